What follows belongs to an exercise in optimizing a design on an open flow for small area; a production flow would make more cautious choices.
RTL that was checked went through simulation tests only; none was proved equivalent to the original.
The runs stand in the order in which they began. Some may have run side by side, so a run need not build on the results above it, and the first need not be the original design.
Some runs may be left out. An edit can pass the tests and still lose a function that they never use.
Function not checked in runs 1 and 10: the RTL went through the layout flow alone.
Power is estimated from default activity; no workload was simulated. The flow treats the clock pin as an ideal source, which a real chip does not have.

## constraint.sdc

```tcl
create_clock -name core_clock -period 5.0 [get_ports {Clk}]
set_input_delay 1.0000 -clock core_clock [delete_from_list [all_inputs] [get_ports {Clk}]]
set_output_delay 1.0000 -clock core_clock [all_outputs]
set_load 0.01 [all_outputs]
```

## config.mk

```make
export PLATFORM = sky130hd
export DESIGN_NAME = palette_mapper
export DESIGN_NICKNAME = palette_mapper
export VERILOG_FILES = /design/flow/design.v
export SDC_FILE = /design/flow/constraint.sdc
export NUM_CORES = 4
export LEC_CHECK = 0
export CAP_MARGIN = 20
export CORE_MARGIN = 2
export CORE_UTILIZATION = 40
export SLEW_MARGIN = 20
```

## design.v

```verilog
package palette_pkg;
    localparam int CODE_W = 6;
    localparam int CHAN_W = 8;
    typedef struct packed {
        logic [CHAN_W-1:0] r;
        logic [CHAN_W-1:0] g;
        logic [CHAN_W-1:0] b;
    } rgb_t;
    localparam logic [CODE_W-1:0] C_WHITE  = 6'd0;
    localparam logic [CODE_W-1:0] C_BLACK  = 6'd1;
    localparam logic [CODE_W-1:0] C_GREEN  = 6'd2;
    localparam logic [CODE_W-1:0] C_RED    = 6'd3;
    localparam logic [CODE_W-1:0] C_LBLUE  = 6'd4;
    localparam logic [CODE_W-1:0] C_YELLOW = 6'd5;
    localparam logic [CODE_W-1:0] C_GREY   = 6'd6;
    localparam logic [CODE_W-1:0] C_ORANGE = 6'd7;
    localparam logic [CODE_W-1:0] C_BROWN  = 6'd8;
    localparam int N_DEFAULTS = 9;
    localparam logic [N_DEFAULTS*24-1:0] DEFAULT_PALETTE = {
        24'h663300, 24'hf27a00, 24'hb2b2b0, 24'hf1ff0a, 24'h5db1f0,
        24'hd80222, 24'h27b212, 24'h000000, 24'hffffff
    };
endpackage
module palette_regfile
#(
    parameter int ENTRIES = 64,
    parameter int CODE_W  = palette_pkg::CODE_W,
    parameter int CHAN_W  = palette_pkg::CHAN_W
) (
    input  logic                clk,
    input  logic                rst_n,
    input  logic                wr_en,
    input  logic [CODE_W-1:0]   wr_addr,
    input  logic [3*CHAN_W-1:0] wr_rgb,
    input  logic [CODE_W-1:0]   rd_addr,
    output logic [3*CHAN_W-1:0] rd_rgb
);
    localparam int IDX_W = (ENTRIES > 1) ? $clog2(ENTRIES) : 1;
    logic [3*CHAN_W-1:0] mem_r [ENTRIES];
    logic                wr_ok_s;
    logic                rd_ok_s;
    function automatic logic [3*CHAN_W-1:0] default_entry(input int idx);
        logic [23:0] d_s;
        logic [31:0] r_s;
        logic [31:0] g_s;
        logic [31:0] b_s;
        if (idx < palette_pkg::N_DEFAULTS) begin
            d_s = palette_pkg::DEFAULT_PALETTE[24*idx +: 24];
        end else begin
            d_s = '0;
        end
        r_s = {24'h000000, d_s[23:16]};
        g_s = {24'h000000, d_s[15:8]};
        b_s = {24'h000000, d_s[7:0]};
        if (CHAN_W < 8) begin
            r_s = r_s >> (8 - CHAN_W);
            g_s = g_s >> (8 - CHAN_W);
            b_s = b_s >> (8 - CHAN_W);
        end
        default_entry = {r_s[CHAN_W-1:0], g_s[CHAN_W-1:0], b_s[CHAN_W-1:0]};
    endfunction
    function automatic logic in_range(input logic [CODE_W-1:0] addr);
        in_range = ({1'b0, addr} < (CODE_W+1)'(ENTRIES));
    endfunction
    assign wr_ok_s = wr_en & in_range(wr_addr);
    assign rd_ok_s = in_range(rd_addr);
    always_ff @(posedge clk) begin
        if (!rst_n) begin
            for (int i = 0; i < ENTRIES; i++) begin
                mem_r[i] <= default_entry(i);
            end
        end else if (wr_ok_s) begin
            mem_r[wr_addr[IDX_W-1:0]] <= wr_rgb;
        end
    end
    always_comb begin
        rd_rgb = '0;
        if (rd_ok_s) begin
            rd_rgb = mem_r[rd_addr[IDX_W-1:0]];
        end else begin
            rd_rgb = '0;
        end
    end
endmodule
module palette_mapper
#(
    parameter int CODE_W  = palette_pkg::CODE_W,
    parameter int ENTRIES = 64,
    parameter int CHAN_W  = palette_pkg::CHAN_W
) (
    input  logic                Clk,
    input  logic                Reset_n,
    input  logic                pix_valid,
    input  logic                blank,
    input  logic [CODE_W-1:0]   colorcode,
    input  logic [1:0]          dim,
    input  logic                wr_en,
    input  logic [CODE_W-1:0]   wr_addr,
    input  logic [3*CHAN_W-1:0] wr_rgb,
    output logic                out_valid,
    output logic [CHAN_W-1:0]   VGA_R,
    output logic [CHAN_W-1:0]   VGA_G,
    output logic [CHAN_W-1:0]   VGA_B
);
    logic                valid1_r;
    logic                blank1_r;
    logic [CODE_W-1:0]   code1_r;
    logic [1:0]          dim1_r;
    logic [3*CHAN_W-1:0] rd_rgb_s;
    logic [CHAN_W-1:0]   r_s;
    logic [CHAN_W-1:0]   g_s;
    logic [CHAN_W-1:0]   b_s;
    palette_regfile #(
        .ENTRIES (ENTRIES),
        .CODE_W  (CODE_W),
        .CHAN_W  (CHAN_W)
    ) u_regfile (
        .clk     (Clk),
        .rst_n   (Reset_n),
        .wr_en   (wr_en),
        .wr_addr (wr_addr),
        .wr_rgb  (wr_rgb),
        .rd_addr (code1_r),
        .rd_rgb  (rd_rgb_s)
    );
    always_ff @(posedge Clk) begin
        if (!Reset_n) begin
            valid1_r <= 1'b0;
            blank1_r <= 1'b0;
            code1_r  <= '0;
            dim1_r   <= 2'd0;
        end else begin
            valid1_r <= pix_valid;
            blank1_r <= blank;
            code1_r  <= colorcode;
            dim1_r   <= dim;
        end
    end
    always_comb begin
        r_s = '0;
        g_s = '0;
        b_s = '0;
        if (valid1_r && !blank1_r) begin
            r_s = rd_rgb_s[3*CHAN_W-1 -: CHAN_W] >> dim1_r;
            g_s = rd_rgb_s[2*CHAN_W-1 -: CHAN_W] >> dim1_r;
            b_s = rd_rgb_s[CHAN_W-1   -: CHAN_W] >> dim1_r;
        end else begin
            r_s = '0;
            g_s = '0;
            b_s = '0;
        end
    end
    always_ff @(posedge Clk) begin
        if (!Reset_n) begin
            out_valid <= 1'b0;
            VGA_R     <= '0;
            VGA_G     <= '0;
            VGA_B     <= '0;
        end else begin
            out_valid <= valid1_r;
            VGA_R     <= r_s;
            VGA_G     <= g_s;
            VGA_B     <= b_s;
        end
    end
endmodule
```

## run.sh

```bash
#!/bin/bash
# synth_recipe.tcl (not shown) runs the flow's synth.tcl, then flattens the netlist and writes it again
# the make line also repeats each setting of config.mk as NAME=value (left out here)
make -C /OpenROAD-flow-scripts/flow DESIGN_CONFIG=/design/flow/config.mk WORK_HOME=/design/flow/orfs CLKGATE_MAP_FILE= SYNTH_SCRIPT=/design/flow/synth_recipe.tcl finish
```

==> metrics.md, run 1 <==
| Metric | Value |
|---|---|
| Status | no timing/DRC/antenna violations |
| Synth warnings | 2 |
| Cell count after synthesis | 4613 |
| IO Port Bufs | 67 |
| Synth-to-Final Area Change | 13.0% |
| DP Cell Count | 6827 |
| Pins Over Slew Limit | 0 |
| Setup violators final | 0 |
| Die Area | 0.183 sq mm |
| Clock root cell | clkbuf_16 |
| Hold wc startpoint | valid1_r$_SDFF_PN0_ |
| Skew final | 0.0352 ns |
| Worst-path clk slew | 0.06 ns |
| CTS tree | built |
| Gpl congestion | 0.963 |
| Max Freq | 244 MHz |
| Routed vias/inst | 5.79 |
| Synth Flop Type | edfxtp_1 |
| CTS sink cnt | 1571 |
| Multi-input logic area | 0.0232 sq mm |
| Final worst slack | 0.908 ns |
| Gates resized, CTS repair | 0 |
| Crit path DAT | 4.73 ns |
| Share of cells above drive strength 1 | 0.224 |
| Post-route insts no fill | 7126 |
| Cell row count | 155 |
| Syn_area_per_cell | 15.5 sq um |
| Slew margin rel. | 0.214 |
| Die Span Y | 427 um |
| Aggregate routed wire length | 229000 um |
| Fill cell count | 15200 |
| GRT Overall Usage | 0.252 |
| Post-CTS Repair Setup Buffers | 0 |
| Pwr Density | 367 mW/mm^2 |
| Max-cap violation count | 0 |
| CP Capture Type | flop |
| Top cells by area, synth | edfxtp_1 (64%), mux4_2 (13%), and2_1 (13%) |
| Final Hold Fails | 0 |
| Tot Pwr | 29.7 mW |
| Core ar. | 0.178 sq mm |
| Nets | 4683 |
| Via count | 41300 |
| Pin count of the biggest net entering global routing | 65 |
| Data required time at the worst endpoint | 5.64 ns |
| Synth top area share | 0.644 |
| Synth cell types | 63 |
| Starting Density | 0.402 |
| Cell taking the most area after synthesis | edfxtp_1 |
| Post-synth EDFFs | 1536 |
| Total gr overflow | 0 |
| CP Class | flop to flop |
| TritonCTS Buffers | 166 |
| Synthesized area | 0.0717 sq mm |
| CTS HTree Levels | 4 |
| Post-Place Setup Slack | 0.730 ns |
| Most frequent cells in the layout | edfxtp_1 (1536), and2_1 (1457), mux4_2 (413), buf_4 (252), clkbuf_16 (171) |
| Drt wl/cell | 32.1 um |
| Register area | 0.0468 sq mm |
| DR pass1 iterations | 5 |
| Critical path peak fanout | 35 |
| Initial antenna violation count | 22 |
| First-pass GRT wire length | 321000 um |
| Most common cell after layout, fill and taps aside | edfxtp_1 |
| Final min period | 4.09 ns |
| Vias in the first global route | 40700 |
| Worst-Margin Slew | 1.17 ns |
| CTS Hold Buffers Added | 0 |
| Initial DRC Count | 5870 |
| RSZ-0062 raised after global routing | false |
| IO Pins | 68 |
| Skew-Pair Late Insertion Delay | 0.82 ns |
| Post-synthesis sequential area ratio | 0.653 |
| Setup TNS | 0 ns |
| Routed Antenna Nets | 0 |
| # DRC | 0 |
| Synth Register Bits | 1571 |
| CP startpoint kind | flop |
| Die X | 427 um |
| Detailed-placement wirelength estimate | 139000 um |
| Worst min path class | flop to flop |
| Clock Path Buffers | 3 |
| Max VDD drop | 0.000388 V |
| P_leak | 27.3 nW |
| Tcrit/Tclk final | 0.818 |
| Async SR Flop Fraction | 0 |
==> state kept, by name, indices dropped and copies added (netlist names), named ones only <==
signal           flops
VGA_B                8
out_valid            1
dim1_r               2
VGA_G                8
blank1_r             1
VGA_R                8
valid1_r             1
u_regfile.mem_r   1536
==> where the power goes <==
part | switching (mW) | internal, mW | total [mW]
combinational | 1.59 | 0.889 | 2.48
clock | 5.20 | 6.66 | 11.9
sequential | 0.247 | 15.1 | 15.3
total | 7.04 | 22.6 | 29.7
==> Yosys cell counts (all sizes together), types with 33 or more instances <==
cell and n:
mux2i 78, mux4 413, buf 120, or3 101, o21ai 91, edfxtp 1536
dfxtp 35, nor2 99, clkbuf 356, nand2 97, and2 1460, a22oi 33
==> logic make-up after synthesis <==
| logic type | Yosys count | share of synthesized area |
|---|---|---|
| and+or+nand+nor | 1813 | 0.151 |
| DFF | 1571 | 0.653 |
| muxes | 512 | 0.144 |
| buffers and inverters | 485 | 0.0297 |
| AOI/OAI and AO/OA | 232 | 0.0214 |
==> per-stage QoR <==
stage | utilization | hold slack, ns | area (sq um)
floorplan | - | 0.438 | 71700
global placement | 0.426 | 0.463 | 75800
detailed placement | 0.426 | 0.477 | 75900
CTS | 0.454 | 0.503 | 80900
global route | 0.454 | 0.547 | 80900
finish | 0.454 | 0.498 | 80900
==> cell type report <==
| cell class | instances | share of cell area |
|---|---|---|
| clock buffers | 209 | 0.0546 |
| clock inverters | 89 | 0.00833 |
| well taps | 2355 | 0.0364 |
| repair buffers | 335 | 0.0343 |
| flip-flops and latches | 1571 | 0.579 |
| inverters | 9 | 0.000448 |
| diodes | 1 | 0.0000309 |
| multi-input cells | 2557 | 0.287 |
==> per-layer routing <==
layer / vias up / share of wire / track usage
met5: - / 0.00014 / 0
met4: 6 / 0.047 / 0.110
met3: 393 / 0.089 / 0.0482
met2: 2148 / 0.46 / 0.387
met1: 21600 / 0.40 / 0.349
li1: 17100 / - / -
==> worst paths after layout <==
check / end / slack, ns / cells after the start
setup / recovery: VGA_G[2]$_SDFF_PN0_ / 0.91 / 9
hold / removal: out_valid$_SDFF_PN0_ / 0.50 / 2
setup reg to reg: VGA_G[2]$_SDFF_PN0_ / 0.91 / 9
hold reg to reg: out_valid$_SDFF_PN0_ / 0.50 / 2
==> critical path, stage by stage (launching register included) <==
cell and delay, ns:
dfxtp_4 0.92, buf_4 0.31, inv_1 0.07, buf_4 0.30, mux2i_1 0.58, a32oi_1 0.40
a31oi_1 0.54, o31ai_1 0.23, a22oi_1 0.23, o221ai_1 0.24
==> run 2, diff against run 1 <==
--- a/design.v
+++ b/design.v
@@ -37,7 +37,5 @@
 );
-    localparam int IDX_W = (ENTRIES > 1) ? $clog2(ENTRIES) : 1;
-    logic [3*CHAN_W-1:0] mem_r [ENTRIES];
-    logic                wr_ok_s;
-    logic                rd_ok_s;
-    function automatic logic [3*CHAN_W-1:0] default_entry(input int idx);
+    localparam int W  = 3*CHAN_W;
+    localparam int NG = (ENTRIES + 2) / 3;    
+    function automatic logic [W-1:0] default_entry(input int idx);
         logic [23:0] d_s;
@@ -61,24 +59,79 @@
     endfunction
-    function automatic logic in_range(input logic [CODE_W-1:0] addr);
-        in_range = ({1'b0, addr} < (CODE_W+1)'(ENTRIES));
-    endfunction
-    assign wr_ok_s = wr_en & in_range(wr_addr);
-    assign rd_ok_s = in_range(rd_addr);
+    logic                 phase_r;
+    logic [W-1:0]         mem_r [ENTRIES];
+    logic [ENTRIES-1:0]   wsel_s;    
+    logic [ENTRIES-1:0]   nsel_s;    
+    logic [W-1:0]         wbus0_s;   
+    logic [W-1:0]         wbus1_s;   
+    logic [3*NG-1:0]      rsel_s;    
+    logic [W-1:0]         rd_s;
     always_ff @(posedge clk) begin
-        if (!rst_n) begin
-            for (int i = 0; i < ENTRIES; i++) begin
-                mem_r[i] <= default_entry(i);
-            end
-        end else if (wr_ok_s) begin
-            mem_r[wr_addr[IDX_W-1:0]] <= wr_rgb;
+        phase_r <= rst_n & ~phase_r;
+    end
+    always_comb begin
+        for (int j = 0; j < W; j++) begin
+            wbus0_s[j] = ~rst_n | ~wr_en | (wr_rgb[j] ^ phase_r);
+            wbus1_s[j] = rst_n & (~wr_en | (wr_rgb[j] ^ phase_r));
+        end
+        for (int i = 0; i < ENTRIES; i++) begin
+            wsel_s[i] = ~rst_n | (wr_en & (wr_addr == CODE_W'(i)));
+            nsel_s[i] = rst_n & (wr_addr != CODE_W'(i));
+        end
+        rsel_s = '0;
+        for (int i = 0; i < ENTRIES; i++) begin
+            rsel_s[i] = (rd_addr == CODE_W'(i));
         end
     end
-    always_comb begin
-        rd_rgb = '0;
-        if (rd_ok_s) begin
-            rd_rgb = mem_r[rd_addr[IDX_W-1:0]];
-        end else begin
-            rd_rgb = '0;
+    for (genvar i = 0; i < ENTRIES; i++) begin : g_row
+        localparam logic [W-1:0] DEF = default_entry(i);
+        logic [W-1:0] next_s;
+        for (genvar j = 0; j < W; j++) begin : g_bit
+            palette_wgate u_wg (
+                .q    (mem_r[i][j]),
+                .wsel (wsel_s[i]),
+                .nsel (nsel_s[i]),
+                .wbus (DEF[j] ? wbus1_s[j] : wbus0_s[j]),
+                .d    (next_s[j])
+            );
+        end
+        always_ff @(posedge clk) begin
+            mem_r[i] <= next_s;
         end
     end
+    for (genvar j = 0; j < W; j++) begin : g_rd
+        logic [NG-1:0]   part_n_s;    
+        logic [3*NG-1:0] col_s;
+        for (genvar i = 0; i < 3*NG; i++) begin : g_col
+            if (i < ENTRIES) begin : g_e
+                assign col_s[i] = mem_r[i][j];
+            end else begin : g_z
+                assign col_s[i] = 1'b0;
+            end
+        end
+        for (genvar k = 0; k < NG; k++) begin : g_part
+            palette_rgate u_rg (
+                .d   (col_s[3*k +: 3]),
+                .sel (rsel_s[3*k +: 3]),
+                .y_n (part_n_s[k])
+            );
+        end
+        assign rd_s[j] = ~&part_n_s;
+    end
+    assign rd_rgb = rd_s ^ {W{phase_r}};
+endmodule
+module palette_wgate (
+    input  logic q,
+    input  logic wsel,
+    input  logic nsel,
+    input  logic wbus,
+    output logic d
+);
+    assign d = ~((q | wsel) & (nsel | wbus));
+endmodule
+module palette_rgate (
+    input  logic [2:0] d,
+    input  logic [2:0] sel,
+    output logic       y_n
+);
+    assign y_n = ~|(d & sel);
 endmodule
@@ -105,3 +158,3 @@
     logic                valid1_r;
-    logic                blank1_r;
+    logic                show1_r;    
     logic [CODE_W-1:0]   code1_r;
@@ -126,40 +179,17 @@
     always_ff @(posedge Clk) begin
-        if (!Reset_n) begin
-            valid1_r <= 1'b0;
-            blank1_r <= 1'b0;
-            code1_r  <= '0;
-            dim1_r   <= 2'd0;
-        end else begin
-            valid1_r <= pix_valid;
-            blank1_r <= blank;
-            code1_r  <= colorcode;
-            dim1_r   <= dim;
-        end
+        valid1_r <= Reset_n & pix_valid;
+        show1_r  <= Reset_n & pix_valid & ~blank;
+        code1_r  <= colorcode;
+        dim1_r   <= dim;
     end
     always_comb begin
-        r_s = '0;
-        g_s = '0;
-        b_s = '0;
-        if (valid1_r && !blank1_r) begin
-            r_s = rd_rgb_s[3*CHAN_W-1 -: CHAN_W] >> dim1_r;
-            g_s = rd_rgb_s[2*CHAN_W-1 -: CHAN_W] >> dim1_r;
-            b_s = rd_rgb_s[CHAN_W-1   -: CHAN_W] >> dim1_r;
-        end else begin
-            r_s = '0;
-            g_s = '0;
-            b_s = '0;
-        end
+        r_s = rd_rgb_s[3*CHAN_W-1 -: CHAN_W] >> dim1_r;
+        g_s = rd_rgb_s[2*CHAN_W-1 -: CHAN_W] >> dim1_r;
+        b_s = rd_rgb_s[CHAN_W-1   -: CHAN_W] >> dim1_r;
     end
     always_ff @(posedge Clk) begin
-        if (!Reset_n) begin
-            out_valid <= 1'b0;
-            VGA_R     <= '0;
-            VGA_G     <= '0;
-            VGA_B     <= '0;
-        end else begin
-            out_valid <= valid1_r;
-            VGA_R     <= r_s;
-            VGA_G     <= g_s;
-            VGA_B     <= b_s;
-        end
+        out_valid <= Reset_n & valid1_r;
+        VGA_R     <= (Reset_n & show1_r) ? r_s : '0;
+        VGA_G     <= (Reset_n & show1_r) ? g_s : '0;
+        VGA_B     <= (Reset_n & show1_r) ? b_s : '0;
     end
--- a/config.mk
+++ b/config.mk
@@ -9,3 +9,4 @@
 export CORE_MARGIN = 2
-export CORE_UTILIZATION = 40
+export CORE_UTILIZATION = 60
 export SLEW_MARGIN = 20
+export SYNTH_HIERARCHICAL = 1
==> metrics.md, run 2 <==
| Metric | Value |
|---|---|
| Status | no timing/DRC/antenna violations |
| Initial antenna violation count | 11 (-50%) |
| CP Capture Type | flop |
| Pins Over Slew Limit | 0 (unchanged) |
| Skew-Pair Late Insertion Delay | 0.78 ns (-0.04 ns) |
| Cell with the most instances after synthesis | dfxtp_1 |
| Die Span Y | 293 um (-31%) |
| Cell taking the most area after synthesis | dfxtp_1 |
| DR pass1 iterations | 14 (+9) |
| Setup violators final | 0 (unchanged) |
| Max VDD drop | 0.000452 V (+16%) |
| Total gr overflow | 0 (unchanged) |
| Final Hold Fails | 0 (unchanged) |
| Gpl congestion | 0.951 (-1.3%) |
| Cell count after synthesis | 4259 (-7.7%) |
| Initial DRC Count | 8353 (+42%) |
| Post-Place Setup Slack | 0.527 ns (-0.203 ns) |
| Tot Pwr | 29.3 mW (-1.3%) |
| Biggest register | u_regfile.mem_r |
| Setup TNS | 0 ns (unchanged) |
| CP Capture Point | VGA_B[2]$_SDFF_PN0_ |
| # DRC | 0 (unchanged) |
| Synth cell types | 37 (-41%) |
| Starting Density | 0.604 (+0.201) |
| Share of cells above drive strength 1 | 0.122 (-0.102) |
| Synth Register Bits | 1572 (+0.064%) |
| Min Hold Slack | 0.432 ns (-0.0659 ns) |
| Drt wl/cell | 33.0 um (+2.8%) |
| Synthesized area | 0.0503 sq mm (-30%) |
| Final Instance Area | 0.0597 sq mm (-26%) |
| Die X | 293 um (-31%) |
| Post-synthesis sequential area ratio | 0.626 (-0.0274) |
| Async SR Flop Fraction | 0 (unchanged) |
| Final min period | 4.80 ns (+0.704 ns) |
| Worst-path clk slew | 0.06 ns (about the same) |
| CTS Hold Buffers Added | 0 (unchanged) |
| Post-CTS Repair Setup Buffers | 0 (unchanged) |
| GRT Overall Usage | 0.440 (+0.188) |
| Pin count of the biggest net entering global routing | 127 (+95%) |
| Synth top area share | 0.626 (-0.0177) |
| CTS sink cnt | 1572 (+0.064%) |
| Max reg flops | 1536 (unchanged) |
| Skew final | 0.0159 ns (-0.0193 ns) |
| P_leak | 21.9 nW (-20%) |
| Crit. Startpoint | code1_r[4]$_DFF_P_ |
| Util after Layout | 0.717 (+0.263) |
| DP Cell Count | 5667 (-17%) |
| Tcrit/Tclk final | 0.959 (+0.141) |
| Reg2Reg Depth | 11 (+2) |
| Synth-to-Final Area Change | 18.8% |
| Aggregate routed wire length | 196000 um (-14%) |
| Nets | 4786 (+2.2%) |
| Final worst slack | 0.204 ns (-0.704 ns) |
| RSZ-0062 raised after global routing | false |
| CTS tree | built |
| Post-route insts no fill | 5945 (-17%) |
| Routed Antenna Nets | 0 (unchanged) |
| Routed vias/inst | 7.92 (+37%) |
| Die Area | 0.0861 sq mm (-53%) |
| Worst min path class | flop to flop |
| CTS HTree Levels | 4 (unchanged) |
| Synth Flop Type | dfxtp_1 |
| Reg-to-reg endpoint | VGA_B[2]$_SDFF_PN0_ |
| Worst-Margin Slew | 1.18 ns (+0.0132 ns) |
| IO Port Bufs | 67 (unchanged) |
| Core ar. | 0.0833 sq mm (-53%) |
| TritonCTS Buffers | 154 (-7.2%) |
| Via count | 47100 (+14%) |
| Critical path peak fanout | 24 (-31%) |
| First-pass GRT wire length | 286000 um (-11%) |
| Slew margin rel. | 0.205 (-0.00885) |
| Pwr Density | 491 mW/mm^2 (+34%) |
| Most common cell after layout, fill and taps aside | dfxtp_1 |
| R2R setup slack | 0.20 ns (-0.70 ns) |
| IO Pins | 68 (unchanged) |
| Register area | 0.0315 sq mm (-33%) |
| CP Class | flop to flop |
| Top cells by area, synth | dfxtp_1 (63%), o22ai_1 (19%), a222oi_1 (11%) |
| Cell row count | 106 (-32%) |
| Data required time at the worst endpoint | 5.63 ns (about the same) |
| Syn_area_per_cell | 11.8 sq um (-24%) |
| Multi-input logic area | 0.0193 sq mm (-17%) |
| Clock root cell | clkbuf_16 |
| Clock Path Buffers | 3 (unchanged) |
| Post-synth EDFFs | 0 (-100%) |
| Vias in the first global route | 43400 (+6.6%) |
| Max-cap violation count | 0 (unchanged) |
| Most frequent cells in the layout | dfxtp_1 (1571), o22ai_1 (1552), a222oi_1 (528), buf_4 (214), clkbuf_16 (160) |
| Crit path DAT | 5.42 ns (+0.69 ns) |
| Hold Crit Depth | 1 (-1) |
| Gates resized, CTS repair | 0 (unchanged) |
| Fill cell count | 6131 (-60%) |
| Max Freq | 209 MHz (-15%) |
| Synth warnings | 10 (+8) |
| Detailed-placement wirelength estimate | 121000 um (-13%) |
| CP startpoint kind | flop |
| Post-DP Area | 0.0545 sq mm (-28%) |
| Post-synth top cells | dfxtp_1 (1572), o22ai_1 (1552), a222oi_1 (528) |
| R2r startpoint | code1_r[4]$_DFF_P_ |
## run 2: worst max-delay path, cell delays in order, from the launching register on
cell and delay, ns:
dfxtp_1 0.32, nand2_1 0.56, nor2_1 0.15, buf_4 0.29, a222oi_1 0.62, nand4_1 0.75, nor4_1 0.98, buf_4 0.24
nand4_1 0.13, xor2_1 0.20, mux2i_1 0.27, o22ai_1 0.12
## run 2: final cells by class
class | count | area share
sequential | 1572 | 0.527
antenna | 1 | 0.0000419
clock buffer | 226 | 0.0761
timing repair buffer | 286 | 0.0398
clock inverter | 51 | 0.0111
multi-input combinational | 2726 | 0.323
tap | 1080 | 0.0226
inverter | 3 | 0.000189
## run 2: logic make-up (layout without fill, tap and decap cells)
logic type	count (synthesis)	count (layout)	synth area share
flip-flops	1572	1572	0.626
XOR/XNOR	48	48	0.00836
buffers and inverters	56	566	0.00657
AO/OA/AOI/OAI	2234	2234	0.318
AND/OR/NAND/NOR	327	327	0.0365
multiplexers	21	21	0.00418
other	1	97	0.0000746
## run 2: per-module statistics from Yosys, one instance, submodules excluded, a selection
module / cells / times used / flip-flops and latches
palette_rgate: 1 / 528 / 0
palette_wgate: 1 / 1536 / 0
palette_mapper: 95 / 1 / 35
## run 2: routing by layer
layer	track usage	share of wire	up-vias
met2	0.631	0.42	3453
li1	-	-	19800
met1	0.591	0.38	23200
met4	0.251	0.065	16
met3	0.132	0.13	593
met5	0	0.00055	-
## run 2: where the power goes
part | total, mW | internal (mW) | switching, mW
clock network | 11.9 | 7.02 | 4.89
logic | 2.70 | 0.987 | 1.72
registers | 14.7 | 13.9 | 0.778
## run 2: worst min path at each step
stage / start / end / slack [ns]
6_report: valid1_r$_DFF_P_ / out_valid$_DFF_P_ / 0.43
2_1_floorplan: valid1_r$_DFF_P_ / out_valid$_DFF_P_ / 0.41
4_1_cts: valid1_r$_DFF_P_ / out_valid$_DFF_P_ / 0.43
3_3_place_gp: valid1_r$_DFF_P_ / out_valid$_DFF_P_ / 0.42
5_1_grt: u_regfile.mem_r[33][21]$_DFF_P_ / u_regfile.mem_r[33][21]$_DFF_P_ / 0.45
3_5_place_dp: valid1_r$_DFF_P_ / out_valid$_DFF_P_ / 0.42
==> run 3, diff against run 2 <==
--- a/design.v
+++ b/design.v
@@ -65,3 +65,3 @@
     logic [W-1:0]         wbus1_s;   
-    logic [3*NG-1:0]      rsel_s;    
+    logic [ENTRIES-1:0]   rsel_s;    
     logic [W-1:0]         rd_s;
@@ -79,3 +79,2 @@
         end
-        rsel_s = '0;
         for (int i = 0; i < ENTRIES; i++) begin
@@ -102,16 +101,22 @@
         logic [NG-1:0]   part_n_s;    
-        logic [3*NG-1:0] col_s;
-        for (genvar i = 0; i < 3*NG; i++) begin : g_col
-            if (i < ENTRIES) begin : g_e
-                assign col_s[i] = mem_r[i][j];
-            end else begin : g_z
-                assign col_s[i] = 1'b0;
+        for (genvar k = 0; k < NG; k++) begin : g_part
+            if (3*k + 2 < ENTRIES) begin : g_3
+                palette_rgate u_rg (
+                    .d   ({mem_r[3*k+2][j], mem_r[3*k+1][j], mem_r[3*k][j]}),
+                    .sel (rsel_s[3*k +: 3]),
+                    .y_n (part_n_s[k])
+                );
+            end else if (3*k + 1 < ENTRIES) begin : g_2
+                palette_rgate2 u_rg (
+                    .d   ({mem_r[3*k+1][j], mem_r[3*k][j]}),
+                    .sel (rsel_s[3*k +: 2]),
+                    .y_n (part_n_s[k])
+                );
+            end else begin : g_1
+                palette_rgate1 u_rg (
+                    .d   (mem_r[3*k][j]),
+                    .sel (rsel_s[3*k]),
+                    .y_n (part_n_s[k])
+                );
             end
-        end
-        for (genvar k = 0; k < NG; k++) begin : g_part
-            palette_rgate u_rg (
-                .d   (col_s[3*k +: 3]),
-                .sel (rsel_s[3*k +: 3]),
-                .y_n (part_n_s[k])
-            );
         end
@@ -136,2 +141,16 @@
     assign y_n = ~|(d & sel);
+endmodule
+module palette_rgate2 (
+    input  logic [1:0] d,
+    input  logic [1:0] sel,
+    output logic       y_n
+);
+    assign y_n = ~|(d & sel);
+endmodule
+module palette_rgate1 (
+    input  logic d,
+    input  logic sel,
+    output logic y_n
+);
+    assign y_n = ~(d & sel);
 endmodule
--- a/config.mk
+++ b/config.mk
@@ -7,6 +7,8 @@
 export LEC_CHECK = 0
-export CAP_MARGIN = 20
+export CAP_MARGIN = 5
 export CORE_MARGIN = 2
 export CORE_UTILIZATION = 60
-export SLEW_MARGIN = 20
+export CTS_CLUSTER_DIAMETER = 100
+export CTS_CLUSTER_SIZE = 25
+export SLEW_MARGIN = 5
 export SYNTH_HIERARCHICAL = 1
==> metrics.md, run 3 <==
| Metric | Value |
|---|---|
| Status | no timing/DRC/antenna violations |
| Most common cell after layout, fill and taps aside | dfxtp_1 |
| Die X | 293 um (-0.15%) |
| # DRC | 0 (unchanged) |
| Reg-to-reg endpoint | VGA_B[3]$_SDFF_PN0_ |
| Register area | 0.0315 sq mm (unchanged) |
| Core ar. | 0.0824 sq mm (-1.1%) |
| Total gr overflow | 0 (unchanged) |
| Util after Layout | 0.676 (-0.0407) |
| Via count | 46000 (-2.4%) |
| Crit. Startpoint | code1_r[4]$_DFF_P_ |
| Routed vias/inst | 8.17 (+3.2%) |
| Data required time at the worst endpoint | 5.54 ns (-0.09 ns) |
| Nets | 4584 (-4.2%) |
| Post-synth EDFFs | 0 (unchanged) |
| Pwr Density | 430 mW/mm^2 (-12%) |
| CP Depth | 10 (-1) |
| Aggregate routed wire length | 195000 um (-0.66%) |
| Final worst slack | 0.628 ns (+0.424 ns) |
| Skew-Pair Late Insertion Delay | 0.69 ns (-0.09 ns) |
| Worst-path clk slew | 0.11 ns (+0.05 ns) |
| Cell row count | 105 (-0.94%) |
| Async SR Flop Fraction | 0 (unchanged) |
| CTS sink cnt | 1572 (unchanged) |
| Synth-to-Final Area Change | 11.1% |
| Family with the most delay on the worst path | simple AND/OR/NAND/NOR gates |
| R2R setup slack | 0.63 ns (+0.42 ns) |
| Skew final | 0.0213 ns (+0.00542 ns) |
| First-pass GRT wire length | 283000 um (-1.1%) |
| Most frequent cells in the layout | dfxtp_1 (1571), o22ai_1 (1552), a222oi_1 (504), buf_4 (188), nand4_1 (122) |
| Reg2Reg Depth | 10 (-1) |
| GRT Overall Usage | 0.436 (-0.00377) |
| Synth Register Bits | 1572 (unchanged) |
| Hold wc startpoint | valid1_r$_DFF_P_ |
| Vias in the first global route | 41300 (-4.8%) |
| TritonCTS Buffers | 72 (-53%) |
| Syn_area_per_cell | 11.8 sq um (-0.28%) |
| CP Class | flop to flop |
| DR pass1 iterations | 15 (+1) |
| CTS Hold Buffers Added | 0 (unchanged) |
| Worst-Margin Slew | 1.37 ns (+0.191 ns) |
| CP startpoint kind | flop |
| Synth cell types | 36 (-2.7%) |
| CP Capture Point | VGA_B[3]$_SDFF_PN0_ |
| Post-synth top cells | dfxtp_1 (1572), o22ai_1 (1552), a222oi_1 (504) |
| Ordered cell list for the critical path | or2_2, nor2_2, a222oi_1, nand4_1, nor4_1, buf_4, nand4_1, xor2_1, mux2i_1, o22ai_1 |
| RSZ-0062 raised after global routing | false |
| Worst path slowest cell | a222oi_1 |
| Tcrit/Tclk final | 0.874 (-0.0848) |
| R2r startpoint | code1_r[4]$_DFF_P_ |
| Initial DRC Count | 9784 (+17%) |
| Top cells by area, synth | dfxtp_1 (63%), o22ai_1 (19%), a222oi_1 (10%) |
| Fill cell count | 6473 (+5.6%) |
| Biggest register | u_regfile.mem_r |
| Clock root cell | clkbuf_16 |
| Cell taking the most area after synthesis | dfxtp_1 |
| Tot Pwr | 23.9 mW (-18%) |
| CTS HTree Levels | 3 (-1) |
| Final min period | 4.37 ns (-0.424 ns) |
| Gpl congestion | 1.03 (+8.2%) |
| Max reg flops | 1536 (unchanged) |
| Pins Over Slew Limit | 0 (unchanged) |
| Multi-input logic area | 0.0187 sq mm (-2.9%) |
| Setup TNS | 0 ns (unchanged) |
| IO Port Bufs | 67 (unchanged) |
| Die Span Y | 293 um (-0.15%) |
| CP Buf/Inv Count | 1 (-1) |
| Share of cells above drive strength 1 | 0.0882 (-0.0335) |
| Synth top area share | 0.628 (+0.00192) |
| Final Hold Fails | 0 (unchanged) |
| Critical path peak fanout | 16 (-33%) |
| Detailed-placement wirelength estimate | 122000 um (+0.13%) |
| Synth Flop Type | dfxtp_1 |
| DP Cell Count | 5537 (-2.3%) |
| Post-Place Setup Slack | 0.881 ns (+0.354 ns) |
| Max VDD drop | 0.000325 V (-28%) |
| Post-CTS Repair Setup Buffers | 0 (unchanged) |
| Cell count after synthesis | 4258 (-0.023%) |
| Slew margin rel. | 0.0771 (-0.128) |
| Die Area | 0.0859 sq mm (-0.30%) |
| Setup violators final | 0 (unchanged) |
| Max Freq | 229 MHz (+9.7%) |
| Cell with the most instances after synthesis | dfxtp_1 |
| CP Capture Type | flop |
| Gates resized, CTS repair | 0 (unchanged) |
| Pin count of the biggest net entering global routing | 73 (-43%) |
| Crit path DAT | 4.91 ns (-0.51 ns) |
| Initial antenna violation count | 11 (unchanged) |
| Most used cell, CP | nand4_1 |
| Clock Path Buffers | 3 (unchanged) |
| Post-route insts no fill | 5623 (-5.4%) |
| Synthesized area | 0.0501 sq mm (-0.31%) |
| CTS tree | built |
| IO Pins | 68 (unchanged) |
| Routed Antenna Nets | 0 (unchanged) |
| P_leak | 19.9 nW (-9.2%) |
| CP peak stage delay | 0.96 ns (-0.02 ns) |
| Drt wl/cell | 34.7 um (+5.0%) |
| Starting Density | 0.608 (+0.00485) |
| Synth warnings | 10 (unchanged) |
| Worst min path class | flop to flop |
| Max-cap violation count | 0 (unchanged) |
| Post-synthesis sequential area ratio | 0.628 (+0.00192) |
==> run 3: cell types whose count changed after synthesis, sizes merged <==
cell | previous run | this run
conb | 1 | 0
nand2 | 45 | 69
a222oi | 528 | 504
==> run 3: how the worst min path moves through the flow <==
stage | end | slack (ns) | cells after the start
final | out_valid$_DFF_P_ | 0.44 | 1
after global routing | u_regfile.mem_r[34][5]$_DFF_P_ | 0.46 | 1
after CTS | u_regfile.mem_r[30][21]$_DFF_P_ | 0.45 | 1
after detailed placement | out_valid$_DFF_P_ | 0.43 | 1
after global placement | out_valid$_DFF_P_ | 0.41 | 1
after floorplan | out_valid$_DFF_P_ | 0.41 | 1
==> run 3: routing by layer <==
| layer | share of wire | global-route usage | up-vias |
|---|---|---|---|
| met3 | 0.14 | 0.125 | 499 |
| met2 | 0.42 | 0.632 | 3540 |
| met1 | 0.39 | 0.609 | 22700 |
| met4 | 0.050 | 0.188 | 14 |
| li1 | - | - | 19200 |
| met5 | 0.00044 | 0 | - |
==> run 3: kinds of logic (layout without fill, tap and decap cells) <==
family / after synthesis / after routing / synth area share
multiplexers: 21 / 21 / 0.00419
AO/OA/AOI/OAI: 2210 / 2210 / 0.314
flip-flops: 1572 / 1572 / 0.628
AND/OR/NAND/NOR: 351 / 351 / 0.0384
XOR/XNOR: 48 / 48 / 0.00839
other: 0 / 5 / 0
buffers and inverters: 56 / 346 / 0.00659
==> run 3: modules after synthesis, one instance, submodules excluded, a selection <==
module          area [sq um]  copies in the design  cells
palette_rgate1          3.75                    24      1
palette_mapper          1200                     1     95
palette_wgate           6.26                  1536      1
palette_rgate           10.0                   504      1
==> run 3: worst reg2reg max path, stage by stage (launching register included) <==
cell and delay, ns:
dfxtp_1 0.39, or2_2 0.41, nor2_2 0.30, a222oi_1 0.98
nand4_1 0.65, nor4_1 0.67, buf_4 0.20, nand4_1 0.10
xor2_1 0.18, mux2i_1 0.25, o22ai_1 0.11
==> run 3: area by class of cell <==
class	instances	area share
Inverter	3	0.000202
Sequential cell	1572	0.565
Clock inverter	7	0.00151
Clock buffer	74	0.0329
Tap cell	1070	0.0240
Timing Repair Buffer	262	0.0399
Multi-Input combinational cell	2630	0.336
Antenna cell	5	0.000225
==> run 3: through the flow <==
step                      cell area (sq um)  hold WS, ns
after CTS                             55700        0.450
after global placement                53800        0.414
after floorplan                       50100        0.412
after detailed placement              53800        0.427
after global routing                  55700        0.457
final                                 55700        0.438
==> run 3: where the power goes <==
part           switching (mW)  internal (mW)
clock                    3.94           2.67
combinational            1.67          0.970
sequential              0.785           13.9
total                    6.39           17.5
==> run 4, diff against run 3 <==
--- a/config.mk
+++ b/config.mk
@@ -7,3 +7,3 @@
 export LEC_CHECK = 0
-export CAP_MARGIN = 5
+export CAP_MARGIN = 20
 export CORE_MARGIN = 2
@@ -12,3 +12,3 @@
 export CTS_CLUSTER_SIZE = 25
-export SLEW_MARGIN = 5
+export SLEW_MARGIN = 20
 export SYNTH_HIERARCHICAL = 1
==> metrics.md, run 4 <==
| Metric | Value |
|---|---|
| Pins Over Slew Limit | 0 (unchanged) |
| First-pass GRT wire length | 283000 um (-0.24%) |
| Cell count after synthesis | 4258 (unchanged) |
| Via count | 45900 (-0.12%) |
| Max VDD drop | 0.000310 V (-4.5%) |
| CP Class | flop to flop |
| Gpl congestion | 1.03 (unchanged) |
| Cell row count | 105 (unchanged) |
| M3 GR Usage | 0.124 (-0.000303) |
| GRT Overall Usage | 0.435 (-0.00105) |
| CTS Hold Buffers Added | 0 (unchanged) |
| Post-Place Setup Slack | 0.889 ns (+0.00836 ns) |
| Synth top area share | 0.628 (unchanged) |
| Adder-Cell Fraction of Synth Area | 0 (unchanged) |
| Clock Path Buffers | 3 (unchanged) |
| Top cells by area, synth | dfxtp_1 (63%), o22ai_1 (19%), a222oi_1 (10%) |
| Synth-to-Final Area Change | 11.2% (about the same) |
| Worst-Margin Slew | 1.22 ns (-0.151 ns) |
| Max Freq | 226 MHz (-1.0%) |
| Simple-Gate Fraction of Synth Area | 0.0384 (unchanged) |
| TritonCTS Buffers | 72 (unchanged) |
| Synth Register Bits | 1572 (unchanged) |
| Initial DRC Count | 9646 (-1.4%) |
| Slew margin rel. | 0.179 (+0.102) |
| Skew-Pair Late Insertion Delay | 0.69 ns (about the same) |
| Most frequent cells in the layout | dfxtp_1 (1571), o22ai_1 (1552), a222oi_1 (504), buf_4 (188), nand4_1 (122) |
| Data required time at the worst endpoint | 5.53 ns (about the same) |
| Complex-gate fraction of the synthesized area | 0.314 (unchanged) |
| Nets | 4586 (+0.044%) |
| Setup TNS | 0 ns (unchanged) |
| Routed Antenna Nets | 0 (unchanged) |
| Min Hold Slack | 0.430 ns (-0.00728 ns) |
| Pin count of the biggest net entering global routing | 73 (unchanged) |
| CTS tree | built |
| DR pass1 iterations | 14 (-1) |
| XOR/XNOR Fraction of Synth Area | 0.00839 (unchanged) |
| Util after Layout | 0.677 (about the same) |
| Global routing's busiest layer | met2 |
| Drt wl/cell | 34.7 um (about the same) |
| RSZ-0062 raised after global routing | false |
| Fill cell count | 6438 (-0.54%) |
| Status | no timing/DRC/antenna violations |
| Worst min path class | flop to flop |
| Clock root cell | clkbuf_16 |
| Final min period | 4.42 ns (+0.0457 ns) |
| Setup violators final | 0 (unchanged) |
| IO Pins | 68 (unchanged) |
| Aggregate routed wire length | 195000 um (+0.11%) |
| Gates resized, CTS repair | 0 (unchanged) |
| R2r startpoint | code1_r[4]$_DFF_P_ |
| Multi-input logic area | 0.0187 sq mm (about the same) |
| Die Span Y | 293 um (unchanged) |
| CP Capture Type | flop |
| IO Port Bufs | 67 (unchanged) |
| Detailed-placement wirelength estimate | 122000 um (about the same) |
| Reg-to-reg endpoint | VGA_B[0]$_SDFF_PN0_ |
| Post-synthesis sequential area ratio | 0.628 (unchanged) |
| Synth warnings | 10 (unchanged) |
| Max-cap violation count | 0 (unchanged) |
| Biggest register | u_regfile.mem_r |
| Met2 GRT Util | 0.636 (+0.00393) |
| Cell taking the most area after synthesis | dfxtp_1 |
| CP startpoint kind | flop |
| Async SR Flop Fraction | 0 (unchanged) |
| Post-synth top cells | dfxtp_1 (1572), o22ai_1 (1552), a222oi_1 (504) |
| R2R setup slack | 0.58 ns (-0.05 ns) |
| Routed vias/inst | 8.16 (-0.17%) |
| Die Area | 0.0859 sq mm (unchanged) |
| Hold wc startpoint | valid1_r$_DFF_P_ |
| Die X | 293 um (unchanged) |
| Register area | 0.0315 sq mm (unchanged) |
| Most common cell after layout, fill and taps aside | dfxtp_1 |
| Starting Density | 0.608 (unchanged) |
| CTS HTree Levels | 3 (unchanged) |
| Synth cell types | 36 (unchanged) |
| Cell with the most instances after synthesis | dfxtp_1 |
| Final worst slack | 0.582 ns (-0.0457 ns) |
| Worst-path clk slew | 0.11 ns (about the same) |
| Syn_area_per_cell | 11.8 sq um (unchanged) |
| Crit path DAT | 4.95 ns (+0.04 ns) |
| Final Hold Fails | 0 (unchanged) |
| Vias in the first global route | 41100 (-0.40%) |
| Mux contribution to synthesized area | 0.00419 (unchanged) |
| Hold Crit Depth | 1 (unchanged) |
| Initial antenna violation count | 17 (+6) |
| Hold EP | out_valid$_DFF_P_ |
| Pwr Density | 430 mW/mm^2 (about the same) |
| Largest family of logic cells by synthesized area | compound AO/OA/AOI/OAI gates |
| Post-synth EDFFs | 0 (unchanged) |
| Reg2Reg Depth | 9 (-1) |
| Critical path peak fanout | 16 (unchanged) |
| GR met1 Demand/Resource | 0.604 (-0.00450) |
| Tcrit/Tclk final | 0.884 (+0.00913) |
| Post-CTS Repair Setup Buffers | 0 (unchanged) |
| Share of cells above drive strength 1 | 0.0886 (+0.000401) |
| # DRC | 0 (unchanged) |
| Max reg flops | 1536 (unchanged) |
| Core ar. | 0.0824 sq mm (unchanged) |
| Skew final | 0.0265 ns (+0.00522 ns) |
| Synthesized area | 0.0501 sq mm (unchanged) |
| Total gr overflow | 0 (unchanged) |
| Synth Flop Type | dfxtp_1 |
| CTS sink cnt | 1572 (unchanged) |
| P_leak | 19.9 nW (about the same) |
[run 4: cell counts after synthesis]
No cell type changed its count.
[run 4: worst max path at each step]
stage	startpoint	slack [ns]	depth (start not counted)	end
CTS	code1_r[3]$_DFF_P_	0.84	12	VGA_B[3]$_SDFF_PN0_
global route	code1_r[4]$_DFF_P_	0.66	10	VGA_B[0]$_SDFF_PN0_
floorplan	wr_en	1.87	5	u_regfile.mem_r[16][0]$_DFF_P_
finish	code1_r[4]$_DFF_P_	0.58	9	VGA_B[0]$_SDFF_PN0_
global placement	code1_r[0]$_DFF_P_	0.89	12	VGA_G[3]$_SDFF_PN0_
detailed placement	code1_r[3]$_DFF_P_	0.89	12	VGA_B[3]$_SDFF_PN0_
[run 4: per-layer routing]
layer / wire length [um] / part of all wire / vias to the layer above
met1: 76100 / 0.39 / 22700
met5: 149 / 0.00076 / -
met2: 82700 / 0.42 / 3453
li1: - / - / 19200
met4: 10000 / 0.051 / 24
met3: 26300 / 0.13 / 535
[run 4: logic make-up after synthesis]
family / count (synthesis)
AOI/OAI and AO/OA: 2210
xor gates and xnor gates: 48
buffers and inverters: 56
DFF: 1572
muxes: 21
and+or+nand+nor: 351
[run 4: Yosys stat by module, one instance, submodules excluded, excerpt]
| module | flops+latches | cell area [sq um] |
|---|---|---|
| palette_mapper | 35 | 1200 |
| palette_rgate1 | 0 | 3.75 |
| palette_wgate | 0 | 6.26 |
| palette_rgate | 0 | 10.0 |
[run 4: worst max-delay path, cell delays in order (launching register included)]
cell and delay (ns):
dfxtp_1 0.37, or2_2 0.42, nor2_2 0.29, a222oi_1 0.90
nand4_1 0.43, nor4_1 1.07, nand4_1 0.21, xor2_1 0.20
mux2i_1 0.23, o22ai_1 0.12
[run 4: layout make-up]
class / count / area share
Sequential cell: 1572 / 0.565
Multi-Input combinational cell: 2630 / 0.336
Timing Repair Buffer: 264 / 0.0404
Clock buffer: 74 / 0.0328
Tap cell: 1070 / 0.0240
Clock inverter: 7 / 0.00150
Antenna cell: 6 / 0.000269
Inverter: 3 / 0.000202
[run 4: stage by stage]
step	area (sq um)	total power, mW	instances
final	55700	24.0	5626
after global routing	55700	24.6	5620
after CTS	55700	23.8	5619
after detailed placement	53800	17.5	5538
after global placement	53800	17.4	5537
after floorplan	50100	16.3	4258
[run 4: power by group]
group	internal (mW)	switching, mW
Clock	2.67	3.97
Sequential	13.9	0.786
Combinational	0.971	1.67
==> run 5, diff against run 4 <==
--- a/design.v
+++ b/design.v
@@ -37,4 +37,8 @@
 );
-    localparam int W  = 3*CHAN_W;
-    localparam int NG = (ENTRIES + 2) / 3;    
+    localparam int W    = 3*CHAN_W;
+    localparam int LO_W = CODE_W / 2;             
+    localparam int HI_W = CODE_W - LO_W;
+    localparam int NLO  = 1 << LO_W;
+    localparam int NHI  = 1 << HI_W;
+    localparam int NG   = (ENTRIES + 1) / 2;      
     function automatic logic [W-1:0] default_entry(input int idx);
@@ -61,7 +65,12 @@
     logic [W-1:0]         mem_r [ENTRIES];
-    logic [ENTRIES-1:0]   wsel_s;    
-    logic [ENTRIES-1:0]   nsel_s;    
+    logic [NHI-1:0]       whi_s;     
+    logic [NLO-1:0]       wlo_s;     
+    logic [NLO-1:0]       wlo_en_s;  
+    logic [NHI-1:0]       rhi_s;     
+    logic [NLO-1:0]       rlo_s;     
+    logic [2*NG-1:0]      wsel_s;    
+    logic [2*NG-1:0]      nsel_s;    
+    logic [2*NG-1:0]      rsel_n_s;  
     logic [W-1:0]         wbus0_s;   
     logic [W-1:0]         wbus1_s;   
-    logic [ENTRIES-1:0]   rsel_s;    
     logic [W-1:0]         rd_s;
@@ -75,8 +84,21 @@
         end
-        for (int i = 0; i < ENTRIES; i++) begin
-            wsel_s[i] = ~rst_n | (wr_en & (wr_addr == CODE_W'(i)));
-            nsel_s[i] = rst_n & (wr_addr != CODE_W'(i));
-        end
-        for (int i = 0; i < ENTRIES; i++) begin
-            rsel_s[i] = (rd_addr == CODE_W'(i));
+        for (int k = 0; k < NHI; k++) begin
+            whi_s[k] = ~rst_n | (wr_addr[CODE_W-1:LO_W] == HI_W'(k));
+            rhi_s[k] = (rd_addr[CODE_W-1:LO_W] == HI_W'(k));
+        end
+        for (int m = 0; m < NLO; m++) begin
+            wlo_s[m]    = ~rst_n | (wr_addr[LO_W-1:0] == LO_W'(m));
+            wlo_en_s[m] = ~rst_n | (wr_en & (wr_addr[LO_W-1:0] == LO_W'(m)));
+            rlo_s[m]    = (rd_addr[LO_W-1:0] == LO_W'(m));
+        end
+    end
+    for (genvar i = 0; i < 2*NG; i++) begin : g_sel
+        if (i < ENTRIES) begin : g_e
+            palette_and2 u_ws (.a(whi_s[i / NLO]), .b(wlo_en_s[i % NLO]), .y  (wsel_s[i]));
+            palette_nand2 u_ns (.a(whi_s[i / NLO]), .b(wlo_s[i % NLO]),   .y_n(nsel_s[i]));
+            palette_nand2 u_rs (.a(rhi_s[i / NLO]), .b(rlo_s[i % NLO]),   .y_n(rsel_n_s[i]));
+        end else begin : g_pad
+            assign wsel_s[i]   = 1'b0;
+            assign nsel_s[i]   = 1'b1;
+            assign rsel_n_s[i] = 1'b1;
         end
@@ -100,25 +122,15 @@
     for (genvar j = 0; j < W; j++) begin : g_rd
-        logic [NG-1:0]   part_n_s;    
+        logic [NG-1:0] part_n_s;    
         for (genvar k = 0; k < NG; k++) begin : g_part
-            if (3*k + 2 < ENTRIES) begin : g_3
+            if (2*k + 1 < ENTRIES) begin : g_2
                 palette_rgate u_rg (
-                    .d   ({mem_r[3*k+2][j], mem_r[3*k+1][j], mem_r[3*k][j]}),
-                    .sel (rsel_s[3*k +: 3]),
-                    .y_n (part_n_s[k])
-                );
-            end else if (3*k + 1 < ENTRIES) begin : g_2
-                palette_rgate2 u_rg (
-                    .d   ({mem_r[3*k+1][j], mem_r[3*k][j]}),
-                    .sel (rsel_s[3*k +: 2]),
-                    .y_n (part_n_s[k])
+                    .d     ({mem_r[2*k+1][j], mem_r[2*k][j]}),
+                    .sel_n (rsel_n_s[2*k +: 2]),
+                    .y     (part_n_s[k])
                 );
             end else begin : g_1
-                palette_rgate1 u_rg (
-                    .d   (mem_r[3*k][j]),
-                    .sel (rsel_s[3*k]),
-                    .y_n (part_n_s[k])
-                );
+                assign part_n_s[k] = ~(mem_r[2*k][j] | rsel_n_s[2*k]);
             end
         end
-        assign rd_s[j] = ~&part_n_s;
+        assign rd_s[j] = ~|part_n_s;
     end
@@ -136,21 +148,21 @@
 module palette_rgate (
-    input  logic [2:0] d,
-    input  logic [2:0] sel,
-    output logic       y_n
-);
-    assign y_n = ~|(d & sel);
-endmodule
-module palette_rgate2 (
     input  logic [1:0] d,
-    input  logic [1:0] sel,
-    output logic       y_n
-);
-    assign y_n = ~|(d & sel);
-endmodule
-module palette_rgate1 (
-    input  logic d,
-    input  logic sel,
+    input  logic [1:0] sel_n,
+    output logic       y
+);
+    assign y = ~((d[0] | sel_n[0]) & (d[1] | sel_n[1]));
+endmodule
+module palette_and2 (
+    input  logic a,
+    input  logic b,
+    output logic y
+);
+    assign y = a & b;
+endmodule
+module palette_nand2 (
+    input  logic a,
+    input  logic b,
     output logic y_n
 );
-    assign y_n = ~(d & sel);
+    assign y_n = ~(a & b);
 endmodule
--- a/config.mk
+++ b/config.mk
@@ -7,3 +7,3 @@
 export LEC_CHECK = 0
-export CAP_MARGIN = 20
+export CAP_MARGIN = 5
 export CORE_MARGIN = 2
@@ -12,3 +12,3 @@
 export CTS_CLUSTER_SIZE = 25
-export SLEW_MARGIN = 20
+export SLEW_MARGIN = 5
 export SYNTH_HIERARCHICAL = 1
==> metrics.md, run 5 <==
| Metric | Value |
|---|---|
| CP Buf/Inv Count | 1 (+1) |
| Pins Over Slew Limit | 9 (+9) |
| Status | complete, but fails checks |
| Top cells by area, synth | dfxtp_1 (63%), o22ai_1 (29%), nor4_1 (2.1%) |
| Pwr Density | 464 mW/mm^2 (+7.8%) |
| Crit path DAT | 5.14 ns (+0.19 ns) |
| Initial DRC Count | 7012 (-27%) |
| Cell with the most instances after synthesis | o22ai_1 |
| Max Freq | 216 MHz (-4.4%) |
| Logic pwr share | 0.141 (+0.031) |
| CP Class | flop to flop |
| # DRC | 0 (unchanged) |
| Int Power | 18.9 mW (+7.7%) |
| Fill cell count | 6651 (+3.3%) |
| Synth-to-Final Area Change | 12.5% |
| GRT Overall Usage | 0.447 (+0.0118) |
| Share of cells above drive strength 1 | 0.0925 (+0.00392) |
| Aggregate routed wire length | 200000 um (+2.2%) |
| Synth cell types | 36 (unchanged) |
| Gpl congestion | 0.987 (-4.1%) |
| Max-cap violation count | 1 (+1) |
| Failing Checks | max-capacitance violations, max-slew violations |
| Clock network power share | 0.252 (-0.025) |
| Drt wl/cell | 32.9 um (-5.2%) |
| Tot Pwr | 26.2 mW (+9.2%) |
| Skew-Pair Late Insertion Delay | 0.69 ns (about the same) |
| Die Span Y | 293 um (about the same) |
| Most common cell after layout, fill and taps aside | o22ai_1 |
| Starting Density | 0.603 (-0.00520) |
| First-pass GRT wire length | 289000 um (+2.1%) |
| Max VDD drop | 0.000364 V (+17%) |
| Sw power | 7.29 mW (+13%) |
| Seq pwr share | 0.607 (-0.006) |
| Gates resized, CTS repair | 0 (unchanged) |
| Slew margin rel. | -0.0223 (-0.201) |
| Synth Register Bits | 1572 (unchanged) |
| Setup violators final | 0 (unchanged) |
| TritonCTS Buffers | 72 (unchanged) |
| Via count | 47100 (+2.6%) |
| Post-CTS Repair Setup Buffers | 0 (unchanged) |
| Detailed-placement wirelength estimate | 125000 um (+2.6%) |
| Family with the most delay on the worst path | simple AND/OR/NAND/NOR gates |
| Setup TNS | 0 ns (unchanged) |
| Vias in the first global route | 42700 (+3.8%) |
| Final worst slack | 0.378 ns (-0.204 ns) |
| Biggest register | u_regfile.mem_r |
| Skew final | 0.0381 ns (+0.0116 ns) |
| Final min period | 4.62 ns (+0.204 ns) |
| Initial antenna violation count | 6 (-11) |
| Synthesized area | 0.0502 sq mm (about the same) |
| Routed vias/inst | 7.76 (-4.9%) |
| CP Capture Type | flop |
| Register area | 0.0315 sq mm (about the same) |
| Worst-Margin Slew | 1.52 ns (+0.301 ns) |
| CTS Hold Buffers Added | 0 (unchanged) |
| Critical path peak fanout | 18 (+2) |
| Tcrit/Tclk final | 0.924 (+0.0409) |
| Post-synth top cells | o22ai_1 (2320), dfxtp_1 (1572), nor4_1 (168) |
| Switching share of power | 0.278 (+0.0102) |
| Clock root cell | clkbuf_16 |
| Clock Path Buffers | 3 (unchanged) |
| IO Port Bufs | 67 (unchanged) |
| Most used cell, CP | o22ai_1 |
| Final Hold Fails | 0 (unchanged) |
| Post-Place Setup Slack | 0.853 ns (-0.0357 ns) |
| Syn_area_per_cell | 11.0 sq um (-6.6%) |
| Cell row count | 106 (+0.95%) |
| RSZ-0062 raised after global routing | false |
| Cell taking the most area after synthesis | dfxtp_1 |
| Worst min path class | flop to flop |
| P_leak | 20.8 nW (+4.3%) |
| Total gr overflow | 0 (unchanged) |
| Die X | 293 um (about the same) |
| Data required time at the worst endpoint | 5.52 ns (about the same) |
| CP startpoint kind | flop |
| Die Area | 0.0859 sq mm (about the same) |
| Async SR Flop Fraction | 0 (unchanged) |
| Synth Flop Type | dfxtp_1 |
| Nets | 5023 (+9.5%) |
| Ordered cell list for the critical path | nor3_1, nand2_1, o22ai_1, nor4_1, buf_4, nand4_1, nor2_1, xor2_1, mux2i_1, o22ai_1 |
| Multi-input logic area | 0.0188 sq mm (+0.11%) |
| DR pass1 iterations | 9 (-5) |
| Cell count after synthesis | 4563 (+7.2%) |
| CP peak stage delay | 1.21 ns (+0.14 ns) |
| Pin count of the biggest net entering global routing | 63 (-14%) |
| CTS tree | built |
| Routed Antenna Nets | 0 (unchanged) |
| Post-synthesis sequential area ratio | 0.627 (about the same) |
| CTS sink cnt | 1572 (unchanged) |
| IO Pins | 68 (unchanged) |
| Post-synth EDFFs | 0 (unchanged) |
| Worst path slowest cell | nor3_1 |
| Max reg flops | 1536 (unchanged) |
| Core ar. | 0.0832 sq mm (+0.95%) |
| Most frequent cells in the layout | o22ai_1 (2320), dfxtp_1 (1571), buf_4 (296), nor4_1 (147), nand2_1 (137) |
| Worst-path clk slew | 0.10 ns (about the same) |
| Synth top area share | 0.627 (about the same) |
| CTS HTree Levels | 3 (unchanged) |
| Synth warnings | 10 (unchanged) |
[run 5: changes by cell type after synthesis, sizes merged, moves of 74 or more]
cell    change
a222oi    -504
nand4      -74
o22ai     +768
nor4      +168
nand2      +92
[run 5: stage by stage]
stage / std cells / area, sq um / hold WS (ns) / util
after floorplan: 4563 / 50200 / 0.412 / -
after global placement: 5985 / 54500 / 0.416 / 0.656
after detailed placement: 5986 / 54500 / 0.438 / 0.656
after CTS: 6064 / 56400 / 0.450 / 0.679
after global routing: 6065 / 56400 / 0.457 / 0.679
final: 6067 / 56400 / 0.447 / 0.679
[run 5: worst paths after layout]
check                                                startpoint                         endpoint  slack, ns  cells after the start
worst max-delay path                         code1_r[5]$_DFF_P_              VGA_R[1]$_SDFF_PN0_       0.38                     10
worst min-delay path            u_regfile.mem_r[41][13]$_DFF_P_  u_regfile.mem_r[41][13]$_DFF_P_       0.45                      1
worst max register to register               code1_r[5]$_DFF_P_              VGA_R[1]$_SDFF_PN0_       0.38                     10
worst min register to register  u_regfile.mem_r[41][13]$_DFF_P_  u_regfile.mem_r[41][13]$_DFF_P_       0.45                      1
[run 5: routing by layer]
| layer | wire length, um | vias up | part of all wire | track usage |
|---|---|---|---|---|
| met5 | 43 | - | 0.00022 | 0 |
| met3 | 25000 | 619 | 0.13 | 0.121 |
| li1 | - | 20000 | - | - |
| met1 | 77100 | 23300 | 0.39 | 0.604 |
| met4 | 13600 | 6 | 0.068 | 0.264 |
| met2 | 83900 | 3216 | 0.42 | 0.643 |
[run 5: cells by family after synthesis]
logic type | count (synthesis) | share of synthesized area
AO/OA/AOI/OAI | 2366 | 0.296
XOR/XNOR | 48 | 0.00838
buffers and inverters | 30 | 0.00409
flip-flops | 1572 | 0.627
multiplexers | 21 | 0.00419
AND/OR/NAND/NOR | 526 | 0.0599
[run 5: power groups by stage]
stage               Sequential (mW)  Combinational [mW]  Clock [mW]
finish                         15.9                3.69        6.59
global route                   16.1                3.83        7.00
CTS                            15.8                3.52        6.56
detailed placement             16.1                3.53           0
global placement               16.0                3.41           0
floorplan                      15.8                2.27           0
[run 5: modules after synthesis (local to each module, per instance), excerpt]
module	flip-flops and latches	cells inside	cell area, sq um
palette_mapper	35	95	1200
palette_and2	0	1	6.26
palette_rgate	0	1	6.26
palette_wgate	0	1	6.26
palette_nand2	0	1	3.75
[run 5: layout make-up]
cell class	instances	share of cell area
flip-flops and latches	1572	0.558
clock buffers	74	0.0328
repair buffers	367	0.0523
multi-input cells	2961	0.332
diodes	3	0.000133
well taps	1080	0.0239
inverters	6	0.000399
clock inverters	4	0.000687
==> run 6, diff against run 5 <==
==> flow/run.sh (new file) <==
#!/bin/bash
set -o pipefail
export BUFFER_PORTS_ARGS="-buffer_cell sky130_fd_sc_hd__buf_1"
export CTS_ARGS="-sink_clustering_enable -repair_clock_nets -sink_clustering_size 25 -sink_clustering_max_diameter 100 -dont_use_dummy_load"
bash standard.sh > standard.log 2>&1
==> standard.sh (new file) <==
#!/bin/bash
# synth_recipe.tcl (not shown) runs the flow's synth.tcl, then flattens the netlist and writes it again
# the make line also repeats each setting of config.mk as NAME=value (left out here)
make -C /OpenROAD-flow-scripts/flow DESIGN_CONFIG=/design/flow/config.mk WORK_HOME=/design/flow/orfs CLKGATE_MAP_FILE= SYNTH_SCRIPT=/design/flow/synth_recipe.tcl "${@:-finish}"
removed: run.sh
==> metrics.md, run 6 <==
| Metric | Value |
|---|---|
| First-pass GRT wire length | 291000 um (+0.67%) |
| Reg-to-reg endpoint | VGA_G[1]$_SDFF_PN0_ |
| TritonCTS Buffers | 72 (unchanged) |
| R2R setup slack | 0.45 ns (+0.07 ns) |
| Worst min path class | primary input to flop |
| Aggregate routed wire length | 203000 um (+1.5%) |
| Biggest register | u_regfile.mem_r |
| Detailed-placement wirelength estimate | 125000 um (+0.58%) |
| Slew margin rel. | -0.0507 (-0.0284) |
| Share of cells above drive strength 1 | 0.0841 (-0.00844) |
| CP Capture Type | flop |
| Synth warnings | 10 (unchanged) |
| CP Class | flop to flop |
| RSZ-0062 raised after global routing | false |
| Met2 GRT Util | 0.649 (+0.00624) |
| Status | complete, but fails checks |
| Data required time at the worst endpoint | 5.51 ns (about the same) |
| Tcrit/Tclk final | 0.910 (-0.0145) |
| Setup violators final | 0 (unchanged) |
| Post-synthesis sequential area ratio | 0.627 (unchanged) |
| Reg2Reg Depth | 11 (+1) |
| Async SR Flop Fraction | 0 (unchanged) |
| Cell count after synthesis | 4563 (unchanged) |
| Initial antenna violation count | 6 (unchanged) |
| Most frequent cells in the layout | o22ai_1 (2320), dfxtp_1 (1571), buf_4 (252), nor4_1 (148), nand2_1 (137) |
| Most common cell after layout, fill and taps aside | o22ai_1 |
| Routed Antenna Nets | 0 (unchanged) |
| Via count | 46600 (-0.95%) |
| Crit path DAT | 5.06 ns (-0.08 ns) |
| CTS sink cnt | 1572 (unchanged) |
| Max reg flops | 1536 (unchanged) |
| GRT Overall Usage | 0.452 (+0.00531) |
| CP startpoint kind | flop |
| Post-Place Setup Slack | 0.813 ns (-0.0407 ns) |
| Cell row count | 106 (unchanged) |
| Skew-Pair Late Insertion Delay | 0.68 ns (about the same) |
| Util after Layout | 0.670 (-0.00910) |
| M3 GR Usage | 0.120 (-0.000832) |
| Post-CTS Repair Setup Buffers | 0 (unchanged) |
| Max Freq | 220 MHz (+1.6%) |
| Nets | 4982 (-0.82%) |
| Global routing's busiest layer | met2 |
| Pin count of the biggest net entering global routing | 64 (+1.6%) |
| Clock Path Buffers | 3 (unchanged) |
| Synth Flop Type | dfxtp_1 |
| Synthesized area | 0.0502 sq mm (unchanged) |
| Drt wl/cell | 33.7 um (+2.3%) |
| Worst-path clk slew | 0.11 ns (about the same) |
| Worst-Margin Slew | 1.56 ns (+0.0399 ns) |
| Gpl congestion | 0.973 (-1.4%) |
| # DRC | 0 (unchanged) |
| Max VDD drop | 0.000328 V (-10%) |
| Final Hold Fails | 0 (unchanged) |
| Hold EP | dim1_r[1]$_DFF_P_ |
| Max-cap violation count | 3 (+2) |
| Routed vias/inst | 7.75 (-0.19%) |
| IO Pins | 68 (unchanged) |
| Gates resized, CTS repair | 0 (unchanged) |
| Final min period | 4.55 ns (-0.0725 ns) |
| Synth-to-Final Area Change | 11.0% |
| Ordered cell list for the critical path | nor3b_2, nand2_1, buf_4, o22ai_1, nor4_1, buf_4, nand4_1, nor2_1, xor2_1, mux2i_1, o22ai_1 |
| Pwr Density | 467 mW/mm^2 (+0.63%) |
| Post-DP Area | 0.0539 sq mm (-1.2%) |
| Skew final | 0.0606 ns (+0.0225 ns) |
| Setup TNS | 0 ns (unchanged) |
| Hold wc startpoint | dim[1] |
| Total gr overflow | 0 (unchanged) |
| P_leak | 20.4 nW (-1.8%) |
| Die Area | 0.0859 sq mm (unchanged) |
| Fill cell count | 6726 (+1.1%) |
| IO Port Bufs | 67 (unchanged) |
| Worst path slowest cell | nor3b_2 |
| Die Span Y | 293 um (unchanged) |
| Synth top area share | 0.627 (unchanged) |
| Vias in the first global route | 42400 (-0.55%) |
| Clock root cell | clkbuf_16 |
| Final worst slack | 0.450 ns (+0.0725 ns) |
| Core ar. | 0.0832 sq mm (unchanged) |
| Cell with the most instances after synthesis | o22ai_1 |
| GR met1 Demand/Resource | 0.597 (-0.00634) |
| CTS tree | built |
| Post-synth top cells | o22ai_1 (2320), dfxtp_1 (1572), nor4_1 (168) |
| CP peak stage delay | 1.16 ns (-0.05 ns) |
| Synth Register Bits | 1572 (unchanged) |
| CTS Hold Buffers Added | 0 (unchanged) |
| Starting Density | 0.603 (unchanged) |
| Syn_area_per_cell | 11.0 sq um (unchanged) |
| Failing Checks | max-capacitance violations, max-slew violations |
| Synth cell types | 36 (unchanged) |
| Top cells by area, synth | dfxtp_1 (63%), o22ai_1 (29%), nor4_1 (2.1%) |
| CTS HTree Levels | 3 (unchanged) |
| Pins Over Slew Limit | 14 (+5) |
| Initial DRC Count | 7115 (+1.5%) |
| Critical path peak fanout | 16 (-2) |
| Final Instance Area | 0.0557 sq mm (-1.3%) |
| Cell taking the most area after synthesis | dfxtp_1 |
| Post-synth EDFFs | 0 (unchanged) |
| DR pass1 iterations | 6 (-3) |
| Hold Crit Depth | 1 (unchanged) |
| Die X | 293 um (unchanged) |
| R2r startpoint | code1_r[0]$_DFF_P_ |
-- run 6: cell counts after synthesis --
Identical to the previous run, type by type.
-- run 6: cell families (layout without fill, tap and decap cells) --
| kind of cell | after synthesis | count (layout) | synth area share |
|---|---|---|---|
| AOI/OAI and AO/OA | 2366 | 2366 | 0.296 |
| xor gates and xnor gates | 48 | 48 | 0.00838 |
| buffers and inverters | 30 | 404 | 0.00409 |
| DFF | 1572 | 1572 | 0.627 |
| muxes | 21 | 21 | 0.00419 |
| other | 0 | 4 | 0 |
| and+or+nand+nor | 526 | 526 | 0.0599 |
-- run 6: modules after synthesis (local to each module, per instance), excerpt --
module / area, sq um / flip-flops and latches / cells
palette_wgate: 6.26 / 0 / 1
palette_nand2: 3.75 / 0 / 1
palette_mapper: 1200 / 35 / 95
palette_rgate: 6.26 / 0 / 1
palette_and2: 6.26 / 0 / 1
-- run 6: critical path, delay by kind of cell (launching register included) --
kind                   cells  cell delay [ns]
flip-flops                 1             0.43
AND/OR/NAND/NOR            5             2.44
AO/OA/AOI/OAI              2             0.48
buffers and inverters      2             0.59
multiplexers               1             0.28
XOR/XNOR                   1             0.17
-- run 6: power by group --
group / total (mW) / switching, mW / internal, mW
sequential: 15.9 / 1.17 / 14.7
clock: 6.45 / 3.86 / 2.60
combinational: 3.64 / 2.19 / 1.45
total: 26.0 / 7.22 / 18.8
-- run 6: metrics by stage --
step	std cells	power (mW)	hold WS, ns
floorplan	4563	18.1	0.412
global placement	5945	19.4	0.416
detailed placement	5945	19.6	0.425
CTS	6017	25.7	0.434
global route	6017	26.7	0.435
finish	6021	26.0	0.444
-- run 6: final cells by class --
class	instances	area (sq um)	share of cell area
tap	1080	1350	0.0243
inverter	6	22.5	0.000404
antenna	4	10.0	0.000180
multi-input combinational	2961	18700	0.337
timing repair buffer	326	2280	0.0410
sequential	1572	31500	0.565
clock buffer	72	1800	0.0324
-- run 6: worst max-delay path by stage --
stage / start / endpoint / slack [ns] / depth (start not counted)
after detailed placement: code1_r[0]$_DFF_P_ / VGA_G[1]$_SDFF_PN0_ / 0.81 / 11
after floorplan: wr_addr[0] / u_regfile.mem_r[16][0]$_DFF_P_ / 2.18 / 5
after CTS: code1_r[0]$_DFF_P_ / VGA_G[1]$_SDFF_PN0_ / 0.79 / 11
after global placement: code1_r[0]$_DFF_P_ / VGA_G[1]$_SDFF_PN0_ / 0.86 / 11
final: code1_r[0]$_DFF_P_ / VGA_G[1]$_SDFF_PN0_ / 0.45 / 11
after global routing: code1_r[0]$_DFF_P_ / VGA_G[1]$_SDFF_PN0_ / 0.52 / 11
-- run 6: layer usage --
metal	vias to the layer above	wire length (um)
met5	-	46
li1	19900	-
met1	22800	76400
met2	3233	84500
met4	8	16200
met3	680	25600
==> run 7, diff against run 6 <==
==> run.sh (new file) <==
#!/bin/bash
# synth_recipe.tcl (not shown) runs the flow's synth.tcl, then flattens the netlist and writes it again
# the make line also repeats each setting of config.mk as NAME=value (left out here)
make -C /OpenROAD-flow-scripts/flow DESIGN_CONFIG=/design/flow/config.mk WORK_HOME=/design/flow/orfs CLKGATE_MAP_FILE= SYNTH_SCRIPT=/design/flow/synth_recipe.tcl finish
--- a/config.mk
+++ b/config.mk
@@ -7,3 +7,3 @@
 export LEC_CHECK = 0
-export CAP_MARGIN = 5
+export CAP_MARGIN = 20
 export CORE_MARGIN = 2
@@ -12,3 +12,4 @@
 export CTS_CLUSTER_SIZE = 25
-export SLEW_MARGIN = 5
+export GPL_TIMING_DRIVEN = 0
+export SLEW_MARGIN = 20
 export SYNTH_HIERARCHICAL = 1
removed: flow/run.sh
removed: standard.sh
==> metrics.md, run 7 <==
| Metric | Value |
|---|---|
| Status | complete, but fails checks |
| Failing Checks | negative setup slack |
| Crit. Startpoint | code1_r[0]$_DFF_P_ |
| Post-synth EDFFs | 0 (unchanged) |
| Via count | 45200 (-3.0%) |
| Most common cell after layout, fill and taps aside | o22ai_1 |
| Cell count after synthesis | 4563 (unchanged) |
| CTS tree | built |
| Worst-path clk slew | 0.09 ns (-0.02 ns) |
| Vias in the first global route | 41100 (-3.1%) |
| Final min period | 5.15 ns (+0.598 ns) |
| R2R setup slack | -0.15 ns (-0.60 ns) |
| Core ar. | 0.0832 sq mm (unchanged) |
| Pwr Density | 469 mW/mm^2 (+0.49%) |
| Die X | 293 um (unchanged) |
| Cell row count | 106 (unchanged) |
| Top cells by area, synth | dfxtp_1 (63%), o22ai_1 (29%), nor4_1 (2.1%) |
| Clock root cell | clkbuf_16 |
| Switching share of power | 0.276 (-0.00142) |
| Die Span Y | 293 um (unchanged) |
| Max-cap violation count | 0 (-3) |
| Tcrit/Tclk final | 1.03 (+0.120) |
| Clock Path Buffers | 3 (unchanged) |
| Async SR Flop Fraction | 0 (unchanged) |
| Total gr overflow | 0 (unchanged) |
| Max Freq | 194 MHz (-12%) |
| Most frequent cells in the layout | o22ai_1 (2320), dfxtp_1 (1572), nor4_1 (144), nand2_1 (124), clkbuf_16 (74) |
| Slew margin rel. | 0.125 (+0.176) |
| Pin count of the biggest net entering global routing | 59 (-7.8%) |
| Synthesized area | 0.0502 sq mm (unchanged) |
| Synth warnings | 10 (unchanged) |
| Share of cells above drive strength 1 | 0.0605 (-0.0236) |
| Synth Flop Type | dfxtp_1 |
| CP Class | flop to flop |
| RSZ-0062 raised after global routing | false |
| Synth-to-Final Area Change | 10.7% |
| Synth cell types | 36 (unchanged) |
| Seq pwr share | 0.609 (-0.003) |
| R2r startpoint | code1_r[0]$_DFF_P_ |
| Crit path DAT | 5.65 ns (+0.59 ns) |
| Synth top area share | 0.627 (unchanged) |
| Int Power | 18.8 mW (+0.37%) |
| GRT Overall Usage | 0.422 (-0.0303) |
| Post-CTS Repair Setup Buffers | 0 (unchanged) |
| Detailed-placement wirelength estimate | 116000 um (-7.4%) |
| Gpl congestion | 0.954 (-2.0%) |
| CP Buf/Inv Count | 0 (-2) |
| P_leak | 20.1 nW (-1.3%) |
| Post-synth top cells | o22ai_1 (2320), dfxtp_1 (1572), nor4_1 (168) |
| Worst path slowest cell | nor4_1 |
| CP peak stage delay | 1.05 ns (-0.11 ns) |
| DR pass1 iterations | 7 (+1) |
| CP startpoint kind | flop |
| IO Port Bufs | 65 (-3.0%) |
| CP Capture Point | VGA_B[3]$_SDFF_PN0_ |
| Max reg flops | 1536 (unchanged) |
| Routed vias/inst | 7.74 (about the same) |
| Family with the most delay on the worst path | simple AND/OR/NAND/NOR gates |
| Syn_area_per_cell | 11.0 sq um (unchanged) |
| Skew-Pair Late Insertion Delay | 0.67 ns (about the same) |
| Final worst slack | -0.147 ns (-0.598 ns) |
| TritonCTS Buffers | 72 (unchanged) |
| Reg-to-reg endpoint | VGA_B[3]$_SDFF_PN0_ |
| Min Hold Slack | 0.440 ns (-0.00404 ns) |
| Post-route insts no fill | 5843 (-3.0%) |
| Nets | 4801 (-3.6%) |
| CTS HTree Levels | 3 (unchanged) |
| Hold Crit Depth | 1 (unchanged) |
| Aggregate routed wire length | 189000 um (-6.8%) |
| Logic pwr share | 0.139 (about the same) |
| Cell with the most instances after synthesis | o22ai_1 |
| Max VDD drop | 0.000356 V (+8.7%) |
| Data required time at the worst endpoint | 5.50 ns (about the same) |
| CP Capture Type | flop |
| Final Hold Fails | 0 (unchanged) |
| Synth Register Bits | 1572 (unchanged) |
| Clock network power share | 0.252 (+0.004) |
| CP Depth | 9 (-2) |
| Drt wl/cell | 32.3 um (-3.9%) |
| Util after Layout | 0.668 (-0.00209) |
| # DRC | 0 (unchanged) |
| CTS Hold Buffers Added | 0 (unchanged) |
| Setup violators final | 18 (+18) |
| Die Area | 0.0859 sq mm (unchanged) |
| Worst-Margin Slew | 1.30 ns (-0.262 ns) |
| Initial DRC Count | 5907 (-17%) |
| Skew final | 0.0247 ns (-0.0359 ns) |
| DP Cell Count | 5752 (-3.2%) |
| Most used cell, CP | o22ai_1 |
| Cell taking the most area after synthesis | dfxtp_1 |
| Gates resized, CTS repair | 0 (unchanged) |
| Sw power | 7.20 mW (-0.34%) |
| Reg2Reg Depth | 9 (-2) |
| Pins Over Slew Limit | 0 (-14) |
| Worst min path class | flop to flop |
| Critical path peak fanout | 24 (+8) |
| Starting Density | 0.603 (unchanged) |
| Initial antenna violation count | 2 (-4) |
| First-pass GRT wire length | 274000 um (-5.8%) |
| Biggest register | u_regfile.mem_r |
| Routed Antenna Nets | 0 (unchanged) |
| CTS sink cnt | 1572 (unchanged) |
| Ordered cell list for the critical path | and3b_1, nand2_1, o22ai_1, nor4_1, nand4_1, nor2_1, xor2_1, mux2i_1, o22ai_1 |
| IO Pins | 68 (unchanged) |
| Post-synthesis sequential area ratio | 0.627 (unchanged) |
==> run 7: worst register-to-register path: cells and delay by family, from the launching register on <==
kind	cells	cell delay [ns]
multiplexers	1	0.13
AND/OR/NAND/NOR	5	3.49
flip-flops	1	0.54
XOR/XNOR	1	0.21
AO/OA/AOI/OAI	2	0.63
==> run 7: worst min path at each step <==
stage / start / end
floorplan: valid1_r$_DFF_P_ / out_valid$_DFF_P_
global placement: valid1_r$_DFF_P_ / out_valid$_DFF_P_
detailed placement: valid1_r$_DFF_P_ / out_valid$_DFF_P_
CTS: valid1_r$_DFF_P_ / out_valid$_DFF_P_
global route: u_regfile.mem_r[46][14]$_DFF_P_ / u_regfile.mem_r[46][14]$_DFF_P_
finish: valid1_r$_DFF_P_ / out_valid$_DFF_P_
==> run 7: cells by family (layout without fill, tap and decap cells) <==
logic type / count (synthesis) / in the layout / synth area share
flip-flops: 1572 / 1572 / 0.627
multiplexers: 21 / 21 / 0.00419
buffers and inverters: 30 / 229 / 0.00409
AND/OR/NAND/NOR: 526 / 526 / 0.0599
AO/OA/AOI/OAI: 2366 / 2366 / 0.296
other: 0 / 1 / 0
XOR/XNOR: 48 / 48 / 0.00838
==> run 7: metal layers <==
| metal | vias to the layer above | GRT usage | wire length [um] | share of wire |
|---|---|---|---|---|
| met3 | 600 | 0.0944 | 20400 | 0.11 |
| met1 | 22300 | 0.551 | 72100 | 0.38 |
| li1 | 19600 | - | - | - |
| met2 | 2736 | 0.627 | 82100 | 0.43 |
| met5 | - | 0 | 15 | 0.000079 |
| met4 | 2 | 0.286 | 14400 | 0.076 |
==> run 7: Yosys stat by module, one instance, submodules excluded, a selection <==
module	area [sq um]	copies in the design	cells	flops+latches
palette_and2	6.26	64	1	0
palette_nand2	3.75	128	1	0
palette_mapper	1200	1	95	35
palette_rgate	6.26	768	1	0
palette_wgate	6.26	1536	1	0
==> run 7: power by group through the flow <==
stage / clock network [mW] / registers [mW] / logic (mW)
floorplan: 0 / 15.8 / 2.27
global placement: 0 / 16.0 / 3.26
detailed placement: 0 / 16.1 / 3.46
CTS: 6.58 / 15.8 / 3.45
global route: 7.00 / 16.1 / 3.78
finish: 6.56 / 15.9 / 3.62
==> run 7: final cells by class <==
| class | count | area [sq um] |
|---|---|---|
| antenna | 1 | 2.50 |
| buffer | 24 | 183 |
| clock buffer | 74 | 1850 |
| clock inverter | 4 | 38.8 |
| fill | 6615 | 27600 |
| inverter | 6 | 22.5 |
| multi-input combinational | 2961 | 19000 |
| sequential | 1572 | 31500 |
| tap | 1080 | 1350 |
| timing repair buffer | 121 | 1600 |
==> run 7: metrics by stage <==
step / power [mW] / setup WS (ns) / setup TNS, ns / cell area, sq um
floorplan: 18.1 / 2.18 / 0 / 50200
global placement: 19.3 / -1.21 / -542.22 / 52200
detailed placement: 19.5 / 0.216 / 0 / 53300
CTS: 25.8 / 0.167 / 0 / 55200
global route: 26.9 / 0.0109 / 0 / 55500
finish: 26.0 / -0.147 / -1.41 / 55500
==> run 8, diff against run 7 <==
==> flow/run.sh (new file) <==
#!/bin/bash
# The standard layout (standard.sh, unchanged synthesis), with two changes:
#  - the port buffers are the smallest buffer, sky130_fd_sc_hd__buf_1;
#  - the clock tree is built without dummy loads.
# standard.sh's full output goes to standard.log here; ORFS keeps each step's log under orfs/logs.
set -o pipefail
export BUFFER_PORTS_ARGS="-buffer_cell sky130_fd_sc_hd__buf_1"
export CTS_ARGS="-sink_clustering_enable -repair_clock_nets -sink_clustering_size 25 -sink_clustering_max_diameter 100 -dont_use_dummy_load"
bash standard.sh > standard.log 2>&1
==> standard.sh (new file) <==
#!/bin/bash
# synth_recipe.tcl (not shown) runs the flow's synth.tcl, then flattens the netlist and writes it again
# the make line also repeats each setting of config.mk as NAME=value (left out here)
make -C /OpenROAD-flow-scripts/flow DESIGN_CONFIG=/design/flow/config.mk WORK_HOME=/design/flow/orfs CLKGATE_MAP_FILE= SYNTH_SCRIPT=/design/flow/synth_recipe.tcl "${@:-finish}"
--- a/config.mk
+++ b/config.mk
@@ -12,3 +12,2 @@
 export CTS_CLUSTER_SIZE = 25
-export GPL_TIMING_DRIVEN = 0
 export SLEW_MARGIN = 20
removed: run.sh
==> metrics.md, run 8 <==
| Metric | Value |
|---|---|
| RSZ-0062 raised after global routing | false |
| Gates resized, CTS repair | 0 (unchanged) |
| Biggest register | u_regfile.mem_r |
| Pin count of the biggest net entering global routing | 64 (+8.5%) |
| Critical path peak fanout | 14 (-42%) |
| Drt wl/cell | 33.9 um (+4.9%) |
| Max VDD drop | 0.000335 V (-6.0%) |
| Initial antenna violation count | 9 (+7) |
| Pwr Density | 467 mW/mm^2 (-0.46%) |
| Routed Antenna Nets | 0 (unchanged) |
| Clock root cell | clkbuf_16 |
| CTS sink cnt | 1572 (unchanged) |
| Post-synth EDFFs | 0 (unchanged) |
| Core ar. | 0.0832 sq mm (unchanged) |
| Tcrit/Tclk final | 0.848 (-0.181) |
| Synth-to-Final Area Change | 11.2% |
| Ordered cell list for the critical path | and3b_1, nand2_1, buf_4, o22ai_1, nor4_1, nand4_1, nor2_1, xor2_1, mux2i_1, o22ai_1 |
| GRT Overall Usage | 0.456 (+0.0345) |
| Hold Crit Depth | 1 (unchanged) |
| Die Span Y | 293 um (unchanged) |
| Vias in the first global route | 42600 (+3.6%) |
| Setup violators final | 0 (-18) |
| Nets | 4984 (+3.8%) |
| CTS Hold Buffers Added | 0 (unchanged) |
| Top cells by area, synth | dfxtp_1 (63%), o22ai_1 (29%), nor4_1 (2.1%) |
| Initial DRC Count | 7407 (+25%) |
| IO Pins | 68 (unchanged) |
| Via count | 47100 (+4.1%) |
| First-pass GRT wire length | 293000 um (+7.0%) |
| Fill cell count | 6718 (+1.6%) |
| TritonCTS Buffers | 72 (unchanged) |
| Crit. Startpoint | code1_r[1]$_DFF_P_ |
| Slew margin rel. | 0.129 (+0.00342) |
| Most used cell, CP | o22ai_1 |
| P_leak | 20.4 nW (+1.5%) |
| Async SR Flop Fraction | 0 (unchanged) |
| Reg2Reg Depth | 10 (+1) |
| Post-synthesis sequential area ratio | 0.627 (unchanged) |
| # DRC | 0 (unchanged) |
| CP Buf/Inv Count | 1 (+1) |
| Final min period | 4.24 ns (-0.907 ns) |
| Worst min path class | flop to flop |
| Setup TNS | 0 ns (+1.41 ns) |
| Post-CTS Repair Setup Buffers | 0 (unchanged) |
| Die Area | 0.0859 sq mm (unchanged) |
| Most frequent cells in the layout | o22ai_1 (2320), dfxtp_1 (1571), buf_4 (253), nor4_1 (142), nand2_1 (137) |
| Share of cells above drive strength 1 | 0.0865 (+0.0260) |
| Final Hold Fails | 0 (unchanged) |
| Data required time at the worst endpoint | 5.55 ns (+0.05 ns) |
| Synthesized area | 0.0502 sq mm (unchanged) |
| Syn_area_per_cell | 11.0 sq um (unchanged) |
| DR pass1 iterations | 8 (+1) |
| Reg-to-reg endpoint | VGA_R[2]$_SDFF_PN0_ |
| Skew-Pair Late Insertion Delay | 0.68 ns (about the same) |
| Cell row count | 106 (unchanged) |
| Die X | 293 um (unchanged) |
| Family with the most delay on the worst path | simple AND/OR/NAND/NOR gates |
| R2R setup slack | 0.76 ns (+0.91 ns) |
| R2r startpoint | code1_r[1]$_DFF_P_ |
| CTS tree | built |
| IO Port Bufs | 67 (+3.1%) |
| CP Capture Point | VGA_R[2]$_SDFF_PN0_ |
| CP peak stage delay | 0.89 ns (-0.16 ns) |
| Max reg flops | 1536 (unchanged) |
| Routed vias/inst | 7.82 (+0.99%) |
| CP Capture Type | flop |
| Starting Density | 0.603 (unchanged) |
| Total gr overflow | 0 (unchanged) |
| Synth top area share | 0.627 (unchanged) |
| Worst-path clk slew | 0.10 ns (about the same) |
| CTS HTree Levels | 3 (unchanged) |
| Synth cell types | 36 (unchanged) |
| Detailed-placement wirelength estimate | 126000 um (+8.3%) |
| Max-cap violation count | 0 (unchanged) |
| CP Class | flop to flop |
| Skew final | 0.0534 ns (+0.0288 ns) |
| Synth Flop Type | dfxtp_1 |
| Post-synth top cells | o22ai_1 (2320), dfxtp_1 (1572), nor4_1 (168) |
| Crit path DAT | 4.79 ns (-0.86 ns) |
| Post-Place Setup Slack | 1.05 ns (+0.839 ns) |
| Worst-Margin Slew | 1.30 ns (+0.00370 ns) |
| Worst path slowest cell | nor4_1 |
| Final worst slack | 0.760 ns (+0.907 ns) |
| Max Freq | 236 MHz (+21%) |
| Cell taking the most area after synthesis | dfxtp_1 |
| CP Depth | 10 (+1) |
| Cell count after synthesis | 4563 (unchanged) |
| Pins Over Slew Limit | 0 (unchanged) |
| Cell with the most instances after synthesis | o22ai_1 |
| Aggregate routed wire length | 204000 um (+8.1%) |
| Clock Path Buffers | 3 (unchanged) |
| Gpl congestion | 0.973 (+2.0%) |
| Status | no timing/DRC/antenna violations |
| CP startpoint kind | flop |
| Most common cell after layout, fill and taps aside | o22ai_1 |
| Synth Register Bits | 1572 (unchanged) |
| Synth warnings | 10 (unchanged) |
-- run 8: cell counts after synthesis --
Identical to the previous run, type by type.
-- run 8: modules after synthesis, one instance, submodules excluded, a selection --
| module | times used | cell area, sq um | cells inside |
|---|---|---|---|
| palette_rgate | 768 | 6.26 | 1 |
| palette_and2 | 64 | 6.26 | 1 |
| palette_wgate | 1536 | 6.26 | 1 |
| palette_mapper | 1 | 1200 | 95 |
| palette_nand2 | 128 | 3.75 | 1 |
-- run 8: power by group --
part	total, mW	internal (mW)	switching [mW]
registers	15.9	14.7	1.18
clock network	6.48	2.60	3.88
logic	3.65	1.45	2.20
total	26.0	18.8	7.26
-- run 8: stage by stage --
stage / std cells / util / power, mW / hold slack [ns] / instance area (sq um)
floorplan: 4563 / - / 18.1 / 0.412 / 50200
global placement: 5945 / 0.648 / 19.4 / 0.416 / 53900
detailed placement: 5947 / 0.649 / 19.6 / 0.425 / 53900
CTS: 6019 / 0.670 / 25.8 / 0.448 / 55700
global route: 6019 / 0.671 / 26.8 / 0.451 / 55800
finish: 6022 / 0.671 / 26.0 / 0.445 / 55800
-- run 8: final cells by class --
cell class,count,area [sq um],share of cell area
Sequential cell,1572,31500,0.564
Multi-Input combinational cell,2961,18800,0.337
Timing Repair Buffer,328,2320,0.0416
Clock buffer,72,1800,0.0323
Tap cell,1080,1350,0.0242
Inverter,6,22.5,0.000404
Antenna cell,3,7.51,0.000135
-- run 8: logic make-up (layout without fill, tap and decap cells) --
| group | Yosys count | in the layout | synth area share |
|---|---|---|---|
| AO/OA/AOI/OAI | 2366 | 2366 | 0.296 |
| flip-flops | 1572 | 1572 | 0.627 |
| AND/OR/NAND/NOR | 526 | 526 | 0.0599 |
| XOR/XNOR | 48 | 48 | 0.00838 |
| buffers and inverters | 30 | 406 | 0.00409 |
| multiplexers | 21 | 21 | 0.00419 |
| other | 0 | 3 | 0 |
-- run 8: worst min-delay path by stage --
stage | start | to | slack, ns
6_report | u_regfile.mem_r[27][9]$_DFF_P_ | u_regfile.mem_r[27][9]$_DFF_P_ | 0.44
5_1_grt | dim[1] | dim1_r[1]$_DFF_P_ | 0.45
4_1_cts | valid1_r$_DFF_P_ | out_valid$_DFF_P_ | 0.45
3_5_place_dp | valid1_r$_DFF_P_ | out_valid$_DFF_P_ | 0.42
3_3_place_gp | valid1_r$_DFF_P_ | out_valid$_DFF_P_ | 0.42
2_1_floorplan | valid1_r$_DFF_P_ | out_valid$_DFF_P_ | 0.41
-- run 8: metal layers --
layer	vias up	global-route usage	routed length, um
met1	23100	0.604	76800
li1	19900	-	-
met2	3334	0.656	85800
met4	14	0.301	16100
met5	-	0.00567	146
met3	707	0.124	25500
==> run 9, diff against run 8 <==
==> run.sh (new file) <==
#!/bin/bash
# synth_recipe.tcl (not shown) runs the flow's synth.tcl, then flattens the netlist and writes it again
# the make line also repeats each setting of config.mk as NAME=value (left out here)
make -C /OpenROAD-flow-scripts/flow DESIGN_CONFIG=/design/flow/config.mk WORK_HOME=/design/flow/orfs CLKGATE_MAP_FILE= SYNTH_SCRIPT=/design/flow/synth_recipe.tcl finish
--- a/config.mk
+++ b/config.mk
@@ -9,3 +9,3 @@
 export CORE_MARGIN = 2
-export CORE_UTILIZATION = 60
+export CORE_UTILIZATION = 68
 export CTS_CLUSTER_DIAMETER = 100
removed: flow/run.sh
removed: standard.sh
==> metrics.md, run 9 <==
| Metric | Value |
|---|---|
| GRT Overall Usage | 0.509 (+0.0522) |
| Post-synth top cells | o22ai_1 (2320), dfxtp_1 (1572), nor4_1 (168) |
| Max-cap violation count | 0 (unchanged) |
| Most frequent cells in the layout | o22ai_1 (2320), dfxtp_1 (1571), buf_4 (233), nor4_1 (158), nand2_1 (135) |
| Final min period | 4.52 ns (+0.276 ns) |
| Detailed-placement wirelength estimate | 125000 um (-0.30%) |
| Synth cell types | 36 (unchanged) |
| Cell row count | 99 (-6.6%) |
| Die Area | 0.0760 sq mm (-12%) |
| CTS HTree Levels | 3 (unchanged) |
| Nets | 4971 (-0.26%) |
| Post-synthesis sequential area ratio | 0.627 (unchanged) |
| Data required time at the worst endpoint | 5.53 ns (-0.02 ns) |
| Int Power | 18.9 mW (+0.71%) |
| Synth Register Bits | 1572 (unchanged) |
| Initial antenna violation count | 6 (-3) |
| Post-synth EDFFs | 0 (unchanged) |
| CTS Hold Buffers Added | 0 (unchanged) |
| Switching share of power | 0.279 (about the same) |
| Worst-path clk slew | 0.10 ns (about the same) |
| Sw power | 7.32 mW (+0.79%) |
| Cell with the most instances after synthesis | o22ai_1 |
| Biggest register | u_regfile.mem_r |
| Total gr overflow | 0 (unchanged) |
| DR pass1 iterations | 7 (-1) |
| Pwr Density | 469 mW/mm^2 (+0.43%) |
| Routed Antenna Nets | 0 (unchanged) |
| First-pass GRT wire length | 287000 um (-1.9%) |
| Setup violators final | 0 (unchanged) |
| Core ar. | 0.0730 sq mm (-12%) |
| Clock Path Buffers | 3 (unchanged) |
| Cell taking the most area after synthesis | dfxtp_1 |
| CTS sink cnt | 1572 (unchanged) |
| TritonCTS Buffers | 72 (unchanged) |
| Skew-Pair Late Insertion Delay | 0.68 ns (about the same) |
| Routed vias/inst | 8.18 (+4.7%) |
| CP Capture Type | flop |
| Slew margin rel. | 0.0345 (-0.0942) |
| Via count | 48200 (+2.5%) |
| Synthesized area | 0.0502 sq mm (unchanged) |
| Synth top area share | 0.627 (unchanged) |
| Max Freq | 221 MHz (-6.1%) |
| Logic pwr share | 0.141 (about the same) |
| Pin count of the biggest net entering global routing | 63 (-1.6%) |
| Syn_area_per_cell | 11.0 sq um (unchanged) |
| Setup TNS | 0 ns (unchanged) |
| Initial DRC Count | 8060 (+8.8%) |
| IO Pins | 68 (unchanged) |
| Worst min path class | flop to flop |
| Synth-to-Final Area Change | 11.5% |
| Skew final | 0.0235 ns (-0.0299 ns) |
| Pins Over Slew Limit | 0 (unchanged) |
| Synth warnings | 10 (unchanged) |
| Die X | 276 um (-6.0%) |
| Aggregate routed wire length | 201000 um (-1.8%) |
| Clock network power share | 0.251 (+0.002) |
| Starting Density | 0.688 (+0.0843) |
| Max VDD drop | 0.000417 V (+25%) |
| Crit path DAT | 5.04 ns (+0.25 ns) |
| Post-CTS Repair Setup Buffers | 0 (unchanged) |
| Async SR Flop Fraction | 0 (unchanged) |
| Gates resized, CTS repair | 0 (unchanged) |
| Die Span Y | 276 um (-6.0%) |
| Top cells by area, synth | dfxtp_1 (63%), o22ai_1 (29%), nor4_1 (2.1%) |
| Cell count after synthesis | 4563 (unchanged) |
| Gpl congestion | 1.04 (+6.7%) |
| IO Port Bufs | 67 (unchanged) |
| RSZ-0062 raised after global routing | false |
| P_leak | 20.5 nW (+0.42%) |
| Most common cell after layout, fill and taps aside | o22ai_1 |
| Tcrit/Tclk final | 0.903 (+0.0551) |
| Status | no timing/DRC/antenna violations |
| Vias in the first global route | 43700 (+2.6%) |
| Worst-Margin Slew | 1.43 ns (+0.131 ns) |
| CP Class | flop to flop |
| Share of cells above drive strength 1 | 0.0821 (-0.00435) |
| Drt wl/cell | 34.1 um (+0.36%) |
| Synth Flop Type | dfxtp_1 |
| Critical path peak fanout | 20 (+6) |
| Seq pwr share | 0.608 (-0.003) |
| Final Hold Fails | 0 (unchanged) |
| CTS tree | built |
| Clock root cell | clkbuf_16 |
| CP startpoint kind | flop |
| Max reg flops | 1536 (unchanged) |
| Util after Layout | 0.767 (+0.0961) |
| # DRC | 0 (unchanged) |
run 9: cell counts after synthesis:
Identical to the previous run, type by type.
run 9: cell type report:
class	instances	area [sq um]
inverter	6	22.5
fill	5133	17000
timing repair buffer	315	2700
multi-input combinational	2961	18600
clock buffer	75	1880
antenna	3	7.51
sequential	1572	31500
clock inverter	4	31.3
tap	959	1200
run 9: power by group through the flow:
stage	logic (mW)	clock network [mW]	registers, mW
CTS	3.48	6.51	15.9
floorplan	2.27	0	15.8
global placement	3.34	0	16.0
detailed placement	3.47	0	16.1
global route	3.80	6.91	16.1
finish	3.68	6.59	15.9
run 9: worst paths after layout:
kind / from / end / slack (ns) / cells past startpoint
hold reg to reg: valid1_r$_DFF_P_ / out_valid$_DFF_P_ / 0.44 / 1
hold / removal: valid1_r$_DFF_P_ / out_valid$_DFF_P_ / 0.44 / 1
setup / recovery: code1_r[0]$_DFF_P_ / VGA_G[2]$_SDFF_PN0_ / 0.48 / 9
setup reg to reg: code1_r[0]$_DFF_P_ / VGA_G[2]$_SDFF_PN0_ / 0.48 / 9
run 9: Yosys stat by module, one instance, submodules excluded, excerpt:
| module | cells | flops+latches | copies in the design | area, sq um |
|---|---|---|---|---|
| palette_mapper | 95 | 35 | 1 | 1200 |
| palette_wgate | 1 | 0 | 1536 | 6.26 |
| palette_rgate | 1 | 0 | 768 | 6.26 |
| palette_nand2 | 1 | 0 | 128 | 3.75 |
| palette_and2 | 1 | 0 | 64 | 6.26 |
run 9: routing by layer:
layer / wire, um / share of wire / track usage
met5: 34 / 0.00017 / 0.00125
met3: 28200 / 0.14 / 0.173
met2: 83700 / 0.42 / 0.734
met1: 69300 / 0.35 / 0.625
met4: 19600 / 0.097 / 0.399
run 9: metrics by stage:
| stage | hold slack (ns) | instances | area (sq um) | power [mW] | setup WS (ns) |
|---|---|---|---|---|---|
| final | 0.445 | 5895 | 55900 | 26.2 | 0.484 |
| after global routing | 0.455 | 5892 | 55900 | 26.8 | 0.707 |
| after CTS | 0.449 | 5889 | 55900 | 25.8 | 0.742 |
| after detailed placement | 0.426 | 5810 | 53900 | 19.6 | 0.779 |
| after global placement | 0.414 | 5810 | 53900 | 19.4 | 0.852 |
| after floorplan | 0.412 | 4563 | 50200 | 18.1 | 2.18 |
run 9: cell families (layout without fill, tap and decap cells):
| logic type | Yosys count | in the layout | synth area share |
|---|---|---|---|
| other | 0 | 3 | 0 |
| flip-flops | 1572 | 1572 | 0.627 |
| AND/OR/NAND/NOR | 526 | 526 | 0.0599 |
| multiplexers | 21 | 21 | 0.00419 |
| XOR/XNOR | 48 | 48 | 0.00838 |
| AO/OA/AOI/OAI | 2366 | 2366 | 0.296 |
| buffers and inverters | 30 | 400 | 0.00409 |
run 9: worst max-delay path, cell delays in order (launching register included):
cell and delay, ns:
dfxtp_1 0.43, and3b_1 0.52, nand2_1 0.86, o22ai_1 0.24, nor4_1 1.22, nand4_1 0.36, nor2_1 0.24, xor2_1 0.12
mux2i_1 0.25, o22ai_1 0.13
==> run 10, diff against run 9 <==
--- a/design.v
+++ b/design.v
@@ -43,2 +43,4 @@
     localparam int NG   = (ENTRIES + 1) / 2;      
+    localparam int NS   = 2;                      
+    localparam int SW   = (W + NS - 1) / NS;
     function automatic logic [W-1:0] default_entry(input int idx);
@@ -70,5 +72,5 @@
     logic [NLO-1:0]       rlo_s;     
-    logic [2*NG-1:0]      wsel_s;    
-    logic [2*NG-1:0]      nsel_s;    
-    logic [2*NG-1:0]      rsel_n_s;  
+    logic [2*NG-1:0]      wsel_s [NS];    
+    logic [2*NG-1:0]      nsel_s [NS];    
+    logic [2*NG-1:0]      rsel_n_s [NS];  
     logic [W-1:0]         wbus0_s;   
@@ -94,11 +96,13 @@
     end
-    for (genvar i = 0; i < 2*NG; i++) begin : g_sel
-        if (i < ENTRIES) begin : g_e
-            palette_and2 u_ws (.a(whi_s[i / NLO]), .b(wlo_en_s[i % NLO]), .y  (wsel_s[i]));
-            palette_nand2 u_ns (.a(whi_s[i / NLO]), .b(wlo_s[i % NLO]),   .y_n(nsel_s[i]));
-            palette_nand2 u_rs (.a(rhi_s[i / NLO]), .b(rlo_s[i % NLO]),   .y_n(rsel_n_s[i]));
-        end else begin : g_pad
-            assign wsel_s[i]   = 1'b0;
-            assign nsel_s[i]   = 1'b1;
-            assign rsel_n_s[i] = 1'b1;
+    for (genvar c = 0; c < NS; c++) begin : g_copy
+        for (genvar i = 0; i < 2*NG; i++) begin : g_sel
+            if (i < ENTRIES) begin : g_e
+                palette_and2 u_ws (.a(whi_s[i / NLO]), .b(wlo_en_s[i % NLO]), .y  (wsel_s[c][i]));
+                palette_nand2 u_ns (.a(whi_s[i / NLO]), .b(wlo_s[i % NLO]),   .y_n(nsel_s[c][i]));
+                palette_nand2 u_rs (.a(rhi_s[i / NLO]), .b(rlo_s[i % NLO]),   .y_n(rsel_n_s[c][i]));
+            end else begin : g_pad
+                assign wsel_s[c][i]   = 1'b0;
+                assign nsel_s[c][i]   = 1'b1;
+                assign rsel_n_s[c][i] = 1'b1;
+            end
         end
@@ -111,4 +115,4 @@
                 .q    (mem_r[i][j]),
-                .wsel (wsel_s[i]),
-                .nsel (nsel_s[i]),
+                .wsel (wsel_s[j / SW][i]),
+                .nsel (nsel_s[j / SW][i]),
                 .wbus (DEF[j] ? wbus1_s[j] : wbus0_s[j]),
@@ -127,3 +131,3 @@
                     .d     ({mem_r[2*k+1][j], mem_r[2*k][j]}),
-                    .sel_n (rsel_n_s[2*k +: 2]),
+                    .sel_n (rsel_n_s[j / SW][2*k +: 2]),
                     .y     (part_n_s[k])
@@ -131,3 +135,3 @@
             end else begin : g_1
-                assign part_n_s[k] = ~(mem_r[2*k][j] | rsel_n_s[2*k]);
+                assign part_n_s[k] = ~(mem_r[2*k][j] | rsel_n_s[j / SW][2*k]);
             end
==> flow/run.sh (new file) <==
#!/bin/bash
# The standard layout (standard.sh, unchanged synthesis), with two changes:
#  - the port buffers are the smallest buffer, sky130_fd_sc_hd__buf_1;
#  - the clock tree is built without dummy loads;
#  - timing-driven global placement does not keep its trial buffers.
# standard.sh's full output goes to standard.log here; ORFS keeps each step's log under orfs/logs.
set -o pipefail
export BUFFER_PORTS_ARGS="-buffer_cell sky130_fd_sc_hd__buf_1"
export GPL_KEEP_OVERFLOW=0
export CTS_ARGS="-sink_clustering_enable -repair_clock_nets -sink_clustering_size 25 -sink_clustering_max_diameter 100 -dont_use_dummy_load"
bash standard.sh > standard.log 2>&1
==> standard.sh (new file) <==
#!/bin/bash
# synth_recipe.tcl (not shown) runs the flow's synth.tcl, then flattens the netlist and writes it again
# the make line also repeats each setting of config.mk as NAME=value (left out here)
make -C /OpenROAD-flow-scripts/flow DESIGN_CONFIG=/design/flow/config.mk WORK_HOME=/design/flow/orfs CLKGATE_MAP_FILE= SYNTH_SCRIPT=/design/flow/synth_recipe.tcl "${@:-finish}"
--- a/config.mk
+++ b/config.mk
@@ -9,3 +9,3 @@
 export CORE_MARGIN = 2
-export CORE_UTILIZATION = 68
+export CORE_UTILIZATION = 60
 export CTS_CLUSTER_DIAMETER = 100
removed: run.sh
==> metrics.md, run 10 <==
| Metric | Value |
|---|---|
| Status | no timing/DRC/antenna violations |
| Worst path slowest cell | nor4_1 |
| Synth warnings | 13 (+3) |
| Post-CTS Repair Setup Buffers | 0 (unchanged) |
| # DRC | 0 (unchanged) |
| Clock root cell | clkbuf_16 |
| TritonCTS Buffers | 72 (unchanged) |
| Slew margin rel. | 0.173 (+0.139) |
| Worst-path clk slew | 0.10 ns (about the same) |
| Synth Flop Type | dfxtp_1 |
| Most frequent cells in the layout | o22ai_1 (2320), dfxtp_1 (1570), nand2_1 (261), nor4_1 (168), and2_1 (130) |
| Cell row count | 106 (+7.1%) |
| Die Area | 0.0874 sq mm (+15%) |
| Reg-to-reg endpoint | VGA_G[4]$_SDFF_PN0_ |
| Die X | 296 um (+7.3%) |
| Pwr Density | 461 mW/mm^2 (-1.6%) |
| R2r startpoint | code1_r[0]$_DFF_P_ |
| Final Hold Fails | 0 (unchanged) |
| Max Freq | 240 MHz (+8.6%) |
| Die Span Y | 296 um (+7.3%) |
| Tcrit/Tclk final | 0.832 (-0.0714) |
| Hold Crit Depth | 1 (unchanged) |
| R2R setup slack | 0.84 ns (+0.36 ns) |
| Most used cell, CP | o22ai_1 |
| Hold wc startpoint | dim[0] |
| Max VDD drop | 0.000366 V (-12%) |
| Critical path peak fanout | 12 (-40%) |
| Max reg flops | 1536 (unchanged) |
| Ordered cell list for the critical path | nor3_2, buf_6, buf_4, nand2_1, o22ai_1, nor4_1, nand4_1, nor2_1, xor2_1, mux2i_1, o22ai_1 |
| Fill cell count | 6747 (+31%) |
| IO Pins | 68 (unchanged) |
| Final worst slack | 0.841 ns (+0.357 ns) |
| CP Capture Type | flop |
| Crit path DAT | 4.67 ns (-0.37 ns) |
| CTS Hold Buffers Added | 0 (unchanged) |
| Aggregate routed wire length | 190000 um (-5.5%) |
| Async SR Flop Fraction | 0 (unchanged) |
| Total gr overflow | 0 (unchanged) |
| CTS tree | built |
| Tot Pwr | 26.0 mW (-0.76%) |
| Synth-to-Final Area Change | 10.5% |
| First-pass GRT wire length | 275000 um (-4.4%) |
| P_leak | 20.4 nW (-0.42%) |
| Hold EP | dim1_r[0]$_DFF_P_ |
| Post-Place Setup Slack | 1.18 ns (+0.396 ns) |
| Initial antenna violation count | 11 (+5) |
| Via count | 46600 (-3.5%) |
| Synth top area share | 0.617 (-0.0108) |
| CP startpoint kind | flop |
| CTS HTree Levels | 3 (unchanged) |
| Cell with the most instances after synthesis | o22ai_1 |
| Detailed-placement wirelength estimate | 126000 um (+0.66%) |
| Share of cells above drive strength 1 | 0.0503 (-0.0318) |
| GRT Overall Usage | 0.417 (-0.0920) |
| DR pass1 iterations | 8 (+1) |
| CTS sink cnt | 1572 (unchanged) |
| Post-synthesis sequential area ratio | 0.617 (-0.0108) |
| Final Instance Area | 0.0564 sq mm (+0.82%) |
| Worst-Margin Slew | 1.23 ns (-0.206 ns) |
| Starting Density | 0.608 (-0.0795) |
| Synth Register Bits | 1572 (unchanged) |
| Top cells by area, synth | dfxtp_1 (62%), o22ai_1 (28%), nand2_1 (2.1%) |
| Post-synth EDFFs | 0 (unchanged) |
| Setup TNS | 0 ns (unchanged) |
| Gpl congestion | 0.924 (-11%) |
| Reg2Reg Depth | 11 (+2) |
| Worst min path class | primary input to flop |
| Util after Layout | 0.672 (-0.0950) |
| Synthesized area | 0.0510 sq mm (+1.8%) |
| Max-cap violation count | 0 (unchanged) |
| Routed vias/inst | 7.64 (-6.7%) |
| Core ar. | 0.0840 sq mm (+15%) |
| Skew-Pair Late Insertion Delay | 0.68 ns (about the same) |
| Routed Antenna Nets | 0 (unchanged) |
| Skew final | 0.0367 ns (+0.0132 ns) |
| Clock Path Buffers | 3 (unchanged) |
| Post-DP Area | 0.0546 sq mm (+1.1%) |
| IO Port Bufs | 67 (unchanged) |
| Setup violators final | 0 (unchanged) |
| CP Class | flop to flop |
| RSZ-0062 raised after global routing | false |
| Pin count of the biggest net entering global routing | 52 (-17%) |
| Most common cell after layout, fill and taps aside | o22ai_1 |
| Cell taking the most area after synthesis | dfxtp_1 |
| Nets | 4996 (+0.50%) |
| Final min period | 4.16 ns (-0.357 ns) |
| CP peak stage delay | 1.06 ns (-0.16 ns) |
| Post-synth top cells | o22ai_1 (2320), dfxtp_1 (1572), nand2_1 (289) |
| Cell count after synthesis | 4755 (+4.2%) |
| Drt wl/cell | 31.1 um (-8.6%) |
| Pins Over Slew Limit | 0 (unchanged) |
| Vias in the first global route | 42400 (-3.0%) |
| Data required time at the worst endpoint | 5.51 ns (-0.02 ns) |
| Syn_area_per_cell | 10.7 sq um (-2.4%) |
| Synth cell types | 36 (unchanged) |
| Initial DRC Count | 6936 (-14%) |
| Gates resized, CTS repair | 0 (unchanged) |
| Biggest register | u_regfile.mem_r |
==> run 10: changes by cell type after synthesis <==
cell	previous run	this run
and2_1	67	131
nand2_1	161	289
==> run 10: cell type report <==
| cell class | count | area (sq um) | share of cell area |
|---|---|---|---|
| sequential | 1572 | 31500 | 0.558 |
| multi-input combinational | 3153 | 19800 | 0.352 |
| timing repair buffer | 148 | 1810 | 0.0322 |
| clock buffer | 72 | 1800 | 0.0319 |
| tap | 1134 | 1420 | 0.0252 |
| antenna | 14 | 35.0 | 0.000621 |
| inverter | 6 | 22.5 | 0.000399 |
==> run 10: report_power, final <==
group / internal, mW / switching [mW] / leakage [nW]
Combinational: 1.47 / 2.14 / 6.30
Clock: 2.59 / 3.86 / 0.887
Sequential: 14.7 / 1.24 / 13.2
Total: 18.8 / 7.23 / 20.4
==> run 10: routing by layer <==
layer | share of wire | vias up | routed length [um] | track usage
li1 | - | 20200 | - | -
met1 | 0.39 | 22600 | 74300 | 0.562
met2 | 0.43 | 3078 | 81800 | 0.618
met3 | 0.11 | 683 | 21700 | 0.0992
met4 | 0.063 | 14 | 11900 | 0.230
met5 | 0.00052 | - | 98 | 0
==> run 10: kinds of logic after synthesis <==
family / synth area share
compound gates: 0.291
flops: 0.617
simple gates: 0.0762
xor+xnor: 0.00824
buf+inv: 0.00402
mux: 0.00412
==> run 10: metrics by stage <==
stage,hold WS [ns],cells
2_1_floorplan,0.412,4755
3_3_place_gp,0.416,5932
3_5_place_dp,0.438,6013
4_1_cts,0.394,6085
5_1_grt,0.399,6091
6_report,0.408,6099
==> run 10: critical path: cells and delay by family, from the launching register on <==
family	cells	cell delay [ns]
simple gates	5	2.19
xor+xnor	1	0.11
buf+inv	2	0.40
flops	1	0.48
compound gates	2	0.36
mux	1	0.47
==> run 10: worst max-delay path by stage <==
stage | start | end | slack, ns
CTS | code1_r[0]$_DFF_P_ | VGA_G[4]$_SDFF_PN0_ | 1.18
detailed placement | wr_en | u_regfile.mem_r[0][4]$_DFF_P_ | 1.18
finish | code1_r[0]$_DFF_P_ | VGA_G[4]$_SDFF_PN0_ | 0.84
global placement | Reset_n | u_regfile.mem_r[14][15]$_DFF_P_ | -3.95
global route | code1_r[3]$_DFF_P_ | VGA_G[3]$_SDFF_PN0_ | 0.94
floorplan | wr_addr[4] | u_regfile.mem_r[16][0]$_DFF_P_ | 1.64
==> run 10: modules after synthesis, one instance, submodules excluded, excerpt <==
module	cells inside	area (sq um)
palette_and2	1	6.26
palette_mapper	95	1200
palette_nand2	1	3.75
palette_rgate	1	6.26
palette_wgate	1	6.26
==> run 11, diff against run 10 <==
==> design.v: back to that of run 5 <==
--- a/config.mk
+++ b/config.mk
@@ -9,3 +9,3 @@
 export CORE_MARGIN = 2
-export CORE_UTILIZATION = 60
+export CORE_UTILIZATION = 52
 export CTS_CLUSTER_DIAMETER = 100
==> metrics.md, run 11 <==
| Metric | Value |
|---|---|
| Syn_area_per_cell | 11.0 sq um (+2.4%) |
| Drt wl/cell | 33.3 um (+7.0%) |
| Synth-to-Final Area Change | 10.5% (about the same) |
| Synthesized area | 0.0502 sq mm (-1.7%) |
| Pwr Density | 469 mW/mm^2 (+1.6%) |
| Critical path peak fanout | 24 (+12) |
| R2R setup slack | 0.16 ns (-0.68 ns) |
| Max VDD drop | 0.000325 V (-11%) |
| Clock Path Buffers | 3 (unchanged) |
| R2r startpoint | code1_r[1]$_DFF_P_ |
| Worst min path class | primary input to flop |
| Final Instance Area | 0.0554 sq mm (-1.7%) |
| Clock root cell | clkbuf_16 |
| CP peak stage delay | 0.88 ns (-0.18 ns) |
| Synth Flop Type | dfxtp_1 |
| Gates resized, CTS repair | 0 (unchanged) |
| Worst-path clk slew | 0.10 ns (about the same) |
| Hold EP | dim1_r[1]$_DFF_P_ |
| Max Freq | 207 MHz (-14%) |
| Final min period | 4.84 ns (+0.679 ns) |
| CP startpoint kind | flop |
| DR pass1 iterations | 5 (-3) |
| Biggest register | u_regfile.mem_r |
| P_leak | 20.0 nW (-2.3%) |
| Synth cell types | 36 (unchanged) |
| Skew-Pair Late Insertion Delay | 0.68 ns (about the same) |
| Aggregate routed wire length | 200000 um (+5.6%) |
| Post-synthesis sequential area ratio | 0.627 (+0.0108) |
| Core ar. | 0.0953 sq mm (+14%) |
| Most frequent cells in the layout | o22ai_1 (2320), dfxtp_1 (1570), nor4_1 (120), nand2_1 (96) |
| Share of cells above drive strength 1 | 0.0722 (+0.0219) |
| CTS Hold Buffers Added | 0 (unchanged) |
| Hold wc startpoint | dim[1] |
| Data required time at the worst endpoint | 5.55 ns (+0.04 ns) |
| Synth top area share | 0.627 (+0.0108) |
| Synth Register Bits | 1572 (unchanged) |
| Total gr overflow | 0 (unchanged) |
| Max-cap violation count | 0 (unchanged) |
| Worst path slowest cell | nand2_1 |
| Cell with the most instances after synthesis | o22ai_1 |
| CP Capture Type | flop |
| Async SR Flop Fraction | 0 (unchanged) |
| GRT Overall Usage | 0.390 (-0.0263) |
| Die Area | 0.0990 sq mm (+13%) |
| Cell row count | 113 (+6.6%) |
| Reg2Reg Depth | 9 (-2) |
| Initial antenna violation count | 12 (+1) |
| Status | no timing/DRC/antenna violations |
| CTS tree | built |
| RSZ-0062 raised after global routing | false |
| Most used cell, CP | o22ai_1 |
| TritonCTS Buffers | 72 (unchanged) |
| Cell taking the most area after synthesis | dfxtp_1 |
| Post-synth EDFFs | 0 (unchanged) |
| Slew margin rel. | 0.111 (-0.0622) |
| IO Port Bufs | 67 (unchanged) |
| Tcrit/Tclk final | 0.968 (+0.136) |
| Final Hold Fails | 0 (unchanged) |
| Synth warnings | 10 (-3) |
| Hold Crit Depth | 1 (unchanged) |
| Crit path DAT | 5.39 ns (+0.72 ns) |
| Detailed-placement wirelength estimate | 128000 um (+1.5%) |
| CTS HTree Levels | 3 (unchanged) |
| Routed vias/inst | 7.54 (-1.3%) |
| # DRC | 0 (unchanged) |
| Die X | 315 um (+6.4%) |
| Skew final | 0.0257 ns (-0.0110 ns) |
| Worst-Margin Slew | 1.32 ns (+0.0925 ns) |
| Most common cell after layout, fill and taps aside | o22ai_1 |
| Final worst slack | 0.162 ns (-0.679 ns) |
| Max reg flops | 1536 (unchanged) |
| Post-CTS Repair Setup Buffers | 0 (unchanged) |
| Ordered cell list for the critical path | and3b_1, nand2_1, o22ai_1, nor4_2, nand4_1, nor2_1, xor2_1, mux2i_1, o22ai_1 |
| Nets | 4796 (-4.0%) |
| Vias in the first global route | 40600 (-4.2%) |
| Reg-to-reg endpoint | VGA_R[0]$_SDFF_PN0_ |
| Pins Over Slew Limit | 0 (unchanged) |
| Post-DP Area | 0.0534 sq mm (-2.2%) |
| Util after Layout | 0.582 (-0.0900) |
| CP Class | flop to flop |
| Starting Density | 0.526 (-0.0816) |
| Routed Antenna Nets | 0 (unchanged) |
| Gpl congestion | 0.979 (+6.0%) |
| Top cells by area, synth | dfxtp_1 (63%), o22ai_1 (29%), nor4_1 (2.1%) |
| Via count | 45400 (-2.5%) |
| Post-Place Setup Slack | 0.413 ns (-0.762 ns) |
| Cell count after synthesis | 4563 (-4.0%) |
| Setup violators final | 0 (unchanged) |
| IO Pins | 68 (unchanged) |
| Die Span Y | 315 um (+6.4%) |
| First-pass GRT wire length | 289000 um (+5.2%) |
| Post-synth top cells | o22ai_1 (2320), dfxtp_1 (1572), nor4_1 (168) |
| Fill cell count | 8293 (+23%) |
| CTS sink cnt | 1572 (unchanged) |
| Initial DRC Count | 5850 (-16%) |
| Pin count of the biggest net entering global routing | 50 (-3.8%) |
-- run 11: worst max-delay path by stage --
stage | startpoint | endpoint | slack (ns) | depth (start not counted)
after floorplan | wr_addr[0] | u_regfile.mem_r[16][0]$_DFF_P_ | 2.18 | 5
after global placement | Reset_n | u_regfile.mem_r[50][0]$_DFF_P_ | -1.54 | 4
after detailed placement | code1_r[2]$_DFF_P_ | VGA_R[4]$_SDFF_PN0_ | 0.41 | 9
after CTS | code1_r[2]$_DFF_P_ | VGA_R[4]$_SDFF_PN0_ | 0.36 | 9
after global routing | code1_r[1]$_DFF_P_ | VGA_R[0]$_SDFF_PN0_ | 0.23 | 9
final | code1_r[1]$_DFF_P_ | VGA_R[0]$_SDFF_PN0_ | 0.16 | 9
-- run 11: layout make-up --
cell class / instances / area [sq um] / share of cell area
antenna: 4 / 10.0 / 0.000181
clock buffer: 72 / 1800 / 0.0325
inverter: 6 / 22.5 / 0.000406
multi-input combinational: 2961 / 19200 / 0.347
sequential: 1572 / 31500 / 0.568
tap: 1265 / 1580 / 0.0285
timing repair buffer: 140 / 1340 / 0.0242
-- run 11: power breakdown --
part	total, mW	internal, mW	switching, mW
logic	3.62	1.41	2.20
registers	15.9	14.7	1.14
clock network	6.50	2.60	3.90
-- run 11: stage by stage --
| step | cells | TNS [ns] | hold slack (ns) | total power, mW |
|---|---|---|---|---|
| final | 6020 | 0 | 0.417 | 26.0 |
| after global routing | 6016 | 0 | 0.392 | 26.8 |
| after CTS | 6006 | 0 | 0.390 | 25.8 |
| after detailed placement | 5934 | 0 | 0.433 | 19.6 |
| after global placement | 5871 | -1887.24 | 0.418 | 19.3 |
| after floorplan | 4563 | 0 | 0.412 | 18.1 |
-- run 11: logic make-up after synthesis --
group | after synthesis | synth area share
XOR/XNOR | 48 | 0.00838
multiplexers | 21 | 0.00419
flip-flops | 1572 | 0.627
buffers and inverters | 30 | 0.00409
AND/OR/NAND/NOR | 526 | 0.0599
AO/OA/AOI/OAI | 2366 | 0.296
-- run 11: layer usage --
metal  GRT usage  share of wire  up-vias  routed length [um]
met4       0.153          0.046        6                9220
li1            -              -    19500                   -
met3       0.108           0.12      414               23200
met5           0        0.00017        -                  35
met2       0.546           0.41     2738               82700
met1       0.568           0.43    22700               85200
-- run 11: worst max-delay path: cells and delay by family (launching register included) --
family / cells / cell delay (ns)
compound gates: 2 / 0.59
xor+xnor: 1 / 0.22
flops: 1 / 0.48
mux: 1 / 0.13
simple gates: 5 / 3.27
-- run 11: modules after synthesis (local to each module, per instance), excerpt --
module | cells | area, sq um | times used
palette_and2 | 1 | 6.26 | 64
palette_mapper | 95 | 1200 | 1
palette_nand2 | 1 | 3.75 | 128
palette_rgate | 1 | 6.26 | 768
palette_wgate | 1 | 6.26 | 1536
==> run 12, diff against run 11 <==
--- a/config.mk
+++ b/config.mk
@@ -9,3 +9,3 @@
 export CORE_MARGIN = 2
-export CORE_UTILIZATION = 52
+export CORE_UTILIZATION = 60
 export CTS_CLUSTER_DIAMETER = 100
==> metrics.md, run 12 <==
| Metric | Value |
|---|---|
| Post-synthesis sequential area ratio | 0.627 (unchanged) |
| Worst min path class | primary input to flop |
| Total gr overflow | 0 (unchanged) |
| Starting Density | 0.603 (+0.0768) |
| # DRC | 0 (unchanged) |
| Hold wc startpoint | dim[1] |
| Die Span Y | 293 um (-6.8%) |
| Data required time at the worst endpoint | 5.55 ns (about the same) |
| Syn_area_per_cell | 11.0 sq um (unchanged) |
| CP Class | flop to flop |
| Initial antenna violation count | 13 (+1) |
| CTS tree | built |
| Core ar. | 0.0832 sq mm (-13%) |
| RSZ-0062 raised after global routing | false |
| Clock network power share | 0.249 (about the same) |
| Max reg flops | 1536 (unchanged) |
| Pwr Density | 471 mW/mm^2 (+0.50%) |
| CP Capture Type | flop |
| Pins Over Slew Limit | 0 (unchanged) |
| Synth top area share | 0.627 (unchanged) |
| CP startpoint kind | flop |
| GRT Overall Usage | 0.451 (+0.0606) |
| Via count | 46100 (+1.6%) |
| Synth warnings | 10 (unchanged) |
| Die Area | 0.0859 sq mm (-13%) |
| Synth cell types | 36 (unchanged) |
| Synth Flop Type | dfxtp_1 |
| IO Pins | 68 (unchanged) |
| Crit path DAT | 4.95 ns (-0.44 ns) |
| CTS sink cnt | 1572 (unchanged) |
| Cell count after synthesis | 4563 (unchanged) |
| Drt wl/cell | 34.5 um (+3.6%) |
| Cell row count | 106 (-6.2%) |
| Detailed-placement wirelength estimate | 127000 um (-0.60%) |
| Vias in the first global route | 42000 (+3.3%) |
| Pin count of the biggest net entering global routing | 51 (+2.0%) |
| DR pass1 iterations | 6 (+1) |
| Max Freq | 227 MHz (+9.8%) |
| Aggregate routed wire length | 201000 um (+0.31%) |
| P_leak | 19.9 nW (-0.24%) |
| IO Port Bufs | 67 (unchanged) |
| Synthesized area | 0.0502 sq mm (unchanged) |
| TritonCTS Buffers | 72 (unchanged) |
| Clock root cell | clkbuf_16 |
| Routed Antenna Nets | 0 (unchanged) |
| Gates resized, CTS repair | 0 (unchanged) |
| Top cells by area, synth | dfxtp_1 (63%), o22ai_1 (29%), nor4_1 (2.1%) |
| Initial DRC Count | 6572 (+12%) |
| Critical path peak fanout | 24 (unchanged) |
| Skew-Pair Late Insertion Delay | 0.68 ns (about the same) |
| Nets | 4790 (-0.13%) |
| Seq pwr share | 0.612 (about the same) |
| CTS HTree Levels | 3 (unchanged) |
| Int Power | 18.7 mW (about the same) |
| Status | no timing/DRC/antenna violations |
| Synth Register Bits | 1572 (unchanged) |
| R2r startpoint | code1_r[1]$_DFF_P_ |
| Fill cell count | 6679 (-19%) |
| R2R setup slack | 0.59 ns (+0.43 ns) |
| Final min period | 4.41 ns (-0.431 ns) |
| Final Instance Area | 0.0551 sq mm (-0.63%) |
| Clock Path Buffers | 3 (unchanged) |
| Setup violators final | 0 (unchanged) |
| Post-DP Area | 0.0531 sq mm (-0.44%) |
| CTS Hold Buffers Added | 0 (unchanged) |
| Final Hold Fails | 0 (unchanged) |
| Skew final | 0.0529 ns (+0.0271 ns) |
| Async SR Flop Fraction | 0 (unchanged) |
| Crit. Startpoint | code1_r[1]$_DFF_P_ |
| Share of cells above drive strength 1 | 0.0674 (-0.00476) |
| Tcrit/Tclk final | 0.881 (-0.0863) |
| Post-CTS Repair Setup Buffers | 0 (unchanged) |
| Slew margin rel. | 0.146 (+0.0343) |
| Most common cell after layout, fill and taps aside | o22ai_1 |
| Cell with the most instances after synthesis | o22ai_1 |
| Biggest register | u_regfile.mem_r |
| Worst-Margin Slew | 1.27 ns (-0.0510 ns) |
| Switching share of power | 0.278 (-0.000632) |
| First-pass GRT wire length | 289000 um (+0.15%) |
| Max VDD drop | 0.000354 V (+9.0%) |
| Most frequent cells in the layout | o22ai_1 (2320), dfxtp_1 (1570), nor4_1 (129), nand2_1 (102), clkbuf_16 (72) |
| Post-synth EDFFs | 0 (unchanged) |
| Worst-path clk slew | 0.10 ns (about the same) |
| Final worst slack | 0.593 ns (+0.431 ns) |
| Die X | 293 um (-6.8%) |
| Cell taking the most area after synthesis | dfxtp_1 |
| Post-synth top cells | o22ai_1 (2320), dfxtp_1 (1572), nor4_1 (168) |
| Post-Place Setup Slack | 0.243 ns (-0.170 ns) |
| Gpl congestion | 0.958 (-2.2%) |
| Sw power | 7.22 mW (-0.36%) |
| Routed vias/inst | 7.92 (+5.0%) |
| Max-cap violation count | 0 (unchanged) |
| Logic pwr share | 0.138 (about the same) |
| Synth-to-Final Area Change | 9.85% |
-- run 12: cell types whose count changed in the layout (fill, tap and decap cells not counted), moves of 3 or more --
cell / previous run / this run
nand2_2: 41 / 35
nor4_2: 72 / 63
and2_2: 29 / 24
and2_1: 37 / 42
o21ai_2: 8 / 12
buf_6: 7 / 11
buf_8: 16 / 13
o21ai_1: 5 / 1
nor4_1: 120 / 129
buf_4: 21 / 10
nand2_1: 96 / 102
-- run 12: worst paths after layout --
path / to / depth (start not counted)
worst max-delay path: VGA_R[4]$_SDFF_PN0_ / 9
worst min-delay path: dim1_r[1]$_DFF_P_ / 1
worst max register to register: VGA_R[4]$_SDFF_PN0_ / 9
worst min register to register: u_regfile.mem_r[40][15]$_DFF_P_ / 1
-- run 12: worst max-delay path, stage by stage, from the launching register on --
cell     delay [ns]
dfxtp_1        0.48
and3b_1        0.36
nand2_1        0.92
o22ai_1        0.48
nor4_1         1.06
nand4_1        0.24
nor2_1         0.18
xor2_1         0.25
mux2i_1        0.15
o22ai_1        0.16
-- run 12: through the flow --
step | setup TNS (ns) | util | std cells | hold WS, ns | total power, mW
2_1_floorplan | 0 | - | 4563 | 0.412 | 18.1
3_3_place_gp | -1816.11 | 0.620 | 5686 | 0.414 | 19.3
3_5_place_dp | 0 | 0.639 | 5746 | 0.436 | 19.5
4_1_cts | 0 | 0.661 | 5818 | 0.419 | 25.7
5_1_grt | 0 | 0.663 | 5826 | 0.429 | 26.7
6_report | 0 | 0.663 | 5827 | 0.438 | 25.9
-- run 12: power groups by stage --
stage	Combinational (mW)	Sequential (mW)	Clock [mW]
final	3.59	15.9	6.46
after global routing	3.75	16.1	6.86
after detailed placement	3.44	16.1	0
after global placement	3.20	16.1	0
after CTS	3.43	15.8	6.44
after floorplan	2.27	15.8	0
-- run 12: layout make-up --
class / count / area, sq um / area share
Clock buffer: 72 / 1800 / 0.0327
Multi-Input combinational cell: 2961 / 19200 / 0.348
Tap cell: 1080 / 1350 / 0.0245
Inverter: 6 / 22.5 / 0.000409
Sequential cell: 1572 / 31500 / 0.571
Timing Repair Buffer: 134 / 1290 / 0.0234
Antenna cell: 2 / 5.00 / 0.0000908
-- run 12: logic make-up after synthesis --
logic type             share of synthesized area
buffers and inverters                    0.00409
multiplexers                             0.00419
AND/OR/NAND/NOR                           0.0599
AO/OA/AOI/OAI                              0.296
XOR/XNOR                                 0.00838
flip-flops                                 0.627
-- run 12: routing by layer --
layer  GRT usage  share of wire  up-vias
met1       0.587           0.38    22800
met5           0        0.00040        -
met2       0.654           0.42     3055
met3       0.122           0.12      690
li1            -              -    19500
met4       0.313          0.081       12
-- run 12: modules after synthesis (local to each module, per instance), a selection --
module / flip-flops and latches / cells / cell area [sq um] / copies in the design
palette_nand2: 0 / 1 / 3.75 / 128
palette_rgate: 0 / 1 / 6.26 / 768
palette_wgate: 0 / 1 / 6.26 / 1536
palette_mapper: 35 / 95 / 1200 / 1
palette_and2: 0 / 1 / 6.26 / 64
==> run 13, diff against run 12 <==
--- a/flow/run.sh
+++ b/flow/run.sh
@@ -9,3 +9,3 @@
 export GPL_KEEP_OVERFLOW=0
-export CTS_ARGS="-sink_clustering_enable -repair_clock_nets -sink_clustering_size 25 -sink_clustering_max_diameter 100 -dont_use_dummy_load"
+export CTS_ARGS="-sink_clustering_enable -repair_clock_nets -sink_clustering_size 30 -sink_clustering_max_diameter 100 -dont_use_dummy_load"
 bash standard.sh > standard.log 2>&1
--- a/config.mk
+++ b/config.mk
@@ -7,3 +7,3 @@
 export LEC_CHECK = 0
-export CAP_MARGIN = 20
+export CAP_MARGIN = 12
 export CORE_MARGIN = 2
@@ -11,4 +11,5 @@
 export CTS_CLUSTER_DIAMETER = 100
-export CTS_CLUSTER_SIZE = 25
-export SLEW_MARGIN = 20
+export CTS_CLUSTER_SIZE = 30
+export GPL_ROUTABILITY_DRIVEN = 0
+export SLEW_MARGIN = 12
 export SYNTH_HIERARCHICAL = 1
==> metrics.md, run 13 <==
| Metric | Value |
|---|---|
| Cell row count | 106 (unchanged) |
| Async SR Flop Fraction | 0 (unchanged) |
| CP startpoint kind | flop |
| IO Pins | 68 (unchanged) |
| Multi-input logic area | 0.0190 sq mm (-0.82%) |
| Tot Pwr | 25.3 mW (-2.4%) |
| CP Class | flop to flop |
| Syn_area_per_cell | 11.0 sq um (unchanged) |
| Share of cells above drive strength 1 | 0.0496 (-0.0179) |
| Fill cell count | 6746 (+1.0%) |
| CP peak stage delay | 1.12 ns (+0.06 ns) |
| Post-synth top cells | o22ai_1 (2320), dfxtp_1 (1572), nor4_1 (168) |
| Die Area | 0.0859 sq mm (unchanged) |
| Cell count after synthesis | 4563 (unchanged) |
| Nets | 4766 (-0.50%) |
| Pwr Density | 465 mW/mm^2 (-1.3%) |
| Critical path peak fanout | 24 (unchanged) |
| Synth cell types | 36 (unchanged) |
| DR pass1 iterations | 8 (+2) |
| Post-CTS Repair Setup Buffers | 0 (unchanged) |
| CTS HTree Levels | 2 (-1) |
| Drt wl/cell | 34.6 um (+0.44%) |
| CP Capture Type | flop |
| CP Buf/Inv Count | 0 (unchanged) |
| Reg-to-reg endpoint | VGA_R[5]$_SDFF_PN0_ |
| Top cells by area, synth | dfxtp_1 (63%), o22ai_1 (29%), nor4_1 (2.1%) |
| Starting Density | 0.603 (unchanged) |
| TritonCTS Buffers | 58 (-19%) |
| Pins Over Slew Limit | 0 (unchanged) |
| Via count | 46000 (-0.33%) |
| Hold wc startpoint | dim[0] |
| Ordered cell list for the critical path | nor3b_1, nand2_1, o22ai_1, nor4_1, nand4_1, nor2_1, xor2_1, mux2i_1, o22ai_1 |
| Max-cap violation count | 0 (unchanged) |
| Register area | 0.0315 sq mm (unchanged) |
| Biggest register | u_regfile.mem_r |
| Post-synthesis sequential area ratio | 0.627 (unchanged) |
| Synthesized area | 0.0502 sq mm (unchanged) |
| Post-Place Setup Slack | 0.160 ns (-0.0827 ns) |
| Worst path slowest cell | o22ai_1 |
| Setup TNS | 0 ns (unchanged) |
| Synth-to-Final Area Change | 8.55% |
| Status | no timing/DRC/antenna violations |
| Worst-Margin Slew | 1.41 ns (+0.136 ns) |
| CTS tree | built |
| Routed Antenna Nets | 0 (unchanged) |
| GRT Overall Usage | 0.453 (+0.00180) |
| Skew-Pair Late Insertion Delay | 0.71 ns (+0.03 ns) |
| Gates resized, CTS repair | 0 (unchanged) |
| Max VDD drop | 0.000399 V (+13%) |
| Family with the most delay on the worst path | simple AND/OR/NAND/NOR gates |
| Synth Register Bits | 1572 (unchanged) |
| Aggregate routed wire length | 201000 um (about the same) |
| Initial DRC Count | 5986 (-8.9%) |
| Final Hold Fails | 0 (unchanged) |
| Clock Path Buffers | 3 (unchanged) |
| CTS sink cnt | 1572 (unchanged) |
| RSZ-0062 raised after global routing | false |
| Cell taking the most area after synthesis | dfxtp_1 |
| Die X | 293 um (unchanged) |
| Hold EP | dim1_r[0]$_DFF_P_ |
| Most frequent cells in the layout | o22ai_1 (2320), dfxtp_1 (1570), nand2_1 (132), nor4_1 (131), buf_1 (65) |
| Cell with the most instances after synthesis | o22ai_1 |
| Data required time at the worst endpoint | 5.55 ns (about the same) |
| Synth warnings | 10 (unchanged) |
| Post-DP Area | 0.0529 sq mm (-0.48%) |
| Final worst slack | 0.156 ns (-0.437 ns) |
| Post-synth EDFFs | 0 (unchanged) |
| Worst-path clk slew | 0.12 ns (+0.02 ns) |
| Tcrit/Tclk final | 0.969 (+0.0874) |
| Detailed-placement wirelength estimate | 127000 um (about the same) |
| Vias in the first global route | 41900 (-0.18%) |
| Reg2Reg Depth | 9 (unchanged) |
| Hold Crit Depth | 1 (unchanged) |
| IO Port Bufs | 67 (unchanged) |
| Most used cell, CP | o22ai_1 |
| Synth Flop Type | dfxtp_1 |
| Clock root cell | clkbuf_16 |
| Total gr overflow | 0 (unchanged) |
| Max Freq | 206 MHz (-9.0%) |
| R2R setup slack | 0.16 ns (-0.44 ns) |
| Initial antenna violation count | 11 (-2) |
| R2r startpoint | code1_r[5]$_DFF_P_ |
| Final Instance Area | 0.0544 sq mm (-1.2%) |
| Skew final | 0.0498 ns (-0.00303 ns) |
| Util after Layout | 0.655 (-0.00781) |
| Pin count of the biggest net entering global routing | 50 (-2.0%) |
| # DRC | 0 (unchanged) |
| Slew margin rel. | 0.0540 (-0.0915) |
| Final min period | 4.84 ns (+0.437 ns) |
| Die Span Y | 293 um (unchanged) |
| Synth top area share | 0.627 (unchanged) |
| Max reg flops | 1536 (unchanged) |
| Core ar. | 0.0832 sq mm (unchanged) |
| Worst min path class | primary input to flop |
| Most common cell after layout, fill and taps aside | o22ai_1 |
| CTS Hold Buffers Added | 0 (unchanged) |
| Setup violators final | 0 (unchanged) |
| Crit path DAT | 5.39 ns (+0.44 ns) |
| Routed vias/inst | 7.92 (about the same) |
| P_leak | 19.6 nW (-1.5%) |
| First-pass GRT wire length | 291000 um (+0.60%) |
## run 13: modules after synthesis (local to each module, per instance), a selection
module          flops+latches  area, sq um  times used
palette_mapper             35         1200           1
palette_wgate               0         6.26        1536
palette_nand2               0         3.75         128
palette_rgate               0         6.26         768
palette_and2                0         6.26          64
## run 13: worst reg2reg max path, stage by stage (launching register included)
cell and delay, ns:
dfxtp_1 0.46, nor3b_1 0.92, nand2_1 1.06, o22ai_1 1.13, nor4_1 0.21, nand4_1 0.16
nor2_1 0.06, xor2_1 0.16, mux2i_1 0.42, o22ai_1 0.14
## run 13: cells by family after synthesis
family | Yosys count | share of synthesized area
buffers and inverters | 30 | 0.00409
multiplexers | 21 | 0.00419
AND/OR/NAND/NOR | 526 | 0.0599
XOR/XNOR | 48 | 0.00838
flip-flops | 1572 | 0.627
AO/OA/AOI/OAI | 2366 | 0.296
## run 13: area by class of cell
cell class	instances	area share
Antenna cell	3	0.000138
Tap cell	1080	0.0248
Multi-Input combinational cell	2961	0.349
Sequential cell	1572	0.578
Timing Repair Buffer	124	0.0210
Inverter	6	0.000414
Clock buffer	58	0.0267
## run 13: routing by layer
| layer | share of wire | track usage |
|---|---|---|
| met1 | 0.37 | 0.591 |
| met2 | 0.41 | 0.645 |
| met4 | 0.084 | 0.314 |
| met5 | 0.0011 | 0.00851 |
| met3 | 0.13 | 0.132 |
## run 13: worst max-delay path by stage
stage / start / to / slack (ns) / cells past startpoint
2_1_floorplan: wr_addr[0] / u_regfile.mem_r[16][0]$_DFF_P_ / 2.18 / 5
4_1_cts: code1_r[0]$_DFF_P_ / VGA_R[7]$_SDFF_PP0_ / 0.60 / 9
6_report: code1_r[5]$_DFF_P_ / VGA_R[5]$_SDFF_PN0_ / 0.16 / 9
3_3_place_gp: Reset_n / u_regfile.mem_r[11][6]$_DFF_P_ / -1.38 / 4
5_1_grt: code1_r[5]$_DFF_P_ / VGA_R[5]$_SDFF_PN0_ / 0.18 / 9
3_5_place_dp: wr_en / u_regfile.mem_r[6][3]$_DFF_P_ / 0.16 / 5
## run 13: report_power, final
group,internal [mW],switching (mW)
Clock,2.09,3.74
Combinational,1.39,2.17
Sequential,14.7,1.20
## run 13: through the flow
step	hold WS, ns	std cells
floorplan	0.412	4563
global placement	0.416	5686
detailed placement	0.425	5739
CTS	0.414	5797
global route	0.431	5802
finish	0.430	5804
==> run 14, diff against run 13 <==
--- a/config.mk
+++ b/config.mk
@@ -12,3 +12,2 @@
 export CTS_CLUSTER_SIZE = 30
-export GPL_ROUTABILITY_DRIVEN = 0
 export SLEW_MARGIN = 12
==> metrics.md, run 14 <==
| Metric | Value |
|---|---|
| Status | no timing/DRC/antenna violations |
| Clock Path Buffers | 3 (unchanged) |
| First-pass GRT wire length | 288000 um (-0.99%) |
| CTS Hold Buffers Added | 0 (unchanged) |
| # DRC | 0 (unchanged) |
| Worst-path clk slew | 0.12 ns (about the same) |
| Worst-Margin Slew | 1.42 ns (+0.00963 ns) |
| CTS tree | built |
| Biggest register | u_regfile.mem_r |
| Initial antenna violation count | 10 (-1) |
| Syn_area_per_cell | 11.0 sq um (unchanged) |
| Skew final | 0.0513 ns (+0.00153 ns) |
| Synth-to-Final Area Change | 8.41% |
| Pwr Density | 465 mW/mm^2 (+0.11%) |
| Pins Over Slew Limit | 0 (unchanged) |
| Die Span Y | 293 um (unchanged) |
| Synth Flop Type | dfxtp_1 |
| Top cells by area, synth | dfxtp_1 (63%), o22ai_1 (29%), nor4_1 (2.1%) |
| Share of cells above drive strength 1 | 0.0468 (-0.00273) |
| Worst min path class | primary input to flop |
| Int Power | 18.2 mW (about the same) |
| CTS sink cnt | 1572 (unchanged) |
| Aggregate routed wire length | 200000 um (-0.52%) |
| Detailed-placement wirelength estimate | 126000 um (-0.91%) |
| Synthesized area | 0.0502 sq mm (unchanged) |
| Seq pwr share | 0.628 (about the same) |
| Via count | 46000 (+0.020%) |
| IO Port Bufs | 67 (unchanged) |
| Total gr overflow | 0 (unchanged) |
| Cell row count | 106 (unchanged) |
| Setup TNS | 0 ns (unchanged) |
| Slew margin rel. | 0.0475 (-0.00648) |
| Final min period | 4.70 ns (-0.146 ns) |
| Logic pwr share | 0.140 (about the same) |
| Tcrit/Tclk final | 0.940 (-0.0293) |
| Crit path DAT | 5.27 ns (-0.12 ns) |
| Final worst slack | 0.302 ns (+0.146 ns) |
| Initial DRC Count | 6072 (+1.4%) |
| Clock root cell | clkbuf_16 |
| CP startpoint kind | flop |
| Post-CTS Repair Setup Buffers | 0 (unchanged) |
| GRT Overall Usage | 0.448 (-0.00470) |
| RSZ-0062 raised after global routing | false |
| Max VDD drop | 0.000365 V (-8.5%) |
| Drt wl/cell | 34.5 um (-0.53%) |
| Die Area | 0.0859 sq mm (unchanged) |
| Switching share of power | 0.281 (about the same) |
| Vias in the first global route | 41600 (-0.63%) |
| Tot Pwr | 25.3 mW (about the same) |
| Routed vias/inst | 7.92 (about the same) |
| CP Capture Type | flop |
| DR pass1 iterations | 6 (-2) |
| Fill cell count | 6751 (+0.074%) |
| Cell count after synthesis | 4563 (unchanged) |
| Synth warnings | 10 (unchanged) |
| Nets | 4764 (-0.042%) |
| Post-synth top cells | o22ai_1 (2320), dfxtp_1 (1572), nor4_1 (168) |
| Die X | 293 um (unchanged) |
| CP Class | flop to flop |
| Skew-Pair Late Insertion Delay | 0.70 ns (about the same) |
| Synth top area share | 0.627 (unchanged) |
| Post-Place Setup Slack | 0.0958 ns (-0.0643 ns) |
| Max-cap violation count | 0 (unchanged) |
| P_leak | 19.6 nW (-0.14%) |
| Cell taking the most area after synthesis | dfxtp_1 |
| Core ar. | 0.0832 sq mm (unchanged) |
| Most common cell after layout, fill and taps aside | o22ai_1 |
| Gates resized, CTS repair | 0 (unchanged) |
| Setup violators final | 0 (unchanged) |
| Max Freq | 213 MHz (+3.1%) |
| Critical path peak fanout | 24 (unchanged) |
| Clock network power share | 0.231 (about the same) |
| Data required time at the worst endpoint | 5.57 ns (+0.02 ns) |
| TritonCTS Buffers | 58 (unchanged) |
| Routed Antenna Nets | 0 (unchanged) |
| Starting Density | 0.603 (unchanged) |
| Cell with the most instances after synthesis | o22ai_1 |
| Most frequent cells in the layout | o22ai_1 (2320), dfxtp_1 (1570), nor4_1 (141), nand2_1 (133), and2_1 (66) |
| Gpl congestion | 0.958 |
| Synth Register Bits | 1572 (unchanged) |
| Sw power | 7.10 mW (about the same) |
| IO Pins | 68 (unchanged) |
| Synth cell types | 36 (unchanged) |
| Max reg flops | 1536 (unchanged) |
| Post-synth EDFFs | 0 (unchanged) |
| Async SR Flop Fraction | 0 (unchanged) |
| Pin count of the biggest net entering global routing | 56 (+12%) |
| Final Hold Fails | 0 (unchanged) |
| CTS HTree Levels | 2 (unchanged) |
| Post-synthesis sequential area ratio | 0.627 (unchanged) |
==> run 14: cell count changes in the layout (fill, tap and decap cells not counted), sizes merged <==
cell / change
buf: -2
diode: +3
==> run 14: routing by layer <==
metal | vias to the layer above | wire [um] | share of wire | track usage
met3 | 674 | 23600 | 0.12 | 0.118
li1 | 19500 | - | - | -
met1 | 22800 | 75500 | 0.38 | 0.586
met2 | 3051 | 84200 | 0.42 | 0.650
met4 | 10 | 16600 | 0.083 | 0.308
met5 | - | 66 | 0.00033 | 0
==> run 14: modules after synthesis (local to each module, per instance), excerpt <==
module          copies in the design  area [sq um]  flops+latches
palette_rgate                    768          6.26              0
palette_mapper                     1          1200             35
palette_wgate                   1536          6.26              0
palette_and2                      64          6.26              0
palette_nand2                    128          3.75              0
==> run 14: power groups by stage <==
stage                     clock network (mW)  registers [mW]  logic, mW
after CTS                               5.82            15.8       3.40
after global routing                    6.25            16.1       3.71
final                                   5.86            15.9       3.55
after global placement                     0            16.1       3.20
after detailed placement                   0            16.1       3.41
after floorplan                            0            15.8       2.27
==> run 14: through the flow <==
step	hold WS, ns	cell area [sq um]	utilization	instances
5_1_grt	0.427	54400	0.654	5799
4_1_cts	0.410	54300	0.652	5794
3_3_place_gp	0.414	51600	0.620	5686
3_5_place_dp	0.422	52800	0.635	5736
2_1_floorplan	0.412	50200	-	4563
6_report	0.416	54400	0.654	5805
==> run 14: worst paths after layout <==
check | from | to | slack [ns] | depth (start not counted)
worst max register to register | code1_r[0]$_DFF_P_ | VGA_B[3]$_SDFF_PN0_ | 0.30 | 10
worst min register to register | valid1_r$_DFF_P_ | out_valid$_DFF_P_ | 0.45 | 1
worst min-delay path | dim[1] | dim1_r[1]$_DFF_P_ | 0.42 | 1
worst max-delay path | code1_r[0]$_DFF_P_ | VGA_B[3]$_SDFF_PN0_ | 0.30 | 10
==> run 14: cell type report <==
| class | instances | area (sq um) | share of cell area |
|---|---|---|---|
| Timing Repair Buffer | 122 | 1110 | 0.0205 |
| Inverter | 6 | 22.5 | 0.000414 |
| Tap cell | 1080 | 1350 | 0.0249 |
| Antenna cell | 6 | 15.0 | 0.000276 |
| Sequential cell | 1572 | 31500 | 0.579 |
| Multi-Input combinational cell | 2961 | 18900 | 0.348 |
| Clock buffer | 58 | 1450 | 0.0267 |
==> run 14: logic make-up after synthesis <==
family,share of synthesized area
buf+inv,0.00409
compound gates,0.296
simple gates,0.0599
flops,0.627
mux,0.00419
xor+xnor,0.00838
==> run 14: worst max-delay path, cell delays in order (launching register included) <==
cell     delay (ns)
dfxtp_1        0.48
nor3b_1        0.16
buf_2          0.21
nand2_1        1.03
o22ai_1        0.27
nor4_1         1.11
nand4_1        0.44
nor2_1         0.26
xor2_1         0.27
mux2i_1        0.15
o22ai_1        0.16
==> run 15, diff against run 14 <==
--- a/config.mk
+++ b/config.mk
@@ -7,8 +7,8 @@
 export LEC_CHECK = 0
-export CAP_MARGIN = 12
+export CAP_MARGIN = 16
 export CORE_MARGIN = 2
-export CORE_UTILIZATION = 60
+export CORE_UTILIZATION = 64
 export CTS_CLUSTER_DIAMETER = 100
 export CTS_CLUSTER_SIZE = 30
-export SLEW_MARGIN = 12
+export SLEW_MARGIN = 16
 export SYNTH_HIERARCHICAL = 1
==> metrics.md, run 15 <==
| Metric | Value |
|---|---|
| Status | no timing/DRC/antenna violations |
| Drt wl/cell | 33.4 um (-3.2%) |
| Post-DP Area | 0.0527 sq mm (-0.17%) |
| First-pass GRT wire length | 280000 um (-2.8%) |
| Final Instance Area | 0.0543 sq mm (about the same) |
| Post-CTS Repair Setup Buffers | 0 (unchanged) |
| CTS sink cnt | 1572 (unchanged) |
| GRT Overall Usage | 0.456 (+0.00832) |
| Initial DRC Count | 6439 (+6.0%) |
| RSZ-0062 raised after global routing | false |
| CP startpoint kind | flop |
| Slew margin rel. | 0.0866 (+0.0391) |
| Setup TNS | 0 ns (unchanged) |
| Post-synth EDFFs | 0 (unchanged) |
| Clock Path Buffers | 3 (unchanged) |
| Share of cells above drive strength 1 | 0.0481 (+0.00125) |
| Pins Over Slew Limit | 0 (unchanged) |
| Gates resized, CTS repair | 0 (unchanged) |
| CTS tree | built |
| Worst min path class | primary input to flop |
| Starting Density | 0.647 (+0.0443) |
| IO Port Bufs | 67 (unchanged) |
| Final worst slack | 0.475 ns (+0.172 ns) |
| Total gr overflow | 0 (unchanged) |
| Synth warnings | 10 (unchanged) |
| Post-synthesis sequential area ratio | 0.627 (unchanged) |
| Reg2Reg Depth | 9 (-1) |
| CTS Hold Buffers Added | 0 (unchanged) |
| Pin count of the biggest net entering global routing | 62 (+11%) |
| CP Capture Type | flop |
| R2r startpoint | code1_r[2]$_DFF_P_ |
| Tcrit/Tclk final | 0.905 (-0.0345) |
| Async SR Flop Fraction | 0 (unchanged) |
| TritonCTS Buffers | 58 (unchanged) |
| Hold Crit Depth | 1 (unchanged) |
| IO Pins | 68 (unchanged) |
| Worst-Margin Slew | 1.36 ns (-0.0581 ns) |
| Die Area | 0.0806 sq mm (-6.2%) |
| R2R setup slack | 0.47 ns (+0.17 ns) |
| Max VDD drop | 0.000411 V (+13%) |
| Synth Register Bits | 1572 (unchanged) |
| Min Hold Slack | 0.396 ns (-0.0198 ns) |
| # DRC | 0 (unchanged) |
| Nets | 4766 (+0.042%) |
| Cell count after synthesis | 4563 (unchanged) |
| Post-synth top cells | o22ai_1 (2320), dfxtp_1 (1572), nor4_1 (168) |
| Top cells by area, synth | dfxtp_1 (63%), o22ai_1 (29%), nor4_1 (2.1%) |
| Max reg flops | 1536 (unchanged) |
| Final min period | 4.53 ns (-0.172 ns) |
| Critical path peak fanout | 24 (unchanged) |
| Most common cell after layout, fill and taps aside | o22ai_1 |
| Die Span Y | 284 um (-3.1%) |
| Synth cell types | 36 (unchanged) |
| Data required time at the worst endpoint | 5.59 ns (+0.02 ns) |
| Aggregate routed wire length | 192000 um (-3.8%) |
| Die X | 284 um (-3.1%) |
| CTS HTree Levels | 2 (unchanged) |
| Crit path DAT | 5.12 ns (-0.15 ns) |
| Synthesized area | 0.0502 sq mm (unchanged) |
| Clock root cell | clkbuf_16 |
| Routed vias/inst | 8.00 (+0.99%) |
| Max-cap violation count | 0 (unchanged) |
| Via count | 46200 (+0.38%) |
| Vias in the first global route | 42000 (+0.79%) |
| Pwr Density | 465 mW/mm^2 (-0.15%) |
| Synth Flop Type | dfxtp_1 |
| Initial antenna violation count | 6 (-4) |
| Detailed-placement wirelength estimate | 120000 um (-5.0%) |
| P_leak | 19.6 nW (about the same) |
| Skew-Pair Late Insertion Delay | 0.70 ns (about the same) |
| Syn_area_per_cell | 11.0 sq um (unchanged) |
| Post-Place Setup Slack | 0.692 ns (+0.596 ns) |
| DP Cell Count | 5694 (-0.73%) |
| Hold EP | dim1_r[0]$_DFF_P_ |
| CP Class | flop to flop |
| DR pass1 iterations | 6 (unchanged) |
| Synth top area share | 0.627 (unchanged) |
| Fill cell count | 5972 (-12%) |
| Reg-to-reg endpoint | VGA_R[4]$_SDFF_PN0_ |
| Setup violators final | 0 (unchanged) |
| Cell with the most instances after synthesis | o22ai_1 |
| Skew final | 0.0492 ns (-0.00219 ns) |
| Synth-to-Final Area Change | 8.34% (about the same) |
| Core ar. | 0.0775 sq mm (-6.8%) |
| Max Freq | 221 MHz (+3.8%) |
| Post-route insts no fill | 5770 (-0.60%) |
| Gpl congestion | 0.970 (+1.3%) |
| Biggest register | u_regfile.mem_r |
| Cell row count | 102 (-3.8%) |
| Worst-path clk slew | 0.11 ns (about the same) |
| Final Hold Fails | 0 (unchanged) |
| Hold wc startpoint | dim[0] |
| Most frequent cells in the layout | o22ai_1 (2320), dfxtp_1 (1570), nor4_1 (149), nand2_1 (133), buf_1 (65) |
| Routed Antenna Nets | 0 (unchanged) |
| Cell taking the most area after synthesis | dfxtp_1 |
-- run 15: modules after synthesis (local to each module, per instance), a selection --
module | cell area, sq um | times used | flops+latches | cells
palette_and2 | 6.26 | 64 | 0 | 1
palette_mapper | 1200 | 1 | 35 | 95
palette_nand2 | 3.75 | 128 | 0 | 1
palette_rgate | 6.26 | 768 | 0 | 1
palette_wgate | 6.26 | 1536 | 0 | 1
-- run 15: report_power, final --
part	internal, mW	total [mW]	switching, mW	leakage (nW)
Sequential	14.7	15.9	1.17	13.2
Clock	2.09	5.81	3.72	0.715
Combinational	1.39	3.55	2.16	5.65
-- run 15: kinds of logic after synthesis --
kind of cell	Yosys count	synth area share
mux	21	0.00419
simple gates	526	0.0599
compound gates	2366	0.296
flops	1572	0.627
buf+inv	30	0.00409
xor+xnor	48	0.00838
-- run 15: metrics by stage --
step | power, mW | utilization
floorplan | 18.1 | -
global placement | 19.2 | 0.665
detailed placement | 19.5 | 0.680
CTS | 25.0 | 0.699
global route | 26.0 | 0.701
finish | 25.3 | 0.701
-- run 15: how the worst max path moves through the flow --
| stage | end | slack (ns) | from | depth (start not counted) |
|---|---|---|---|---|
| CTS | VGA_B[0]$_SDFF_PN0_ | 0.76 | code1_r[0]$_DFF_P_ | 9 |
| detailed placement | u_regfile.mem_r[16][17]$_DFF_P_ | 0.69 | wr_addr[0] | 6 |
| finish | VGA_R[4]$_SDFF_PN0_ | 0.47 | code1_r[2]$_DFF_P_ | 9 |
| global route | VGA_B[0]$_SDFF_PN0_ | 0.56 | code1_r[2]$_DFF_P_ | 9 |
| global placement | u_regfile.mem_r[23][3]$_DFF_P_ | -1.31 | Reset_n | 4 |
| floorplan | u_regfile.mem_r[16][0]$_DFF_P_ | 2.18 | wr_addr[0] | 5 |
-- run 15: layout make-up --
cell class              instances  area [sq um]  area share
flip-flops and latches       1572         31500       0.579
inverters                       6          22.5    0.000414
well taps                    1040          1300      0.0239
clock buffers                  58          1450      0.0267
repair buffers                124          1150      0.0212
diodes                          9          22.5    0.000414
multi-input cells            2961         18900       0.348
-- run 15: critical path: stages (launching register included) --
cell and delay (ns):
dfxtp_1 0.50, and3b_1 0.38, nand2_1 0.91, o22ai_1 0.23, nor4_1 1.12, nand4_1 0.45, nor2_1 0.24, xor2_1 0.23
mux2i_1 0.14, o22ai_1 0.21
-- run 15: per-layer routing --
metal | global-route usage | vias to the layer above | routed length (um)
li1 | - | 19500 | -
met1 | 0.602 | 22600 | 71600
met2 | 0.669 | 3368 | 82200
met3 | 0.112 | 656 | 23600
met4 | 0.298 | 2 | 15000
met5 | 0.00179 | - | 16

## port drivers added, routing unchanged
The flow's constraints put no driver on any port. The routed layouts listed below were extracted and timed again, unchanged, in two steps. Step 1 assumes that a clkbuf_16 drives the clock port and a buf_2 every other input. Step 2 adds t to the input delays and takes it off the output delays; t is the mean of the earliest and latest rising clock arrival at the registers after step 1. Input paths then give back, and output paths get back, about the clock's delay inside the block. Three values: no drivers, after step 1, after step 2; two values: the first two.
run	t (ns)	slack for setup (ns)	slew at the worst register clock pin (ns)	worst data-port slew with drivers (ns)	pins driven straight from the clock port
run 1	0.889	0.908 / 0.908 / 0.626	0.07 / 0.07	0.09	1
run 2	0.833	0.204 / 0.204 / 0.204	0.07 / 0.07	0.09	1
run 3	0.749	0.628 / 0.628 / 0.628	0.11 / 0.11	0.12	1
run 4	0.748	0.582 / 0.582 / 0.582	0.11 / 0.11	0.11	1
run 5	0.740	0.378 / 0.378 / 0.378	0.10 / 0.10	0.09	1
run 6	0.717	0.450 / 0.450 / 0.450	0.11 / 0.11	0.07	1
run 7	0.721	-0.147 / -0.147 / -0.147	0.10 / 0.10	0.08	1
run 8	0.724	0.760 / 0.760 / 0.760	0.10 / 0.10	0.07	1
run 9	0.736	0.484 / 0.484 / 0.484	0.11 / 0.11	0.13	1
run 10	0.738	0.841 / 0.841 / 0.841	0.10 / 0.10	0.11	1
run 11	0.733	0.162 / 0.162 / 0.162	0.11 / 0.11	0.07	1
run 12	0.722	0.593 / 0.593 / 0.343	0.11 / 0.11	0.07	1
run 13	0.755	0.156 / 0.156 / 0.156	0.12 / 0.12	0.07	1
run 14	0.748	0.302 / 0.302 / 0.302	0.12 / 0.12	0.07	1
run 15	0.752	0.475 / 0.475 / 0.406	0.12 / 0.12	0.08	1
The setup slack of run 1, which loses most, moves by 0.000 ns with the drivers and by -0.282 ns with both steps.
